Source: an optimization exercise on an open RTL-to-GDS flow (aim: small area, a short achievable clock period and few clock cycles per item). Production flows keep margins and buffers that such runs may drop. Where RTL was checked, it was by simulation tests only, not by an equivalence proof against the original. Runs are listed by start time; runs that overlapped did not see each other's results, and the first one shown may already differ from the original design. Not every run is shown, and edits may drop behaviour that the tests do not exercise. For runs 12, 13, 17, 18 and 22, only the layout was checked, not whether the RTL still works. No driver is modelled on the clock port, so clocking that relies on it looks cheaper here than on a real chip.

==> flow/design.v <==
`timescale 1ns / 1ps
package wsht_pkg;
  localparam int unsigned ID_W = 5;
  localparam logic OP_LOAD  = 1'b0;
  localparam logic OP_CLICK = 1'b1;
  typedef struct packed {
    logic probe;   
    logic load;    
    logic move;    
  } wsht_ctrl_t;
endpackage
`timescale 1ns / 1ps
module wsht_cell
#(
  parameter int unsigned COORD_BITS = 12,
  parameter int unsigned CNT_W      = 5,
  parameter int unsigned IDX        = 0
) (
  input  logic                  clk_i,
  input  logic                  rst_ni,
  input  wsht_pkg::wsht_ctrl_t            ctrl_i,
  input  logic [CNT_W-1:0]      count_i,
  input  logic [COORD_BITS-1:0] px_i,
  input  logic [COORD_BITS-1:0] py_i,
  input  logic                  hit_above_i,
  output logic                  hit_above_o,
  output logic                  first_o,
  input  logic [COORD_BITS-1:0] prev_xl_i,
  input  logic [COORD_BITS-1:0] prev_yl_i,
  input  logic [COORD_BITS-1:0] prev_xh_i,
  input  logic [COORD_BITS-1:0] prev_yh_i,
  input  logic [wsht_pkg::ID_W-1:0]       prev_id_i,
  output logic [COORD_BITS-1:0] xl_o,
  output logic [COORD_BITS-1:0] yl_o,
  output logic [COORD_BITS-1:0] xh_o,
  output logic [COORD_BITS-1:0] yh_o,
  output logic [wsht_pkg::ID_W-1:0]       id_o
);
  logic [COORD_BITS-1:0] xl_q, yl_q, xh_q, yh_q;
  logic [wsht_pkg::ID_W-1:0]       id_q;
  logic                  hit_q, hit_d;
  logic                  occupied;
  logic                  shift;
  assign occupied = (CNT_W'(IDX) < count_i);
  assign hit_d = occupied && (px_i >= xl_q) && (px_i <= xh_q)
                          && (py_i >= yl_q) && (py_i <= yh_q);
  assign hit_above_o = hit_above_i | hit_q;
  assign first_o     = hit_q & ~hit_above_i;
  assign shift       = ctrl_i.load | (ctrl_i.move & ~hit_above_i);
  always_ff @(posedge clk_i or negedge rst_ni) begin
    if (!rst_ni) begin
      hit_q <= 1'b0;
    end else if (ctrl_i.probe) begin
      hit_q <= hit_d;
    end
  end
  always_ff @(posedge clk_i) begin
    if (shift) begin
      xl_q <= prev_xl_i;
      yl_q <= prev_yl_i;
      xh_q <= prev_xh_i;
      yh_q <= prev_yh_i;
      id_q <= prev_id_i;
    end
  end
  assign xl_o = xl_q;
  assign yl_o = yl_q;
  assign xh_o = xh_q;
  assign yh_o = yh_q;
  assign id_o = id_q;
endmodule
`timescale 1ns / 1ps
module window_stack_hit_test_move_to_front_top
#(
  parameter int unsigned MAX_WINDOWS = 16,
  parameter int unsigned COORD_BITS  = 12
) (
  input  logic                  clk_i,
  input  logic                  rst_ni,
  input  logic                  in_valid_i,
  output logic                  in_ready_o,
  input  logic                  in_operation_i,
  input  logic [COORD_BITS-1:0] in_x_low_i,
  input  logic [COORD_BITS-1:0] in_y_low_i,
  input  logic [COORD_BITS-1:0] in_x_high_i,
  input  logic [COORD_BITS-1:0] in_y_high_i,
  output logic                  out_valid_o,
  input  logic                  out_ready_i,
  output logic [4:0]            out_window_id_o,
  output logic                  out_ignored_o,
  output logic                  out_store_full_o
);
  localparam int unsigned CNT_W = $clog2(MAX_WINDOWS + 1);
  localparam logic ST_IDLE = 1'b0;
  localparam logic ST_EXEC = 1'b1;
  logic                  state_q, state_d;
  logic                  op_q;
  logic [COORD_BITS-1:0] xl_q, yl_q, xh_q, yh_q;
  logic [CNT_W-1:0]      count_q, count_d;
  logic                  out_valid_q, out_valid_d;
  logic [wsht_pkg::ID_W-1:0]       out_id_q, out_id_d;
  logic                  out_ign_q, out_ign_d;
  logic                  out_full_q, out_full_d;
  logic                  accept;
  logic                  out_free;
  logic                  finish;
  logic                  is_full;
  logic                  any_hit;
  logic [wsht_pkg::ID_W-1:0]       new_id;
  wsht_pkg::wsht_ctrl_t            ctrl;
  logic [COORD_BITS-1:0] cell_xl [MAX_WINDOWS];
  logic [COORD_BITS-1:0] cell_yl [MAX_WINDOWS];
  logic [COORD_BITS-1:0] cell_xh [MAX_WINDOWS];
  logic [COORD_BITS-1:0] cell_yh [MAX_WINDOWS];
  logic [wsht_pkg::ID_W-1:0]       cell_id [MAX_WINDOWS];
  logic [COORD_BITS-1:0] prev_xl [MAX_WINDOWS];
  logic [COORD_BITS-1:0] prev_yl [MAX_WINDOWS];
  logic [COORD_BITS-1:0] prev_xh [MAX_WINDOWS];
  logic [COORD_BITS-1:0] prev_yh [MAX_WINDOWS];
  logic [wsht_pkg::ID_W-1:0]       prev_id [MAX_WINDOWS];
  logic                  hit_above [MAX_WINDOWS+1];
  logic [MAX_WINDOWS-1:0] first;
  logic [COORD_BITS-1:0] sel_xl, sel_yl, sel_xh, sel_yh;
  logic [wsht_pkg::ID_W-1:0]       sel_id;
  assign in_ready_o = (state_q == ST_IDLE);
  assign accept     = in_valid_i && in_ready_o;
  assign out_free   = !out_valid_q || out_ready_i;
  assign finish     = (state_q == ST_EXEC) && out_free;
  assign is_full    = (count_q == CNT_W'(MAX_WINDOWS));
  assign any_hit    = hit_above[MAX_WINDOWS];
  assign new_id     = wsht_pkg::ID_W'(count_q + 1'b1);
  assign ctrl.probe = accept && (in_operation_i == wsht_pkg::OP_CLICK);
  assign ctrl.load  = finish && (op_q == wsht_pkg::OP_LOAD) && !is_full;
  assign ctrl.move  = finish && (op_q == wsht_pkg::OP_CLICK) && any_hit;
  always_comb begin
    sel_xl = '0;
    sel_yl = '0;
    sel_xh = '0;
    sel_yh = '0;
    sel_id = '0;
    for (int i = 0; i < MAX_WINDOWS; i++) begin
      if (first[i]) begin
        sel_xl = sel_xl | cell_xl[i];
        sel_yl = sel_yl | cell_yl[i];
        sel_xh = sel_xh | cell_xh[i];
        sel_yh = sel_yh | cell_yh[i];
        sel_id = sel_id | cell_id[i];
      end
    end
  end
  assign hit_above[0] = 1'b0;
  for (genvar i = 0; i < MAX_WINDOWS; i++) begin : g_cell
    if (i == 0) begin : g_top
      assign prev_xl[i] = (op_q == wsht_pkg::OP_LOAD) ? xl_q   : sel_xl;
      assign prev_yl[i] = (op_q == wsht_pkg::OP_LOAD) ? yl_q   : sel_yl;
      assign prev_xh[i] = (op_q == wsht_pkg::OP_LOAD) ? xh_q   : sel_xh;
      assign prev_yh[i] = (op_q == wsht_pkg::OP_LOAD) ? yh_q   : sel_yh;
      assign prev_id[i] = (op_q == wsht_pkg::OP_LOAD) ? new_id : sel_id;
    end else begin : g_below
      assign prev_xl[i] = cell_xl[i-1];
      assign prev_yl[i] = cell_yl[i-1];
      assign prev_xh[i] = cell_xh[i-1];
      assign prev_yh[i] = cell_yh[i-1];
      assign prev_id[i] = cell_id[i-1];
    end
    wsht_cell #(
      .COORD_BITS (COORD_BITS),
      .CNT_W      (CNT_W),
      .IDX        (i)
    ) u_cell (
      .clk_i       (clk_i),
      .rst_ni      (rst_ni),
      .ctrl_i      (ctrl),
      .count_i     (count_q),
      .px_i        (in_x_low_i),
      .py_i        (in_y_low_i),
      .hit_above_i (hit_above[i]),
      .hit_above_o (hit_above[i+1]),
      .first_o     (first[i]),
      .prev_xl_i   (prev_xl[i]),
      .prev_yl_i   (prev_yl[i]),
      .prev_xh_i   (prev_xh[i]),
      .prev_yh_i   (prev_yh[i]),
      .prev_id_i   (prev_id[i]),
      .xl_o        (cell_xl[i]),
      .yl_o        (cell_yl[i]),
      .xh_o        (cell_xh[i]),
      .yh_o        (cell_yh[i]),
      .id_o        (cell_id[i])
    );
  end
  always_comb begin
    state_d     = state_q;
    count_d     = count_q;
    out_valid_d = out_valid_q && !out_ready_i;
    out_id_d    = out_id_q;
    out_ign_d   = out_ign_q;
    out_full_d  = out_full_q;
    case (state_q)
      ST_IDLE: begin
        if (accept) begin
          state_d = ST_EXEC;
        end
      end
      ST_EXEC: begin
        if (finish) begin
          state_d     = ST_IDLE;
          out_valid_d = 1'b1;
          out_id_d    = '0;
          out_ign_d   = 1'b0;
          out_full_d  = 1'b0;
          if (op_q == wsht_pkg::OP_LOAD) begin
            if (is_full) begin
              out_full_d = 1'b1;
            end else begin
              out_id_d = new_id;
              count_d  = count_q + 1'b1;
            end
          end else if (any_hit) begin
            out_id_d = sel_id;
          end else begin
            out_ign_d = 1'b1;
          end
        end
      end
      default: begin
        state_d = ST_IDLE;
      end
    endcase
  end
  always_ff @(posedge clk_i or negedge rst_ni) begin
    if (!rst_ni) begin
      state_q     <= ST_IDLE;
      count_q     <= '0;
      out_valid_q <= 1'b0;
    end else begin
      state_q     <= state_d;
      count_q     <= count_d;
      out_valid_q <= out_valid_d;
    end
  end
  always_ff @(posedge clk_i) begin
    if (accept) begin
      op_q <= in_operation_i;
      xl_q <= in_x_low_i;
      yl_q <= in_y_low_i;
      xh_q <= in_x_high_i;
      yh_q <= in_y_high_i;
    end
    out_id_q   <= out_id_d;
    out_ign_q  <= out_ign_d;
    out_full_q <= out_full_d;
  end
  assign out_valid_o      = out_valid_q;
  assign out_window_id_o  = out_id_q;
  assign out_ignored_o    = out_ign_q;
  assign out_store_full_o = out_full_q;
endmodule
==> flow/run.sh <==
#!/bin/bash
# synth_recipe.tcl (not shown) runs the flow's synth.tcl, then flattens the netlist and writes it again
# the make line also repeats each setting of config.mk as NAME=value (left out here)
make -C /OpenROAD-flow-scripts/flow DESIGN_CONFIG=/design/flow/config.mk WORK_HOME=/design/flow/orfs CLKGATE_MAP_FILE= SYNTH_SCRIPT=/design/flow/synth_recipe.tcl finish
==> flow/config.mk <==
export PLATFORM = sky130hd
export DESIGN_NAME = window_stack_hit_test_move_to_front_top
export DESIGN_NICKNAME = window_stack_hit_test_move_to_front_top
export VERILOG_FILES = /design/flow/design.v
export SDC_FILE = /design/flow/constraint.sdc
export NUM_CORES = 4
export LEC_CHECK = 0
export CAP_MARGIN = 20
export CORE_MARGIN = 2
export CORE_UTILIZATION = 40
export PLACE_DENSITY = 0.6
export SLEW_MARGIN = 20
==> flow/constraint.sdc <==
create_clock -name core_clock -period 4.5 [get_ports {clk_i}]
set_input_delay 0.9000 -clock core_clock [delete_from_list [all_inputs] [get_ports {clk_i}]]
set_output_delay 0.9000 -clock core_clock [all_outputs]
set_load 0.01 [all_outputs]
==> results.tsv, run 1 <==
stage	metric	value	unit
critical_path	max incr delay on CP	720	ps
synth	synth warn	34	
synth	top cell type's share of synthesized area	51.15	%
global_route	vias in the first global route	37510	
sta	Slew headroom	24.04	%
sta	# setup viols final	0	
clocking	Setup Buffers After CTS	0	
synth	syn avg cell area	11.63	um2
detailed_routing	post-route ant nets	0	
detailed_routing	routed wire length	165100	um
sta	crit path time final	3653	ps
global_route	first-pass GRT wire length	243200	um
critical_path	worst path cell trace	or4_1 > nor3_2 > buf_4 > nand2_4 > nor3b_4 > buf_4 > a222oi_1 > a31oi_1	
detailed_routing	DR pass1 iterations	8	
critical_path	crit path max-delay cell type	or4_1	
clocking	CTS hold repair buffers	0	
sta	Worst Skew	24.77	ps
layout	share of layout cells above drive strength 1	7.526	%
job	max_cap viols	0	
layout	Synth-to-Final Area Change	13.30	%
clocking	Skew-Pair Late Insertion Delay	690	ps
synth	Synth Instances	4564	
critical_path	crit path max fanout	23	
synth	largest cells by area after synthesis	edfxtp_1 51%, ha_1 18%, inv_1 5.2%, a21oi_1 2.3%, a22oi_1 2.0%	
detailed_routing	# DRC	0	
sta	Final Slew Violations	0	
synth	Yosys reg bits	927	
sta	FMAX	273.7	MHz
critical_path	CP endpoint kind	register	
clocking	number of gates resized after cts	0	
synth	Async S/R FF share, synth	2.481	%
critical_path	Crit Path Class	reg2reg	
synth	number of flops mapped to enable cells by yosys	904	
global_route	Overall Global Routing Usage	24.11	%
critical_path	Critical Path RT	4890	ps
clocking	H-tree levels	3	
floorplanning	Starting Density	40.32	%
synth	top cell type by total area after synthesis	edfxtp_1	
synth	post-synth cell types	67	
floorplanning	Core Box Area	131600	um2
placed_design	PortBufs	61	
synth	mapped cell area	53070	um2
layout	Final Util	45.68	%
sta	unrepaired setup endpoints after global routing	no	
sta	Worst Tran Pin Value	1139	ps
critical_path	Arrival @ worst endpoint	4040	ps
sta	crit share post-route	81.18	%
floorplanning	die footprint	135600	um2
sta	final hold violation count	0	
synth	sequential area share after synthesis	52.24	%
clocking	Root Buffer Master	clkbuf_16	
hold_path	hold crit path type	in2async	
synth	syn_nets	5387	
global_route	gr ovfl total	0	
global_route	largest net degree at the start of global routing	80	
detailed_routing	WL per Instance	25.15	um
clocking	Reg clk slew, reported paths	60	ps
synth	synth cell count leaders	904 x edfxtp_1, 770 x ha_1, 730 x inv_1, 249 x a21oi_1, 220 x nand2_1	
detailed_routing	Vias/cell	5.883	
clocking	clock buffer depth	3	
placed_design	RePlAce Congestion	0.8938	
floorplanning	row cnt	133	
critical_path	CP dominant cell by count	buf_4	
layout	final-stage net count	5550	
clocking	TritonCTS Buffers	99	
critical_path	Setup crit start kind	register	
global_route	initial antenna violation count	4	
critical_path	Reg2Reg Depth	8	
status	status	finished clean	
synth	most common cell in the netlist	edfxtp_1	
synth	ys flop type	edfxtp_1	
floorplanning	Die Span Y	368.3	um
placed_design	Post-DP HPWL	125900	um
detailed_routing	Starting DRT DRC Count	4430	
clocking	CTS sink cnt	927	
layout	final antenna diode count	0	
detailed_routing	Vias	38630	
floorplanning	die span in x	368.3	um
floorplanning	I/O pins	62	
clocking	CTS tree	built	
sta	Final Hold Slack	349.1	ps
stage by stage:
| stage | instances | area (um2) | setup WS [ps] | TNS (ps) |
|---|---|---|---|---|
| finish | 6565 | 60130 | 846.8 | 0 |
| global route | 6565 | 60130 | 744.1 | 0 |
| global placement | 6381 | 56770 | 262.7 | 0 |
| detailed placement | 6381 | 56770 | 437.4 | 0 |
| CTS | 6565 | 60130 | 962.7 | 0 |
| floorplan | 4564 | 53160 | -1715 | -287680 |
area by class of cell:
type	instances	area (um2)
multi-input cells	2767	22330
clock buffers	124	2686
clock inverters	60	670.6
inverters	730	2740
flip-flops and latches	927	27730
well taps	1755	2196
repair buffers	202	1779
fillers	11870	71500
final timing paths:
path / slack (ps) / startpoint / to
worst min register to register: 450 / g_cell[6].u_cell.id_q[4] / g_cell[7].u_cell.id_q[4]
worst max register to register: 850 / g_cell[2].u_cell.hit_q / g_cell[0].u_cell.xh_q[5]
worst max-delay path: 850 / g_cell[2].u_cell.hit_q / g_cell[0].u_cell.xh_q[5]
max in group asynchronous: 3410 / rst_ni / g_cell[5].u_cell.hit_q
min in group core_clock: 450 / g_cell[6].u_cell.id_q[4] / g_cell[7].u_cell.id_q[4]
worst min-delay path: 350 / rst_ni / g_cell[14].u_cell.hit_q
placed cells by master (no fill, tap or decap), types with 103 or more instances in the layout:
| cell type | count |
|---|---|
| edfxtp_1 | 904 |
| ha_1 | 770 |
| inv_1 | 730 |
| a21oi_1 | 249 |
| nand2_1 | 219 |
| o21ai_0 | 160 |
| a22oi_1 | 143 |
| nor2_1 | 139 |
| nand3_1 | 129 |
| buf_4 | 123 |
| nand4_1 | 105 |
| clkbuf_16 | 103 |
critical path, delay by kind of cell, from the launching register on:
kind | cells | cell delay (ps)
flip-flops | 1 | 500
AO/OA/AOI/OAI | 2 | 850
AND/OR/NAND/NOR | 4 | 1310
buffers and inverters | 2 | 650
layer usage:
layer	global-route usage (%)	vias up	share of wire, %	routed length [um]
li1	-	17650	-	-
met1	35.34	19120	45	73940
met2	35.39	1651	42	70110
met3	4.971	201	9.7	16080
met4	7.700	2	2.9	4805
met5	0.8191	-	0.091	151
flip-flops by register name, indices dropped and copies added, names as in the netlist:
name                 cells
g_cell.u_cell.xl_q     192
out_valid_q              1
state_q                  1
count_q                  5
out_ign_q                1
g_cell.u_cell.yh_q     192
out_full_q               1
xl_q                    12
g_cell.u_cell.hit_q     16
out_id_q                 5
g_cell.u_cell.id_q      80
g_cell.u_cell.xh_q     192
xh_q                    12
yh_q                    12
yl_q                    12
g_cell.u_cell.yl_q     192
op_q                     1
kinds of logic (layout without fill, tap and decap cells):
| kind of cell | after synthesis | in the layout | synth area share [%] |
|---|---|---|---|
| adder cells (fa/ha/maj) | 770 | 770 | 18.15 |
| buffers and inverters | 870 | 1116 | 6.259 |
| AND/OR/NAND/NOR | 796 | 796 | 7.452 |
| multiplexers | 2 | 2 | 0.04008 |
| flip-flops | 927 | 927 | 52.24 |
| AO/OA/AOI/OAI | 1193 | 1193 | 15.76 |
| XOR/XNOR | 6 | 6 | 0.09902 |
Testbench counts, summed over its fixed seeds: cycles 9,608, items 4,800.
Power of run 1 is not shown: the default activity estimate is doubtful for this run.
==> run 2: changes to the inputs <==
==> flow/design.v (replaced) <==
`timescale 1ns / 1ps
package wsht_pkg;
  localparam int unsigned ID_W = 5;
  localparam logic OP_LOAD  = 1'b0;
  localparam logic OP_CLICK = 1'b1;
  typedef struct packed {
    logic probe;   
    logic load;    
    logic move;    
  } wsht_ctrl_t;
endpackage
`timescale 1ns / 1ps
module wsht_cell
#(
  parameter int unsigned COORD_BITS = 12
) (
  input  logic                  clk_i,
  input  logic                  we_i,
  input  logic [COORD_BITS-1:0] xl_i,
  input  logic [COORD_BITS-1:0] yl_i,
  input  logic [COORD_BITS-1:0] xh_i,
  input  logic [COORD_BITS-1:0] yh_i,
  input  logic [COORD_BITS-1:0] px_i,
  input  logic [COORD_BITS-1:0] py_i,
  output logic                  hit_o
);
  logic [COORD_BITS-1:0] xl_q, yl_q, xh_q, yh_q;
  assign hit_o = (px_i >= xl_q) && (px_i <= xh_q)
              && (py_i >= yl_q) && (py_i <= yh_q);
  always_ff @(posedge clk_i) begin
    if (we_i) begin
      xl_q <= xl_i;
      yl_q <= yl_i;
      xh_q <= xh_i;
      yh_q <= yh_i;
    end
  end
endmodule
`timescale 1ns / 1ps
module window_stack_hit_test_move_to_front_top
#(
  parameter int unsigned MAX_WINDOWS = 16,
  parameter int unsigned COORD_BITS  = 12
) (
  input  logic                  clk_i,
  input  logic                  rst_ni,
  input  logic                  in_valid_i,
  output logic                  in_ready_o,
  input  logic                  in_operation_i,
  input  logic [COORD_BITS-1:0] in_x_low_i,
  input  logic [COORD_BITS-1:0] in_y_low_i,
  input  logic [COORD_BITS-1:0] in_x_high_i,
  input  logic [COORD_BITS-1:0] in_y_high_i,
  output logic                  out_valid_o,
  input  logic                  out_ready_i,
  output logic [4:0]            out_window_id_o,
  output logic                  out_ignored_o,
  output logic                  out_store_full_o
);
  localparam int unsigned NW   = MAX_WINDOWS;
  localparam int unsigned ID_W = wsht_pkg::ID_W;
  logic                  in_ready_q;
  logic                  accept;
  logic [NW-1:0]         used_q;       
  logic [NW-1:0]         free_first;   
  logic [NW-1:0]         slot_hit;
  logic [NW-1:0]         flag_d;
  logic                  is_full;
  logic                  is_load;
  assign accept  = in_valid_i && in_ready_q;
  assign is_load = (in_operation_i == wsht_pkg::OP_LOAD);
  assign is_full = used_q[NW-1];
  for (genvar i = 0; i < NW; i++) begin : g_slot
    if (i == 0) begin : g_first
      assign free_first[i] = !used_q[i];
    end else begin : g_rest
      assign free_first[i] = !used_q[i] && used_q[i-1];
    end
    wsht_cell #(
      .COORD_BITS (COORD_BITS)
    ) u_cell (
      .clk_i (clk_i),
      .we_i  (accept && is_load && free_first[i]),
      .xl_i  (in_x_low_i),
      .yl_i  (in_y_low_i),
      .xh_i  (in_x_high_i),
      .yh_i  (in_y_high_i),
      .px_i  (in_x_low_i),
      .py_i  (in_y_low_i),
      .hit_o (slot_hit[i])
    );
  end
  assign flag_d = is_load ? free_first : (slot_hit & used_q);
  logic          s2_valid_q;    
  logic [NW-1:0] flag_q;        
  logic          s2_load_q;     
  logic          s2_click_q;
  logic          s2_full_q;     
  always_ff @(posedge clk_i or negedge rst_ni) begin
    if (!rst_ni) begin
      used_q     <= '0;
      s2_valid_q <= 1'b0;
    end else begin
      s2_valid_q <= accept;
      if (accept && is_load) used_q <= {used_q[NW-2:0], 1'b1};
    end
  end
  always_ff @(posedge clk_i) begin
    flag_q     <= accept ? flag_d : '0;
    s2_load_q  <= is_load && !is_full;
    s2_click_q <= !is_load;
    s2_full_q  <= is_load && is_full;
  end
  logic [NW-1:0] above_q [NW];
  logic [NW-1:0] top;           
  logic [NW-1:0] blocked;
  always_comb begin
    for (int i = 0; i < NW; i++) begin
      blocked[i] = 1'b0;
      for (int j = 0; j < NW; j++) begin
        if (j < i) blocked[i] = blocked[i] | (flag_q[j] &  above_q[j][i]);
        if (j > i) blocked[i] = blocked[i] | (flag_q[j] & ~above_q[i][j]);
      end
    end
  end
  assign top = s2_load_q ? flag_q : (flag_q & ~blocked);
  for (genvar i = 0; i < NW; i++) begin : g_row
    for (genvar j = i + 1; j < NW; j++) begin : g_col
      always_ff @(posedge clk_i) begin
        if (top[i] || top[j]) above_q[i][j] <= top[i];
      end
    end
  end
  logic [ID_W-1:0] res_id;
  logic            res_ign;
  logic            res_full;
  always_comb begin
    res_id = '0;
    for (int i = 0; i < NW; i++) begin
      if (top[i]) res_id = res_id | ID_W'(i + 1);
    end
  end
  assign res_ign  = s2_click_q && !(|flag_q);
  assign res_full = s2_full_q;
  localparam int unsigned QD = 3;
  localparam int unsigned EW = ID_W + 2;
  logic [EW-1:0] q_data [QD];
  logic [QD-1:0] q_valid;
  logic [EW-1:0] sh_data [QD];
  logic [QD-1:0] sh_valid;
  logic [EW-1:0] nx_data [QD];
  logic [QD-1:0] nx_valid;
  logic          pop;
  logic          put;
  assign pop = q_valid[0] && out_ready_i;
  always_comb begin
    for (int k = 0; k < QD; k++) begin
      if (pop) begin
        sh_data[k]  = (k + 1 < QD) ? q_data[(k + 1) % QD] : q_data[k];
        sh_valid[k] = (k + 1 < QD) ? q_valid[(k + 1) % QD] : 1'b0;
      end else begin
        sh_data[k]  = q_data[k];
        sh_valid[k] = q_valid[k];
      end
    end
    put = s2_valid_q;
    for (int k = 0; k < QD; k++) begin
      nx_data[k]  = sh_data[k];
      nx_valid[k] = sh_valid[k];
      if (put && !sh_valid[k]) begin
        nx_data[k]  = {res_id, res_ign, res_full};
        nx_valid[k] = 1'b1;
        put         = 1'b0;
      end
    end
  end
  always_ff @(posedge clk_i or negedge rst_ni) begin
    if (!rst_ni) begin
      q_valid    <= '0;
      in_ready_q <= 1'b1;
    end else begin
      q_valid    <= nx_valid;
      in_ready_q <= !nx_valid[QD-1] && !(accept && nx_valid[QD-2]);
    end
  end
  always_ff @(posedge clk_i) begin
    for (int k = 0; k < QD; k++) q_data[k] <= nx_data[k];
  end
  assign in_ready_o       = in_ready_q;
  assign out_valid_o      = q_valid[0];
  assign out_window_id_o  = q_data[0][EW-1:2];
  assign out_ignored_o    = q_data[0][1];
  assign out_store_full_o = q_data[0][0];
endmodule
==> run 2 against run 1 <==
  * Still clean
  * Critical path depth grew 3
  * Register-to-register slack gained 560 ps
  * Global-route usage shrank 3.9 points
  * Sequential share of layout area grew 3.5 points
  * Flip-flop and latch count grew 22
  * Final area shrank 5.5%
  * Clock skew grew 11 ps
  * Clock-buffer cell count grew 16
  * Largest cell class unchanged
==> results.tsv, run 2 <==
stage	metric	value	unit	change
floorplanning	I/O pins	62		unchanged
critical_path	Arrival @ worst endpoint	3750	ps	-290 ps
clocking	Root Buffer Master	clkbuf_16		
sta	Setup TNS	0	ps	unchanged
detailed_routing	Vias/cell	5.325		-9.5%
critical_path	Setup crit start kind	input pin		
placed_design	PortBufs	61		unchanged
synth	top cell type's share of synthesized area	54.70	%	+3.6 points
clocking	CTS sink cnt	949		+2.4%
sta	FMAX	322.8	MHz	+18%
clocking	TritonCTS Buffers	101		+2.0%
clocking	number of gates resized after cts	0		unchanged
sta	Slew headroom	27.77	%	+3.7 points
layout	final-stage net count	5156		-7.1%
clocking	Skew-Pair Late Insertion Delay	710	ps	+20 ps
layout	fin area	56800	um2	-5.5%
clocking	Setup Buffers After CTS	0		unchanged
placed_design	Post-DP HPWL	86060	um	-32%
synth	ys flop type	edfxtp_1		
synth	number of flops mapped to enable cells by yosys	909		+0.55%
layout	Final Util	45.88	%	+0.20 points
sta	Final Slew Violations	0		unchanged
layout	share of layout cells above drive strength 1	8.414	%	+0.89 points
floorplanning	Starting Density	40.31	%	about the same
floorplanning	die span in x	357.2	um	-3.0%
critical_path	flop2flop setup slack	1410	ps	+560 ps
detailed_routing	post-route ant nets	0		unchanged
detailed_routing	routed wire length	128300	um	-22%
global_route	first-pass GRT wire length	195100	um	-20%
critical_path	Crit Path Class	in2reg		
global_route	gr ovfl total	0		unchanged
clocking	CTS hold repair buffers	0		unchanged
critical_path	CP endpoint kind	register		
sta	Worst Tran Pin Value	1080	ps	-59.33 ps
synth	sequential area share after synthesis	56.52	%	+4.3 points
detailed_routing	# DRC	0		unchanged
global_route	Overall Global Routing Usage	20.24	%	-3.9 points
sta	final hold violation count	0		unchanged
placed_design	RePlAce Congestion	0.9462		+5.9%
global_route	initial antenna violation count	1		-3
critical_path	r2r startpoint	flag_q[6]		
floorplanning	die footprint	127600	um2	-5.9%
hold_path	hold crit path type	reg2reg		
hold_path	Worst Hold Launch	s2_full_q		
clocking	clock buffer depth	3		unchanged
clocking	H-tree levels	3		unchanged
floorplanning	Die Span Y	357.2	um	-3.0%
global_route	largest net degree at the start of global routing	50		-38%
sta	Worst Skew	35.75	ps	+10.99 ps
layout	commonest non-fill, non-tap cells in the layout	909 x edfxtp_1, 768 x ha_1, 757 x inv_1		
sta	# setup viols final	0		unchanged
job	max_cap viols	0		unchanged
sta	Final Hold Slack	476.1	ps	+127.0 ps
layout	Synth-to-Final Area Change	13.83	%	
floorplanning	row cnt	129		-3.0%
synth	mapped cell area	49900	um2	-6.0%
synth	Async S/R FF share, synth	2.213	%	-0.27 points
detailed_routing	Starting DRT DRC Count	2703		-39%
detailed_routing	DR pass1 iterations	20		+12
synth	syn avg cell area	12.24	um2	+5.2%
synth	syn_nets	4899		-9.1%
detailed_routing	Vias	32270		-16%
clocking	Reg clk slew, reported paths	60	ps	about the same
critical_path	crit path from	in_y_low_i[0]		
global_route	vias in the first global route	32000		-15%
synth	Yosys reg bits	949		+2.4%
status	status	finished clean		
placed_design	Post-DP Area	53490	um2	-5.8%
critical_path	Critical Path RT	5150	ps	+260 ps
synth	synth cell count leaders	909 x edfxtp_1, 768 x ha_1, 760 x inv_1, 310 x nand2_1, 209 x a21oi_1		
synth	most common cell in the netlist	edfxtp_1		
floorplanning	Core Box Area	123800	um2	-6.0%
clocking	CTS tree	built		
synth	post-synth cell types	72		+7.5%
sta	crit share post-route	68.84	%	-12 points
layout	most common cell after layout, fill and taps aside	edfxtp_1		
detailed_routing	WL per Instance	21.17	um	-16%
synth	top cell type by total area after synthesis	edfxtp_1		
sta	unrepaired setup endpoints after global routing	no		
synth	synth warn	6		-82%
synth	largest cells by area after synthesis	edfxtp_1 55%, ha_1 19%, inv_1 5.7%, nand2_1 2.3%, a21oi_1 2.1%		
synth	Synth Instances	4078		-11%
sta	crit path time final	3098	ps	-555.4 ps
critical_path	crit path max fanout	18		-22%
==> run 2: path summary, 6_finish.rpt <==
path	end	depth (start not counted)
worst min register to register	q_data[2][0]	0
worst max-delay path	flag_q[12]	11
worst min-delay path	q_data[2][0]	0
worst max register to register	q_data[1][4]	7
max in group asynchronous	in_ready_q	2
min in group asynchronous	q_valid[0]	2
==> run 2: layout make-up <==
class	count	area (um2)
inverters	767	2879
diodes	1	2.502
well taps	1637	2048
clock buffers	140	2868
repair buffers	203	1712
multi-input cells	2313	18650
clock inverters	49	439.2
fillers	11130	67000
flip-flops and latches	949	28200
==> run 2: kinds of logic (layout without fill, tap and decap cells) <==
| group | Yosys count | after routing | share of synthesized area, % |
|---|---|---|---|
| flops | 949 | 949 | 56.52 |
| compound gates | 763 | 763 | 10.17 |
| other cells | 0 | 1 | 0 |
| fa+ha+maj | 768 | 768 | 19.26 |
| buf+inv | 816 | 1159 | 6.274 |
| mux | 1 | 1 | 0.02257 |
| simple gates | 781 | 781 | 7.761 |
==> run 2: stage by stage <==
step           cells  setup slack (ps)
2_1_floorplan   4078            -985.4
3_5_place_dp    5869             719.7
4_1_cts         6058              1413
5_1_grt         6058              1215
6_report        6059              1402
3_3_place_gp    5869             775.6
==> run 2: layer usage <==
metal | wire, um | track usage, % | share of wire (%)
met5 | 0 | 0 | 0
met3 | 6278 | 2.776 | 4.9
met2 | 60630 | 33.95 | 47
met1 | 57430 | 27.26 | 45
met4 | 3925 | 6.151 | 3.1
==> run 2: worst max-delay path, stage by stage <==
cell and delay [ps]:
clkdlybuf4s50_1 430, inv_1 90, buf_4 310, ha_1 210, nor2b_1 40, o211ai_1 150
a211oi_1 90, a2111oi_0 620, o22ai_1 270, a2111oi_0 460, or2_1 160
Testbench counts for the RTL of run 2, summed over its fixed seeds: cycles 4,816, items 4,800.
Power of run 2 is not shown: the default activity estimate is doubtful for this run.
==> run 3: changes to the inputs <==
--- a/flow/design.v
+++ b/flow/design.v
@@ -25,8 +25,17 @@
   output logic                  hit_o
 );
   logic [COORD_BITS-1:0] xl_q, yl_q, xh_q, yh_q;
-  assign hit_o = (px_i >= xl_q) && (px_i <= xh_q)
-              && (py_i >= yl_q) && (py_i <= yh_q);
+  function automatic logic ge(input logic [COORD_BITS-1:0] a,
+                              input logic [COORD_BITS-1:0] b);
+    logic r;
+    r = 1'b1;
+    for (int i = 0; i < COORD_BITS; i++) begin
+      r = (a[i] & ~b[i]) | ((a[i] | ~b[i]) & r);
+    end
+    ge = r;
+  endfunction
+  assign hit_o = ge(px_i, xl_q) && ge(xh_q, px_i)
+              && ge(py_i, yl_q) && ge(yh_q, py_i);
   always_ff @(posedge clk_i) begin
     if (we_i) begin
       xl_q <= xl_i;
==> run 3 against run 2 <==
  * Sequential share of layout area up 8.7 points
  * Non-clock buffer count up 41
  * Final area down 15%
  * Fmax down 25%
  * Register-to-register slack worse by 430 ps
  * Area after synthesis down 17%
  * Global-route usage up 2.1 points
  * Flip-flop and latch count unchanged
  * First-iteration DRC count up 23%
  * Critical path depth up 1
  * Critical path type unchanged
  * Critical endpoint is now flag_q[13]
  * Largest cell class unchanged
==> results.tsv, run 3 <==
stage	metric	value	unit	change
placed_design	Post-DP HPWL	80070	um	-7.0%
status	status	finished clean		
critical_path	Arrival @ worst endpoint	4780	ps	+1030 ps
layout	commonest non-fill, non-tap cells in the layout	909 x edfxtp_1, 302 x nand2_1, 277 x maj3_1		
critical_path	flop2flop setup slack	980	ps	-430 ps
synth	Synth Instances	3111		-24%
clocking	Root Buffer Master	clkbuf_16		
sta	Slew headroom	30.80	%	+3.0 points
synth	sequential area share after synthesis	67.75	%	+11 points
job	max_cap viols	0		unchanged
synth	Async S/R FF share, synth	2.213	%	unchanged
floorplanning	Starting Density	40.28	%	about the same
synth	largest cells by area after synthesis	edfxtp_1 66%, maj3_1 6.7%, nand2_1 2.7%, nand2b_1 1.7%, inv_1 1.6%		
global_route	global route hottest layer	met2		
floorplanning	I/O pins	62		unchanged
critical_path	delay-heaviest family, CP	adder cells		
layout	final-stage net count	3343		-35%
layout	fin area	48320	um2	-15%
sta	Final Slew Violations	0		unchanged
sta	crit path time final	4149	ps	+1051 ps
critical_path	crit path max fanout	10		-8
critical_path	worst flop-to-flop path endpoint	flag_q[2]		
clocking	Reg clk slew, reported paths	60	ps	about the same
floorplanning	die span in x	326.6	um	-8.6%
detailed_routing	# DRC	0		unchanged
critical_path	r2r startpoint	g_slot[2].u_cell.xl_q[0]		
critical_path	Critical Path RT	5130	ps	-20 ps
synth	synth warn	6		unchanged
synth	Yosys reg bits	949		unchanged
floorplanning	Die Span Y	326.6	um	-8.6%
detailed_routing	Starting DRT DRC Count	3333		+23%
hold_path	hold crit path type	in2async		
global_route	gr ovfl total	0		unchanged
sta	Worst Tran Pin Value	1025	ps	-55.05 ps
clocking	clock buffer depth	3		unchanged
synth	syn avg cell area	13.38	um2	+9.4%
layout	Synth-to-Final Area Change	16.08	%	
critical_path	Reg2Reg Depth	9		+2
global_route	GRT met2 Usage	34.70	%	+0.74 points
critical_path	worst path cell trace	clkdlybuf4s50_1 > inv_4 > buf_4 > maj3_1 > maj3_1 > maj3_1 > maj3_1 > maj3_2 > o21bai_1 > o311ai_0 > a21o_1 > o21bai_1		
layout	Final Util	46.76	%	+0.88 points
floorplanning	Core Box Area	103300	um2	-17%
critical_path	max incr delay on CP	600	ps	-20 ps
clocking	H-tree levels	3		unchanged
detailed_routing	Vias	27450		-15%
synth	ys flop type	edfxtp_1		
floorplanning	die footprint	106700	um2	-16%
synth	most common cell in the netlist	edfxtp_1		
sta	FMAX	241.0	MHz	-25%
global_route	Overall Global Routing Usage	22.33	%	+2.1 points
sta	Worst Skew	52.94	ps	+17.19 ps
sta	crit share post-route	92.20	%	+23 points
critical_path	crit path max-delay cell type	clkdlybuf4s50_1		
clocking	number of gates resized after cts	0		unchanged
layout	most common cell after layout, fill and taps aside	edfxtp_1		
global_route	met3 Usage GRT	3.249	%	+0.47 points
detailed_routing	routed wire length	120900	um	-5.7%
layout	share of layout cells above drive strength 1	12.09	%	+3.7 points
synth	mapped cell area	41630	um2	-17%
sta	unrepaired setup endpoints after global routing	no		
placed_design	PortBufs	61		unchanged
synth	syn_nets	3164		-35%
clocking	Skew-Pair Late Insertion Delay	700	ps	about the same
global_route	met1 usage	31.54	%	+4.3 points
clocking	TritonCTS Buffers	102		+0.99%
global_route	largest net degree at the start of global routing	51		+2.0%
placed_design	RePlAce Congestion	0.9078		-4.1%
floorplanning	row cnt	118		-8.5%
critical_path	Crit Path Class	in2reg		
clocking	CTS hold repair buffers	0		unchanged
clocking	CTS tree	built		
synth	number of flops mapped to enable cells by yosys	909		unchanged
synth	top cell type's share of synthesized area	65.57	%	+11 points
critical_path	Setup crit start kind	input pin		
global_route	initial antenna violation count	2		+1
detailed_routing	Vias/cell	5.771		+8.4%
critical_path	CP endpoint kind	register		
clocking	CTS sink cnt	949		unchanged
synth	synth cell count leaders	909 x edfxtp_1, 302 x nand2_1, 277 x maj3_1, 173 x inv_1, 126 x clkbuf_1		
synth	top cell type by total area after synthesis	edfxtp_1		
critical_path	CP dominant cell by count	maj3_1		
clocking	Setup Buffers After CTS	0		unchanged
detailed_routing	post-route ant nets	0		unchanged
synth	post-synth cell types	83		+15%
global_route	first-pass GRT wire length	177300	um	-9.1%
sta	final hold violation count	0		unchanged
detailed_routing	DR pass1 iterations	6		-70%
critical_path	WP buf/inv	3		unchanged
sta	# setup viols final	0		unchanged
global_route	vias in the first global route	26350		-18%
placed_design	Post-DP Area	45030	um2	-16%
detailed_routing	WL per Instance	25.42	um	+20%
[run 3: changes by cell type in the layout (fill, tap and decap cells not counted), sizes merged, moves of 32 or more]
cell,before,now
a21o,59,9
a21oi,213,109
a221oi,6,43
ha,768,0
inv,769,183
maj3,0,314
nand2b,31,111
nand3,74,34
nand4,97,9
nor2b,38,97
o211ai,54,12
o221ai,9,41
o22ai,37,85
[run 3: cell families (layout without fill, tap and decap cells)]
logic type	after synthesis	count (layout)	synth area share, %
multiplexers	1	1	0.02705
other	0	2	0
adder cells (fa/ha/maj)	314	314	7.661
AND/OR/NAND/NOR	785	785	9.245
AO/OA/AOI/OAI	711	711	12.06
buffers and inverters	351	614	3.255
flip-flops	949	949	67.75
[run 3: area by class of cell]
class / instances / area (um2)
fillers: 9083 / 55030
flip-flops and latches: 949 / 28200
multi-input cells: 1811 / 12180
clock buffers: 125 / 2730
repair buffers: 244 / 2235
well taps: 1380 / 1727
inverters: 182 / 685.7
clock inverters: 63 / 561.8
diodes: 2 / 5.005
[run 3: worst max path at each step]
stage / from / to / slack (ps) / cells after the start
global route: in_y_low_i[1] / flag_q[13] / 300 / 12
CTS: in_y_low_i[1] / flag_q[13] / 340 / 12
global placement: in_y_low_i[1] / flag_q[13] / -330 / 12
floorplan: in_valid_i / g_slot[1].u_cell.xh_q[0] / -1070 / 4
finish: in_y_low_i[1] / flag_q[13] / 350 / 12
detailed placement: in_y_low_i[1] / flag_q[13] / -390 / 12
[run 3: layer usage]
metal	routed length [um]	part of all wire (%)
met1	52430	43
met2	55050	46
met3	8495	7.0
met4	4923	4.1
met5	10	0.0083
[run 3: stage by stage]
| step | cells | TNS, ps | hold WS (ps) | worst slack (ps) |
|---|---|---|---|---|
| after floorplan | 3111 | -458260 | 426.1 | -1072 |
| final | 4756 | 0 | 196.7 | 350.9 |
| after global routing | 4754 | 0 | 215.9 | 302.0 |
| after detailed placement | 4566 | -2213 | 513.0 | -386.9 |
| after global placement | 4566 | -1638 | 503.8 | -327.0 |
| after CTS | 4754 | 0 | 178.3 | 342.6 |
[run 3: worst reg2reg max path, cell delays in order (launching register included)]
cell      delay [ps]
edfxtp_1         350
nor2b_1          140
maj3_1           370
maj3_1           360
maj3_1           360
maj3_1           370
maj3_2           340
maj3_1           440
a211oi_1         510
o211a_1          230
Testbench counts for the RTL of run 3, summed over its fixed seeds: cycles 4,816, items 4,800.
Power of run 3 is not shown: the default activity estimate is doubtful for this run.
==> run 4: changes to the inputs <==
--- a/flow/config.mk
+++ b/flow/config.mk
@@ -5,8 +5,10 @@
 export SDC_FILE = /design/flow/constraint.sdc
 export NUM_CORES = 4
 export LEC_CHECK = 0
+export ABC_CLOCK_PERIOD_IN_PS = 2200
 export CAP_MARGIN = 20
 export CORE_MARGIN = 2
 export CORE_UTILIZATION = 40
 export PLACE_DENSITY = 0.6
+export SETUP_SLACK_MARGIN = 2.3
 export SLEW_MARGIN = 20
==> run 4 against run 3 <==
  * Clock skew shrank 15 ps
  * Still clean
  * Core utilization rose by 3.5 points
  * Final cell count rose by 3.2%
  * Area after synthesis unchanged
  * Wire length up 9.6%
  * Clock-buffer cell count up 9
  * Final area grew 7.6%
  * Synthesized cell count is the same
  * Flip-flop and latch count is the same
  * Hold slack better by 310 ps
  * Setup slack improved by 840 ps
  * Via count increased by 4.8%
==> results.tsv, run 4 <==
stage	metric	value	unit	change
floorplanning	Core Box Area	103300	um2	unchanged
layout	commonest non-fill, non-tap cells in the layout	909 x edfxtp_1, 280 x nand2_1, 212 x buf_4		
detailed_routing	DR pass1 iterations	7		+1
synth	synth warn	6		unchanged
sta	Slew headroom	26.44	%	-4.4 points
sta	Worst Skew	38.15	ps	-14.80 ps
sta	crit share post-route	73.47	%	-19 points
sta	final hold violation count	0		unchanged
global_route	largest net degree at the start of global routing	52		+2.0%
sta	Final Slew Violations	0		unchanged
detailed_routing	Vias	28770		+4.8%
sta	# setup viols final	0		unchanged
global_route	initial antenna violation count	4		+2
synth	post-synth cell types	83		unchanged
synth	ys flop type	edfxtp_1		
critical_path	CP endpoint kind	register		
layout	Synth-to-Final Area Change	24.85	%	
status	status	finished clean		
clocking	CTS sink cnt	949		unchanged
synth	synth cell count leaders	909 x edfxtp_1, 302 x nand2_1, 277 x maj3_1, 173 x inv_1, 126 x clkbuf_1		
clocking	CTS hold repair buffers	0		unchanged
detailed_routing	Starting DRT DRC Count	3440		+3.2%
placed_design	dpl cells	4552		-0.31%
detailed_routing	WL per Instance	27.00	um	+6.2%
synth	top cell type by total area after synthesis	edfxtp_1		
floorplanning	die footprint	106700	um2	unchanged
critical_path	Reg2Reg Depth	11		+2
layout	Seq. cell area	28250	um2	+0.17%
detailed_routing	# DRC	0		unchanged
synth	largest cells by area after synthesis	edfxtp_1 66%, maj3_1 6.7%, nand2_1 2.7%, nand2b_1 1.7%, inv_1 1.6%		
sta	unrepaired setup endpoints after global routing	yes		
detailed_routing	post-route ant nets	0		unchanged
floorplanning	Starting Density	40.28	%	unchanged
synth	most common cell in the netlist	edfxtp_1		
synth	Synth Instances	3111		unchanged
clocking	CTS tree	built		
critical_path	Arrival @ worst endpoint	3910	ps	-870 ps
sta	Worst Tran Pin Value	1102	ps	+76.96 ps
placed_design	Post-DP HPWL	79500	um	-0.71%
critical_path	flop2flop setup slack	1190	ps	+210 ps
critical_path	Crit Path Class	reg2reg		
synth	syn avg cell area	13.38	um2	unchanged
critical_path	crit path max fanout	1		-9
placed_design	PortBufs	61		unchanged
floorplanning	die span in x	326.6	um	unchanged
hold_path	Hold Crit Depth	1		
floorplanning	row cnt	118		unchanged
clocking	TritonCTS Buffers	104		+2.0%
placed_design	RePlAce Congestion	0.9287		+2.3%
global_route	first-pass GRT wire length	190000	um	+7.2%
clocking	clock buffer depth	3		unchanged
synth	number of flops mapped to enable cells by yosys	909		unchanged
critical_path	Critical Path RT	5110	ps	-20 ps
layout	Filler Cell Count	8782		-3.3%
detailed_routing	Vias/cell	5.860		+1.5%
layout	final-stage net count	3494		+4.5%
global_route	Overall Global Routing Usage	24.17	%	+1.8 points
floorplanning	Die Span Y	326.6	um	unchanged
global_route	gr ovfl total	0		unchanged
layout	most common cell after layout, fill and taps aside	edfxtp_1		
hold_path	hold crit path type	in2reg		
layout	share of layout cells above drive strength 1	26.22	%	+14 points
global_route	vias in the first global route	27240		+3.4%
floorplanning	I/O pins	62		unchanged
detailed_routing	routed wire length	132600	um	+9.6%
synth	syn_nets	3164		unchanged
clocking	H-tree levels	3		unchanged
layout	multi-input logic area	13560	um2	+11%
synth	sequential area share after synthesis	67.75	%	unchanged
layout	final non-filler cell total	4910		+3.2%
job	max_cap viols	0		unchanged
synth	Async S/R FF share, synth	2.213	%	unchanged
sta	FMAX	302.5	MHz	+25%
sta	crit path time final	3306	ps	-842.9 ps
synth	top cell type's share of synthesized area	65.57	%	unchanged
clocking	Skew-Pair Late Insertion Delay	700	ps	about the same
clocking	Root Buffer Master	clkbuf_16		
synth	mapped cell area	41630	um2	unchanged
synth	Yosys reg bits	949		unchanged
clocking	Reg clk slew, reported paths	60	ps	about the same
critical_path	Setup crit start kind	register		
-- run 4: cell counts after synthesis --
No cell type changed its count.
-- run 4: cell type report --
class / count / area share, %
clock buffer: 134 / 5.383
timing repair inverter: 7 / 0.09630
timing repair buffer: 385 / 7.882
sequential: 949 / 54.36
inverter: 182 / 1.565
clock inverter: 59 / 1.300
tap: 1380 / 3.322
multi-input combinational: 1812 / 26.08
antenna: 2 / 0.009630
-- run 4: repair_timing --
item | CTS | global route
setup buffers | 86 | 45
gates cloned | 23 | 9
endpoints found under the setup margin | 1054 | 372
gates resized for setup | 358 | 194
pin swaps | 119 | 121
-- run 4: final timing paths --
path | from | to
setup reg to reg | g_slot[0].u_cell.xl_q[0] | flag_q[0]
max in group asynchronous | rst_ni | in_ready_q
setup / recovery | g_slot[0].u_cell.xl_q[0] | flag_q[0]
min in group asynchronous | rst_ni | q_valid[2]
hold reg to reg | q_data[2][1] | q_data[1][1]
hold / removal | in_x_low_i[3] | g_slot[8].u_cell.xl_q[3]
-- run 4: critical path: stages (launching register included) --
cell	delay, ps
edfxtp_1	340
nor2b_1	130
maj3_2	300
maj3_2	310
maj3_2	310
maj3_2	300
maj3_2	300
maj3_2	330
maj3_2	350
a311oi_2	240
buf_4	180
o22a_1	130
-- run 4: metal layers --
| layer | share of wire (%) | track usage (%) | wire (um) |
|---|---|---|---|
| met1 | 42 | 33.29 | 55380 |
| met2 | 46 | 37.55 | 60370 |
| met3 | 7.4 | 4.002 | 9779 |
| met4 | 5.3 | 11.21 | 7017 |
| met5 | 0.0083 | 0 | 11 |
-- run 4: cells by family after synthesis --
| family | synth area share (%) |
|---|---|
| fa+ha+maj | 7.661 |
| mux | 0.02705 |
| flops | 67.75 |
| simple gates | 9.245 |
| buf+inv | 3.255 |
| compound gates | 12.06 |
-- run 4: per-stage QoR --
step / worst slack [ps] / TNS, ps / hold slack, ps / instance area [um2] / util (%)
after floorplan: 976.4 / 0 / 426.1 / 42110 / -
after global placement: -329.2 / -665.8 / 497.6 / 45100 / 43.64
after detailed placement: -312.8 / -736.1 / 513.4 / 45100 / 43.64
after CTS: 1213 / 0 / 528.5 / 50820 / 49.17
after global routing: 1081 / 0 / 485.6 / 51970 / 50.28
final: 1194 / 0 / 508.1 / 51970 / 50.29
Power of run 4 is not shown: the default activity estimate is doubtful for this run.
==> run 5: changes to the inputs <==
--- a/flow/design.v
+++ b/flow/design.v
@@ -25,13 +25,24 @@
   output logic                  hit_o
 );
   logic [COORD_BITS-1:0] xl_q, yl_q, xh_q, yh_q;
+  localparam int unsigned GRP = 4;
+  localparam int unsigned NG  = (COORD_BITS + GRP - 1) / GRP;
   function automatic logic ge(input logic [COORD_BITS-1:0] a,
                               input logic [COORD_BITS-1:0] b);
-    logic r;
+    logic [NG-1:0] g_gt, g_ge;
+    logic          r;
+    for (int k = 0; k < NG; k++) begin
+      g_gt[k] = 1'b0;
+      g_ge[k] = 1'b1;
+      for (int i = 0; i < GRP; i++) begin
+        if (k * GRP + i < COORD_BITS) begin
+          g_gt[k] = (a[k*GRP+i] & ~b[k*GRP+i]) | ((a[k*GRP+i] | ~b[k*GRP+i]) & g_gt[k]);
+          g_ge[k] = (a[k*GRP+i] & ~b[k*GRP+i]) | ((a[k*GRP+i] | ~b[k*GRP+i]) & g_ge[k]);
+        end
+      end
+    end
     r = 1'b1;
-    for (int i = 0; i < COORD_BITS; i++) begin
-      r = (a[i] & ~b[i]) | ((a[i] | ~b[i]) & r);
-    end
+    for (int k = 0; k < NG; k++) r = g_gt[k] | (g_ge[k] & r);
     ge = r;
   endfunction
   assign hit_o = ge(px_i, xl_q) && ge(xh_q, px_i)
==> run 5 against run 4 <==
  * Synthesized cell count grew 5.0%
  * First-iteration DRC count grew 6.1%
  * Sequential share of layout area shrank 2.7 points
  * Critical path type unchanged
  * Core utilization grew 0.98 points
  * Wire length grew 16%
  * Clock-buffer cell count shrank 6
  * Critical path depth shrank 3
  * Final area grew 5.2%
  * Clock skew grew 38 ps
==> results.tsv, run 5 <==
stage	metric	value	unit	change
status	status	finished clean		
floorplanning	Core Box Area	106600	um2	+3.1%
placed_design	RePlAce Congestion	0.9563		+3.0%
clocking	CTS sink cnt	949		unchanged
job	max_cap viols	0		unchanged
synth	top cell type by total area after synthesis	edfxtp_1		
clocking	CTS tree	built		
global_route	gr ovfl total	0		unchanged
clocking	Root Buffer Master	clkbuf_16		
sta	Worst Skew	76.53	ps	+38.38 ps
layout	final-stage net count	3673		+5.1%
layout	Synth-to-Final Area Change	27.55	%	
synth	syn avg cell area	13.12	um2	-1.9%
synth	most common cell in the netlist	edfxtp_1		
clocking	clock buffer depth	3		unchanged
layout	most common cell after layout, fill and taps aside	edfxtp_1		
detailed_routing	# DRC	0		unchanged
sta	worst setup margin	1780	ps	+586.2 ps
clocking	H-tree levels	3		unchanged
floorplanning	Die Span Y	331.3	um	+1.4%
placed_design	Post-DP HPWL	95570	um	+20%
synth	Async S/R FF share, synth	2.213	%	unchanged
layout	Filler Cell Count	8940		+1.8%
critical_path	max incr delay on CP	470	ps	+120 ps
sta	# setup viols final	0		unchanged
detailed_routing	routed wire length	153400	um	+16%
global_route	met1 usage	34.07	%	+0.77 points
global_route	first-pass GRT wire length	211000	um	+11%
placed_design	PortBufs	61		unchanged
floorplanning	Starting Density	40.20	%	-0.082 points
synth	Synth Instances	3266		+5.0%
sta	unrepaired setup endpoints after global routing	yes		
critical_path	crit path max fanout	2		+1
synth	Yosys reg bits	949		unchanged
layout	fin area	54660	um2	+5.2%
synth	synth warn	6		unchanged
floorplanning	row cnt	120		+1.7%
sta	crit share post-route	60.45	%	-13 points
synth	top cell type's share of synthesized area	63.70	%	-1.9 points
critical_path	Crit Path Class	reg2reg		
critical_path	CP dominant cell by count	maj3_1		
critical_path	Arrival @ worst endpoint	3310	ps	-600 ps
floorplanning	die span in x	331.3	um	+1.4%
synth	largest cells by area after synthesis	edfxtp_1 64%, maj3_1 8.4%, nand2_1 2.7%, nor2b_1 2.1%, nand2b_1 2.0%		
critical_path	worst path cell trace	nand2b_1 > maj3_1 > maj3_1 > maj3_2 > a221oi_4 > o21ai_2 > nor4b_2 > a41o_1		
detailed_routing	Starting DRT DRC Count	3651		+6.1%
layout	Final Util	51.27	%	+0.98 points
sta	Final Slew Violations	0		unchanged
sta	Slew headroom	15.27	%	-11 points
critical_path	delay-heaviest family, CP	adder cells		
critical_path	crit path max-delay cell type	a221oi_4		
critical_path	Setup crit start kind	register		
layout	share of layout cells above drive strength 1	27.34	%	+1.1 points
synth	synth cell count leaders	909 x edfxtp_1, 361 x maj3_1, 308 x nand2_1, 161 x inv_1, 152 x o21ai_0		
floorplanning	die footprint	109800	um2	+2.9%
synth	ys flop type	edfxtp_1		
global_route	vias in the first global route	28990		+6.4%
clocking	Reg clk slew, reported paths	60	ps	about the same
global_route	Overall Global Routing Usage	26.60	%	+2.4 points
global_route	GRT met2 Usage	42.92	%	+5.4 points
critical_path	WP buf/inv	0		-1
global_route	initial antenna violation count	3		-1
synth	sequential area share after synthesis	65.82	%	-1.9 points
synth	number of flops mapped to enable cells by yosys	909		unchanged
sta	final hold violation count	0		unchanged
sta	Worst Tran Pin Value	1269	ps	+167.3 ps
hold_path	hold crit path type	in2reg		
detailed_routing	DR pass1 iterations	6		-1
critical_path	CP endpoint kind	register		
synth	syn_nets	3319		+4.9%
placed_design	Post-Place Setup Slack	-71.27	ps	+241.5 ps
critical_path	Critical Path RT	5090	ps	-20 ps
global_route	global route hottest layer	met2		
detailed_routing	Vias	30740		+6.8%
floorplanning	I/O pins	62		unchanged
layout	commonest non-fill, non-tap cells in the layout	909 x edfxtp_1, 266 x maj3_1, 244 x nand2_1		
detailed_routing	WL per Instance	30.05	um	+11%
clocking	Skew-Pair Late Insertion Delay	720	ps	+20 ps
synth	mapped cell area	42850	um2	+2.9%
sta	FMAX	367.6	MHz	+22%
synth	post-synth cell types	87		+4.8%
detailed_routing	Vias/cell	6.020		+2.7%
global_route	met3 Usage GRT	5.425	%	+1.4 points
sta	crit path time final	2720	ps	-586.2 ps
placed_design	Post-DP Area	45980	um2	+1.9%
detailed_routing	post-route ant nets	0		unchanged
clocking	TritonCTS Buffers	101		-2.9%
sta	Setup TNS	0	ps	unchanged
global_route	largest net degree at the start of global routing	62		+19%
run 5: changes by cell type in the layout (fill, tap and decap cells not counted), sizes merged, moves of 12 or more:
cell / delta
maj3: +77
nor2b: +48
o21ai: +45
nand2b: +27
buf: +24
a31oi: -15
nand3: -14
clkbuf: +12
run 5: per-layer routing:
metal	vias up	part of all wire [%]
li1	13170	-
met1	15410	38
met2	1681	46
met3	478	9.3
met4	0	6.7
met5	-	0
run 5: layout make-up:
class	instances	area (um2)	area share (%)
multi-input combinational	1962	15220	27.85
timing repair buffer	423	5166	9.452
clock inverter	56	625.6	1.145
timing repair inverter	12	111.4	0.2037
tap	1403	1755	3.212
clock buffer	128	2690	4.922
inverter	171	837.1	1.531
sequential	949	28240	51.67
antenna	2	5.005	0.009157
run 5: repair_timing:
item                       4_1_cts  5_1_grt
hold endpoints to repair         0        0
pin swaps                      129      105
hold buffers                     0        0
setup buffers                  128       45
gates resized for setup        547      285
setup endpoints to repair     1056      409
gates cloned                    31       20
run 5: worst register-to-register path: cells and delay by family, from the launching register on:
| family | cells | cell delay [ps] |
|---|---|---|
| flops | 1 | 350 |
| fa+ha+maj | 3 | 1040 |
| compound gates | 3 | 880 |
| simple gates | 2 | 350 |
run 5: kinds of logic after synthesis:
| family | after synthesis | synth area share, % |
|---|---|---|
| multiplexers | 1 | 0.02628 |
| flip-flops | 949 | 65.82 |
| AO/OA/AOI/OAI | 721 | 11.49 |
| buffers and inverters | 356 | 3.513 |
| AND/OR/NAND/NOR | 848 | 9.936 |
| adder cells (fa/ha/maj) | 391 | 9.221 |
run 5: path summary, 6_finish.rpt:
| kind | from | end | slack (ps) | cells past startpoint |
|---|---|---|---|---|
| setup / recovery | g_slot[8].u_cell.yh_q[0] | flag_q[8] | 1780 | 8 |
| hold reg to reg | s2_full_q | q_data[2][0] | 490 | 0 |
| max in group asynchronous | rst_ni | used_q[14] | 3390 | 2 |
| hold / removal | in_y_low_i[0] | g_slot[11].u_cell.yl_q[0] | 410 | 1 |
| setup reg to reg | g_slot[8].u_cell.yh_q[0] | flag_q[8] | 1780 | 8 |
| min in group asynchronous | rst_ni | q_valid[0] | 540 | 1 |
run 5: metrics by stage:
step / hold slack [ps] / instances
floorplan: 426.1 / 3266
global placement: 472.5 / 4695
detailed placement: 462.2 / 4696
CTS: 374.1 / 5039
global route: 386.3 / 5104
finish: 411.6 / 5106
Testbench counts for the RTL of run 5, summed over its fixed seeds: cycles 4,816, items 4,800.
Power of run 5 is not shown: the default activity estimate is doubtful for this run.
==> run 6: changes to the inputs <==
==> flow/flow/run.sh (new file) <==
#!/bin/bash
# Standard layout (standard.sh, standard synthesis unchanged) with two
# resizer options changed: repair may swap a cell for any footprint, and the
# port buffers are plain buffers instead of delay cells.
set -uo pipefail
bash standard.sh MATCH_CELL_FOOTPRINT=0 \
  "BUFFER_PORTS_ARGS=-buffer_cell sky130_fd_sc_hd__buf_4" \
  finish > standard.log 2>&1
==> flow/standard.sh (new file) <==
#!/bin/bash
# synth_recipe.tcl (not shown) runs the flow's synth.tcl, then flattens the netlist and writes it again
# the make line also repeats each setting of config.mk as NAME=value (left out here)
make -C /OpenROAD-flow-scripts/flow DESIGN_CONFIG=/design/flow/config.mk WORK_HOME=/design/flow/orfs CLKGATE_MAP_FILE= SYNTH_SCRIPT=/design/flow/synth_recipe.tcl "${@:-finish}"
removed: flow/run.sh
==> run 6 against run 5 <==
  * Non-clock buffer count decreased by 35
  * Clock-buffer cell count increased by 10
  * Hold slack got worse by 330 ps
  * Setup slack improved by 93 ps
  * Final area decreased by 2.1%
  * First-iteration DRC count increased by 8.5%
  * Synthesized cell count unchanged
  * Clock skew decreased by 23 ps
  * Register-to-register slack improved by 90 ps
  * Global-route usage decreased by 0.58 points
  * Sequential share of layout area increased by 1.1 points
  * Critical endpoint unchanged
  * Largest cell class unchanged
==> results.tsv, run 6 <==
stage	metric	value	unit	change
global_route	first-pass GRT wire length	206100	um	-2.3%
detailed_routing	Vias	30350		-1.3%
synth	sequential area share after synthesis	65.82	%	unchanged
detailed_routing	DR pass1 iterations	6		unchanged
hold_path	hold crit path type	in2async		
critical_path	Arrival @ worst endpoint	3260	ps	-50 ps
clocking	TritonCTS Buffers	101		unchanged
synth	Yosys reg bits	949		unchanged
synth	synth warn	6		unchanged
synth	post-synth cell types	87		unchanged
sta	Worst Tran Pin Value	1211	ps	-58.17 ps
synth	top cell type by total area after synthesis	edfxtp_1		
placed_design	PortBufs	61		unchanged
sta	Worst Skew	53.50	ps	-23.04 ps
synth	ys flop type	edfxtp_1		
critical_path	r2r startpoint	g_slot[8].u_cell.xl_q[8]		
layout	final-stage net count	3635		-1.0%
sta	worst setup margin	1873	ps	+93.30 ps
detailed_routing	Starting DRT DRC Count	3960		+8.5%
synth	largest cells by area after synthesis	edfxtp_1 64%, maj3_1 8.4%, nand2_1 2.7%, nor2b_1 2.1%, nand2b_1 2.0%		
global_route	gr ovfl total	0		unchanged
layout	most common cell after layout, fill and taps aside	edfxtp_1		
global_route	vias in the first global route	28710		-0.95%
synth	top cell type's share of synthesized area	63.70	%	unchanged
detailed_routing	# DRC	0		unchanged
clocking	clock buffer depth	3		unchanged
global_route	initial antenna violation count	5		+2
synth	mapped cell area	42850	um2	unchanged
clocking	CTS sink cnt	949		unchanged
layout	multi-input logic area	14930	um2	-1.9%
synth	syn avg cell area	13.12	um2	unchanged
critical_path	crit path max fanout	2		unchanged
synth	synth cell count leaders	909 x edfxtp_1, 361 x maj3_1, 308 x nand2_1, 161 x inv_1, 152 x o21ai_0		
floorplanning	die span in x	331.3	um	unchanged
layout	commonest non-fill, non-tap cells in the layout	909 x edfxtp_1, 276 x maj3_1, 257 x nand2_1		
global_route	largest net degree at the start of global routing	51		-18%
floorplanning	I/O pins	62		unchanged
synth	syn_nets	3319		unchanged
sta	Final Slew Violations	0		unchanged
critical_path	Crit Path Class	reg2reg		
critical_path	crit path from	g_slot[8].u_cell.xl_q[8]		
critical_path	Critical Path RT	5140	ps	+50 ps
detailed_routing	WL per Instance	29.30	um	-2.5%
floorplanning	row cnt	120		unchanged
critical_path	CP endpoint kind	register		
sta	Setup TNS	0	ps	unchanged
status	status	finished clean		
placed_design	Post-Place Setup Slack	537.5	ps	+608.7 ps
synth	Synth Instances	3266		unchanged
layout	Synth-to-Final Area Change	24.91	%	
floorplanning	die footprint	109800	um2	unchanged
clocking	H-tree levels	3		unchanged
sta	crit path time final	2627	ps	-93.30 ps
detailed_routing	Vias/cell	5.980		-0.67%
detailed_routing	routed wire length	148700	um	-3.1%
floorplanning	Core Box Area	106600	um2	unchanged
sta	Final Hold Slack	84.66	ps	-327.0 ps
sta	Slew headroom	19.15	%	+3.9 points
layout	share of layout cells above drive strength 1	26.43	%	-0.91 points
clocking	CTS tree	built		
placed_design	Post-DP HPWL	95430	um	-0.14%
floorplanning	Starting Density	40.20	%	unchanged
layout	final non-filler cell total	5075		-0.61%
synth	Async S/R FF share, synth	2.213	%	unchanged
sta	crit share post-route	58.37	%	-2.1 points
clocking	Reg clk slew, reported paths	60	ps	about the same
floorplanning	Die Span Y	331.3	um	unchanged
sta	final hold violation count	0		unchanged
global_route	Overall Global Routing Usage	26.02	%	-0.58 points
clocking	Skew-Pair Late Insertion Delay	710	ps	about the same
detailed_routing	post-route ant nets	0		unchanged
sta	# setup viols final	0		unchanged
critical_path	Setup crit start kind	register		
layout	Seq. cell area	28260	um2	about the same
synth	number of flops mapped to enable cells by yosys	909		unchanged
placed_design	dpl cells	4683		-0.28%
clocking	Root Buffer Master	clkbuf_16		
sta	FMAX	380.7	MHz	+3.6%
sta	unrepaired setup endpoints after global routing	yes		
job	max_cap viols	0		unchanged
synth	most common cell in the netlist	edfxtp_1		
placed_design	RePlAce Congestion	0.9623		+0.63%
layout	Filler Cell Count	9092		+1.7%
-- run 6: cell counts after synthesis --
No cell type changed its count.
-- run 6: layer usage --
| layer | up-vias | share of wire [%] | GRT usage [%] |
|---|---|---|---|
| met1 | 15220 | 39 | 34.25 |
| met3 | 370 | 9.0 | 4.841 |
| li1 | 13090 | - | - |
| met4 | 4 | 5.9 | 12.48 |
| met5 | - | 0.022 | 0 |
| met2 | 1663 | 46 | 41.62 |
-- run 6: worst max-delay path, stage by stage, from the launching register on --
cell and delay (ps):
edfxtp_1 370, nand2b_1 160, maj3_1 360, maj3_1 360, o211ai_1 100, buf_4 190
o32a_1 150, nand4_1 340, nor4b_2 350, a41o_1 180
-- run 6: through the flow --
step                instance area (um2)  utilization, %
floorplan                         43290               -
global placement                  45640           42.82
detailed placement                45650           42.82
CTS                               51540           48.35
global route                      53520           50.20
finish                            53520           50.21
-- run 6: cell type report --
type                            count  area share [%]
Antenna cell                        2        0.009351
Inverter                          171           1.611
Multi-Input combinational cell   1961           27.89
Timing Repair Buffer              388           7.999
Clock inverter                     53           1.138
Timing Repair inverter             10          0.1426
Clock buffer                      138           5.131
Sequential cell                   949           52.80
Tap cell                         1403           3.280
-- run 6: logic make-up after synthesis --
group           synth area share (%)
buf+inv                        3.513
compound gates                 11.49
simple gates                   9.936
fa+ha+maj                      9.221
flops                          65.82
mux                          0.02628
-- run 6: path summary, 6_finish.rpt --
kind / to / cells after the start / slack [ps]
min in group core_clock: s2_click_q / 1 / 410
hold reg to reg: q_data[2][0] / 0 / 480
setup reg to reg: flag_q[8] / 9 / 1870
max in group asynchronous: in_ready_q / 1 / 4080
hold / removal: used_q[4] / 1 / 80
setup / recovery: flag_q[8] / 9 / 1870
-- run 6: repair_timing --
| action | in CTS | in global routing |
|---|---|---|
| cloned | 23 | 10 |
| setup buffers | 97 | 69 |
| hold buffers | 0 | 0 |
| resized for setup | 389 | 290 |
| setup endpoints to repair | 886 | 676 |
| pin swaps | 104 | 85 |
Power of run 6 is not shown: the default activity estimate is doubtful for this run.
==> run 7: changes to the inputs <==
==> flow/design.v (replaced) <==
`timescale 1ns / 1ps
package wsht_pkg;
  localparam int unsigned ID_W = 5;
  localparam logic OP_LOAD  = 1'b0;
  localparam logic OP_CLICK = 1'b1;
  typedef struct packed {
    logic probe;   
    logic load;    
    logic move;    
  } wsht_ctrl_t;
endpackage
`timescale 1ns / 1ps
module wsht_cell
#(
  parameter int unsigned COORD_BITS = 12
) (
  input  logic                  clk_i,
  input  logic                  we_i,
  input  logic [COORD_BITS-1:0] xl_i,
  input  logic [COORD_BITS-1:0] yl_i,
  input  logic [COORD_BITS-1:0] xh_i,
  input  logic [COORD_BITS-1:0] yh_i,
  input  logic [COORD_BITS-1:0] px_i,
  input  logic [COORD_BITS-1:0] py_i,
  output logic                  hit_x_o,
  output logic                  hit_y_o
);
  logic [COORD_BITS-1:0] xl_q, yl_q, xh_q, yh_q;
  logic                  ge_xl, le_xh, ge_yl, le_yh;
  wsht_ge #(.W(COORD_BITS)) u_ge_xl (.a_i(px_i), .b_i(xl_q), .ge_o(ge_xl));
  wsht_ge #(.W(COORD_BITS)) u_le_xh (.a_i(xh_q), .b_i(px_i), .ge_o(le_xh));
  wsht_ge #(.W(COORD_BITS)) u_ge_yl (.a_i(py_i), .b_i(yl_q), .ge_o(ge_yl));
  wsht_ge #(.W(COORD_BITS)) u_le_yh (.a_i(yh_q), .b_i(py_i), .ge_o(le_yh));
  assign hit_x_o = ge_xl & le_xh;
  assign hit_y_o = ge_yl & le_yh;
  always_ff @(posedge clk_i) begin
    if (we_i) begin
      xl_q <= xl_i;
      yl_q <= yl_i;
      xh_q <= xh_i;
      yh_q <= yh_i;
    end
  end
endmodule
module wsht_ge
#(
  parameter int unsigned W = 12
) (
  input  logic [W-1:0] a_i,
  input  logic [W-1:0] b_i,
  output logic         ge_o
);
  localparam int unsigned L = (W > 1) ? $clog2(W) : 1;
  logic [W-1:0] gt [L+1];
  logic [W-1:0] gq [L+1];
  assign gt[0] = a_i & ~b_i;
  assign gq[0] = a_i | ~b_i;
  for (genvar l = 0; l < L; l++) begin : g_lvl
    localparam int unsigned N = (W + (1 << l) - 1) >> l;
    for (genvar k = 0; k < W; k++) begin : g_rng
      if (2 * k + 1 < N) begin : g_join
        assign gt[l+1][k] = gt[l][2*k+1] | (gq[l][2*k+1] & gt[l][2*k]);
        assign gq[l+1][k] = gt[l][2*k+1] | (gq[l][2*k+1] & gq[l][2*k]);
      end else if (2 * k < N) begin : g_pass
        assign gt[l+1][k] = gt[l][2*k];
        assign gq[l+1][k] = gq[l][2*k];
      end else begin : g_none
        assign gt[l+1][k] = 1'b0;
        assign gq[l+1][k] = 1'b0;
      end
    end
  end
  assign ge_o = gq[L][0];
endmodule
`timescale 1ns / 1ps
module window_stack_hit_test_move_to_front_top
#(
  parameter int unsigned MAX_WINDOWS = 16,
  parameter int unsigned COORD_BITS  = 12
) (
  input  logic                  clk_i,
  input  logic                  rst_ni,
  input  logic                  in_valid_i,
  output logic                  in_ready_o,
  input  logic                  in_operation_i,
  input  logic [COORD_BITS-1:0] in_x_low_i,
  input  logic [COORD_BITS-1:0] in_y_low_i,
  input  logic [COORD_BITS-1:0] in_x_high_i,
  input  logic [COORD_BITS-1:0] in_y_high_i,
  output logic                  out_valid_o,
  input  logic                  out_ready_i,
  output logic [4:0]            out_window_id_o,
  output logic                  out_ignored_o,
  output logic                  out_store_full_o
);
  localparam int unsigned NW   = MAX_WINDOWS;
  localparam int unsigned ID_W = wsht_pkg::ID_W;
  logic                  busy_q;       
  logic                  accept;
  logic [NW-1:0]         used_q;       
  logic [NW-1:0]         free_first;   
  logic [NW-1:0]         hit_x, hit_y;
  logic                  is_full;
  logic                  is_load;
  assign accept  = in_valid_i && !busy_q;
  assign is_load = (in_operation_i == wsht_pkg::OP_LOAD);
  assign is_full = used_q[NW-1];
  for (genvar i = 0; i < NW; i++) begin : g_slot
    if (i == 0) begin : g_first
      assign free_first[i] = !used_q[i];
    end else begin : g_rest
      assign free_first[i] = !used_q[i] && used_q[i-1];
    end
    wsht_cell #(
      .COORD_BITS (COORD_BITS)
    ) u_cell (
      .clk_i   (clk_i),
      .we_i    (accept && is_load && free_first[i]),
      .xl_i    (in_x_low_i),
      .yl_i    (in_y_low_i),
      .xh_i    (in_x_high_i),
      .yh_i    (in_y_high_i),
      .px_i    (in_x_low_i),
      .py_i    (in_y_low_i),
      .hit_x_o (hit_x[i]),
      .hit_y_o (hit_y[i])
    );
  end
  logic [NW-1:0] hx_q, hy_q;    
  logic          s2_click_q;    
  logic          s2_load_q;     
  logic          s2_full_q;     
  always_ff @(posedge clk_i or negedge rst_ni) begin
    if (!rst_ni) begin
      used_q     <= '0;
      s2_click_q <= 1'b0;
      s2_load_q  <= 1'b0;
      s2_full_q  <= 1'b0;
    end else begin
      s2_click_q <= accept && !is_load;
      s2_load_q  <= accept && is_load && !is_full;
      s2_full_q  <= accept && is_load && is_full;
      if (accept && is_load) used_q <= {used_q[NW-2:0], 1'b1};
    end
  end
  always_ff @(posedge clk_i) begin
    hx_q <= hit_x;
    hy_q <= hit_y;
  end
  logic [NW-1:0] above_q [NW];
  logic [NW-1:0] hit;           
  logic [NW-1:0] newest;        
  logic [NW-1:0] blocked;       
  logic [NW-1:0] top;           
  for (genvar i = 0; i < NW; i++) begin : g_newest
    if (i == NW - 1) begin : g_last
      assign newest[i] = used_q[i];
    end else begin : g_rest
      assign newest[i] = used_q[i] && !used_q[i+1];
    end
  end
  assign hit = hx_q & hy_q & used_q;
  always_comb begin
    for (int i = 0; i < NW; i++) begin
      blocked[i] = 1'b0;
      for (int j = 0; j < NW; j++) begin
        if (j < i) blocked[i] = blocked[i] | (hit[j] &  above_q[j][i]);
        if (j > i) blocked[i] = blocked[i] | (hit[j] & ~above_q[i][j]);
      end
    end
  end
  assign top = ({NW{s2_click_q}} & hit & ~blocked) | ({NW{s2_load_q}} & newest);
  for (genvar i = 0; i < NW; i++) begin : g_row
    for (genvar j = i + 1; j < NW; j++) begin : g_col
      always_ff @(posedge clk_i) begin
        above_q[i][j] <= top[i] | (above_q[i][j] & ~top[j]);
      end
    end
  end
  logic          s3_valid_q;
  logic [NW-1:0] top_q;
  logic          s3_ign_q;
  logic          s3_full_q;
  always_ff @(posedge clk_i or negedge rst_ni) begin
    if (!rst_ni) begin
      s3_valid_q <= 1'b0;
    end else begin
      s3_valid_q <= s3_next;
    end
  end
  always_ff @(posedge clk_i) begin
    top_q     <= top;
    s3_ign_q  <= s2_click_q && !(|hit);
    s3_full_q <= s2_full_q;
  end
  logic [ID_W-1:0] res_id;
  always_comb begin
    res_id = '0;
    for (int i = 0; i < NW; i++) begin
      if (top_q[i]) res_id = res_id | ID_W'(i + 1);
    end
  end
  localparam int unsigned QD = 4;
  localparam int unsigned EW = ID_W + 2;
  logic [EW-1:0] q_data [QD];
  logic [QD-1:0] q_valid;
  logic [EW-1:0] sh_data [QD];
  logic [QD-1:0] sh_valid;
  logic [EW-1:0] nx_data [QD];
  logic [QD-1:0] nx_valid;
  logic          pop;
  logic          put;
  assign pop = q_valid[0] && out_ready_i;
  always_comb begin
    for (int k = 0; k < QD; k++) begin
      if (pop) begin
        sh_data[k]  = (k + 1 < QD) ? q_data[(k + 1) % QD] : q_data[k];
        sh_valid[k] = (k + 1 < QD) ? q_valid[(k + 1) % QD] : 1'b0;
      end else begin
        sh_data[k]  = q_data[k];
        sh_valid[k] = q_valid[k];
      end
    end
    put = s3_valid_q;
    for (int k = 0; k < QD; k++) begin
      nx_data[k]  = sh_data[k];
      nx_valid[k] = sh_valid[k];
      if (put && !sh_valid[k]) begin
        nx_data[k]  = {res_id, s3_ign_q, s3_full_q};
        nx_valid[k] = 1'b1;
        put         = 1'b0;
      end
    end
  end
  logic s2_next, s3_next;
  assign s2_next = accept;
  assign s3_next = s2_click_q || s2_load_q || s2_full_q;
  always_ff @(posedge clk_i or negedge rst_ni) begin
    if (!rst_ni) begin
      q_valid <= '0;
      busy_q  <= 1'b0;
    end else begin
      q_valid <= nx_valid;
      busy_q  <= nx_valid[QD-1]
              || (nx_valid[QD-2] && (s2_next || s3_next))
              || (nx_valid[QD-3] && s2_next && s3_next);
    end
  end
  always_ff @(posedge clk_i) begin
    for (int k = 0; k < QD; k++) q_data[k] <= nx_data[k];
  end
  assign in_ready_o       = !busy_q;
  assign out_valid_o      = q_valid[0];
  assign out_window_id_o  = q_data[0][EW-1:2];
  assign out_ignored_o    = q_data[0][1];
  assign out_store_full_o = q_data[0][0];
endmodule
==> run 7 against run 6 <==
  * Hold slack improved by 35 ps
  * Global-route usage fell by 4.0 points
  * Register-to-register slack improved by 360 ps
  * Core utilization fell by 2.7 points
  * Largest cell class unchanged
  * Fmax rose by 16%
  * Sequential share of layout area rose by 1.9 points
  * Area after synthesis rose by 1.5%
  * Clock skew fell by 15 ps
==> results.tsv, run 7 <==
stage	metric	value	unit	change
placed_design	PortBufs	61		unchanged
status	status	finished clean		
synth	top cell type's share of synthesized area	54.96	%	-8.7 points
layout	Filler Cell Count	9454		+4.0%
critical_path	worst path cell trace	buf_4 > nand3_4 > o22ai_2 > a211oi_4 > o2111ai_2 > nor4_4 > a21oi_2 > buf_6 > a21o_1		
synth	Async S/R FF share, synth	2.523	%	+0.31 points
floorplanning	Starting Density	40.46	%	+0.26 points
synth	post-synthesis compound-gate area fraction	16.09	%	+4.6 points
clocking	clock buffer depth	3		unchanged
layout	commonest non-fill, non-tap cells in the layout	796 x edfxtp_1, 301 x nand2_1, 240 x o21ai_0		
detailed_routing	post-route ant nets	0		unchanged
synth	synth warn	9		+3
floorplanning	row cnt	120		unchanged
detailed_routing	Starting DRT DRC Count	4244		+7.2%
floorplanning	die span in x	333.7	um	+0.74%
synth	syn_nets	3603		+8.6%
synth	Yosys reg bits	991		+4.4%
layout	final-stage net count	3740		+2.9%
sta	Final Slew Violations	0		unchanged
clocking	Reg clk slew, reported paths	70	ps	about the same
synth	top cell type by total area after synthesis	edfxtp_1		
sta	Slew headroom	28.24	%	+9.1 points
synth	syn avg cell area	12.25	um2	-6.6%
clocking	Skew-Pair Late Insertion Delay	710	ps	about the same
synth	post-synth cell types	62		-29%
critical_path	Critical Path RT	5090	ps	-50 ps
sta	crit share post-route	50.28	%	-8.1 points
clocking	TritonCTS Buffers	104		+3.0%
layout	Synth-to-Final Area Change	17.55	%	
critical_path	Setup crit start kind	register		
layout	most common cell after layout, fill and taps aside	edfxtp_1		
layout	share of layout cells above drive strength 1	16.01	%	-10 points
synth	largest cells by area after synthesis	edfxtp_1 55%, dfxtp_1 7.8%, maj3_1 3.2%, o21ai_0 2.9%, nor2b_1 2.7%		
placed_design	Post-DP HPWL	75240	um	-21%
layout	fin area	51130	um2	-4.5%
synth	adder-cell area share of the yosys netlist	4.775	%	-4.4 points
global_route	first-pass GRT wire length	186300	um	-9.6%
synth	most common cell in the netlist	edfxtp_1		
global_route	vias in the first global route	28450		-0.92%
floorplanning	Die Span Y	333.7	um	+0.74%
global_route	initial antenna violation count	3		-2
sta	crit path time final	2262	ps	-364.3 ps
detailed_routing	Vias/cell	5.899		-1.4%
synth	Synth Instances	3550		+8.7%
placed_design	Post-DP Area	45650	um2	about the same
synth	number of flops mapped to enable cells by yosys	796		-12%
sta	Worst Skew	38.24	ps	-15.25 ps
floorplanning	Core Box Area	107500	um2	+0.85%
critical_path	delay-heaviest family, CP	compound AO/OA/AOI/OAI gates		
synth	mapped cell area	43490	um2	+1.5%
synth	XOR/XNOR Fraction of Synth Area	0	%	unchanged
critical_path	crit path max fanout	7		+5
placed_design	RePlAce Congestion	0.9583		-0.42%
critical_path	CP endpoint kind	register		
layout	final antenna diode count	0		-2
critical_path	Crit Path Class	reg2reg		
synth	sequential area share after synthesis	64.22	%	-1.6 points
detailed_routing	Vias	30560		+0.70%
hold_path	hold crit path type	in2async		
detailed_routing	routed wire length	127500	um	-14%
clocking	CTS tree	built		
sta	unrepaired setup endpoints after global routing	yes		
critical_path	WP buf/inv	2		+1
floorplanning	I/O pins	62		unchanged
sta	final hold violation count	0		unchanged
global_route	gr ovfl total	0		unchanged
sta	Worst Tran Pin Value	1065	ps	-145.9 ps
critical_path	Arrival @ worst endpoint	2850	ps	-410 ps
synth	post-synthesis mux area share	0.3625	%	+0.34 points
layout	Seq. cell area	27960	um2	-1.0%
critical_path	crit path max-delay cell type	dfrtp_2		
synth	ys flop type	edfxtp_1		
synth	simple-gate portion of the synthesized area	11.14	%	+1.2 points
clocking	H-tree levels	3		unchanged
critical_path	max incr delay on CP	440	ps	+70 ps
detailed_routing	DR pass1 iterations	8		+2
job	max_cap viols	0		unchanged
clocking	Root Buffer Master	clkbuf_16		
sta	Setup TNS	0	ps	unchanged
sta	# setup viols final	0		unchanged
layout	multi-input logic area	14850	um2	-0.50%
synth	largest family of logic cells by synthesized area	compound AO/OA/AOI/OAI gates		
detailed_routing	WL per Instance	24.60	um	-16%
synth	synth cell count leaders	796 x edfxtp_1, 302 x nand2_1, 250 x o21ai_0, 189 x nor2b_1, 173 x nand2b_1		
sta	FMAX	442.0	MHz	+16%
floorplanning	die footprint	111400	um2	+1.5%
clocking	CTS sink cnt	991		+4.4%
global_route	largest net degree at the start of global routing	67		+31%
global_route	Overall Global Routing Usage	22.03	%	-4.0 points
detailed_routing	# DRC	0		unchanged
[run 7: repair_timing]
| item | in CTS | in global routing |
|---|---|---|
| hold buffers | 0 | 0 |
| gates cloned | 5 | 9 |
| setup endpoints to repair | 668 | 689 |
| pin swaps | 14 | 48 |
| gates resized for setup | 186 | 128 |
| setup buffers | 27 | 47 |
[run 7: final cells by class]
type                       count  share of cell area, %
inverter                     164                  1.344
multi-input combinational   2205                  29.05
clock inverter                56                  1.304
tap                         1403                  3.434
clock buffer                 141                  5.670
timing repair buffer         221                  4.498
sequential                   991                  54.70
[run 7: final timing paths]
| kind | startpoint | endpoint | slack (ps) | depth (start not counted) |
|---|---|---|---|---|
| min in group core_clock | s2_full_q | s3_full_q | 370 | 0 |
| worst max register to register | used_q[8] | above_q[3][7] | 2240 | 9 |
| max in group asynchronous | rst_ni | used_q[2] | 4070 | 1 |
| worst min-delay path | rst_ni | used_q[11] | 120 | 1 |
| worst min register to register | s2_full_q | s3_full_q | 370 | 0 |
| worst max-delay path | used_q[8] | above_q[3][7] | 2240 | 9 |
[run 7: cells by family after synthesis]
group | after synthesis
muxes | 14
buffers and inverters | 358
AOI/OAI and AO/OA | 1018
adders and majority gates | 200
DFF | 991
and+or+nand+nor | 969
[run 7: per-layer routing]
layer	vias to the layer above	wire (um)	GRT usage, %
met5	-	42	0
li1	13760	-	-
met4	2	3315	6.632
met3	256	12240	4.001
met1	15030	56360	32.70
met2	1518	55530	32.80
[run 7: through the flow]
stage	instances	hold WS (ps)	setup WS, ps	util, %
3_5_place_dp	4896	347.8	943.7	42.46
5_1_grt	5181	133.4	2194	47.56
2_1_floorplan	3550	339.0	1269	-
3_3_place_gp	4896	347.2	982.6	42.46
4_1_cts	5125	92.56	2270	46.68
6_report	5181	119.4	2238	47.56
Testbench counts for the RTL of run 7, summed over its fixed seeds: cycles 4,824, items 4,800.
Power of run 7 is not shown: the default activity estimate is doubtful for this run.
==> run 8: changes to the inputs <==
--- a/flow/config.mk
+++ b/flow/config.mk
@@ -5,10 +5,11 @@
 export SDC_FILE = /design/flow/constraint.sdc
 export NUM_CORES = 4
 export LEC_CHECK = 0
-export ABC_CLOCK_PERIOD_IN_PS = 2200
 export CAP_MARGIN = 20
 export CORE_MARGIN = 2
 export CORE_UTILIZATION = 40
+export CTS_CLUSTER_DIAMETER = 150
+export CTS_CLUSTER_SIZE = 30
 export PLACE_DENSITY = 0.6
 export SETUP_SLACK_MARGIN = 2.3
 export SLEW_MARGIN = 20
==> run 8 against run 7 <==
  * Still clean on timing, DRC and antenna
  * Core utilization is 2.3 points lower
  * Setup slack better by 6.6 ps
  * Fmax is 0.29% higher
  * Sequential share of layout area is 2.8 points higher
  * Hold slack better by 42 ps
  * Area after synthesis stayed put
  * Wire length is 2.0% lower
  * Final area is 4.9% lower
  * Synthesized cell count stayed put
  * Global-route usage is 0.48 points lower
==> results.tsv, run 8 <==
stage	metric	value	unit	change
clocking	CTS hold repair buffers	0		unchanged
critical_path	Critical Path RT	5040	ps	-50 ps
clocking	Root Buffer Master	clkbuf_16		
floorplanning	Core Box Area	107500	um2	unchanged
floorplanning	I/O pins	62		unchanged
synth	most common cell in the netlist	edfxtp_1		
detailed_routing	WL per Instance	24.78	um	+0.72%
global_route	initial antenna violation count	2		-1
synth	syn_nets	3603		unchanged
detailed_routing	DR pass1 iterations	9		+1
synth	syn avg cell area	12.25	um2	unchanged
layout	final-stage net count	3661		-2.1%
synth	Synth Instances	3550		unchanged
layout	Filler Cell Count	9704		+2.6%
sta	Worst Skew	37.47	ps	-0.7745 ps
layout	fin area	48620	um2	-4.9%
clocking	CTS sink cnt	991		unchanged
status	status	finished clean		
detailed_routing	Vias	29900		-2.2%
synth	top cell type's share of synthesized area	54.96	%	unchanged
global_route	gr ovfl total	0		unchanged
floorplanning	die footprint	111400	um2	unchanged
detailed_routing	Starting DRT DRC Count	4083		-3.8%
sta	Setup TNS	0	ps	unchanged
sta	unrepaired setup endpoints after global routing	yes		
critical_path	Arrival @ worst endpoint	2800	ps	-50 ps
sta	final hold violation count	0		unchanged
clocking	clock buffer depth	3		unchanged
layout	Synth-to-Final Area Change	11.78	%	
clocking	H-tree levels	2		-1
critical_path	Setup crit start kind	register		
job	max_cap viols	0		unchanged
placed_design	RePlAce Congestion	0.9583		unchanged
detailed_routing	post-route ant nets	0		unchanged
layout	multi-input logic area	14870	um2	+0.12%
synth	XOR/XNOR Fraction of Synth Area	0	%	unchanged
synth	post-synthesis compound-gate area fraction	16.09	%	unchanged
synth	post-synthesis mux area share	0.3625	%	unchanged
synth	simple-gate portion of the synthesized area	11.14	%	unchanged
clocking	Skew-Pair Late Insertion Delay	660	ps	-50 ps
detailed_routing	Vias/cell	5.933		+0.58%
hold_path	hold crit path type	in2async		
placed_design	Post-DP HPWL	75240	um	unchanged
floorplanning	die span in x	333.7	um	unchanged
sta	Worst Tran Pin Value	1069	ps	+3.776 ps
sta	crit share post-route	50.13	%	-0.15 points
clocking	TritonCTS Buffers	39		-63%
placed_design	PortBufs	61		unchanged
sta	Slew headroom	27.98	%	-0.25 points
sta	Final Slew Violations	0		unchanged
critical_path	crit path max fanout	8		+1
synth	ys flop type	edfxtp_1		
placed_design	Post-DP Area	45650	um2	unchanged
sta	crit path time final	2256	ps	-6.570 ps
floorplanning	row cnt	120		unchanged
global_route	Overall Global Routing Usage	21.55	%	-0.48 points
global_route	first-pass GRT wire length	182600	um	-2.0%
synth	synth cell count leaders	796 x edfxtp_1, 302 x nand2_1, 250 x o21ai_0, 189 x nor2b_1, 173 x nand2b_1		
synth	top cell type by total area after synthesis	edfxtp_1		
critical_path	Crit Path Class	reg2reg		
layout	commonest non-fill, non-tap cells in the layout	796 x edfxtp_1, 301 x nand2_1, 238 x o21ai_0		
global_route	largest net degree at the start of global routing	67		unchanged
layout	share of layout cells above drive strength 1	13.45	%	-2.6 points
layout	most common cell after layout, fill and taps aside	edfxtp_1		
synth	synth warn	9		unchanged
synth	post-synth cell types	62		unchanged
synth	Async S/R FF share, synth	2.523	%	unchanged
synth	adder-cell area share of the yosys netlist	4.775	%	unchanged
layout	Seq. cell area	27960	um2	unchanged
sta	# setup viols final	0		unchanged
critical_path	CP endpoint kind	register		
sta	FMAX	443.3	MHz	+0.29%
detailed_routing	# DRC	0		unchanged
synth	sequential area share after synthesis	64.22	%	unchanged
synth	Yosys reg bits	991		unchanged
clocking	CTS tree	built		
synth	largest family of logic cells by synthesized area	compound AO/OA/AOI/OAI gates		
global_route	vias in the first global route	27460		-3.5%
synth	number of flops mapped to enable cells by yosys	796		unchanged
floorplanning	Die Span Y	333.7	um	unchanged
detailed_routing	routed wire length	124900	um	-2.0%
floorplanning	Starting Density	40.46	%	unchanged
synth	mapped cell area	43490	um2	unchanged
clocking	Reg clk slew, reported paths	120	ps	+50 ps
synth	largest cells by area after synthesis	edfxtp_1 55%, dfxtp_1 7.8%, maj3_1 3.2%, o21ai_0 2.9%, nor2b_1 2.7%		
==> run 8: cell counts after synthesis <==
No cell type changed its count.
==> run 8: final timing paths <==
check	end	startpoint	slack (ps)	cells after the start
setup reg to reg	above_q[8][11]	used_q[0]	2240	8
hold / removal	s2_click_q	rst_ni	160	1
max in group asynchronous	used_q[2]	rst_ni	4020	1
hold reg to reg	s3_full_q	s2_full_q	380	0
min in group core_clock	s3_full_q	s2_full_q	380	0
setup / recovery	above_q[8][11]	used_q[0]	2240	8
==> run 8: cell families after synthesis <==
kind of cell | after synthesis
buf+inv | 358
flops | 991
fa+ha+maj | 200
mux | 14
simple gates | 969
compound gates | 1018
==> run 8: cell type report <==
cell class | instances | area share [%]
multi-input combinational | 2203 | 30.59
clock buffer | 64 | 2.200
clock inverter | 4 | 0.1338
timing repair buffer | 209 | 4.532
inverter | 164 | 1.410
tap | 1403 | 3.611
sequential | 991 | 57.52
antenna | 1 | 0.005147
==> run 8: routing by layer <==
| metal | share of wire [%] | GRT usage (%) | vias to the layer above |
|---|---|---|---|
| li1 | - | - | 13520 |
| met1 | 45 | 32.70 | 14830 |
| met2 | 44 | 32.55 | 1378 |
| met3 | 8.8 | 3.415 | 172 |
| met4 | 2.3 | 4.514 | 0 |
| met5 | 0 | 0 | - |
==> run 8: critical path: stages (launching register included) <==
cell	delay [ps]
dfrtp_2	440
and3_4	220
a22o_1	220
a221oi_2	200
o2111ai_2	170
nor4_2	380
a31oi_2	120
buf_6	220
a21bo_2	190
==> run 8: repair_timing <==
item | CTS | global route
endpoints found under the setup margin | 660 | 412
pin swaps | 11 | 61
gates cloned | 5 | 7
setup buffers | 22 | 40
resized for setup | 189 | 137
==> run 8: per-stage QoR <==
stage          std cells  hold slack, ps  util (%)  setup slack (ps)
6_report            5039           161.5     45.22              2244
5_1_grt             5038           151.0     45.22              2212
4_1_cts             4991           143.9     44.36              2283
3_5_place_dp        4896           347.8     42.46             943.7
3_3_place_gp        4896           347.2     42.46             982.6
2_1_floorplan       3550           339.0         -              1269
Power of run 8 is not shown: the default activity estimate is doubtful for this run.
==> run 9: changes to the inputs <==
--- a/flow/design.v
+++ b/flow/design.v
@@ -144,7 +144,7 @@
     end
   end
   always_ff @(posedge clk_i) begin
-    hx_q <= hit_x;
+    hx_q <= hit_x & used_q;
     hy_q <= hit_y;
   end
   logic [NW-1:0] above_q [NW];
@@ -159,7 +159,7 @@
       assign newest[i] = used_q[i] && !used_q[i+1];
     end
   end
-  assign hit = hx_q & hy_q & used_q;
+  assign hit = hx_q & hy_q;
   always_comb begin
     for (int i = 0; i < NW; i++) begin
       blocked[i] = 1'b0;
--- a/flow/config.mk
+++ b/flow/config.mk
@@ -7,9 +7,9 @@
 export LEC_CHECK = 0
 export CAP_MARGIN = 20
 export CORE_MARGIN = 2
-export CORE_UTILIZATION = 40
-export CTS_CLUSTER_DIAMETER = 150
-export CTS_CLUSTER_SIZE = 30
-export PLACE_DENSITY = 0.6
+export CORE_UTILIZATION = 60
+export CTS_CLUSTER_DIAMETER = 120
+export CTS_CLUSTER_SIZE = 22
+export PLACE_DENSITY = 0.75
 export SETUP_SLACK_MARGIN = 2.3
 export SLEW_MARGIN = 20
==> run 9 against run 8 <==
  * Critical path type unchanged
  * Final area down 1.3%
  * Critical path depth unchanged
  * Global-route usage up 12 points
  * Sequential share of layout area is 0.72 points higher
  * Final cell count decreased by 11%
  * Largest cell class unchanged
  * Area after synthesis fell by 1.1%
==> results.tsv, run 9 <==
stage	metric	value	unit	change
status	status	finished clean		
floorplanning	Die Span Y	271.8	um	-19%
clocking	Root Buffer Master	clkbuf_16		
layout	Filler Cell Count	5049		-48%
detailed_routing	post-route ant nets	0		unchanged
layout	Seq. cell area	27940	um2	-0.10%
synth	synth cell count leaders	796 x edfxtp_1, 300 x nand2_1, 217 x o21ai_0, 183 x maj3_1, 170 x dfxtp_1		
layout	commonest non-fill, non-tap cells in the layout	796 x edfxtp_1, 290 x nand2_1, 204 x o21ai_0		
placed_design	PortBufs	61		unchanged
critical_path	Setup crit start kind	register		
synth	most common cell in the netlist	edfxtp_1		
clocking	H-tree levels	2		unchanged
placed_design	RePlAce Congestion	0.9447		-1.4%
global_route	Overall Global Routing Usage	33.20	%	+12 points
synth	ys flop type	edfxtp_1		
clocking	Skew-Pair Late Insertion Delay	660	ps	about the same
clocking	CTS hold repair buffers	0		unchanged
detailed_routing	Vias/cell	6.786		+14%
critical_path	r2r startpoint	hx_q[10]		
floorplanning	I/O pins	62		unchanged
synth	post-synth cell types	70		+13%
layout	final-stage net count	3557		-2.8%
critical_path	Arrival @ worst endpoint	2820	ps	+20 ps
sta	Worst Skew	31.09	ps	-6.380 ps
detailed_routing	DR pass1 iterations	8		-1
floorplanning	Starting Density	60.40	%	+20 points
critical_path	max incr delay on CP	420	ps	-20 ps
critical_path	crit path max fanout	16		+8
synth	syn_nets	3503		-2.8%
global_route	largest net degree at the start of global routing	53		-21%
synth	syn avg cell area	12.47	um2	+1.8%
clocking	CTS sink cnt	991		unchanged
sta	crit share post-route	50.86	%	+0.73 points
synth	mapped cell area	43030	um2	-1.1%
sta	crit path time final	2289	ps	+32.89 ps
global_route	gr ovfl total	0		unchanged
global_route	initial antenna violation count	1		-1
critical_path	worst flop-to-flop path endpoint	above_q[8][9]		
placed_design	Post-Place Setup Slack	884.1	ps	-59.53 ps
synth	number of flops mapped to enable cells by yosys	796		unchanged
critical_path	Reg2Reg Depth	8		unchanged
sta	FMAX	436.9	MHz	-1.4%
detailed_routing	routed wire length	126700	um	+1.5%
critical_path	CP endpoint kind	register		
sta	Setup TNS	0	ps	unchanged
sta	unrepaired setup endpoints after global routing	yes		
detailed_routing	Starting DRT DRC Count	4571		+12%
job	max_cap viols	0		unchanged
clocking	CTS tree	built		
synth	Synth Instances	3450		-2.8%
floorplanning	die span in x	271.8	um	-19%
critical_path	flop2flop setup slack	2210	ps	-30 ps
floorplanning	Core Box Area	71240	um2	-34%
clocking	Reg clk slew, reported paths	90	ps	-30 ps
floorplanning	die footprint	73870	um2	-34%
critical_path	crit path from	hx_q[10]		
clocking	TritonCTS Buffers	51		+31%
critical_path	Critical Path RT	5030	ps	about the same
global_route	first-pass GRT wire length	184600	um	+1.1%
hold_path	hold crit path type	in2async		
critical_path	Crit Path Class	reg2reg		
sta	Final Hold Slack	167.6	ps	+6.150 ps
synth	top cell type by total area after synthesis	edfxtp_1		
critical_path	WP buf/inv	1		unchanged
detailed_routing	# DRC	0		unchanged
synth	Async S/R FF share, synth	2.523	%	unchanged
sta	final hold violation count	0		unchanged
synth	Yosys reg bits	991		unchanged
clocking	clock buffer depth	3		unchanged
synth	sequential area share after synthesis	64.92	%	+0.70 points
critical_path	worst setup path end	above_q[8][9]		
synth	synth warn	9		unchanged
layout	most common cell after layout, fill and taps aside	edfxtp_1		
layout	Synth-to-Final Area Change	11.49	%	
sta	# setup viols final	0		unchanged
critical_path	delay-heaviest family, CP	compound AO/OA/AOI/OAI gates		
sta	Final Slew Violations	0		unchanged
sta	Slew headroom	26.39	%	-1.6 points
synth	top cell type's share of synthesized area	55.55	%	+0.60 points
layout	share of layout cells above drive strength 1	13.00	%	-0.45 points
sta	Worst Tran Pin Value	1104	ps	+35.15 ps
layout	multi-input logic area	14510	um2	-2.4%
floorplanning	row cnt	98		-18%
critical_path	Worst path depth	8		unchanged
detailed_routing	Vias	30510		+2.0%
synth	largest cells by area after synthesis	edfxtp_1 56%, dfxtp_1 7.9%, maj3_1 4.3%, nand2_1 2.6%, o21ai_0 2.5%		
sta	worst setup margin	2211	ps	-32.89 ps
layout	Final Util	67.33	%	+22 points
detailed_routing	WL per Instance	28.18	um	+14%
global_route	vias in the first global route	29300		+6.7%
critical_path	crit path max-delay cell type	dfxtp_1		
placed_design	Post-DP HPWL	76000	um	+1.0%
critical_path	worst path cell trace	nand2_4 > o22ai_1 > a221oi_1 > nand3_1 > nor4_2 > a31oi_1 > buf_4 > a21bo_2		
[run 9: cell count changes in the layout (fill, tap and decap cells not counted), moves of 28 or more]
| cell | delta |
|---|---|
| a222oi_1 | -39 |
| buf_4 | -35 |
| maj3_1 | +55 |
| maj3_2 | -28 |
| nor2b_1 | -55 |
| o21ai_0 | -34 |
[run 9: metal layers]
metal | track usage, % | routed length [um]
met1 | 47.89 | 50360
met2 | 51.28 | 58080
met3 | 6.139 | 13800
met4 | 11.08 | 4473
met5 | 0 | 0
[run 9: stage by stage]
stage	area, um2	cells
final	47970	4496
after global routing	47970	4495
after CTS	47210	4464
after detailed placement	44570	4332
after global placement	44570	4332
after floorplan	43270	3450
[run 9: cell type report]
type,count,share of cell area (%)
tap,950,2.478
inverter,153,1.403
clock buffer,90,2.966
clock inverter,4,0.1435
multi-input combinational,2119,30.26
antenna,1,0.005217
timing repair inverter,3,0.04695
timing repair buffer,185,4.463
sequential,991,58.24
[run 9: worst min-delay path by stage]
stage | slack [ps] | end | cells after the start | start
floorplan | 340 | s3_full_q | 0 | s2_full_q
detailed placement | 360 | s3_full_q | 0 | s2_full_q
global route | 170 | used_q[10] | 1 | rst_ni
CTS | 150 | used_q[0] | 1 | rst_ni
finish | 170 | used_q[10] | 1 | rst_ni
global placement | 350 | s3_full_q | 0 | s2_full_q
[run 9: worst register-to-register path, stage by stage (launching register included)]
cell and delay (ps):
dfxtp_1 420, nand2_4 220, o22ai_1 180, a221oi_1 280, nand3_1 210, nor4_2 290, a31oi_1 70, buf_4 270
a21bo_2 240
[run 9: kinds of logic after synthesis]
kind of cell	synth area share [%]
fa+ha+maj	5.409
compound gates	15.96
buf+inv	3.199
flops	64.92
mux	0.3664
simple gates	10.14
[run 9: repair_timing]
action / in CTS / in global routing
setup buffers: 29 / 22
cloned: 9 / 7
gates resized for setup: 228 / 118
endpoints found under the hold margin: 0 / 0
pin swaps: 15 / 32
setup endpoints to repair: 873 / 457
Testbench counts for the RTL of run 9, summed over its fixed seeds: cycles 4,824, items 4,800.
Power of run 9 is not shown: the default activity estimate is doubtful for this run.
==> run 10: changes to the inputs <==
--- a/flow/config.mk
+++ b/flow/config.mk
@@ -7,9 +7,9 @@
 export LEC_CHECK = 0
 export CAP_MARGIN = 20
 export CORE_MARGIN = 2
-export CORE_UTILIZATION = 60
+export CORE_UTILIZATION = 40
 export CTS_CLUSTER_DIAMETER = 120
 export CTS_CLUSTER_SIZE = 22
-export PLACE_DENSITY = 0.75
-export SETUP_SLACK_MARGIN = 2.3
+export PLACE_DENSITY = 0.6
+export SETUP_SLACK_MARGIN = 2.6
 export SLEW_MARGIN = 20
==> run 10 against run 9 <==
  * Register-to-register slack better by 90 ps
  * Sequential share of layout area fell by 6.0 points
  * Largest cell class unchanged
  * Still clean on timing, DRC and antenna
  * Wire length up 14%
  * Non-clock buffer count rose by 235
  * Critical endpoint is now g_slot[5].u_cell.xh_q[0]
  * First-iteration DRC count down 6.7%
  * Final cell count is 15% higher
  * Fmax grew 4.0%
  * Flip-flop and latch count is the same
  * Final area is 12% higher
  * Die area up 49%
  * Clock skew grew 7.1 ps
==> results.tsv, run 10 <==
stage	metric	value	unit	change
synth	top cell type's share of synthesized area	55.55	%	unchanged
synth	largest cells by area after synthesis	edfxtp_1 56%, dfxtp_1 7.9%, maj3_1 4.3%, nand2_1 2.6%, o21ai_0 2.5%		
detailed_routing	met1 WL	57990	um	+15%
clocking	Reg clk slew, reported paths	100	ps	about the same
placed_design	dpl cells	4793		+11%
layout	commonest non-fill, non-tap cells in the layout	796 x edfxtp_1, 248 x nand2_1, 182 x o21ai_0		
floorplanning	I/O pins	62		unchanged
floorplanning	die span in x	332.0	um	+22%
layout	final antenna diode count	0		-1
synth	sequential area share after synthesis	64.92	%	unchanged
detailed_routing	# DRC	0		unchanged
layout	final non-filler cell total	5175		+15%
critical_path	WP buf/inv	5		+4
synth	post-synth cell types	70		unchanged
global_route	Overall Global Routing Usage	23.84	%	-9.4 points
sta	final hold violation count	0		unchanged
global_route	first-pass GRT wire length	197400	um	+6.9%
layout	fin area	53590	um2	+12%
clocking	TritonCTS Buffers	51		unchanged
floorplanning	row cnt	120		+22%
layout	Seq. cell area	27980	um2	+0.17%
critical_path	crit path max-delay cell type	dfrtp_1		
clocking	clock buffer depth	3		unchanged
critical_path	crit path max fanout	24		+8
sta	crit share post-route	48.93	%	-1.9 points
critical_path	Crit Path Class	reg2reg		
layout	Synth-to-Final Area Change	24.54	%	
sta	Final Slew Violations	0		unchanged
synth	most common cell in the netlist	edfxtp_1		
placed_design	Post-DP Area	45220	um2	+1.5%
detailed_routing	Starting DRT DRC Count	4267		-6.7%
critical_path	max incr delay on CP	380	ps	-40 ps
synth	synth warn	9		unchanged
critical_path	Critical Path RT	4840	ps	-190 ps
global_route	gr ovfl total	0		unchanged
global_route	vias in the first global route	29190		-0.38%
layout	share of layout cells above drive strength 1	25.00	%	+12 points
synth	top cell type by total area after synthesis	edfxtp_1		
layout	Filler Cell Count	9083		+80%
synth	synth cell count leaders	796 x edfxtp_1, 300 x nand2_1, 217 x o21ai_0, 183 x maj3_1, 170 x dfxtp_1		
synth	number of flops mapped to enable cells by yosys	796		unchanged
clocking	Root Buffer Master	clkbuf_16		
status	status	finished clean		
global_route	initial antenna violation count	1		unchanged
synth	Yosys reg bits	991		unchanged
clocking	H-tree levels	2		unchanged
sta	Worst Skew	38.20	ps	+7.112 ps
critical_path	delay-heaviest family, CP	buffers and inverters		
detailed_routing	DR WL met3	14460	um	+4.8%
placed_design	RePlAce Congestion	0.9329		-1.2%
synth	syn_nets	3503		unchanged
detailed_routing	DR pass1 iterations	9		+1
detailed_routing	WL per Instance	27.97	um	-0.75%
global_route	largest net degree at the start of global routing	62		+17%
floorplanning	Starting Density	40.25	%	-20 points
placed_design	Post-DP HPWL	75420	um	-0.76%
floorplanning	Core Box Area	106900	um2	+50%
critical_path	Setup crit start kind	register		
detailed_routing	post-route ant nets	0		unchanged
clocking	CTS tree	built		
sta	crit path time final	2202	ps	-87.16 ps
critical_path	flop2flop setup slack	2300	ps	+90 ps
synth	mapped cell area	43030	um2	unchanged
critical_path	Worst path depth	8		unchanged
placed_design	PortBufs	61		unchanged
job	max_cap viols	0		unchanged
layout	multi-input logic area	15830	um2	+9.1%
critical_path	CP endpoint kind	register		
critical_path	Reg2Reg Depth	8		unchanged
detailed_routing	Top Metal Used	met4		
sta	unrepaired setup endpoints after global routing	yes		
sta	Slew headroom	39.16	%	+13 points
synth	ys flop type	edfxtp_1		
floorplanning	Die Span Y	332.0	um	+22%
sta	Setup TNS	0	ps	unchanged
critical_path	Arrival @ worst endpoint	2540	ps	-280 ps
synth	Async S/R FF share, synth	2.523	%	unchanged
sta	Worst Tran Pin Value	903.0	ps	-201.1 ps
detailed_routing	routed wire length	144800	um	+14%
layout	final-stage net count	3796		+6.7%
critical_path	worst path cell trace	inv_2 > buf_6 > nand2_8 > or2_4 > buf_12 > nor3_4 > buf_12 > buf_6		
clocking	CTS sink cnt	991		unchanged
layout	most common cell after layout, fill and taps aside	edfxtp_1		
hold_path	hold crit path type	in2async		
detailed_routing	Vias/cell	6.129		-9.7%
synth	syn avg cell area	12.47	um2	unchanged
sta	# setup viols final	0		unchanged
sta	FMAX	454.2	MHz	+4.0%
synth	Synth Instances	3450		unchanged
detailed_routing	met2 wire length	66410	um	+14%
floorplanning	die footprint	110200	um2	+49%
clocking	CTS hold repair buffers	0		unchanged
clocking	Skew-Pair Late Insertion Delay	670	ps	about the same
detailed_routing	Vias	31720		+4.0%
==> run 10: per-stage QoR <==
step | setup slack (ps) | hold slack (ps) | utilization (%)
2_1_floorplan | 1290 | 339.0 | -
4_1_cts | 2299 | 130.7 | 47.64
3_5_place_dp | 926.5 | 361.1 | 42.30
6_report | 2298 | 136.6 | 50.13
3_3_place_gp | 954.6 | 369.1 | 42.30
5_1_grt | 2238 | 155.7 | 50.13
==> run 10: logic make-up after synthesis <==
| logic type | after synthesis | synth area share (%) |
|---|---|---|
| flops | 991 | 64.92 |
| fa+ha+maj | 227 | 5.409 |
| mux | 14 | 0.3664 |
| buf+inv | 343 | 3.199 |
| simple gates | 881 | 10.14 |
| compound gates | 994 | 15.96 |
==> run 10: final timing paths <==
| kind | start | endpoint |
|---|---|---|
| max | busy_q | g_slot[5].u_cell.xh_q[0] |
| max reg2reg | busy_q | g_slot[5].u_cell.xh_q[0] |
| min | rst_ni | used_q[15] |
| max in group asynchronous | rst_ni | s2_click_q |
| min in group core_clock | s2_full_q | s3_full_q |
| min reg2reg | s2_full_q | s3_full_q |
==> run 10: routing by layer <==
layer	up-vias	GRT usage, %
met1	15860	32.80
met2	1734	38.35
li1	13780	-
met4	0	7.427
met5	-	0
met3	346	4.285
==> run 10: cell type report <==
cell class              count  share of cell area (%)
flip-flops and latches    991                   52.22
clock buffers              81                   2.671
repair inverters            4                 0.08406
multi-input cells        2122                   29.54
well taps                1403                   3.276
inverters                 153                   1.343
repair buffers            420                   10.83
clock inverters             1                 0.03736
==> run 10: repair_timing <==
item	in CTS	in global routing
endpoints found under the setup margin	965	686
setup buffers	132	72
resized for setup	617	263
pin swaps	238	123
gates cloned	46	50
Power of run 10 is not shown: the default activity estimate is doubtful for this run.
==> run 11: changes to the inputs <==
--- a/flow/config.mk
+++ b/flow/config.mk
@@ -11,5 +11,5 @@
 export CTS_CLUSTER_DIAMETER = 120
 export CTS_CLUSTER_SIZE = 22
 export PLACE_DENSITY = 0.6
-export SETUP_SLACK_MARGIN = 2.6
+export SETUP_SLACK_MARGIN = 2.3
 export SLEW_MARGIN = 20
==> run 11 against run 10 <==
  * Still clean on timing, DRC and antenna
  * Core utilization fell by 4.6 points
  * Fmax fell by 0.40%
  * Area after synthesis unchanged
  * Hold slack gained 18 ps
  * Non-clock buffer count decreased by 208
  * Global-route usage decreased by 2.5 points
  * Critical path type unchanged
  * Critical endpoint is now g_slot[8].u_cell.yl_q[8]
  * Highest routed layer unchanged
==> results.tsv, run 11 <==
stage	metric	value	unit	change
sta	final hold violation count	0		unchanged
synth	Async S/R FF share, synth	2.523	%	unchanged
layout	share of layout cells above drive strength 1	13.19	%	-12 points
synth	simple-gate portion of the synthesized area	10.14	%	unchanged
sta	unrepaired setup endpoints after global routing	yes		
clocking	CTS tree	built		
floorplanning	I/O pins	62		unchanged
clocking	CTS sink cnt	991		unchanged
clocking	Reg clk slew, reported paths	100	ps	about the same
clocking	Root Buffer Master	clkbuf_16		
synth	XOR/XNOR Fraction of Synth Area	0	%	unchanged
detailed_routing	Starting DRT DRC Count	3399		-20%
clocking	TritonCTS Buffers	51		unchanged
synth	Synth Instances	3450		unchanged
sta	Worst Tran Pin Value	1048	ps	+144.8 ps
floorplanning	Core Box Area	106900	um2	unchanged
synth	ys flop type	edfxtp_1		
sta	Final Slew Violations	0		unchanged
synth	syn_nets	3503		unchanged
floorplanning	die span in x	332.0	um	unchanged
detailed_routing	Vias/cell	5.968		-2.6%
synth	most common cell in the netlist	edfxtp_1		
critical_path	Crit Path Class	reg2reg		
detailed_routing	# DRC	0		unchanged
detailed_routing	routed wire length	125100	um	-14%
detailed_routing	post-route ant nets	0		unchanged
layout	commonest non-fill, non-tap cells in the layout	796 x edfxtp_1, 290 x nand2_1, 206 x o21ai_0		
job	max_cap viols	0		unchanged
global_route	gr ovfl total	0		unchanged
clocking	H-tree levels	2		unchanged
sta	crit path time final	2211	ps	+8.890 ps
sta	Final Hold Slack	155.1	ps	+18.45 ps
global_route	initial antenna violation count	0		-1
synth	mapped cell area	43030	um2	unchanged
synth	synth cell count leaders	796 x edfxtp_1, 300 x nand2_1, 217 x o21ai_0, 183 x maj3_1, 170 x dfxtp_1		
critical_path	Reg2Reg Depth	3		-5
critical_path	Critical Path RT	4780	ps	-60 ps
global_route	largest net degree at the start of global routing	62		unchanged
sta	Worst Skew	35.98	ps	-2.220 ps
synth	post-synth cell types	70		unchanged
synth	post-synthesis mux area share	0.3664	%	unchanged
status	status	finished clean		
hold_path	hold crit path type	in2async		
detailed_routing	Vias	29600		-6.7%
layout	final-stage net count	3580		-5.7%
critical_path	worst setup path end	g_slot[8].u_cell.yl_q[8]		
critical_path	flop2flop setup slack	2290	ps	about the same
sta	# setup viols final	0		unchanged
critical_path	r2r startpoint	used_q[7]		
synth	largest family of logic cells by synthesized area	compound AO/OA/AOI/OAI gates		
placed_design	PortBufs	61		unchanged
critical_path	CP endpoint kind	register		
layout	most common cell after layout, fill and taps aside	edfxtp_1		
sta	FMAX	452.4	MHz	-0.40%
placed_design	Post-DP Area	45220	um2	unchanged
critical_path	crit path max fanout	48		+100%
placed_design	RePlAce Congestion	0.9329		unchanged
critical_path	Arrival @ worst endpoint	2490	ps	-50 ps
clocking	clock buffer depth	3		unchanged
synth	post-synthesis compound-gate area fraction	15.96	%	unchanged
clocking	Skew-Pair Late Insertion Delay	650	ps	-20 ps
sta	crit share post-route	49.12	%	+0.20 points
synth	number of flops mapped to enable cells by yosys	796		unchanged
synth	syn avg cell area	12.47	um2	unchanged
synth	adder-cell area share of the yosys netlist	5.409	%	unchanged
critical_path	crit path from	used_q[7]		
floorplanning	Starting Density	40.25	%	unchanged
global_route	first-pass GRT wire length	179500	um	-9.1%
global_route	Overall Global Routing Usage	21.35	%	-2.5 points
synth	largest cells by area after synthesis	edfxtp_1 56%, dfxtp_1 7.9%, maj3_1 4.3%, nand2_1 2.6%, o21ai_0 2.5%		
global_route	vias in the first global route	27530		-5.7%
critical_path	Setup crit start kind	register		
floorplanning	Die Span Y	332.0	um	unchanged
detailed_routing	DR pass1 iterations	8		-1
sta	Slew headroom	30.15	%	-9.0 points
sta	Setup TNS	0	ps	unchanged
synth	sequential area share after synthesis	64.92	%	unchanged
synth	Yosys reg bits	991		unchanged
layout	fin area	48630	um2	-9.2%
detailed_routing	WL per Instance	25.23	um	-9.8%
placed_design	Post-DP HPWL	75420	um	unchanged
synth	synth warn	9		unchanged
layout	Synth-to-Final Area Change	13.03	%	
floorplanning	row cnt	120		unchanged
synth	top cell type by total area after synthesis	edfxtp_1		
critical_path	worst flop-to-flop path endpoint	g_slot[8].u_cell.yl_q[8]		
synth	top cell type's share of synthesized area	55.55	%	unchanged
floorplanning	die footprint	110200	um2	unchanged
-- run 11: area by class of cell --
| cell class | instances | area [um2] |
|---|---|---|
| clock inverter | 1 | 20.02 |
| tap | 1403 | 1755 |
| timing repair buffer | 212 | 2370 |
| fill | 9657 | 58270 |
| clock buffer | 81 | 1431 |
| sequential | 991 | 27950 |
| inverter | 153 | 660.6 |
| multi-input combinational | 2118 | 14450 |
| antenna | 1 | 2.502 |
-- run 11: cell families after synthesis --
| kind of cell | Yosys count |
|---|---|
| AO/OA/AOI/OAI | 994 |
| flip-flops | 991 |
| AND/OR/NAND/NOR | 881 |
| buffers and inverters | 343 |
| adder cells (fa/ha/maj) | 227 |
| multiplexers | 14 |
-- run 11: worst min path at each step --
| stage | startpoint | end | slack, ps | cells past startpoint |
|---|---|---|---|---|
| 2_1_floorplan | s2_full_q | s3_full_q | 340 | 0 |
| 3_3_place_gp | s2_full_q | s3_full_q | 370 | 0 |
| 3_5_place_dp | s2_full_q | s3_full_q | 360 | 0 |
| 4_1_cts | rst_ni | q_valid[1] | 130 | 1 |
| 5_1_grt | rst_ni | used_q[9] | 160 | 1 |
| 6_report | rst_ni | used_q[9] | 160 | 1 |
-- run 11: timing repair --
| item | CTS | global route |
|---|---|---|
| setup buffers | 17 | 52 |
| resized for setup | 177 | 131 |
| gates cloned | 4 | 10 |
| pin swaps | 9 | 34 |
| endpoints found under the setup margin | 829 | 501 |
| hold buffers | 0 | 0 |
-- run 11: critical path: stages, from the launching register on --
cell and delay (ps):
dfrtp_1 560, nor2b_1 460, nor3b_4 270, buf_6 520
-- run 11: per-layer routing --
layer / vias to the layer above / share of wire (%) / global-route usage, %
li1: 13320 / - / -
met1: 14790 / 42 / 29.59
met2: 1302 / 47 / 34.79
met3: 197 / 7.9 / 3.153
met4: 0 / 2.9 / 6.344
met5: - / 0 / 0
-- run 11: through the flow --
stage / utilization (%) / instances / setup slack, ps
2_1_floorplan: - / 3450 / 1290
3_3_place_gp: 42.30 / 4793 / 954.6
3_5_place_dp: 42.30 / 4793 / 926.5
4_1_cts: 44.45 / 4896 / 2286
5_1_grt: 45.49 / 4959 / 2174
6_report: 45.49 / 4960 / 2289
Power of run 11 is not shown: the default activity estimate is doubtful for this run.
==> run 12: changes to the inputs <==
--- a/flow/design.v
+++ b/flow/design.v
@@ -103,6 +103,9 @@
   logic                  is_full;
   logic                  is_load;
   assign accept  = in_valid_i && !busy_q;
+  logic [NW-1:0] wr_slot_q;
+  logic [NW-1:0] used_d;
+  logic          busy_d;
   assign is_load = (in_operation_i == wsht_pkg::OP_LOAD);
   assign is_full = used_q[NW-1];
   for (genvar i = 0; i < NW; i++) begin : g_slot
@@ -115,7 +118,7 @@
       .COORD_BITS (COORD_BITS)
     ) u_cell (
       .clk_i   (clk_i),
-      .we_i    (accept && is_load && free_first[i]),
+      .we_i    (in_valid_i && is_load && wr_slot_q[i]),
       .xl_i    (in_x_low_i),
       .yl_i    (in_y_low_i),
       .xh_i    (in_x_high_i),
@@ -130,9 +133,11 @@
   logic          s2_click_q;    
   logic          s2_load_q;     
   logic          s2_full_q;     
+  assign used_d = (accept && is_load) ? {used_q[NW-2:0], 1'b1} : used_q;
   always_ff @(posedge clk_i or negedge rst_ni) begin
     if (!rst_ni) begin
       used_q     <= '0;
+      wr_slot_q  <= NW'(1);
       s2_click_q <= 1'b0;
       s2_load_q  <= 1'b0;
       s2_full_q  <= 1'b0;
@@ -140,7 +145,10 @@
       s2_click_q <= accept && !is_load;
       s2_load_q  <= accept && is_load && !is_full;
       s2_full_q  <= accept && is_load && is_full;
-      if (accept && is_load) used_q <= {used_q[NW-2:0], 1'b1};
+      used_q     <= used_d;
+      for (int i = 0; i < NW; i++) begin
+        wr_slot_q[i] <= !busy_d && !used_d[i] && (i == 0 || used_d[(i + NW - 1) % NW]);
+      end
     end
   end
   always_ff @(posedge clk_i) begin
@@ -169,16 +177,19 @@
       end
     end
   end
-  assign top = ({NW{s2_click_q}} & hit & ~blocked) | ({NW{s2_load_q}} & newest);
+  logic          hit_prev;
+  logic [NW-1:0] top_q;
+  assign hit_prev = |(hit & top_q);
+  assign top = ({NW{s2_click_q}} & (hit_prev ? top_q : (hit & ~blocked)))
+             | ({NW{s2_load_q}} & newest);
   for (genvar i = 0; i < NW; i++) begin : g_row
     for (genvar j = i + 1; j < NW; j++) begin : g_col
       always_ff @(posedge clk_i) begin
-        above_q[i][j] <= top[i] | (above_q[i][j] & ~top[j]);
+        above_q[i][j] <= top_q[i] | (above_q[i][j] & ~top_q[j]);
       end
     end
   end
   logic          s3_valid_q;
-  logic [NW-1:0] top_q;
   logic          s3_ign_q;
   logic          s3_full_q;
   always_ff @(posedge clk_i or negedge rst_ni) begin
@@ -235,15 +246,16 @@
   logic s2_next, s3_next;
   assign s2_next = accept;
   assign s3_next = s2_click_q || s2_load_q || s2_full_q;
+  assign busy_d = nx_valid[QD-1]
+               || (nx_valid[QD-2] && (s2_next || s3_next))
+               || (nx_valid[QD-3] && s2_next && s3_next);
   always_ff @(posedge clk_i or negedge rst_ni) begin
     if (!rst_ni) begin
       q_valid <= '0;
       busy_q  <= 1'b0;
     end else begin
       q_valid <= nx_valid;
-      busy_q  <= nx_valid[QD-1]
-              || (nx_valid[QD-2] && (s2_next || s3_next))
-              || (nx_valid[QD-3] && s2_next && s3_next);
+      busy_q  <= busy_d;
     end
   end
   always_ff @(posedge clk_i) begin
==> run 12 against run 11 <==
  * Fmax fell by 1.1%
  * Still clean on timing, DRC and antenna
  * Register-to-register slack got worse by 30 ps
  * Wire length fell by 1.6%
  * Flip-flop and latch count rose by 16
  * Critical path depth rose by 3
  * Non-clock buffer count fell by 55
  * First-iteration DRC count rose by 3.9%
  * Global-route usage barely moved
  * Hold slack improved by 37 ps
  * Setup slack got worse by 26 ps
  * Critical path type unchanged
  * Area after synthesis rose by 1.5%
  * Final cell count fell by 0.63%
==> results.tsv, run 12 <==
stage	metric	value	unit	change
layout	final-stage net count	3527		-1.5%
synth	Synth Instances	3453		+0.087%
hold_path	hold crit path type	in2async		
synth	syn_nets	3506		+0.086%
layout	share of layout cells above drive strength 1	12.69	%	-0.50 points
clocking	CTS hold repair buffers	0		unchanged
detailed_routing	Vias	29240		-1.2%
sta	FMAX	447.2	MHz	-1.1%
synth	synth cell count leaders	796 x edfxtp_1, 221 x nand2_1, 206 x maj3_1, 203 x o21ai_0, 170 x dfxtp_1		
sta	Setup TNS	0	ps	unchanged
synth	post-synth cell types	74		+5.7%
synth	syn avg cell area	12.65	um2	+1.4%
sta	crit path time final	2236	ps	+25.60 ps
detailed_routing	post-route ant nets	0		unchanged
placed_design	Post-DP HPWL	77490	um	+2.7%
global_route	gr ovfl total	0		unchanged
placed_design	PortBufs	61		unchanged
sta	# setup viols final	0		unchanged
placed_design	RePlAce Congestion	0.9319		-0.11%
sta	Worst Skew	28.35	ps	-7.636 ps
layout	Synth-to-Final Area Change	11.02	%	
synth	Async S/R FF share, synth	4.071	%	+1.5 points
clocking	CTS sink cnt	1007		+1.6%
critical_path	flop2flop setup slack	2260	ps	-30 ps
placed_design	Post-Place Setup Slack	1009	ps	+82.46 ps
critical_path	Setup crit start kind	register		
global_route	first-pass GRT wire length	181000	um	+0.88%
synth	most common cell in the netlist	edfxtp_1		
critical_path	r2r startpoint	hx_q[3]		
global_route	Overall Global Routing Usage	21.33	%	-0.023 points
clocking	clock buffer depth	3		unchanged
floorplanning	die footprint	111900	um2	+1.5%
critical_path	Arrival @ worst endpoint	2860	ps	+370 ps
detailed_routing	# DRC	0		unchanged
critical_path	Crit Path Class	reg2reg		
floorplanning	Core Box Area	108600	um2	+1.5%
floorplanning	Die Span Y	334.4	um	+0.75%
sta	Final Hold Slack	192.0	ps	+36.94 ps
detailed_routing	DR pass1 iterations	9		+1
floorplanning	Starting Density	40.24	%	about the same
detailed_routing	Vias/cell	5.933		-0.58%
clocking	Skew-Pair Late Insertion Delay	700	ps	+50 ps
synth	mapped cell area	43680	um2	+1.5%
synth	ys flop type	edfxtp_1		
global_route	largest net degree at the start of global routing	58		-6.5%
synth	number of flops mapped to enable cells by yosys	796		unchanged
job	max_cap viols	0		unchanged
critical_path	Critical Path RT	5120	ps	+340 ps
detailed_routing	WL per Instance	24.97	um	-1.0%
clocking	TritonCTS Buffers	51		unchanged
sta	Final Slew Violations	0		unchanged
clocking	CTS tree	built		
clocking	Reg clk slew, reported paths	90	ps	about the same
layout	commonest non-fill, non-tap cells in the layout	796 x edfxtp_1, 212 x nand2_1, 189 x o21ai_0		
critical_path	CP endpoint kind	register		
clocking	Root Buffer Master	clkbuf_16		
detailed_routing	Starting DRT DRC Count	3530		+3.9%
status	status	finished clean		
synth	top cell type's share of synthesized area	54.73	%	-0.83 points
layout	Final Util	44.67	%	-0.82 points
synth	largest cells by area after synthesis	edfxtp_1 55%, dfxtp_1 7.8%, maj3_1 4.7%, o21ai_0 2.3%, dfrtp_1 2.3%		
detailed_routing	routed wire length	123100	um	-1.6%
sta	Slew headroom	34.48	%	+4.3 points
critical_path	crit path max fanout	15		-69%
sta	crit share post-route	49.69	%	+0.57 points
critical_path	worst flop-to-flop path endpoint	top_q[3]		
layout	most common cell after layout, fill and taps aside	edfxtp_1		
sta	final hold violation count	0		unchanged
sta	Worst Tran Pin Value	972.5	ps	-75.30 ps
synth	top cell type by total area after synthesis	edfxtp_1		
global_route	vias in the first global route	26900		-2.3%
sta	worst setup margin	2264	ps	-25.60 ps
synth	Yosys reg bits	1007		+1.6%
clocking	H-tree levels	2		unchanged
synth	sequential area share after synthesis	64.87	%	about the same
critical_path	Reg2Reg Depth	6		+3
floorplanning	row cnt	121		+0.83%
synth	synth warn	9		unchanged
floorplanning	die span in x	334.4	um	+0.75%
sta	unrepaired setup endpoints after global routing	yes		
global_route	initial antenna violation count	3		+3
floorplanning	I/O pins	62		unchanged
==> run 12: worst max-delay path, stage by stage (launching register included) <==
cell and delay [ps]:
dfxtp_1 430, and2_4 360, o21ai_0 180, nor4_1 590, nand4_1 180, mux2i_1 270, a32o_1 170
==> run 12: how the worst max path moves through the flow <==
stage,cells after the start,slack [ps],startpoint,endpoint
2_1_floorplan,9,1960,in_y_low_i[1],hy_q[10]
3_3_place_gp,8,1040,in_y_low_i[2],hy_q[10]
3_5_place_dp,9,1010,in_x_low_i[1],hx_q[4]
4_1_cts,6,2220,hx_q[1],top_q[1]
5_1_grt,8,2250,top_q[15],top_q[4]
6_report,6,2260,hx_q[3],top_q[3]
==> run 12: kinds of logic after synthesis <==
group / count (synthesis) / share of synthesized area (%)
flip-flops: 1007 / 64.87
adder cells (fa/ha/maj): 236 / 5.494
multiplexers: 16 / 0.4039
AND/OR/NAND/NOR: 816 / 9.674
buffers and inverters: 342 / 3.085
AO/OA/AOI/OAI: 1036 / 16.47
==> run 12: what timing repair did <==
item / in CTS / in global routing
pin swaps: 9 / 22
setup endpoints to repair: 67 / 63
setup buffers: 25 / 12
gates resized for setup: 106 / 89
gates cloned: 5 / 5
==> run 12: metal layers <==
layer  share of wire [%]  track usage [%]  up-vias
li1                    -                -    13290
met5               0.020                0        -
met4                 3.3            7.131        4
met1                  47            32.88    14590
met2                  43            30.76     1185
met3                 7.5            2.891      177
==> run 12: through the flow <==
| stage | instance area [um2] | std cells |
|---|---|---|
| after global placement | 45830 | 4788 |
| after global routing | 48490 | 4928 |
| after detailed placement | 45830 | 4788 |
| final | 48490 | 4929 |
| after floorplan | 44120 | 3453 |
| after CTS | 47970 | 4911 |
==> run 12: layout make-up <==
class	instances	area (um2)
antenna	1	2.502
clock buffer	89	1419
clock inverter	4	62.56
fill	9730	60060
inverter	150	658.1
multi-input combinational	2104	14550
sequential	1007	28350
tap	1414	1769
timing repair buffer	157	1660
timing repair inverter	3	20.02
Power of run 12 is not shown: the default activity estimate is doubtful for this run.
==> run 13: changes to the inputs <==
--- a/flow/design.v
+++ b/flow/design.v
@@ -22,8 +22,7 @@
   input  logic [COORD_BITS-1:0] yh_i,
   input  logic [COORD_BITS-1:0] px_i,
   input  logic [COORD_BITS-1:0] py_i,
-  output logic                  hit_x_o,
-  output logic                  hit_y_o
+  output logic [3:0]            hit_o    
 );
   logic [COORD_BITS-1:0] xl_q, yl_q, xh_q, yh_q;
   logic                  ge_xl, le_xh, ge_yl, le_yh;
@@ -31,8 +30,7 @@
   wsht_ge #(.W(COORD_BITS)) u_le_xh (.a_i(xh_q), .b_i(px_i), .ge_o(le_xh));
   wsht_ge #(.W(COORD_BITS)) u_ge_yl (.a_i(py_i), .b_i(yl_q), .ge_o(ge_yl));
   wsht_ge #(.W(COORD_BITS)) u_le_yh (.a_i(yh_q), .b_i(py_i), .ge_o(le_yh));
-  assign hit_x_o = ge_xl & le_xh;
-  assign hit_y_o = ge_yl & le_yh;
+  assign hit_o = {le_yh, ge_yl, le_xh, ge_xl};
   always_ff @(posedge clk_i) begin
     if (we_i) begin
       xl_q <= xl_i;
@@ -99,7 +97,7 @@
   logic                  accept;
   logic [NW-1:0]         used_q;       
   logic [NW-1:0]         free_first;   
-  logic [NW-1:0]         hit_x, hit_y;
+  logic [3:0]            hit_b [NW];
   logic                  is_full;
   logic                  is_load;
   assign accept  = in_valid_i && !busy_q;
@@ -125,11 +123,10 @@
       .yh_i    (in_y_high_i),
       .px_i    (in_x_low_i),
       .py_i    (in_y_low_i),
-      .hit_x_o (hit_x[i]),
-      .hit_y_o (hit_y[i])
+      .hit_o   (hit_b[i])
     );
   end
-  logic [NW-1:0] hx_q, hy_q;    
+  logic [3:0]    hb_q [NW];     
   logic          s2_click_q;    
   logic          s2_load_q;     
   logic          s2_full_q;     
@@ -152,8 +149,7 @@
     end
   end
   always_ff @(posedge clk_i) begin
-    hx_q <= hit_x & used_q;
-    hy_q <= hit_y;
+    for (int i = 0; i < NW; i++) hb_q[i] <= {hit_b[i][3:1], hit_b[i][0] & used_q[i]};
   end
   logic [NW-1:0] above_q [NW];
   logic [NW-1:0] hit;           
@@ -167,7 +163,9 @@
       assign newest[i] = used_q[i] && !used_q[i+1];
     end
   end
-  assign hit = hx_q & hy_q;
+  for (genvar i = 0; i < NW; i++) begin : g_hit
+    assign hit[i] = &hb_q[i];
+  end
   always_comb begin
     for (int i = 0; i < NW; i++) begin
       blocked[i] = 1'b0;
==> run 13 against run 12 <==
  * Still clean
  * Sequential share of layout area fell by 0.46 points
  * Die area up 4.2%
  * Final cell count rose by 7.4%
  * Global-route usage increased by 0.50 points
  * Wire length increased by 5.7%
  * Flip-flop and latch count grew 32
  * Critical path depth grew 1
  * Clock skew up 7.9 ps
  * Register-to-register slack worse by 20 ps
  * Hold slack improved by 1.1 ps
  * Setup slack got worse by 20 ps
  * Critical path type unchanged
  * Critical endpoint is now top_q[5]
==> results.tsv, run 13 <==
stage	metric	value	unit	change
status	status	finished clean		
layout	most common cell after layout, fill and taps aside	edfxtp_1		
synth	top cell type's share of synthesized area	52.47	%	-2.3 points
synth	Yosys reg bits	1039		+3.2%
floorplanning	Die Span Y	341.5	um	+2.1%
floorplanning	Starting Density	40.44	%	+0.20 points
clocking	TritonCTS Buffers	54		+5.9%
sta	crit share post-route	50.13	%	+0.44 points
sta	crit path time final	2256	ps	+19.94 ps
critical_path	Arrival @ worst endpoint	2890	ps	+30 ps
critical_path	Reg2Reg Depth	7		+1
layout	Final Util	44.37	%	-0.30 points
detailed_routing	Vias/cell	5.899		-0.57%
critical_path	worst setup path end	top_q[5]		
synth	mapped cell area	45560	um2	+4.3%
job	max_cap viols	0		unchanged
synth	synth warn	16		+7
synth	Synth Instances	3728		+8.0%
synth	ys flop type	edfxtp_1		
synth	largest cells by area after synthesis	edfxtp_1 52%, dfxtp_1 8.9%, maj3_1 4.1%, nand2b_1 2.5%, nor2b_1 2.3%		
layout	fin area	49980	um2	+3.1%
synth	Async S/R FF share, synth	3.946	%	-0.13 points
layout	commonest non-fill, non-tap cells in the layout	796 x edfxtp_1, 224 x nand2_1, 201 x inv_1		
sta	final hold violation count	0		unchanged
placed_design	PortBufs	61		unchanged
clocking	H-tree levels	2		unchanged
global_route	vias in the first global route	29320		+9.0%
layout	Filler Cell Count	10210		+5.0%
clocking	Skew-Pair Late Insertion Delay	720	ps	+20 ps
critical_path	worst path cell trace	and4_4 > a222oi_1 > o2111ai_4 > nor3_4 > buf_6 > nand3_2 > nand2_1		
layout	multi-input logic area	15290	um2	+5.1%
global_route	first-pass GRT wire length	191500	um	+5.8%
clocking	CTS tree	built		
clocking	CTS hold repair buffers	0		unchanged
sta	unrepaired setup endpoints after global routing	yes		
sta	worst setup margin	2244	ps	-19.94 ps
synth	most common cell in the netlist	edfxtp_1		
synth	syn avg cell area	12.22	um2	-3.4%
placed_design	RePlAce Congestion	0.9449		+1.4%
floorplanning	I/O pins	62		unchanged
synth	post-synth cell types	66		-11%
detailed_routing	post-route ant nets	0		unchanged
critical_path	crit path max fanout	5		-10
synth	top cell type by total area after synthesis	edfxtp_1		
synth	syn_nets	3781		+7.8%
sta	Setup TNS	0	ps	unchanged
detailed_routing	routed wire length	130100	um	+5.7%
hold_path	hold crit path type	in2async		
clocking	Reg clk slew, reported paths	90	ps	about the same
placed_design	Post-DP HPWL	80370	um	+3.7%
detailed_routing	Starting DRT DRC Count	3487		-1.2%
global_route	largest net degree at the start of global routing	64		+10%
clocking	clock buffer depth	3		unchanged
layout	final-stage net count	3803		+7.8%
placed_design	Post-Place Setup Slack	1185	ps	+175.9 ps
layout	share of layout cells above drive strength 1	9.702	%	-3.0 points
synth	number of flops mapped to enable cells by yosys	796		unchanged
layout	Synth-to-Final Area Change	9.714	%	
floorplanning	die footprint	116600	um2	+4.2%
global_route	initial antenna violation count	0		-3
floorplanning	row cnt	123		+1.7%
critical_path	worst flop-to-flop path endpoint	top_q[5]		
critical_path	crit path from	hb_q[10][3]		
floorplanning	Core Box Area	112700	um2	+3.8%
critical_path	crit path max-delay cell type	a222oi_1		
critical_path	Crit Path Class	reg2reg		
critical_path	CP endpoint kind	register		
layout	Seq. cell area	28990	um2	+2.3%
detailed_routing	# DRC	0		unchanged
placed_design	Post-DP Area	47720	um2	+4.1%
critical_path	Setup crit start kind	register		
critical_path	Critical Path RT	5140	ps	+20 ps
sta	# setup viols final	0		unchanged
sta	Worst Skew	36.25	ps	+7.905 ps
clocking	CTS sink cnt	1039		+3.2%
critical_path	flop2flop setup slack	2240	ps	-20 ps
layout	final antenna diode count	0		-1
critical_path	max incr delay on CP	500	ps	-90 ps
sta	Slew headroom	36.58	%	+2.1 points
synth	sequential area share after synthesis	63.60	%	-1.3 points
sta	FMAX	443.3	MHz	-0.88%
clocking	Root Buffer Master	clkbuf_16		
critical_path	r2r startpoint	hb_q[10][3]		
detailed_routing	WL per Instance	24.58	um	-1.6%
sta	Final Slew Violations	0		unchanged
detailed_routing	Vias	31220		+6.8%
global_route	Overall Global Routing Usage	21.83	%	+0.50 points
synth	synth cell count leaders	796 x edfxtp_1, 224 x nand2_1, 214 x inv_1, 202 x dfxtp_1, 188 x maj3_1		
detailed_routing	DR pass1 iterations	9		unchanged
global_route	gr ovfl total	0		unchanged
floorplanning	die span in x	341.5	um	+2.1%
sta	Worst Tran Pin Value	941.4	ps	-31.14 ps
==> run 13: metal layers <==
layer / routed length [um] / share of wire, % / track usage, %
met2: 58870 / 45 / 34.22
met1: 58020 / 45 / 31.87
met5: 0 / 0 / 0
met3: 10040 / 7.7 / 2.967
met4: 3197 / 2.5 / 5.754
==> run 13: repair_timing <==
item / in CTS / in global routing
endpoints found under the setup margin: 68 / 90
gates cloned: 4 / 2
pin swaps: 9 / 21
gates resized for setup: 40 / 56
setup buffers: 32 / 14
==> run 13: layout make-up <==
class	instances	share of cell area, %
Clock inverter	6	0.2028
Tap cell	1500	3.755
Multi-Input combinational cell	2267	30.59
Inverter	225	1.782
Timing Repair inverter	4	0.05507
Sequential cell	1039	57.99
Clock buffer	93	2.996
Timing Repair Buffer	159	2.626
==> run 13: worst max-delay path, delay by kind of cell (launching register included) <==
family | cells | cell delay [ps]
and+or+nand+nor | 4 | 810
AOI/OAI and AO/OA | 2 | 790
DFF | 1 | 380
buffers and inverters | 1 | 200
==> run 13: how the worst min path moves through the flow <==
stage	slack [ps]	endpoint	depth (start not counted)
5_1_grt	220	q_valid[0]	1
4_1_cts	170	q_valid[0]	1
3_3_place_gp	350	s3_full_q	0
2_1_floorplan	340	s3_full_q	0
6_report	190	q_valid[0]	1
3_5_place_dp	350	s3_full_q	0
==> run 13: stage by stage <==
stage,hold WS [ps],cells
after global placement,345.9,5141
after detailed placement,350.5,5142
after floorplan,339.0,3728
after global routing,219.2,5293
after CTS,174.9,5277
final,193.1,5293
==> run 13: kinds of logic after synthesis <==
logic type | after synthesis | synth area share [%]
mux | 21 | 0.5191
fa+ha+maj | 189 | 4.155
compound gates | 1073 | 16.80
buf+inv | 423 | 3.551
simple gates | 983 | 11.38
flops | 1039 | 63.60
Power of run 13 is not shown: the default activity estimate is doubtful for this run.
==> run 14: changes to the inputs <==
--- a/flow/design.v
+++ b/flow/design.v
@@ -166,27 +166,30 @@
   for (genvar i = 0; i < NW; i++) begin : g_hit
     assign hit[i] = &hb_q[i];
   end
+  logic [NW-1:0] above_n [NW];
+  logic [NW-1:0] top_q;
+  for (genvar i = 0; i < NW; i++) begin : g_row
+    for (genvar j = 0; j < NW; j++) begin : g_col
+      if (j > i) begin : g_pair
+        assign above_n[i][j] = top_q[i] | (above_q[i][j] & ~top_q[j]);
+        always_ff @(posedge clk_i) begin
+          above_q[i][j] <= above_n[i][j];
+        end
+      end else begin : g_none
+        assign above_n[i][j] = 1'b0;
+      end
+    end
+  end
   always_comb begin
     for (int i = 0; i < NW; i++) begin
       blocked[i] = 1'b0;
       for (int j = 0; j < NW; j++) begin
-        if (j < i) blocked[i] = blocked[i] | (hit[j] &  above_q[j][i]);
-        if (j > i) blocked[i] = blocked[i] | (hit[j] & ~above_q[i][j]);
-      end
-    end
-  end
-  logic          hit_prev;
-  logic [NW-1:0] top_q;
-  assign hit_prev = |(hit & top_q);
-  assign top = ({NW{s2_click_q}} & (hit_prev ? top_q : (hit & ~blocked)))
-             | ({NW{s2_load_q}} & newest);
-  for (genvar i = 0; i < NW; i++) begin : g_row
-    for (genvar j = i + 1; j < NW; j++) begin : g_col
-      always_ff @(posedge clk_i) begin
-        above_q[i][j] <= top_q[i] | (above_q[i][j] & ~top_q[j]);
-      end
-    end
-  end
+        if (j < i) blocked[i] = blocked[i] | (hit[j] &  above_n[j][i]);
+        if (j > i) blocked[i] = blocked[i] | (hit[j] & ~above_n[i][j]);
+      end
+    end
+  end
+  assign top = ({NW{s2_click_q}} & hit & ~blocked) | ({NW{s2_load_q}} & newest);
   logic          s3_valid_q;
   logic          s3_ign_q;
   logic          s3_full_q;
==> run 14 against run 13 <==
  * Flip-flop and latch count did not move
  * Final cell count is 0.45% lower
  * Area after synthesis about the same
  * Global-route usage rose by 0.24 points
  * Register-to-register slack improved by 30 ps
  * Non-clock buffer count shrank 41
  * Setup slack gained 6.7 ps
  * Clock skew rose by 14 ps
  * Critical endpoint is now g_slot[10].u_cell.xh_q[1]
==> results.tsv, run 14 <==
stage	metric	value	unit	change
critical_path	r2r startpoint	hb_q[7][3]		
clocking	CTS tree	built		
detailed_routing	post-route ant nets	0		unchanged
global_route	vias in the first global route	28820		-1.7%
floorplanning	Core Box Area	112700	um2	unchanged
synth	top cell type's share of synthesized area	52.51	%	about the same
clocking	TritonCTS Buffers	53		-1.9%
layout	final-stage net count	3778		-0.66%
synth	number of flops mapped to enable cells by yosys	796		unchanged
clocking	Reg clk slew, reported paths	90	ps	about the same
synth	syn avg cell area	12.16	um2	-0.48%
sta	Final Slew Violations	0		unchanged
clocking	CTS sink cnt	1039		unchanged
layout	share of layout cells above drive strength 1	8.570	%	-1.1 points
synth	synth warn	18		+2
layout	final non-filler cell total	5269		-0.45%
critical_path	worst path cell trace	buf_4 > nor2b_4 > and2_2		
sta	Slew headroom	31.28	%	-5.3 points
detailed_routing	routed wire length	132800	um	+2.0%
synth	Yosys reg bits	1039		unchanged
floorplanning	row cnt	123		unchanged
clocking	H-tree levels	2		unchanged
sta	crit share post-route	49.99	%	-0.15 points
synth	Synth Instances	3743		+0.40%
floorplanning	die span in x	341.3	um	about the same
floorplanning	Starting Density	40.41	%	about the same
clocking	clock buffer depth	3		unchanged
synth	post-synth cell types	67		+1.5%
synth	sequential area share after synthesis	63.65	%	about the same
critical_path	Critical Path RT	4810	ps	-330 ps
placed_design	Post-DP HPWL	82290	um	+2.4%
critical_path	delay-heaviest family, CP	simple AND/OR/NAND/NOR gates		
detailed_routing	Starting DRT DRC Count	3547		+1.7%
layout	Filler Cell Count	10290		+0.72%
detailed_routing	WL per Instance	25.20	um	+2.5%
critical_path	crit path max fanout	24		+19
placed_design	dpl cells	5147		+0.097%
synth	most common cell in the netlist	edfxtp_1		
layout	fin area	49500	um2	-0.96%
clocking	Root Buffer Master	clkbuf_16		
job	max_cap viols	0		unchanged
placed_design	PortBufs	61		unchanged
layout	final antenna diode count	0		unchanged
sta	unrepaired setup endpoints after global routing	yes		
layout	Synth-to-Final Area Change	8.741	%	
critical_path	WP buf/inv	1		unchanged
floorplanning	Die Span Y	341.3	um	about the same
synth	Async S/R FF share, synth	3.946	%	unchanged
synth	mapped cell area	45520	um2	about the same
global_route	initial antenna violation count	1		+1
sta	crit path time final	2249	ps	-6.710 ps
floorplanning	I/O pins	62		unchanged
global_route	Overall Global Routing Usage	22.07	%	+0.24 points
critical_path	Reg2Reg Depth	5		-2
sta	# setup viols final	0		unchanged
critical_path	max incr delay on CP	940	ps	+440 ps
critical_path	Crit Path Class	in2reg		
sta	worst setup margin	2251	ps	+6.710 ps
placed_design	RePlAce Congestion	0.9554		+1.1%
floorplanning	die footprint	116500	um2	about the same
sta	FMAX	444.6	MHz	+0.30%
critical_path	worst flop-to-flop path endpoint	top_q[3]		
critical_path	Setup crit start kind	input pin		
sta	Worst Skew	50.74	ps	+14.49 ps
sta	final hold violation count	0		unchanged
placed_design	Post-Place Setup Slack	1297	ps	+112.5 ps
critical_path	Arrival @ worst endpoint	2550	ps	-340 ps
synth	ys flop type	edfxtp_1		
critical_path	CP endpoint kind	register		
synth	syn_nets	3796		+0.40%
critical_path	flop2flop setup slack	2270	ps	+30 ps
global_route	gr ovfl total	0		unchanged
layout	Seq. cell area	28990	um2	about the same
synth	top cell type by total area after synthesis	edfxtp_1		
detailed_routing	Vias	31220		-0.019%
synth	largest cells by area after synthesis	edfxtp_1 53%, dfxtp_1 8.9%, maj3_1 3.7%, nand2b_1 2.4%, dfrtp_1 2.2%		
global_route	first-pass GRT wire length	193400	um	+1.0%
layout	most common cell after layout, fill and taps aside	edfxtp_1		
clocking	Skew-Pair Late Insertion Delay	710	ps	about the same
critical_path	crit path max-delay cell type	and2_2		
layout	multi-input logic area	14970	um2	-2.1%
sta	Worst Tran Pin Value	1020	ps	+78.66 ps
sta	Setup TNS	0	ps	unchanged
synth	synth cell count leaders	796 x edfxtp_1, 261 x inv_1, 231 x nand2_1, 202 x dfxtp_1, 198 x a21oi_1		
status	status	finished clean		
placed_design	Post-DP Area	47500	um2	-0.46%
global_route	largest net degree at the start of global routing	63		-1.6%
detailed_routing	# DRC	0		unchanged
layout	commonest non-fill, non-tap cells in the layout	796 x edfxtp_1, 249 x inv_1, 231 x nand2_1		
hold_path	hold crit path type	in2async		
detailed_routing	DR pass1 iterations	7		-2
detailed_routing	Vias/cell	5.924		+0.44%
==> run 14: cell types whose count changed after synthesis, sizes merged, moves of 10 or more <==
cell,change
a21o,-48
a21oi,+56
a22oi,+13
clkbuf,-13
inv,+46
nand3b,+10
nor2,-12
o21ai,-14
==> run 14: kinds of logic (layout without fill, tap and decap cells) <==
family	after synthesis	in the layout	synth area share, %
AOI/OAI and AO/OA	1076	1076	16.66
DFF	1039	1039	63.65
and+or+nand+nor	953	955	11.05
buffers and inverters	466	490	3.925
adders and majority gates	189	189	4.219
muxes	20	20	0.4948
==> run 14: final cells by class <==
| type | instances | area share [%] |
|---|---|---|
| Sequential cell | 1039 | 58.56 |
| Tap cell | 1500 | 3.792 |
| Multi-Input combinational cell | 2240 | 30.24 |
| Clock buffer | 93 | 3.003 |
| Timing Repair Buffer | 118 | 2.037 |
| Clock inverter | 6 | 0.1744 |
| Inverter | 273 | 2.189 |
==> run 14: timing repair <==
| action | CTS | global route |
|---|---|---|
| gates resized for setup | 38 | 40 |
| hold buffers | 0 | 0 |
| cloned | 1 | 1 |
| setup endpoints to repair | 396 | 293 |
| setup buffers | 8 | 13 |
| pin swaps | 1 | 4 |
==> run 14: metal layers <==
| metal | global-route usage, % | wire, um |
|---|---|---|
| met4 | 7.076 | 4271 |
| met5 | 0 | 0 |
| met2 | 32.75 | 56980 |
| met1 | 32.70 | 60710 |
| met3 | 3.933 | 10790 |
==> run 14: worst max-delay path by stage <==
| stage | from | endpoint | slack, ps | depth (start not counted) |
|---|---|---|---|---|
| after detailed placement | in_y_low_i[2] | hb_q[5][2] | 1300 | 8 |
| after CTS | hb_q[11][3] | top_q[11] | 2120 | 6 |
| final | in_valid_i | g_slot[10].u_cell.xh_q[1] | 2250 | 3 |
| after global placement | in_x_low_i[11] | hb_q[7][1] | 1310 | 7 |
| after floorplan | in_x_low_i[0] | hb_q[9][0] | 2260 | 8 |
| after global routing | in_valid_i | g_slot[12].u_cell.xh_q[5] | 2230 | 3 |
==> run 14: metrics by stage <==
step / hold slack, ps / util [%]
after floorplan: 339.0 / -
after CTS: 169.9 / 43.72
final: 182.0 / 43.94
after global placement: 343.8 / 42.16
after global routing: 214.4 / 43.94
after detailed placement: 349.1 / 42.16
Testbench counts for the RTL of run 14, summed over its fixed seeds: cycles 4,824, items 4,800.
Power of run 14 is not shown: the default activity estimate is doubtful for this run.
==> run 15: changes to the inputs <==
==> flow/flow/run.sh (replaced) <==
#!/bin/bash
# Standard layout (standard.sh, standard synthesis unchanged) with
# resizer options changed: repair may swap a cell for any footprint, the
# port buffers are plain buffers instead of delay cells, and after CTS the
# setup repair runs a few more passes (flow/post_cts.tcl).
set -uo pipefail
bash standard.sh MATCH_CELL_FOOTPRINT=0 \
  "BUFFER_PORTS_ARGS=-buffer_cell sky130_fd_sc_hd__buf_4" \
  "POST_CTS_TCL=$PWD/flow/post_cts.tcl" \
  finish > standard.log 2>&1
==> flow/flow/post_cts.tcl (new file) <==
# Extra setup repair passes after CTS: the single pass in cts.tcl stops
# early, well short of the setup margin. Placement is legalized afterwards.
estimate_parasitics -placement
for {set pass 0} {$pass < 3} {incr pass} {
  repair_timing -setup -setup_margin $::env(SETUP_SLACK_MARGIN) \
    -repair_tns 100 -verbose
}
detailed_placement
check_placement -verbose
estimate_parasitics -placement
report_worst_slack -max
==> run 15 against run 14 <==
  * Still clean
  * Synthesized cell count stayed put
  * Final area is 0.12% higher
  * Setup slack better by 4.3 ps
  * Die area stayed put
  * Via count hardly changed
  * First-iteration DRC count is 0.54% higher
  * Critical path depth is 3 higher
  * Fmax is 0.19% higher
  * Flip-flop and latch count stayed put
  * Largest cell class unchanged
==> results.tsv, run 15 <==
stage	metric	value	unit	change
status	status	finished clean		
critical_path	WP buf/inv	1		unchanged
critical_path	worst path cell trace	clkinvlp_4 > a21o_1 > a22oi_1 > o221ai_1 > a2111oi_4 > a32o_1		
hold_path	hold crit path type	in2async		
critical_path	CP endpoint kind	register		
synth	synth warn	18		unchanged
clocking	Reg clk slew, reported paths	90	ps	about the same
detailed_routing	Vias	31220		+0.0032%
synth	ys flop type	edfxtp_1		
global_route	initial antenna violation count	1		unchanged
placed_design	PortBufs	61		unchanged
sta	FMAX	445.4	MHz	+0.19%
layout	share of layout cells above drive strength 1	8.689	%	+0.12 points
synth	Async S/R FF share, synth	3.946	%	unchanged
job	max_cap viols	0		unchanged
sta	Worst Skew	49.97	ps	-0.7723 ps
layout	Filler Cell Count	10290		-0.0097%
floorplanning	I/O pins	62		unchanged
floorplanning	Die Span Y	341.3	um	unchanged
layout	commonest non-fill, non-tap cells in the layout	796 x edfxtp_1, 249 x inv_1, 231 x nand2_1		
global_route	Overall Global Routing Usage	22.10	%	about the same
clocking	CTS sink cnt	1039		unchanged
synth	post-synth cell types	67		unchanged
sta	# setup viols final	0		unchanged
layout	Synth-to-Final Area Change	8.872	%	
detailed_routing	# DRC	0		unchanged
sta	unrepaired setup endpoints after global routing	yes		
floorplanning	Core Box Area	112700	um2	unchanged
detailed_routing	Vias/cell	5.918		-0.11%
layout	fin area	49560	um2	+0.12%
synth	number of flops mapped to enable cells by yosys	796		unchanged
sta	final hold violation count	0		unchanged
detailed_routing	Starting DRT DRC Count	3566		+0.54%
sta	Worst Tran Pin Value	1020	ps	-0.0001192 ps
layout	final non-filler cell total	5275		+0.11%
synth	Yosys reg bits	1039		unchanged
critical_path	Crit Path Class	reg2reg		
global_route	largest net degree at the start of global routing	63		unchanged
synth	most common cell in the netlist	edfxtp_1		
sta	Final Hold Slack	182.1	ps	+0.09900 ps
floorplanning	die footprint	116500	um2	unchanged
global_route	first-pass GRT wire length	193500	um	about the same
placed_design	dpl cells	5147		unchanged
layout	final-stage net count	3784		+0.16%
sta	crit share post-route	49.89	%	-0.096 points
critical_path	max incr delay on CP	590	ps	-350 ps
sta	Slew headroom	31.28	%	about the same
global_route	met3 Usage GRT	4.022	%	+0.089 points
placed_design	Post-DP Area	47500	um2	unchanged
synth	Synth Instances	3743		unchanged
placed_design	Post-DP HPWL	82290	um	unchanged
layout	most common cell after layout, fill and taps aside	edfxtp_1		
sta	Setup TNS	0	ps	unchanged
synth	top cell type by total area after synthesis	edfxtp_1		
synth	top cell type's share of synthesized area	52.51	%	unchanged
detailed_routing	DR pass1 iterations	8		+1
floorplanning	row cnt	123		unchanged
critical_path	Setup crit start kind	register		
critical_path	crit path max-delay cell type	dfxtp_1		
clocking	CTS tree	built		
synth	syn_nets	3796		unchanged
detailed_routing	WL per Instance	25.26	um	+0.25%
critical_path	delay-heaviest family, CP	compound AO/OA/AOI/OAI gates		
sta	Final Slew Violations	0		unchanged
critical_path	Critical Path RT	5130	ps	+320 ps
synth	syn avg cell area	12.16	um2	unchanged
global_route	global route hottest layer	met2		
global_route	GRT met2 Usage	32.78	%	about the same
global_route	met1 usage	32.70	%	unchanged
layout	final antenna diode count	0		unchanged
floorplanning	Starting Density	40.41	%	unchanged
floorplanning	die span in x	341.3	um	unchanged
critical_path	crit path max fanout	6		-75%
detailed_routing	post-route ant nets	0		unchanged
placed_design	RePlAce Congestion	0.9554		unchanged
detailed_routing	routed wire length	133200	um	+0.36%
synth	mapped cell area	45520	um2	unchanged
synth	largest cells by area after synthesis	edfxtp_1 53%, dfxtp_1 8.9%, maj3_1 3.7%, nand2b_1 2.4%, dfrtp_1 2.2%		
synth	synth cell count leaders	796 x edfxtp_1, 261 x inv_1, 231 x nand2_1, 202 x dfxtp_1, 198 x a21oi_1		
global_route	vias in the first global route	28860		+0.13%
synth	sequential area share after synthesis	63.65	%	unchanged
critical_path	Arrival @ worst endpoint	2870	ps	+320 ps
clocking	Skew-Pair Late Insertion Delay	710	ps	about the same
global_route	gr ovfl total	0		unchanged
sta	crit path time final	2245	ps	-4.340 ps
[run 15: cell types whose count changed in the layout (fill, tap and decap cells not counted), sizes merged]
cell	delta
and2	+1
clkbuf	-1
buf	+6
[run 15: layout make-up]
cell class | count | area [um2] | area share [%]
sequential | 1039 | 28980 | 58.48
tap | 1500 | 1877 | 3.787
timing repair buffer | 123 | 1060 | 2.138
clock inverter | 6 | 86.33 | 0.1742
inverter | 273 | 1084 | 2.186
clock buffer | 93 | 1486 | 2.999
multi-input combinational | 2241 | 14980 | 30.23
[run 15: worst paths after layout]
path | cells past startpoint | slack [ps] | startpoint | end
max | 6 | 2250 | top_q[11] | top_q[11]
min | 1 | 180 | rst_ni | q_valid[0]
max reg2reg | 6 | 2250 | top_q[11] | top_q[11]
min reg2reg | 0 | 370 | s2_full_q | s3_full_q
max in group asynchronous | 1 | 3930 | rst_ni | s2_click_q
min in group core_clock | 0 | 370 | s2_full_q | s3_full_q
[run 15: cells by family (layout without fill, tap and decap cells)]
| kind of cell | after synthesis | count (layout) | share of synthesized area [%] |
|---|---|---|---|
| compound gates | 1076 | 1076 | 16.66 |
| flops | 1039 | 1039 | 63.65 |
| simple gates | 953 | 956 | 11.05 |
| buf+inv | 466 | 495 | 3.925 |
| fa+ha+maj | 189 | 189 | 4.219 |
| mux | 20 | 20 | 0.4948 |
[run 15: per-stage QoR]
stage / util [%] / setup WS [ps]
floorplan: - / 2259
global placement: 42.16 / 1307
detailed placement: 42.16 / 1297
global route: 43.99 / 2229
finish: 43.99 / 2255
[run 15: worst register-to-register path, delay by kind of cell, from the launching register on]
family                 cells  cell delay (ps)
AOI/OAI and AO/OA          5             1330
DFF                        1              590
buffers and inverters      1              270
[run 15: metal layers]
layer	share of wire [%]	wire, um
met1	45	60470
met2	43	57040
met3	8.5	11320
met4	3.3	4395
met5	0.0075	10
Power of run 15 is not shown: the default activity estimate is doubtful for this run.
==> run 16: changes to the inputs <==
==> flow/design.v: back to that of run 9 <==
==> run 16 against run 15 <==
  * Clock skew is 16 ps lower
  * Final cell count is 6.3% lower
  * Final area decreased by 2.4%
  * Largest cell class unchanged
  * Wire length decreased by 7.0%
  * Fmax rose by 2.0%
==> results.tsv, run 16 <==
stage	metric	value	unit	change
global_route	met1 usage	29.61	%	-3.1 points
global_route	vias in the first global route	27540		-4.6%
sta	FMAX	454.3	MHz	+2.0%
synth	synth warn	9		-9
synth	top cell type's share of synthesized area	55.55	%	+3.0 points
critical_path	Critical Path RT	5060	ps	-70 ps
global_route	gr ovfl total	0		unchanged
detailed_routing	Starting DRT DRC Count	3530		-1.0%
floorplanning	Die Span Y	332.0	um	-2.7%
critical_path	crit path max-delay cell type	nor4_2		
global_route	initial antenna violation count	0		-1
detailed_routing	Vias	29350		-6.0%
layout	commonest non-fill, non-tap cells in the layout	796 x edfxtp_1, 290 x nand2_1, 206 x o21ai_0		
job	max_cap viols	0		unchanged
sta	crit path time final	2201	ps	-43.65 ps
synth	syn_nets	3503		-7.7%
synth	Yosys reg bits	991		-4.6%
sta	Setup TNS	0	ps	unchanged
critical_path	worst path cell trace	and2_4 > buf_4 > a21oi_1 > nand4_1 > nor4_2 > a21oi_4 > buf_6 > a21o_1		
synth	number of flops mapped to enable cells by yosys	796		unchanged
global_route	first-pass GRT wire length	179500	um	-7.2%
clocking	CTS sink cnt	991		-4.6%
layout	Synth-to-Final Area Change	12.47	%	
critical_path	max incr delay on CP	470	ps	-120 ps
detailed_routing	Vias/cell	5.938		+0.34%
floorplanning	Starting Density	40.25	%	-0.16 points
synth	most common cell in the netlist	edfxtp_1		
detailed_routing	post-route ant nets	0		unchanged
sta	crit share post-route	48.92	%	-0.97 points
sta	Final Slew Violations	0		unchanged
synth	top cell type by total area after synthesis	edfxtp_1		
critical_path	Arrival @ worst endpoint	2760	ps	-110 ps
critical_path	flop2flop setup slack	2300	ps	+40 ps
synth	sequential area share after synthesis	64.92	%	+1.3 points
status	status	finished clean		
layout	most common cell after layout, fill and taps aside	edfxtp_1		
critical_path	Crit Path Class	reg2reg		
synth	mapped cell area	43030	um2	-5.5%
placed_design	RePlAce Congestion	0.9329		-2.4%
synth	syn avg cell area	12.47	um2	+2.5%
synth	synth cell count leaders	796 x edfxtp_1, 300 x nand2_1, 217 x o21ai_0, 183 x maj3_1, 170 x dfxtp_1		
floorplanning	row cnt	120		-2.4%
synth	largest cells by area after synthesis	edfxtp_1 56%, dfxtp_1 7.9%, maj3_1 4.3%, nand2_1 2.6%, o21ai_0 2.5%		
sta	Worst Skew	33.57	ps	-16.40 ps
synth	Async S/R FF share, synth	2.523	%	-1.4 points
layout	Filler Cell Count	9674		-6.0%
synth	Synth Instances	3450		-7.8%
sta	Worst Tran Pin Value	1042	ps	+21.52 ps
placed_design	PortBufs	61		unchanged
sta	unrepaired setup endpoints after global routing	yes		
clocking	Reg clk slew, reported paths	90	ps	about the same
global_route	largest net degree at the start of global routing	62		-1.6%
floorplanning	I/O pins	62		unchanged
layout	share of layout cells above drive strength 1	12.63	%	+3.9 points
placed_design	Post-DP HPWL	75420	um	-8.3%
sta	final hold violation count	0		unchanged
detailed_routing	routed wire length	123900	um	-7.0%
clocking	CTS tree	built		
global_route	global route hottest layer	met2		
clocking	Skew-Pair Late Insertion Delay	650	ps	-60 ps
global_route	met3 Usage GRT	3.153	%	-0.87 points
layout	multi-input logic area	14400	um2	-3.9%
critical_path	crit path max fanout	9		+3
floorplanning	Core Box Area	106900	um2	-5.1%
hold_path	hold crit path type	in2async		
detailed_routing	WL per Instance	25.07	um	-0.74%
layout	final-stage net count	3563		-5.8%
sta	# setup viols final	0		unchanged
synth	ys flop type	edfxtp_1		
floorplanning	die span in x	332.0	um	-2.7%
floorplanning	die footprint	110200	um2	-5.4%
synth	post-synth cell types	70		+4.5%
layout	Final Util	45.27	%	+1.3 points
detailed_routing	DR pass1 iterations	8		unchanged
layout	Seq. cell area	27950	um2	-3.6%
detailed_routing	# DRC	0		unchanged
global_route	Overall Global Routing Usage	21.36	%	-0.74 points
critical_path	CP endpoint kind	register		
sta	Slew headroom	30.56	%	-0.72 points
global_route	GRT met2 Usage	34.77	%	+2.0 points
critical_path	Setup crit start kind	register		
## run 16: cell types whose count changed in the layout (fill, tap and decap cells not counted), moves of 33 or more
cell,before,now
a21oi_1,197,127
o2111ai_1,105,27
inv_1,249,136
o21ai_0,113,206
dfxtp_1,196,163
a22oi_1,81,48
a211oi_1,7,55
nand2_1,231,290
o211ai_1,50,14
a222oi_1,2,51
nand4_1,55,6
a31oi_1,74,29
## run 16: stage by stage
step	area, um2	cells	setup WS [ps]	hold WS, ps
final	48390	4943	2299	153.3
after global routing	48390	4942	2143	160.7
after detailed placement	45220	4793	926.5	361.1
after global placement	45220	4793	954.6	369.1
after floorplan	43270	3450	1290	339.0
## run 16: logic make-up after synthesis
family	Yosys count	synth area share [%]
compound gates	994	15.96
fa+ha+maj	227	5.409
buf+inv	343	3.199
flops	991	64.92
mux	14	0.3664
simple gates	881	10.14
## run 16: layout make-up
| type | instances | area share [%] |
|---|---|---|
| repair buffers | 196 | 4.509 |
| clock buffers | 81 | 2.958 |
| clock inverters | 1 | 0.04137 |
| well taps | 1403 | 3.627 |
| flip-flops and latches | 991 | 57.75 |
| inverters | 153 | 1.357 |
| multi-input cells | 2117 | 29.75 |
| diodes | 1 | 0.005171 |
## run 16: routing by layer
layer | share of wire [%] | routed length [um] | vias up
met3 | 7.3 | 9105 | 193
li1 | - | - | 13250
met4 | 2.8 | 3423 | 0
met2 | 47 | 58350 | 1150
met5 | 0 | 0 | -
met1 | 43 | 53050 | 14760
## run 16: final timing paths
check,from,to,cells past startpoint
worst max-delay path,hy_q[1],above_q[5][7],8
worst min-delay path,rst_ni,used_q[8],1
worst max register to register,hy_q[1],above_q[5][7],8
worst min register to register,s2_full_q,s3_full_q,0
max in group asynchronous,rst_ni,q_valid[0],1
min in group core_clock,s2_full_q,s3_full_q,0
## run 16: critical path, delay by kind of cell, from the launching register on
family | cells | cell delay [ps]
flip-flops | 1 | 370
AO/OA/AOI/OAI | 3 | 520
AND/OR/NAND/NOR | 3 | 830
buffers and inverters | 2 | 400
Testbench counts for the RTL of run 16, summed over its fixed seeds: cycles 4,824, items 4,800.
Power of run 16 is not shown: the default activity estimate is doubtful for this run.
==> run 17: changes to the inputs <==
--- a/flow/design.v
+++ b/flow/design.v
@@ -96,6 +96,7 @@
   localparam int unsigned NW   = MAX_WINDOWS;
   localparam int unsigned ID_W = wsht_pkg::ID_W;
   logic                  busy_q;       
+  logic                  ready_q;      
   logic                  accept;
   logic [NW-1:0]         used_q;       
   logic [NW-1:0]         free_first;   
@@ -239,17 +240,21 @@
     if (!rst_ni) begin
       q_valid <= '0;
       busy_q  <= 1'b0;
+      ready_q <= 1'b1;
     end else begin
       q_valid <= nx_valid;
       busy_q  <= nx_valid[QD-1]
               || (nx_valid[QD-2] && (s2_next || s3_next))
               || (nx_valid[QD-3] && s2_next && s3_next);
+      ready_q <= !(nx_valid[QD-1]
+              || (nx_valid[QD-2] && (s2_next || s3_next))
+              || (nx_valid[QD-3] && s2_next && s3_next));
     end
   end
   always_ff @(posedge clk_i) begin
     for (int k = 0; k < QD; k++) q_data[k] <= nx_data[k];
   end
-  assign in_ready_o       = !busy_q;
+  assign in_ready_o       = ready_q;
   assign out_valid_o      = q_valid[0];
   assign out_window_id_o  = q_data[0][EW-1:2];
   assign out_ignored_o    = q_data[0][1];
==> run 17 against run 16 <==
  * Still clean on timing, DRC and antenna
  * Largest cell class unchanged
  * Register-to-register slack lost 20 ps
  * Via count shrank 0.24%
  * Highest routed layer unchanged
  * Clock-buffer cell count grew 6
  * Critical endpoint is now hy_q[14]
  * Critical path type is now in2reg
  * Wire length grew 0.81%
  * Global-route usage shrank 0.068 points
==> results.tsv, run 17 <==
stage	metric	value	unit	change
status	status	finished clean		
synth	top cell type's share of synthesized area	55.52	%	about the same
critical_path	CP endpoint kind	register		
placed_design	RePlAce Congestion	0.9423		+1.0%
detailed_routing	DR pass1 iterations	12		+4
synth	mapped cell area	43060	um2	about the same
layout	most common cell after layout, fill and taps aside	edfxtp_1		
critical_path	crit path max fanout	23		+14
synth	largest family of logic cells by synthesized area	compound AO/OA/AOI/OAI gates		
synth	Async S/R FF share, synth	2.621	%	+0.098 points
synth	syn avg cell area	12.46	um2	-0.10%
critical_path	r2r startpoint	hx_q[2]		
clocking	CTS sink cnt	992		+0.10%
global_route	largest net degree at the start of global routing	53		-15%
synth	post-synthesis compound-gate area fraction	16.06	%	+0.096 points
floorplanning	die footprint	110300	um2	about the same
layout	final antenna diode count	0		-1
global_route	initial antenna violation count	0		unchanged
clocking	CTS tree	built		
synth	XOR/XNOR Fraction of Synth Area	0	%	unchanged
critical_path	crit path max-delay cell type	a21oi_1		
sta	crit path time final	2251	ps	+50.01 ps
global_route	gr ovfl total	0		unchanged
detailed_routing	post-route ant nets	0		unchanged
layout	Filler Cell Count	9684		+0.10%
critical_path	worst path cell trace	buf_4 > clkinvlp_4 > buf_4 > clkbuf_16 > o22ai_1 > a211oi_1 > o221ai_1 > a21oi_1 > o21ai_0 > o311a_1		
sta	final hold violation count	0		unchanged
floorplanning	row cnt	120		unchanged
layout	share of layout cells above drive strength 1	13.10	%	+0.47 points
floorplanning	I/O pins	62		unchanged
job	max_cap viols	0		unchanged
critical_path	Setup crit start kind	input pin		
synth	number of flops mapped to enable cells by yosys	796		unchanged
synth	Yosys reg bits	992		+0.10%
clocking	Skew-Pair Late Insertion Delay	710	ps	+60 ps
sta	FMAX	444.2	MHz	-2.2%
synth	largest cells by area after synthesis	edfxtp_1 56%, dfxtp_1 7.9%, maj3_1 4.5%, nand2_1 2.7%, o21ai_0 2.6%		
detailed_routing	Vias/cell	5.921		-0.30%
synth	sequential area share after synthesis	64.93	%	about the same
detailed_routing	# DRC	0		unchanged
synth	most common cell in the netlist	edfxtp_1		
critical_path	CP dominant cell by count	buf_4		
layout	Synth-to-Final Area Change	12.10	%	
critical_path	Arrival @ worst endpoint	2810	ps	+50 ps
sta	Setup TNS	0	ps	unchanged
clocking	Reg clk slew, reported paths	90	ps	about the same
synth	synth warn	9		unchanged
critical_path	Crit Path Class	in2reg		
detailed_routing	Starting DRT DRC Count	3932		+11%
sta	unrepaired setup endpoints after global routing	yes		
critical_path	WP buf/inv	4		+2
critical_path	crit path from	in_y_low_i[2]		
synth	ys flop type	edfxtp_1		
sta	Worst Skew	60.53	ps	+26.97 ps
floorplanning	Core Box Area	106900	um2	unchanged
global_route	Overall Global Routing Usage	21.29	%	-0.068 points
placed_design	dpl cells	4798		+0.10%
sta	Final Slew Violations	0		unchanged
floorplanning	die span in x	332.1	um	about the same
layout	final non-filler cell total	4946		+0.061%
placed_design	Post-DP HPWL	74140	um	-1.7%
detailed_routing	Vias	29280		-0.24%
layout	final-stage net count	3557		-0.17%
synth	Synth Instances	3456		+0.17%
synth	syn_nets	3509		+0.17%
critical_path	max incr delay on CP	380	ps	-90 ps
global_route	vias in the first global route	27140		-1.4%
synth	synth cell count leaders	796 x edfxtp_1, 305 x nand2_1, 224 x o21ai_0, 192 x maj3_1, 170 x dfxtp_1		
global_route	first-pass GRT wire length	179500	um	about the same
synth	post-synthesis mux area share	0.2354	%	-0.13 points
sta	crit share post-route	50.03	%	+1.1 points
critical_path	delay-heaviest family, CP	compound AO/OA/AOI/OAI gates		
detailed_routing	WL per Instance	25.26	um	+0.75%
synth	simple-gate portion of the synthesized area	10.21	%	+0.071 points
sta	Slew headroom	30.34	%	-0.23 points
synth	adder-cell area share of the yosys netlist	5.379	%	-0.030 points
detailed_routing	routed wire length	124900	um	+0.81%
layout	commonest non-fill, non-tap cells in the layout	796 x edfxtp_1, 295 x nand2_1, 210 x o21ai_0		
synth	top cell type by total area after synthesis	edfxtp_1		
synth	post-synth cell types	68		-2.9%
floorplanning	Die Span Y	332.1	um	about the same
sta	Worst Tran Pin Value	1034	ps	-7.523 ps
critical_path	Critical Path RT	5050	ps	about the same
layout	Final Util	45.15	%	-0.12 points
hold_path	hold crit path type	in2async		
placed_design	PortBufs	61		unchanged
floorplanning	Starting Density	40.28	%	about the same
sta	# setup viols final	0		unchanged
## run 17: cell families after synthesis
family | Yosys count
mux | 9
flops | 992
buf+inv | 340
compound gates | 998
fa+ha+maj | 227
simple gates | 890
## run 17: worst reg2reg max path, stage by stage, from the launching register on
cell,delay (ps)
dfxtp_1,370
and2_1,180
buf_4,200
a22oi_1,190
o2111ai_1,220
a2111oi_2,340
a22oi_2,190
buf_4,240
a21o_1,180
## run 17: final cells by class
cell class | count | area [um2] | area share (%)
clock buffers | 87 | 1411 | 2.924
clock inverters | 5 | 80.08 | 0.1659
inverters | 150 | 665.6 | 1.379
multi-input cells | 2133 | 14530 | 30.11
flip-flops and latches | 992 | 27970 | 57.94
well taps | 1403 | 1755 | 3.637
repair buffers | 173 | 1828 | 3.787
repair inverters | 3 | 27.53 | 0.05703
## run 17: metrics by stage
step	area [um2]	hold slack [ps]	worst slack (ps)
after floorplan	43360	339.0	1479
final	48270	112.0	2249
after global routing	48270	111.8	2157
after global placement	45250	346.7	890.9
after detailed placement	45280	347.1	852.9
## run 17: path summary, 6_finish.rpt
check | endpoint | slack (ps) | cells past startpoint
setup / recovery | hy_q[14] | 2250 | 10
hold / removal | s3_valid_q | 110 | 1
setup reg to reg | above_q[7][8] | 2280 | 8
hold reg to reg | s3_full_q | 370 | 0
max in group asynchronous | ready_q | 4090 | 1
min in group core_clock | s3_full_q | 370 | 0
## run 17: per-layer routing
metal	part of all wire (%)	GRT usage (%)	vias to the layer above
met3	7.7	2.954	206
met2	44	32.16	1305
li1	-	-	13270
met1	46	31.76	14500
met4	3.2	6.393	0
met5	0	0	-
Power of run 17 is not shown: the default activity estimate is doubtful for this run.
==> run 18: changes to the inputs <==
--- a/flow/config.mk
+++ b/flow/config.mk
@@ -11,5 +11,5 @@
 export CTS_CLUSTER_DIAMETER = 120
 export CTS_CLUSTER_SIZE = 22
 export PLACE_DENSITY = 0.6
-export SETUP_SLACK_MARGIN = 2.3
+export SETUP_SLACK_MARGIN = 2.45
 export SLEW_MARGIN = 20
==> run 18 against run 17 <==
  * Non-clock buffer count up 109
  * Setup slack better by 59 ps
  * First-iteration DRC count down 17%
  * Global-route usage up 1.5 points
  * Largest cell class unchanged
  * Final area up 4.1%
==> results.tsv, run 18 <==
stage	metric	value	unit	change
status	status	finished clean		
floorplanning	I/O pins	62		unchanged
global_route	gr ovfl total	0		unchanged
layout	share of layout cells above drive strength 1	18.74	%	+5.6 points
critical_path	max incr delay on CP	540	ps	+160 ps
layout	commonest non-fill, non-tap cells in the layout	796 x edfxtp_1, 292 x nand2_1, 191 x o21ai_0		
sta	FMAX	456.2	MHz	+2.7%
critical_path	flop2flop setup slack	2390	ps	+110 ps
placed_design	Post-Place Setup Slack	1041	ps	+187.8 ps
synth	mapped cell area	43060	um2	unchanged
critical_path	Arrival @ worst endpoint	1290	ps	-1520 ps
clocking	CTS sink cnt	992		unchanged
detailed_routing	Starting DRT DRC Count	3249		-17%
clocking	CTS tree	built		
synth	Yosys reg bits	992		unchanged
critical_path	Reg2Reg Depth	8		unchanged
detailed_routing	Vias	30050		+2.6%
detailed_routing	# DRC	0		unchanged
clocking	Reg clk slew, reported paths	100	ps	about the same
detailed_routing	post-route ant nets	0		unchanged
hold_path	hold crit path type	in2async		
sta	Worst Tran Pin Value	1064	ps	+29.78 ps
sta	# setup viols final	0		unchanged
sta	crit path time final	2192	ps	-59.29 ps
detailed_routing	Vias/cell	5.946		+0.43%
placed_design	RePlAce Congestion	0.9229		-2.1%
synth	synth cell count leaders	796 x edfxtp_1, 305 x nand2_1, 224 x o21ai_0, 192 x maj3_1, 170 x dfxtp_1		
layout	final-stage net count	3662		+3.0%
sta	worst setup margin	2308	ps	+59.29 ps
synth	number of flops mapped to enable cells by yosys	796		unchanged
detailed_routing	DR pass1 iterations	8		-4
synth	syn avg cell area	12.46	um2	unchanged
critical_path	Setup crit start kind	register		
floorplanning	Core Box Area	106900	um2	unchanged
synth	largest cells by area after synthesis	edfxtp_1 56%, dfxtp_1 7.9%, maj3_1 4.5%, nand2_1 2.7%, o21ai_0 2.6%		
synth	sequential area share after synthesis	64.93	%	unchanged
global_route	initial antenna violation count	1		+1
clocking	Skew-Pair Late Insertion Delay	670	ps	-40 ps
critical_path	r2r startpoint	hy_q[2]		
floorplanning	Starting Density	40.28	%	unchanged
critical_path	crit path max-delay cell type	dfstp_2		
floorplanning	die span in x	332.1	um	unchanged
placed_design	PortBufs	61		unchanged
floorplanning	row cnt	120		unchanged
layout	final antenna diode count	0		unchanged
floorplanning	Die Span Y	332.1	um	unchanged
layout	Synth-to-Final Area Change	16.72	%	
synth	post-synth cell types	68		unchanged
global_route	largest net degree at the start of global routing	53		unchanged
critical_path	Critical Path RT	3600	ps	-1450 ps
global_route	first-pass GRT wire length	189700	um	+5.7%
synth	top cell type by total area after synthesis	edfxtp_1		
sta	Final Slew Violations	0		unchanged
synth	Synth Instances	3456		unchanged
critical_path	crit path from	ready_q		
layout	Final Util	47.01	%	+1.9 points
sta	final hold violation count	0		unchanged
layout	most common cell after layout, fill and taps aside	edfxtp_1		
synth	most common cell in the netlist	edfxtp_1		
critical_path	worst path cell trace	buf_6		
sta	Setup TNS	0	ps	unchanged
critical_path	crit path max fanout	1		-96%
sta	Worst Skew	40.11	ps	-20.43 ps
synth	synth warn	9		unchanged
synth	ys flop type	edfxtp_1		
sta	crit share post-route	48.71	%	-1.3 points
synth	top cell type's share of synthesized area	55.52	%	unchanged
critical_path	worst flop-to-flop path endpoint	above_q[1][7]		
detailed_routing	routed wire length	131300	um	+5.1%
detailed_routing	WL per Instance	25.99	um	+2.9%
global_route	vias in the first global route	28710		+5.8%
sta	unrepaired setup endpoints after global routing	yes		
critical_path	WP buf/inv	1		-3
synth	syn_nets	3509		unchanged
placed_design	Post-DP HPWL	75680	um	+2.1%
job	max_cap viols	0		unchanged
critical_path	Crit Path Class	reg2out		
sta	Slew headroom	29.08	%	-1.3 points
critical_path	CP endpoint kind	output port		
critical_path	delay-heaviest family, CP	flip-flops		
floorplanning	die footprint	110300	um2	unchanged
global_route	Overall Global Routing Usage	22.78	%	+1.5 points
synth	Async S/R FF share, synth	2.621	%	unchanged
==> run 18: cell counts after synthesis <==
Identical to the previous run, type by type.
==> run 18: layout make-up <==
cell class                 count  area (um2)
clock inverter                 3       45.04
tap                         1403        1755
timing repair buffer         282        3232
inverter                     150       623.1
multi-input combinational   2132       15150
fill                        9470       56650
clock buffer                  91        1458
sequential                   992       27990
==> run 18: kinds of logic after synthesis <==
| group | count (synthesis) | share of synthesized area [%] |
|---|---|---|
| simple gates | 890 | 10.21 |
| buf+inv | 340 | 3.176 |
| mux | 9 | 0.2354 |
| compound gates | 998 | 16.06 |
| flops | 992 | 64.93 |
| fa+ha+maj | 227 | 5.379 |
==> run 18: worst max path at each step <==
stage                                 to  depth (start not counted)
2_1_floorplan  g_slot[13].u_cell.xh_q[0]                          5
3_3_place_gp                     hx_q[4]                          8
3_5_place_dp                    hx_q[14]                          9
5_1_grt                          hy_q[8]                          9
6_report                      in_ready_o                          1
==> run 18: per-stage QoR <==
stage,area [um2],hold slack (ps),instances
3_5_place_dp,45290,376.7,4816
2_1_floorplan,43210,339.0,3456
6_report,50260,144.7,5053
5_1_grt,50260,162.8,5053
3_3_place_gp,45290,372.5,4816
==> run 18: per-layer routing <==
layer  global-route usage [%]  up-vias  wire length [um]
met1                    30.82    15120             54890
met4                    7.650        0              5081
met3                    2.884      237              9226
met5                        0        -                 0
li1                         -    13490                 -
met2                    37.92     1206             62120
Power of run 18 is not shown: the default activity estimate is doubtful for this run.
==> run 19: changes to the inputs <==
--- a/flow/design.v
+++ b/flow/design.v
@@ -96,7 +96,6 @@
   localparam int unsigned NW   = MAX_WINDOWS;
   localparam int unsigned ID_W = wsht_pkg::ID_W;
   logic                  busy_q;       
-  logic                  ready_q;      
   logic                  accept;
   logic [NW-1:0]         used_q;       
   logic [NW-1:0]         free_first;   
@@ -240,21 +239,17 @@
     if (!rst_ni) begin
       q_valid <= '0;
       busy_q  <= 1'b0;
-      ready_q <= 1'b1;
     end else begin
       q_valid <= nx_valid;
       busy_q  <= nx_valid[QD-1]
               || (nx_valid[QD-2] && (s2_next || s3_next))
               || (nx_valid[QD-3] && s2_next && s3_next);
-      ready_q <= !(nx_valid[QD-1]
-              || (nx_valid[QD-2] && (s2_next || s3_next))
-              || (nx_valid[QD-3] && s2_next && s3_next));
     end
   end
   always_ff @(posedge clk_i) begin
     for (int k = 0; k < QD; k++) q_data[k] <= nx_data[k];
   end
-  assign in_ready_o       = ready_q;
+  assign in_ready_o       = !busy_q;
   assign out_valid_o      = q_valid[0];
   assign out_window_id_o  = q_data[0][EW-1:2];
   assign out_ignored_o    = q_data[0][1];
--- a/flow/config.mk
+++ b/flow/config.mk
@@ -7,9 +7,9 @@
 export LEC_CHECK = 0
 export CAP_MARGIN = 20
 export CORE_MARGIN = 2
-export CORE_UTILIZATION = 40
+export CORE_UTILIZATION = 50
 export CTS_CLUSTER_DIAMETER = 120
 export CTS_CLUSTER_SIZE = 22
-export PLACE_DENSITY = 0.6
-export SETUP_SLACK_MARGIN = 2.45
+export PLACE_DENSITY = 0.7
+export SETUP_SLACK_MARGIN = 2.4
 export SLEW_MARGIN = 20
==> run 19 against run 18 <==
  * Fmax rose by 1.6%
  * Via count rose by 0.16%
  * Largest cell class unchanged
  * Flip-flop and latch count fell by 1
  * Area after synthesis barely moved
  * Register-to-register slack barely moved
  * Die area fell by 20%
  * Critical path type unchanged
==> results.tsv, run 19 <==
stage	metric	value	unit	change
layout	share of layout cells above drive strength 1	15.93	%	-2.8 points
placed_design	dpl cells	4524		-6.1%
critical_path	Setup crit start kind	register		
synth	top cell type by total area after synthesis	edfxtp_1		
detailed_routing	Vias	30090		+0.16%
detailed_routing	post-route ant nets	0		unchanged
synth	Async S/R FF share, synth	2.523	%	-0.098 points
detailed_routing	routed wire length	121500	um	-7.5%
layout	commonest non-fill, non-tap cells in the layout	796 x edfxtp_1, 289 x nand2_1, 197 x o21ai_0		
floorplanning	die span in x	297.3	um	-10%
sta	Slew headroom	31.70	%	+2.6 points
placed_design	PortBufs	61		unchanged
floorplanning	row cnt	107		-11%
clocking	Skew-Pair Late Insertion Delay	650	ps	-20 ps
critical_path	worst flop-to-flop path endpoint	hy_q[5]		
detailed_routing	Starting DRT DRC Count	4058		+25%
floorplanning	die footprint	88410	um2	-20%
detailed_routing	WL per Instance	25.69	um	-1.1%
clocking	CTS tree	built		
clocking	Reg clk slew, reported paths	90	ps	about the same
global_route	gr ovfl total	0		unchanged
detailed_routing	Top Metal Used	met4		
synth	synth warn	9		unchanged
synth	adder-cell area share of the yosys netlist	5.409	%	+0.030 points
synth	ys flop type	edfxtp_1		
critical_path	Arrival @ worst endpoint	1260	ps	-30 ps
detailed_routing	DR pass1 iterations	9		+1
placed_design	Post-DP HPWL	72930	um	-3.6%
synth	synth cell count leaders	796 x edfxtp_1, 300 x nand2_1, 217 x o21ai_0, 183 x maj3_1, 170 x dfxtp_1		
sta	FMAX	463.4	MHz	+1.6%
global_route	Overall Global Routing Usage	26.00	%	+3.2 points
sta	crit path time final	2158	ps	-34.33 ps
floorplanning	Starting Density	50.45	%	+10 points
synth	syn avg cell area	12.47	um2	+0.10%
critical_path	CP endpoint kind	output port		
synth	sequential area share after synthesis	64.92	%	about the same
placed_design	RePlAce Congestion	0.9668		+4.8%
sta	Worst Tran Pin Value	1014	ps	-49.98 ps
global_route	first-pass GRT wire length	176800	um	-6.8%
layout	final non-filler cell total	4729		-6.4%
detailed_routing	met1 WL	50260	um	-8.4%
synth	top cell type's share of synthesized area	55.55	%	about the same
critical_path	r2r startpoint	g_slot[5].u_cell.yh_q[3]		
layout	final-stage net count	3596		-1.8%
synth	post-synthesis mux area share	0.3664	%	+0.13 points
sta	final hold violation count	0		unchanged
floorplanning	Die Span Y	297.3	um	-10%
job	max_cap viols	0		unchanged
synth	Yosys reg bits	991		-0.10%
synth	largest family of logic cells by synthesized area	compound AO/OA/AOI/OAI gates		
sta	# setup viols final	0		unchanged
detailed_routing	Vias/cell	6.363		+7.0%
status	status	finished clean		
sta	Worst Skew	37.07	ps	-3.039 ps
global_route	initial antenna violation count	1		unchanged
sta	crit share post-route	47.95	%	-0.76 points
global_route	largest net degree at the start of global routing	62		+17%
critical_path	crit path max fanout	3		+2
synth	syn_nets	3503		-0.17%
clocking	CTS sink cnt	991		-0.10%
critical_path	Crit Path Class	reg2out		
synth	XOR/XNOR Fraction of Synth Area	0	%	unchanged
detailed_routing	DR WL met3	10750	um	+17%
floorplanning	I/O pins	62		unchanged
synth	post-synth cell types	70		+2.9%
sta	Final Slew Violations	0		unchanged
synth	most common cell in the netlist	edfxtp_1		
layout	Synth-to-Final Area Change	14.87	%	
floorplanning	Core Box Area	85280	um2	-20%
synth	simple-gate portion of the synthesized area	10.14	%	-0.071 points
hold_path	hold crit path type	in2async		
critical_path	Critical Path RT	3600	ps	about the same
layout	most common cell after layout, fill and taps aside	edfxtp_1		
global_route	vias in the first global route	28190		-1.8%
detailed_routing	met2 wire length	55680	um	-10%
detailed_routing	# DRC	0		unchanged
synth	Synth Instances	3450		-0.17%
critical_path	flop2flop setup slack	2380	ps	about the same
synth	largest cells by area after synthesis	edfxtp_1 56%, dfxtp_1 7.9%, maj3_1 4.3%, nand2_1 2.6%, o21ai_0 2.5%		
synth	post-synthesis compound-gate area fraction	15.96	%	-0.096 points
synth	mapped cell area	43030	um2	about the same
layout	Filler Cell Count	6791		-28%
sta	Setup TNS	0	ps	unchanged
synth	number of flops mapped to enable cells by yosys	796		unchanged
sta	unrepaired setup endpoints after global routing	yes		
critical_path	Reg2Reg Depth	6		-2
## run 19: cell types whose count changed after synthesis, moves of 6 or more
cell     previous run  this run
o21ai_0           224       217
maj3_2             35        44
maj3_1            192       183
o21ai_1             4        13
and2_1             22        16
nor3b_1             2         8
## run 19: final cells by class
class | instances | area (um2) | area share, %
Clock buffer | 92 | 1473 | 2.980
Antenna cell | 1 | 2.502 | 0.005063
Sequential cell | 991 | 27940 | 56.54
Timing Repair inverter | 2 | 25.02 | 0.05063
Tap cell | 1144 | 1431 | 2.896
Clock inverter | 2 | 27.53 | 0.05570
Inverter | 153 | 693.2 | 1.403
Multi-Input combinational cell | 2118 | 15020 | 30.39
Timing Repair Buffer | 226 | 2808 | 5.681
## run 19: metal layers
layer	up-vias	track usage, %
met5	-	0
met4	0	9.367
met1	14920	36.92
met2	1582	40.94
li1	13350	-
met3	242	3.791
## run 19: stage by stage
step                      area [um2]  setup WS (ps)  hold slack [ps]  utilization [%]
after floorplan                43270           1290            339.0                -
after global placement         44790          805.0            341.4            52.53
after detailed placement       44790          800.4            343.8            52.53
after global routing           49420           2304            167.3            57.95
final                          49420           2342            153.3            57.95
## run 19: how the worst max path moves through the flow
stage                     cells after the start           from                         to
after global routing                          9  in_y_low_i[7]                    hy_q[8]
after detailed placement                      9  in_x_low_i[3]                   hx_q[12]
final                                         2         busy_q                 in_ready_o
after floorplan                               6     in_valid_i  g_slot[10].u_cell.xh_q[0]
after global placement                        9  in_x_low_i[3]                   hx_q[12]
## run 19: worst max-delay path: stages, from the launching register on
cell	delay, ps
dfrtp_1	380
inv_2	120
buf_6	120
## run 19: logic make-up after synthesis
| group | Yosys count |
|---|---|
| compound gates | 994 |
| flops | 991 |
| simple gates | 881 |
| buf+inv | 343 |
| fa+ha+maj | 227 |
| mux | 14 |
Testbench counts for the RTL of run 19, summed over its fixed seeds: cycles 4,824, items 4,800.
Power of run 19 is not shown: the default activity estimate is doubtful for this run.
==> run 20: changes to the inputs <==
==> flow/design.v: back to that of run 14 <==
--- a/flow/config.mk
+++ b/flow/config.mk
@@ -7,9 +7,9 @@
 export LEC_CHECK = 0
 export CAP_MARGIN = 20
 export CORE_MARGIN = 2
-export CORE_UTILIZATION = 50
+export CORE_UTILIZATION = 40
 export CTS_CLUSTER_DIAMETER = 120
 export CTS_CLUSTER_SIZE = 22
-export PLACE_DENSITY = 0.7
-export SETUP_SLACK_MARGIN = 2.4
+export PLACE_DENSITY = 0.6
+export SETUP_SLACK_MARGIN = 2.6
 export SLEW_MARGIN = 20
==> run 20 against run 19 <==
  * Clock skew grew 16 ps
  * Still clean on timing, DRC and antenna
  * Critical endpoint is now out_window_id_o[3]
  * Flip-flop and latch count grew 48
  * Highest routed layer is now met5
  * Critical path type unchanged
  * Critical path depth shrank 1
==> results.tsv, run 20 <==
stage	metric	value	unit	change
synth	number of flops mapped to enable cells by yosys	796		unchanged
floorplanning	I/O pins	62		unchanged
sta	Worst Tran Pin Value	1067	ps	+53.11 ps
critical_path	Arrival @ worst endpoint	1240	ps	-20 ps
synth	Yosys reg bits	1039		+4.8%
detailed_routing	WL per Instance	26.43	um	+2.9%
synth	synth warn	18		+9
global_route	vias in the first global route	29590		+5.0%
job	max_cap viols	0		unchanged
critical_path	Reg2Reg Depth	6		unchanged
layout	fin area	51720	um2	+4.7%
sta	Final Slew Violations	0		unchanged
global_route	first-pass GRT wire length	203900	um	+15%
critical_path	flop2flop setup slack	2570	ps	+190 ps
clocking	Skew-Pair Late Insertion Delay	720	ps	+70 ps
synth	Async S/R FF share, synth	3.946	%	+1.4 points
clocking	CTS tree	built		
synth	syn avg cell area	12.16	um2	-2.5%
critical_path	Setup crit start kind	register		
detailed_routing	post-route ant nets	0		unchanged
critical_path	worst flop-to-flop path endpoint	hb_q[13][0]		
floorplanning	Die Span Y	341.3	um	+15%
synth	sequential area share after synthesis	63.65	%	-1.3 points
critical_path	max incr delay on CP	430	ps	+50 ps
critical_path	delay-heaviest family, CP	flip-flops		
status	status	finished clean		
layout	final antenna diode count	0		-1
detailed_routing	Starting DRT DRC Count	3783		-6.8%
sta	Slew headroom	28.12	%	-3.6 points
floorplanning	Core Box Area	112700	um2	+32%
synth	synth cell count leaders	796 x edfxtp_1, 261 x inv_1, 231 x nand2_1, 202 x dfxtp_1, 198 x a21oi_1		
placed_design	PortBufs	61		unchanged
synth	top cell type's share of synthesized area	52.51	%	-3.0 points
synth	ys flop type	edfxtp_1		
layout	final-stage net count	3871		+7.6%
layout	most common cell after layout, fill and taps aside	edfxtp_1		
sta	crit path time final	2144	ps	-13.79 ps
placed_design	RePlAce Congestion	0.9387		-2.9%
critical_path	CP endpoint kind	output port		
synth	top cell type by total area after synthesis	edfxtp_1		
floorplanning	die footprint	116500	um2	+32%
global_route	gr ovfl total	0		unchanged
detailed_routing	Vias	32130		+6.8%
layout	multi-input logic area	16070	um2	+7.0%
detailed_routing	routed wire length	141700	um	+17%
synth	most common cell in the netlist	edfxtp_1		
synth	mapped cell area	45520	um2	+5.8%
sta	Setup TNS	0	ps	unchanged
floorplanning	row cnt	123		+15%
detailed_routing	Vias/cell	5.994		-5.8%
critical_path	crit path from	q_data[0][5]		
sta	FMAX	466.4	MHz	+0.64%
detailed_routing	# DRC	0		unchanged
critical_path	Critical Path RT	3600	ps	about the same
layout	Seq. cell area	29030	um2	+3.9%
sta	unrepaired setup endpoints after global routing	yes		
critical_path	WP buf/inv	1		-1
layout	commonest non-fill, non-tap cells in the layout	796 x edfxtp_1, 240 x inv_1, 229 x nand2_1		
global_route	Overall Global Routing Usage	23.55	%	-2.4 points
synth	Synth Instances	3743		+8.5%
synth	syn_nets	3796		+8.4%
placed_design	Post-DP Area	48120	um2	+7.4%
sta	Worst Skew	52.96	ps	+15.89 ps
critical_path	Crit Path Class	reg2out		
detailed_routing	DR pass1 iterations	8		-1
placed_design	Post-DP HPWL	80670	um	+11%
global_route	largest net degree at the start of global routing	63		+1.6%
layout	share of layout cells above drive strength 1	16.50	%	+0.57 points
critical_path	worst path cell trace	buf_6		
hold_path	hold crit path type	in2async		
sta	# setup viols final	0		unchanged
critical_path	crit path max-delay cell type	edfxtp_1		
layout	Filler Cell Count	10120		+49%
critical_path	crit path max fanout	1		-2
sta	final hold violation count	0		unchanged
clocking	CTS sink cnt	1039		+4.8%
floorplanning	die span in x	341.3	um	+15%
synth	post-synth cell types	67		-4.3%
clocking	Reg clk slew, reported paths	90	ps	about the same
global_route	initial antenna violation count	4		+3
sta	crit share post-route	47.64	%	-0.31 points
synth	largest cells by area after synthesis	edfxtp_1 53%, dfxtp_1 8.9%, maj3_1 3.7%, nand2b_1 2.4%, dfrtp_1 2.2%		
critical_path	r2r startpoint	g_slot[13].u_cell.xl_q[0]		
floorplanning	Starting Density	40.41	%	-10 points
layout	Synth-to-Final Area Change	13.62	%	
-- run 20: final cells by class --
type | count | area share (%)
Timing Repair Buffer | 188 | 3.800
Timing Repair inverter | 6 | 0.08225
Multi-Input combinational cell | 2257 | 31.06
Sequential cell | 1039 | 56.12
Tap cell | 1500 | 3.629
Clock inverter | 5 | 0.1669
Clock buffer | 93 | 2.874
Inverter | 273 | 2.269
-- run 20: cell families (layout without fill, tap and decap cells) --
kind of cell               count (synthesis)  in the layout  share of synthesized area, %
adders and majority gates                189            189                         4.219
DFF                                     1039           1039                         63.65
and+or+nand+nor                          953            972                         11.05
buffers and inverters                    466            565                         3.925
AOI/OAI and AO/OA                       1076           1076                         16.66
muxes                                     20             20                        0.4948
-- run 20: through the flow --
step	hold WS [ps]	worst slack (ps)	utilization, %	std cells
5_1_grt	215.3	2312	45.91	5361
6_report	197.7	2356	45.91	5361
3_3_place_gp	341.8	1088	42.72	5140
2_1_floorplan	339.0	2259	-	3743
3_5_place_dp	348.9	1099	42.72	5140
-- run 20: worst reg2reg max path: stages (launching register included) --
cell and delay (ps):
edfxtp_1 360, nor2b_2 150, maj3_2 290, maj3_2 350
o21a_1 230, a2111oi_4 330, a211o_1 140
-- run 20: how the worst max path moves through the flow --
stage                         endpoint  slack, ps  depth (start not counted)
finish              out_window_id_o[3]       2360                          1
global route        out_window_id_o[3]       2310                          1
detailed placement          hb_q[9][0]       1100                          8
global placement            hb_q[9][0]       1090                          8
floorplan                   hb_q[9][0]       2260                          8
-- run 20: layer usage --
metal	vias up	routed length, um	GRT usage, %
li1	14390	-	-
met1	16080	62480	34.55
met3	240	11520	3.300
met4	6	5382	7.939
met5	-	27	0
met2	1421	62280	35.84
Testbench counts for the RTL of run 20, summed over its fixed seeds: cycles 4,824, items 4,800.
Power of run 20 is not shown: the default activity estimate is doubtful for this run.
==> run 21: changes to the inputs <==
--- a/flow/config.mk
+++ b/flow/config.mk
@@ -11,5 +11,5 @@
 export CTS_CLUSTER_DIAMETER = 120
 export CTS_CLUSTER_SIZE = 22
 export PLACE_DENSITY = 0.6
-export SETUP_SLACK_MARGIN = 2.6
+export SETUP_SLACK_MARGIN = 2.45
 export SLEW_MARGIN = 20
==> run 21 against run 20 <==
  * Final cell count is 1.4% lower
  * Wire length is 8.0% lower
  * Setup slack better by 8.0 ps
  * Still clean
  * Non-clock buffer count is 51 lower
==> results.tsv, run 21 <==
stage	metric	value	unit	change
sta	Worst Skew	38.56	ps	-14.40 ps
synth	Synth Instances	3743		unchanged
layout	most common cell after layout, fill and taps aside	edfxtp_1		
sta	FMAX	468.2	MHz	+0.38%
detailed_routing	# DRC	0		unchanged
synth	sequential area share after synthesis	63.65	%	unchanged
clocking	CTS tree	built		
synth	post-synthesis compound-gate area fraction	16.66	%	unchanged
floorplanning	Starting Density	40.41	%	unchanged
placed_design	RePlAce Congestion	0.9470		+0.88%
floorplanning	row cnt	123		unchanged
sta	# setup viols final	0		unchanged
global_route	gr ovfl total	0		unchanged
synth	top cell type's share of synthesized area	52.51	%	unchanged
floorplanning	die footprint	116500	um2	unchanged
global_route	Overall Global Routing Usage	21.88	%	-1.7 points
sta	Slew headroom	33.35	%	+5.2 points
sta	final hold violation count	0		unchanged
synth	most common cell in the netlist	edfxtp_1		
floorplanning	Core Box Area	112700	um2	unchanged
critical_path	CP endpoint kind	output port		
layout	Seq. cell area	29000	um2	about the same
detailed_routing	Vias	31100		-3.2%
critical_path	Setup crit start kind	register		
sta	unrepaired setup endpoints after global routing	yes		
clocking	CTS sink cnt	1039		unchanged
layout	share of layout cells above drive strength 1	10.97	%	-5.5 points
status	status	finished clean		
synth	mapped cell area	45520	um2	unchanged
layout	Filler Cell Count	10310		+1.9%
detailed_routing	post-route ant nets	0		unchanged
sta	Worst Tran Pin Value	989.3	ps	-77.61 ps
placed_design	Post-DP HPWL	80930	um	+0.31%
global_route	initial antenna violation count	1		-3
critical_path	Arrival @ worst endpoint	1240	ps	about the same
sta	Setup TNS	0	ps	unchanged
critical_path	Critical Path RT	3600	ps	about the same
critical_path	max incr delay on CP	380	ps	-50 ps
critical_path	Crit Path Class	reg2out		
detailed_routing	routed wire length	130400	um	-8.0%
synth	synth cell count leaders	796 x edfxtp_1, 261 x inv_1, 231 x nand2_1, 202 x dfxtp_1, 198 x a21oi_1		
detailed_routing	DR pass1 iterations	7		-1
critical_path	crit path max fanout	2		+1
sta	Final Slew Violations	0		unchanged
detailed_routing	Starting DRT DRC Count	3345		-12%
critical_path	crit path max-delay cell type	dfrtp_1		
clocking	Reg clk slew, reported paths	90	ps	about the same
synth	Async S/R FF share, synth	3.946	%	unchanged
job	max_cap viols	0		unchanged
floorplanning	die span in x	341.3	um	unchanged
detailed_routing	WL per Instance	24.67	um	-6.7%
clocking	Skew-Pair Late Insertion Delay	710	ps	about the same
synth	post-synthesis mux area share	0.4948	%	unchanged
floorplanning	Die Span Y	341.3	um	unchanged
synth	largest cells by area after synthesis	edfxtp_1 53%, dfxtp_1 8.9%, maj3_1 3.7%, nand2b_1 2.4%, dfrtp_1 2.2%		
global_route	vias in the first global route	29280		-1.1%
synth	Yosys reg bits	1039		unchanged
synth	syn avg cell area	12.16	um2	unchanged
placed_design	PortBufs	61		unchanged
sta	crit share post-route	47.47	%	-0.18 points
detailed_routing	Vias/cell	5.885		-1.8%
synth	simple-gate portion of the synthesized area	11.05	%	unchanged
layout	final-stage net count	3799		-1.9%
synth	largest family of logic cells by synthesized area	compound AO/OA/AOI/OAI gates		
critical_path	worst path cell trace	inv_2 > buf_6		
floorplanning	I/O pins	62		unchanged
synth	XOR/XNOR Fraction of Synth Area	0	%	unchanged
sta	crit path time final	2136	ps	-8.020 ps
synth	synth warn	18		unchanged
global_route	largest net degree at the start of global routing	69		+9.5%
hold_path	hold crit path type	in2async		
synth	top cell type by total area after synthesis	edfxtp_1		
global_route	first-pass GRT wire length	192700	um	-5.5%
synth	number of flops mapped to enable cells by yosys	796		unchanged
synth	ys flop type	edfxtp_1		
synth	post-synth cell types	67		unchanged
synth	adder-cell area share of the yosys netlist	4.219	%	unchanged
critical_path	delay-heaviest family, CP	flip-flops		
layout	multi-input logic area	15190	um2	-5.4%
critical_path	WP buf/inv	2		+1
layout	Synth-to-Final Area Change	9.785	%	
synth	syn_nets	3796		unchanged
layout	commonest non-fill, non-tap cells in the layout	796 x edfxtp_1, 245 x inv_1, 231 x nand2_1		
[run 21: cell counts after synthesis]
Identical to the previous run, type by type.
[run 21: cell families after synthesis]
| family | Yosys count |
|---|---|
| compound gates | 1076 |
| fa+ha+maj | 189 |
| buf+inv | 466 |
| flops | 1039 |
| mux | 20 |
| simple gates | 953 |
[run 21: cell type report]
cell class | count | share of cell area (%)
inverters | 273 | 2.248
flip-flops and latches | 1039 | 58.03
repair inverters | 4 | 0.05508
repair buffers | 137 | 2.424
well taps | 1500 | 3.755
diodes | 1 | 0.005007
multi-input cells | 2238 | 30.40
clock buffers | 88 | 2.917
clock inverters | 5 | 0.1677
[run 21: worst reg2reg max path, cell delays in order (launching register included)]
cell	delay [ps]
dfxtp_1	510
nand4_1	650
o22ai_1	440
nor4_2	130
a32o_1	230
[run 21: path summary, 6_finish.rpt]
check,from,endpoint,slack (ps),cells after the start
worst max-delay path,busy_q,in_ready_o,2360,2
worst min-delay path,rst_ni,q_valid[0],190,1
worst max register to register,hb_q[1][3],top_q[6],2420,4
worst min register to register,s2_full_q,s3_full_q,370,0
max in group asynchronous,rst_ni,s2_load_q,3900,1
min in group core_clock,s2_full_q,s3_full_q,370,0
[run 21: metal layers]
metal / global-route usage [%] / wire, um
met1: 32.25 / 58870
met2: 32.94 / 56140
met3: 3.544 / 10790
met4: 6.984 / 4555
met5: 0 / 13
[run 21: metrics by stage]
step	cell area [um2]	std cells	utilization [%]	setup slack, ps	hold slack [ps]
2_1_floorplan	46120	3743	-	2259	339.0
3_3_place_gp	47670	5142	42.32	1262	343.7
3_5_place_dp	47670	5142	42.32	1218	347.3
5_1_grt	49970	5284	44.36	2284	203.3
6_report	49980	5285	44.36	2364	186.8
Power of run 21 is not shown: the default activity estimate is doubtful for this run.
==> run 22: changes to the inputs <==
--- a/flow/design.v
+++ b/flow/design.v
@@ -22,7 +22,8 @@
   input  logic [COORD_BITS-1:0] yh_i,
   input  logic [COORD_BITS-1:0] px_i,
   input  logic [COORD_BITS-1:0] py_i,
-  output logic [3:0]            hit_o    
+  output logic                  hit_x_o,
+  output logic                  hit_y_o
 );
   logic [COORD_BITS-1:0] xl_q, yl_q, xh_q, yh_q;
   logic                  ge_xl, le_xh, ge_yl, le_yh;
@@ -30,7 +31,8 @@
   wsht_ge #(.W(COORD_BITS)) u_le_xh (.a_i(xh_q), .b_i(px_i), .ge_o(le_xh));
   wsht_ge #(.W(COORD_BITS)) u_ge_yl (.a_i(py_i), .b_i(yl_q), .ge_o(ge_yl));
   wsht_ge #(.W(COORD_BITS)) u_le_yh (.a_i(yh_q), .b_i(py_i), .ge_o(le_yh));
-  assign hit_o = {le_yh, ge_yl, le_xh, ge_xl};
+  assign hit_x_o = ge_xl & le_xh;
+  assign hit_y_o = ge_yl & le_yh;
   always_ff @(posedge clk_i) begin
     if (we_i) begin
       xl_q <= xl_i;
@@ -94,10 +96,12 @@
   localparam int unsigned NW   = MAX_WINDOWS;
   localparam int unsigned ID_W = wsht_pkg::ID_W;
   logic                  busy_q;       
+  logic                  ready_q;      
+  logic                  out_valid_q;  
   logic                  accept;
   logic [NW-1:0]         used_q;       
   logic [NW-1:0]         free_first;   
-  logic [3:0]            hit_b [NW];
+  logic [NW-1:0]         hit_x, hit_y;
   logic                  is_full;
   logic                  is_load;
   assign accept  = in_valid_i && !busy_q;
@@ -123,10 +127,11 @@
       .yh_i    (in_y_high_i),
       .px_i    (in_x_low_i),
       .py_i    (in_y_low_i),
-      .hit_o   (hit_b[i])
+      .hit_x_o (hit_x[i]),
+      .hit_y_o (hit_y[i])
     );
   end
-  logic [3:0]    hb_q [NW];     
+  logic [NW-1:0] hx_q, hy_q;    
   logic          s2_click_q;    
   logic          s2_load_q;     
   logic          s2_full_q;     
@@ -134,7 +139,7 @@
   always_ff @(posedge clk_i or negedge rst_ni) begin
     if (!rst_ni) begin
       used_q     <= '0;
-      wr_slot_q  <= NW'(1);
+      wr_slot_q  <= '0;
       s2_click_q <= 1'b0;
       s2_load_q  <= 1'b0;
       s2_full_q  <= 1'b0;
@@ -149,7 +154,8 @@
     end
   end
   always_ff @(posedge clk_i) begin
-    for (int i = 0; i < NW; i++) hb_q[i] <= {hit_b[i][3:1], hit_b[i][0] & used_q[i]};
+    hx_q <= hit_x & used_q;
+    hy_q <= hit_y;
   end
   logic [NW-1:0] above_q [NW];
   logic [NW-1:0] hit;           
@@ -163,9 +169,7 @@
       assign newest[i] = used_q[i] && !used_q[i+1];
     end
   end
-  for (genvar i = 0; i < NW; i++) begin : g_hit
-    assign hit[i] = &hb_q[i];
-  end
+  assign hit = hx_q & hy_q;
   logic [NW-1:0] above_n [NW];
   logic [NW-1:0] top_q;
   for (genvar i = 0; i < NW; i++) begin : g_row
@@ -252,18 +256,22 @@
                || (nx_valid[QD-3] && s2_next && s3_next);
   always_ff @(posedge clk_i or negedge rst_ni) begin
     if (!rst_ni) begin
-      q_valid <= '0;
-      busy_q  <= 1'b0;
+      q_valid     <= '0;
+      busy_q      <= 1'b1;
+      ready_q     <= 1'b0;
+      out_valid_q <= 1'b0;
     end else begin
-      q_valid <= nx_valid;
-      busy_q  <= busy_d;
+      q_valid     <= nx_valid;
+      busy_q      <= busy_d;
+      ready_q     <= !busy_d;
+      out_valid_q <= |nx_valid;
     end
   end
   always_ff @(posedge clk_i) begin
     for (int k = 0; k < QD; k++) q_data[k] <= nx_data[k];
   end
-  assign in_ready_o       = !busy_q;
-  assign out_valid_o      = q_valid[0];
+  assign in_ready_o       = ready_q;
+  assign out_valid_o      = out_valid_q;
   assign out_window_id_o  = q_data[0][EW-1:2];
   assign out_ignored_o    = q_data[0][1];
   assign out_store_full_o = q_data[0][0];
==> run 22 against run 21 <==
  * Register-to-register slack about the same
  * Core utilization rose by 1.3 points
  * Die area down 4.3%
  * Critical path type is now in2reg
  * Via count fell by 6.1%
  * First-iteration DRC count increased by 14%
  * Setup slack improved by 10 ps
  * Fmax is 0.48% higher
  * Critical endpoint is now hy_q[12]
==> results.tsv, run 22 <==
stage	metric	value	unit	change
critical_path	max incr delay on CP	350	ps	-30 ps
synth	most common cell in the netlist	edfxtp_1		
critical_path	flop2flop setup slack	2410	ps	about the same
sta	FMAX	470.4	MHz	+0.48%
sta	Slew headroom	33.05	%	-0.30 points
clocking	Skew-Pair Late Insertion Delay	690	ps	-20 ps
critical_path	Crit Path Class	in2reg		
layout	final antenna diode count	0		-1
detailed_routing	post-route ant nets	0		unchanged
detailed_routing	Vias/cell	5.945		+1.0%
layout	most common cell after layout, fill and taps aside	edfxtp_1		
sta	# setup viols final	0		unchanged
floorplanning	Core Box Area	108400	um2	-3.8%
status	status	finished clean		
synth	synth cell count leaders	796 x edfxtp_1, 210 x maj3_1, 203 x nand2_1, 201 x o21ai_0, 170 x dfxtp_1		
sta	Worst Tran Pin Value	993.8	ps	+4.474 ps
synth	post-synth cell types	74		+10%
synth	sequential area share after synthesis	65.21	%	+1.6 points
sta	crit share post-route	47.24	%	-0.23 points
synth	Yosys reg bits	1009		-2.9%
layout	Filler Cell Count	9557		-7.3%
placed_design	Post-DP HPWL	74350	um	-8.1%
critical_path	Critical Path RT	5070	ps	+1470 ps
synth	ys flop type	edfxtp_1		
sta	unrepaired setup endpoints after global routing	yes		
global_route	largest net degree at the start of global routing	61		-12%
floorplanning	die footprint	111500	um2	-4.3%
detailed_routing	DR pass1 iterations	9		+2
synth	syn_nets	3455		-9.0%
critical_path	Setup crit start kind	input pin		
synth	largest cells by area after synthesis	edfxtp_1 55%, dfxtp_1 7.8%, maj3_1 4.8%, dfrtp_1 2.4%, nand2b_1 2.3%		
layout	final-stage net count	3512		-7.6%
synth	top cell type's share of synthesized area	54.91	%	+2.4 points
synth	mapped cell area	43530	um2	-4.4%
layout	share of layout cells above drive strength 1	16.55	%	+5.6 points
sta	Setup TNS	0	ps	unchanged
floorplanning	Starting Density	40.16	%	-0.25 points
critical_path	CP dominant cell by count	maj3_2		
global_route	vias in the first global route	26960		-7.9%
synth	top cell type by total area after synthesis	edfxtp_1		
clocking	CTS tree	built		
floorplanning	I/O pins	62		unchanged
global_route	initial antenna violation count	2		+1
critical_path	CP endpoint kind	register		
hold_path	hold crit path type	in2async		
sta	Worst Skew	33.96	ps	-4.603 ps
layout	Synth-to-Final Area Change	13.76	%	
global_route	Overall Global Routing Usage	21.57	%	-0.30 points
floorplanning	row cnt	121		-1.6%
critical_path	crit path max-delay cell type	maj3_1		
detailed_routing	WL per Instance	25.61	um	+3.8%
synth	Async S/R FF share, synth	4.262	%	+0.32 points
sta	final hold violation count	0		unchanged
global_route	first-pass GRT wire length	181900	um	-5.6%
job	max_cap viols	0		unchanged
sta	crit path time final	2126	ps	-10.13 ps
layout	commonest non-fill, non-tap cells in the layout	796 x edfxtp_1, 197 x nand2_1, 181 x o21ai_0		
detailed_routing	# DRC	0		unchanged
global_route	gr ovfl total	0		unchanged
detailed_routing	Starting DRT DRC Count	3820		+14%
floorplanning	Die Span Y	333.9	um	-2.2%
synth	syn avg cell area	12.79	um2	+5.2%
placed_design	RePlAce Congestion	0.9231		-2.5%
floorplanning	die span in x	333.9	um	-2.2%
critical_path	Arrival @ worst endpoint	2690	ps	+1450 ps
synth	Synth Instances	3402		-9.1%
critical_path	crit path max fanout	7		+5
clocking	Reg clk slew, reported paths	90	ps	about the same
critical_path	worst path cell trace	buf_16 > buf_12 > nand2b_1 > maj3_1 > a21boi_1 > maj3_2 > maj3_2 > o311a_1		
detailed_routing	routed wire length	125800	um	-3.5%
synth	number of flops mapped to enable cells by yosys	796		unchanged
sta	Final Slew Violations	0		unchanged
clocking	CTS sink cnt	1009		-2.9%
placed_design	PortBufs	61		unchanged
detailed_routing	Vias	29210		-6.1%
synth	synth warn	10		-8
-- run 22: changes by cell type after synthesis, sizes merged, moves of 32 or more --
| cell | previous run | this run |
|---|---|---|
| nand4 | 55 | 12 |
| a31oi | 78 | 23 |
| a211oi | 7 | 51 |
| maj3 | 189 | 238 |
| o21ai | 122 | 211 |
| a22oi | 81 | 35 |
| o2111ai | 105 | 25 |
| inv | 262 | 127 |
| a21o | 88 | 126 |
| dfxtp | 202 | 170 |
| nor2 | 173 | 140 |
| a222oi | 2 | 46 |
| a21oi | 198 | 136 |
| o211ai | 50 | 17 |
-- run 22: kinds of logic after synthesis --
group	synth area share (%)
muxes	0.4398
buffers and inverters	2.915
AOI/OAI and AO/OA	16.21
DFF	65.21
adders and majority gates	5.553
and+or+nand+nor	9.678
-- run 22: stage by stage --
stage               utilization, %  cells  setup slack [ps]  area [um2]  hold WS [ps]
finish                       45.68   4913              2374       49520         186.7
floorplan                        -   3402              1990       44240         339.0
detailed placement           42.26   4730             918.2       45810         347.8
global placement             42.26   4730             949.0       45810         343.8
global route                 45.68   4913              2302       49520         217.0
-- run 22: critical path, delay by kind of cell --
family | cells | cell delay [ps]
fa+ha+maj | 3 | 980
simple gates | 1 | 80
compound gates | 2 | 420
buf+inv | 2 | 290
-- run 22: cell type report --
| type | instances | area, um2 | area share (%) |
|---|---|---|---|
| clock buffer | 89 | 1419 | 2.865 |
| clock inverter | 4 | 60.06 | 0.1213 |
| inverter | 132 | 688.2 | 1.390 |
| multi-input combinational | 2073 | 14910 | 30.11 |
| sequential | 1009 | 28400 | 57.36 |
| tap | 1414 | 1769 | 3.573 |
| timing repair buffer | 186 | 2206 | 4.455 |
| timing repair inverter | 6 | 62.56 | 0.1263 |
-- run 22: final timing paths --
kind                       depth (start not counted)    endpoint                 startpoint
max                                                8    hy_q[12]              in_y_low_i[3]
min                                                1  q_valid[0]                     rst_ni
max reg2reg                                        6    hy_q[15]  g_slot[15].u_cell.yh_q[3]
min in group core_clock                            0   s3_full_q                  s2_full_q
min reg2reg                                        0   s3_full_q                  s2_full_q
max in group asynchronous                          1  s2_click_q                     rst_ni
-- run 22: routing by layer --
metal,vias to the layer above,part of all wire (%),track usage [%]
li1,13200,-,-
met1,14510,45,32.38
met2,1293,44,32.53
met3,203,8.0,3.085
met4,2,2.8,6.028
met5,-,0.0064,0
Power of run 22 is not shown: the default activity estimate is doubtful for this run.
==> run 23: changes to the inputs <==
--- a/flow/design.v
+++ b/flow/design.v
@@ -22,8 +22,7 @@
   input  logic [COORD_BITS-1:0] yh_i,
   input  logic [COORD_BITS-1:0] px_i,
   input  logic [COORD_BITS-1:0] py_i,
-  output logic                  hit_x_o,
-  output logic                  hit_y_o
+  output logic [3:0]            hit_o    
 );
   logic [COORD_BITS-1:0] xl_q, yl_q, xh_q, yh_q;
   logic                  ge_xl, le_xh, ge_yl, le_yh;
@@ -31,8 +30,7 @@
   wsht_ge #(.W(COORD_BITS)) u_le_xh (.a_i(xh_q), .b_i(px_i), .ge_o(le_xh));
   wsht_ge #(.W(COORD_BITS)) u_ge_yl (.a_i(py_i), .b_i(yl_q), .ge_o(ge_yl));
   wsht_ge #(.W(COORD_BITS)) u_le_yh (.a_i(yh_q), .b_i(py_i), .ge_o(le_yh));
-  assign hit_x_o = ge_xl & le_xh;
-  assign hit_y_o = ge_yl & le_yh;
+  assign hit_o = {le_yh, ge_yl, le_xh, ge_xl};
   always_ff @(posedge clk_i) begin
     if (we_i) begin
       xl_q <= xl_i;
@@ -101,7 +99,7 @@
   logic                  accept;
   logic [NW-1:0]         used_q;       
   logic [NW-1:0]         free_first;   
-  logic [NW-1:0]         hit_x, hit_y;
+  logic [3:0]            hit_b [NW];
   logic                  is_full;
   logic                  is_load;
   assign accept  = in_valid_i && !busy_q;
@@ -127,11 +125,10 @@
       .yh_i    (in_y_high_i),
       .px_i    (in_x_low_i),
       .py_i    (in_y_low_i),
-      .hit_x_o (hit_x[i]),
-      .hit_y_o (hit_y[i])
+      .hit_o   (hit_b[i])
     );
   end
-  logic [NW-1:0] hx_q, hy_q;    
+  logic [3:0]    hb_q [NW];     
   logic          s2_click_q;    
   logic          s2_load_q;     
   logic          s2_full_q;     
@@ -154,8 +151,7 @@
     end
   end
   always_ff @(posedge clk_i) begin
-    hx_q <= hit_x & used_q;
-    hy_q <= hit_y;
+    for (int i = 0; i < NW; i++) hb_q[i] <= {hit_b[i][3:1], hit_b[i][0] & used_q[i]};
   end
   logic [NW-1:0] above_q [NW];
   logic [NW-1:0] hit;           
@@ -169,7 +165,9 @@
       assign newest[i] = used_q[i] && !used_q[i+1];
     end
   end
-  assign hit = hx_q & hy_q;
+  for (genvar i = 0; i < NW; i++) begin : g_hit
+    assign hit[i] = &hb_q[i];
+  end
   logic [NW-1:0] above_n [NW];
   logic [NW-1:0] top_q;
   for (genvar i = 0; i < NW; i++) begin : g_row
==> run 23 against run 22 <==
  * First-iteration DRC count down 14%
  * Core utilization down 1.1 points
  * Fmax up 0.55%
  * Via count up 6.5%
  * Highest routed layer is now met4
==> results.tsv, run 23 <==
stage	metric	value	unit	change
status	status	finished clean		
global_route	initial antenna violation count	1		-1
sta	Setup TNS	0	ps	unchanged
global_route	first-pass GRT wire length	190800	um	+4.9%
hold_path	hold crit path type	in2async		
detailed_routing	Vias	31120		+6.5%
placed_design	Post-DP HPWL	78340	um	+5.4%
sta	FMAX	473.0	MHz	+0.55%
floorplanning	Core Box Area	112700	um2	+3.9%
synth	syn_nets	3775		+9.3%
floorplanning	die span in x	341.3	um	+2.2%
clocking	CTS sink cnt	1041		+3.2%
synth	Synth Instances	3722		+9.4%
critical_path	Crit Path Class	reg2out		
critical_path	Reg2Reg Depth	8		+2
synth	syn avg cell area	12.23	um2	-4.4%
critical_path	crit path from	ready_q		
synth	Async S/R FF share, synth	4.131	%	-0.13 points
sta	Worst Skew	28.13	ps	-5.824 ps
critical_path	Arrival @ worst endpoint	1210	ps	-1480 ps
floorplanning	I/O pins	62		unchanged
detailed_routing	Vias/cell	5.884		-1.0%
synth	ys flop type	edfxtp_1		
placed_design	RePlAce Congestion	0.9125		-1.1%
critical_path	Worst path depth	1		-7
synth	largest cells by area after synthesis	edfxtp_1 53%, dfxtp_1 8.9%, maj3_1 3.7%, nand2b_1 2.4%, dfrtp_1 2.3%		
layout	Final Util	44.59	%	-1.1 points
layout	most common cell after layout, fill and taps aside	edfxtp_1		
layout	final-stage net count	3798		+8.1%
critical_path	delay-heaviest family, CP	flip-flops		
sta	Final Slew Violations	0		unchanged
clocking	Reg clk slew, reported paths	90	ps	about the same
floorplanning	die footprint	116500	um2	+4.5%
synth	number of flops mapped to enable cells by yosys	796		unchanged
global_route	largest net degree at the start of global routing	75		+23%
critical_path	max incr delay on CP	420	ps	+70 ps
layout	Synth-to-Final Area Change	10.37	%	
critical_path	Setup crit start kind	register		
layout	share of layout cells above drive strength 1	11.40	%	-5.1 points
critical_path	flop2flop setup slack	2460	ps	+50 ps
detailed_routing	WL per Instance	24.83	um	-3.0%
detailed_routing	DR pass1 iterations	5		-4
layout	Filler Cell Count	10200		+6.8%
critical_path	worst path cell trace	buf_6		
clocking	CTS tree	built		
floorplanning	Die Span Y	341.3	um	+2.2%
detailed_routing	routed wire length	131300	um	+4.4%
synth	Yosys reg bits	1041		+3.2%
detailed_routing	post-route ant nets	0		unchanged
detailed_routing	# DRC	0		unchanged
sta	Worst Tran Pin Value	933.6	ps	-60.17 ps
synth	most common cell in the netlist	edfxtp_1		
global_route	gr ovfl total	0		unchanged
sta	final hold violation count	0		unchanged
floorplanning	row cnt	123		+1.7%
critical_path	WP buf/inv	1		-1
detailed_routing	Starting DRT DRC Count	3279		-14%
placed_design	PortBufs	61		unchanged
sta	# setup viols final	0		unchanged
synth	top cell type by total area after synthesis	edfxtp_1		
synth	top cell type's share of synthesized area	52.52	%	-2.4 points
floorplanning	Starting Density	40.40	%	+0.24 points
sta	crit share post-route	46.98	%	-0.26 points
critical_path	worst setup path end	in_ready_o		
clocking	Skew-Pair Late Insertion Delay	690	ps	about the same
layout	Seq. cell area	29050	um2	+2.3%
critical_path	CP endpoint kind	output port		
synth	mapped cell area	45510	um2	+4.6%
synth	synth warn	18		+8
synth	post-synth cell types	68		-8.1%
global_route	vias in the first global route	28940		+7.3%
sta	Slew headroom	37.56	%	+4.5 points
critical_path	worst flop-to-flop path endpoint	top_q[11]		
layout	multi-input logic area	15220	um2	+2.1%
layout	commonest non-fill, non-tap cells in the layout	796 x edfxtp_1, 239 x nand2_1, 225 x inv_1		
critical_path	crit path max-delay cell type	dfrtp_1		
sta	unrepaired setup endpoints after global routing	yes		
synth	sequential area share after synthesis	63.78	%	-1.4 points
sta	crit path time final	2114	ps	-11.70 ps
global_route	Overall Global Routing Usage	21.82	%	+0.24 points
critical_path	Critical Path RT	3600	ps	-1470 ps
critical_path	r2r startpoint	top_q[14]		
synth	synth cell count leaders	796 x edfxtp_1, 244 x inv_1, 239 x nand2_1, 202 x dfxtp_1, 188 x a21oi_1		
job	max_cap viols	0		unchanged
critical_path	crit path max fanout	1		-6
-- run 23: changes by cell type after synthesis, moves of 41 or more --
cell       change
a31oi_1       +52
nand4_1       +46
maj3_1        -41
o2111ai_1     +81
o21ai_0       -81
inv_1        +125
a222oi_1      -42
a211oi_1      -46
a21oi_1       +52
-- run 23: cell type report --
type / instances / share of cell area, %
clock inverters: 6 / 0.1694
flip-flops and latches: 1041 / 57.83
multi-input cells: 2235 / 30.30
diodes: 1 / 0.004982
repair inverters: 4 / 0.04484
well taps: 1500 / 3.737
repair buffers: 158 / 2.905
clock buffers: 92 / 2.932
inverters: 252 / 2.078
-- run 23: cell families (layout without fill, tap and decap cells) --
kind of cell    Yosys count  count (layout)  share of synthesized area (%)
simple gates            956             958                          11.07
other cells               0               1                              0
mux                      21              21                         0.5196
fa+ha+maj               187             187                          4.162
flops                  1041            1041                          63.78
compound gates         1069            1069                          16.67
buf+inv                 448             512                          3.802
-- run 23: per-stage QoR --
step	cell area (um2)	worst slack [ps]	instances	hold slack [ps]
after floorplan	46190	2298	3722	339.0
after global placement	47720	1243	5126	351.1
after detailed placement	47720	1234	5126	349.1
after global routing	50230	2318	5288	217.7
final	50230	2386	5289	200.4
-- run 23: worst min path at each step --
stage / endpoint / slack [ps] / depth (start not counted)
6_report: out_valid_q / 200 / 1
5_1_grt: out_valid_q / 220 / 1
3_5_place_dp: s3_full_q / 350 / 0
3_3_place_gp: s3_full_q / 350 / 0
2_1_floorplan: s3_full_q / 340 / 0
-- run 23: routing by layer --
metal | vias to the layer above | global-route usage (%) | wire (um)
li1 | 14210 | - | -
met1 | 15380 | 32.15 | 58410
met2 | 1307 | 33.22 | 57630
met3 | 223 | 3.333 | 11240
met4 | 0 | 6.544 | 4066
met5 | - | 0 | 0
Testbench counts for the RTL of run 23, summed over its fixed seeds: cycles 4,832, items 4,800.
Power of run 23 is not shown: the default activity estimate is doubtful for this run.
==> run 24: changes to the inputs <==
--- a/flow/config.mk
+++ b/flow/config.mk
@@ -8,8 +8,8 @@
 export CAP_MARGIN = 20
 export CORE_MARGIN = 2
 export CORE_UTILIZATION = 40
-export CTS_CLUSTER_DIAMETER = 120
-export CTS_CLUSTER_SIZE = 22
+export CTS_CLUSTER_DIAMETER = 130
+export CTS_CLUSTER_SIZE = 26
 export PLACE_DENSITY = 0.6
 export SETUP_SLACK_MARGIN = 2.45
 export SLEW_MARGIN = 20
==> run 24 against run 23 <==
  * Still clean on timing, DRC and antenna
  * Via count decreased by 0.58%
  * Die area stayed put
  * Core utilization decreased by 0.14 points
  * Critical endpoint is now hb_q[5][1]
==> results.tsv, run 24 <==
stage	metric	value	unit	change
status	status	finished clean		
synth	mapped cell area	45510	um2	unchanged
layout	share of layout cells above drive strength 1	11.41	%	about the same
layout	final-stage net count	3795		-0.079%
placed_design	Post-DP HPWL	78340	um	unchanged
sta	Setup TNS	0	ps	unchanged
synth	number of flops mapped to enable cells by yosys	796		unchanged
synth	synth warn	18		unchanged
detailed_routing	post-route ant nets	0		unchanged
synth	syn_nets	3775		unchanged
clocking	Reg clk slew, reported paths	100	ps	about the same
sta	FMAX	472.0	MHz	-0.21%
floorplanning	I/O pins	62		unchanged
synth	top cell type by total area after synthesis	edfxtp_1		
synth	Yosys reg bits	1041		unchanged
sta	unrepaired setup endpoints after global routing	yes		
floorplanning	die footprint	116500	um2	unchanged
detailed_routing	routed wire length	131500	um	about the same
detailed_routing	DR pass1 iterations	7		+2
detailed_routing	Vias	30940		-0.58%
critical_path	crit path max fanout	37		+36
synth	synth cell count leaders	796 x edfxtp_1, 244 x inv_1, 239 x nand2_1, 202 x dfxtp_1, 188 x a21oi_1		
job	max_cap viols	0		unchanged
floorplanning	die span in x	341.3	um	unchanged
global_route	first-pass GRT wire length	191100	um	+0.13%
layout	Synth-to-Final Area Change	10.03	%	
placed_design	RePlAce Congestion	0.9125		unchanged
floorplanning	row cnt	123		unchanged
global_route	Overall Global Routing Usage	21.86	%	+0.042 points
critical_path	Reg2Reg Depth	8		unchanged
layout	most common cell after layout, fill and taps aside	edfxtp_1		
critical_path	Setup crit start kind	input pin		
clocking	Skew-Pair Late Insertion Delay	680	ps	about the same
synth	syn avg cell area	12.23	um2	unchanged
critical_path	Crit Path Class	in2reg		
sta	# setup viols final	0		unchanged
synth	post-synth cell types	68		unchanged
hold_path	hold crit path type	in2async		
sta	Final Slew Violations	0		unchanged
floorplanning	Starting Density	40.40	%	unchanged
critical_path	CP endpoint kind	register		
clocking	CTS sink cnt	1041		unchanged
sta	crit path time final	2119	ps	+4.440 ps
detailed_routing	# DRC	0		unchanged
critical_path	Arrival @ worst endpoint	2670	ps	+1460 ps
sta	crit share post-route	47.08	%	+0.099 points
synth	Async S/R FF share, synth	4.131	%	unchanged
synth	top cell type's share of synthesized area	52.52	%	unchanged
synth	most common cell in the netlist	edfxtp_1		
detailed_routing	Starting DRT DRC Count	3377		+3.0%
sta	Worst Skew	28.11	ps	-0.02620 ps
placed_design	PortBufs	61		unchanged
detailed_routing	Vias/cell	5.859		-0.42%
synth	sequential area share after synthesis	63.78	%	unchanged
layout	multi-input logic area	15220	um2	about the same
global_route	vias in the first global route	28820		-0.42%
clocking	CTS tree	built		
layout	Filler Cell Count	10200		-0.059%
detailed_routing	WL per Instance	24.89	um	+0.24%
sta	Slew headroom	38.29	%	+0.73 points
global_route	initial antenna violation count	3		+2
critical_path	Critical Path RT	5050	ps	+1450 ps
layout	Seq. cell area	29050	um2	about the same
floorplanning	Die Span Y	341.3	um	unchanged
global_route	largest net degree at the start of global routing	75		unchanged
synth	ys flop type	edfxtp_1		
floorplanning	Core Box Area	112700	um2	unchanged
sta	Worst Tran Pin Value	925.6	ps	-7.980 ps
synth	Synth Instances	3722		unchanged
sta	final hold violation count	0		unchanged
global_route	gr ovfl total	0		unchanged
layout	commonest non-fill, non-tap cells in the layout	796 x edfxtp_1, 239 x nand2_1, 225 x inv_1		
synth	largest cells by area after synthesis	edfxtp_1 53%, dfxtp_1 8.9%, maj3_1 3.7%, nand2b_1 2.4%, dfrtp_1 2.3%		
[run 24: kinds of logic (layout without fill, tap and decap cells)]
logic type / Yosys count / count (layout) / synth area share (%)
AND/OR/NAND/NOR: 956 / 958 / 11.07
flip-flops: 1041 / 1041 / 63.78
AO/OA/AOI/OAI: 1069 / 1069 / 16.67
buffers and inverters: 448 / 502 / 3.802
other: 0 / 3 / 0
adder cells (fa/ha/maj): 187 / 187 / 4.162
multiplexers: 21 / 21 / 0.5196
[run 24: final timing paths]
| kind | slack [ps] | end | start |
|---|---|---|---|
| worst max-delay path | 2380 | hb_q[5][1] | in_x_low_i[10] |
| worst min-delay path | 200 | out_valid_q | rst_ni |
| worst max register to register | 2470 | top_q[11] | top_q[14] |
| worst min register to register | 370 | s3_full_q | s2_full_q |
| max in group asynchronous | 3900 | s2_load_q | rst_ni |
| min in group core_clock | 370 | s3_full_q | s2_full_q |
[run 24: metrics by stage]
stage               instance area (um2)  cells  hold WS (ps)  setup WS, ps  utilization (%)
floorplan                         46190   3722         339.0          2298                -
detailed placement                47720   5126         349.1          1234            42.36
global placement                  47720   5126         351.1          1243            42.36
global route                      50070   5279         204.4          2303            44.45
finish                            50080   5281         199.0          2381            44.45
[run 24: worst max-delay path, cell delays in order]
cell and delay, ps:
buf_4 200, buf_8 290, nand2b_1 100, maj3_1 350, o21ai_0 110, nor2_1 160, a31oi_1 430, nand2_1 100
[run 24: cell type report]
cell class / count / share of cell area, %
diodes: 3 / 0.01499
multi-input cells: 2235 / 30.40
well taps: 1500 / 3.748
flip-flops and latches: 1041 / 58.01
clock buffers: 79 / 2.589
clock inverters: 5 / 0.1174
repair inverters: 4 / 0.04498
repair buffers: 162 / 2.978
inverters: 252 / 2.099
[run 24: routing by layer]
metal  vias to the layer above  wire length, um  track usage, %
li1                      14190                -               -
met1                     15320            58720           32.10
met2                      1228            57960           33.34
met3                       202            10690           3.472
met4                         0             4076           6.489
met5                         -                0               0
Power of run 24 is not shown: the default activity estimate is doubtful for this run.
==> run 25: changes to the inputs <==
--- a/flow/config.mk
+++ b/flow/config.mk
@@ -8,8 +8,8 @@
 export CAP_MARGIN = 20
 export CORE_MARGIN = 2
 export CORE_UTILIZATION = 40
-export CTS_CLUSTER_DIAMETER = 130
-export CTS_CLUSTER_SIZE = 26
+export CTS_CLUSTER_DIAMETER = 120
+export CTS_CLUSTER_SIZE = 22
 export PLACE_DENSITY = 0.6
-export SETUP_SLACK_MARGIN = 2.45
+export SETUP_SLACK_MARGIN = 2.4
 export SLEW_MARGIN = 20
==> run 25 against run 24 <==
  * Final cell count down 0.17%
  * First-iteration DRC count up 6.0%
  * Via count up 1.3%
  * Area after synthesis unchanged
==> results.tsv, run 25 <==
stage	metric	value	unit	change
status	status	finished clean		
critical_path	Critical Path RT	5070	ps	+20 ps
floorplanning	I/O pins	62		unchanged
floorplanning	die span in x	341.3	um	unchanged
detailed_routing	Vias/cell	5.944		+1.5%
sta	crit path time final	2233	ps	+114.5 ps
global_route	largest net degree at the start of global routing	75		unchanged
synth	syn_nets	3775		unchanged
synth	Async S/R FF share, synth	4.131	%	unchanged
synth	synth warn	18		unchanged
synth	most common cell in the netlist	edfxtp_1		
clocking	Skew-Pair Late Insertion Delay	710	ps	+30 ps
critical_path	CP endpoint kind	register		
critical_path	worst flop-to-flop path endpoint	top_q[7]		
hold_path	hold crit path type	in2async		
global_route	Overall Global Routing Usage	22.26	%	+0.40 points
placed_design	Post-DP HPWL	81950	um	+4.6%
global_route	vias in the first global route	29890		+3.7%
placed_design	Post-DP Area	47690	um2	about the same
sta	Slew headroom	34.49	%	-3.8 points
sta	# setup viols final	0		unchanged
detailed_routing	WL per Instance	25.18	um	+1.1%
layout	Synth-to-Final Area Change	9.777	%	
synth	largest cells by area after synthesis	edfxtp_1 53%, dfxtp_1 8.9%, maj3_1 3.7%, nand2b_1 2.4%, dfrtp_1 2.3%		
floorplanning	Starting Density	40.40	%	unchanged
sta	crit share post-route	49.62	%	+2.5 points
sta	Worst Skew	39.93	ps	+11.82 ps
synth	Yosys reg bits	1041		unchanged
synth	top cell type by total area after synthesis	edfxtp_1		
critical_path	max incr delay on CP	620	ps	+190 ps
floorplanning	Die Span Y	341.3	um	unchanged
sta	FMAX	447.8	MHz	-5.1%
critical_path	flop2flop setup slack	2270	ps	-200 ps
detailed_routing	routed wire length	132700	um	+0.97%
layout	fin area	49960	um2	-0.23%
synth	post-synth cell types	68		unchanged
detailed_routing	Vias	31340		+1.3%
layout	final antenna diode count	0		-3
synth	syn avg cell area	12.23	um2	unchanged
critical_path	crit path max-delay cell type	o22ai_1		
floorplanning	die footprint	116500	um2	unchanged
critical_path	worst path cell trace	nand4_1 > o22ai_1 > a2111oi_0 > a32o_1		
detailed_routing	DR pass1 iterations	7		unchanged
sta	Worst Tran Pin Value	981.3	ps	+55.62 ps
critical_path	Reg2Reg Depth	4		-4
sta	Final Slew Violations	0		unchanged
detailed_routing	Starting DRT DRC Count	3578		+6.0%
detailed_routing	# DRC	0		unchanged
critical_path	r2r startpoint	hb_q[14][3]		
sta	final hold violation count	0		unchanged
synth	sequential area share after synthesis	63.78	%	unchanged
layout	final non-filler cell total	5272		-0.17%
clocking	CTS tree	built		
synth	ys flop type	edfxtp_1		
global_route	gr ovfl total	0		unchanged
floorplanning	Core Box Area	112700	um2	unchanged
layout	Filler Cell Count	10290		+0.88%
critical_path	Crit Path Class	reg2reg		
critical_path	crit path max fanout	10		-73%
global_route	initial antenna violation count	3		unchanged
placed_design	RePlAce Congestion	0.9480		+3.9%
synth	mapped cell area	45510	um2	unchanged
clocking	Reg clk slew, reported paths	90	ps	about the same
placed_design	PortBufs	61		unchanged
critical_path	Arrival @ worst endpoint	2810	ps	+140 ps
floorplanning	row cnt	123		unchanged
layout	most common cell after layout, fill and taps aside	edfxtp_1		
clocking	CTS sink cnt	1041		unchanged
synth	synth cell count leaders	796 x edfxtp_1, 244 x inv_1, 239 x nand2_1, 202 x dfxtp_1, 188 x a21oi_1		
synth	number of flops mapped to enable cells by yosys	796		unchanged
synth	top cell type's share of synthesized area	52.52	%	unchanged
job	max_cap viols	0		unchanged
sta	unrepaired setup endpoints after global routing	yes		
global_route	first-pass GRT wire length	194700	um	+1.9%
critical_path	Setup crit start kind	register		
critical_path	delay-heaviest family, CP	compound AO/OA/AOI/OAI gates		
sta	Setup TNS	0	ps	unchanged
layout	final-stage net count	3780		-0.40%
placed_design	dpl cells	5131		+0.098%
layout	share of layout cells above drive strength 1	10.07	%	-1.3 points
layout	Final Util	44.35	%	-0.10 points
critical_path	WP buf/inv	0		-2
synth	Synth Instances	3722		unchanged
layout	commonest non-fill, non-tap cells in the layout	796 x edfxtp_1, 239 x nand2_1, 229 x inv_1		
detailed_routing	post-route ant nets	0		unchanged
## run 25: cell counts after synthesis
Identical to the previous run, type by type.
## run 25: area by class of cell
cell class	instances	area [um2]	share of cell area (%)
clock buffer	97	1534	3.070
clock inverter	3	52.55	0.1052
inverter	252	1022	2.046
multi-input combinational	2234	15120	30.27
sequential	1041	29040	58.12
tap	1500	1877	3.757
timing repair buffer	141	1289	2.580
timing repair inverter	4	25.02	0.05009
## run 25: kinds of logic after synthesis
group | count (synthesis) | synth area share, %
compound gates | 1069 | 16.67
flops | 1041 | 63.78
simple gates | 956 | 11.07
buf+inv | 448 | 3.802
fa+ha+maj | 187 | 4.162
mux | 21 | 0.5196
## run 25: through the flow
| stage | hold slack (ps) | setup slack [ps] |
|---|---|---|
| after floorplan | 339.0 | 2208 |
| after global placement | 346.5 | 1179 |
| after detailed placement | 350.9 | 1156 |
| after global routing | 225.7 | 2289 |
| final | 204.9 | 2267 |
## run 25: worst max path at each step
stage	startpoint	endpoint	slack (ps)	depth (start not counted)
2_1_floorplan	in_valid_i	g_slot[14].u_cell.xh_q[0]	2210	3
3_3_place_gp	in_x_low_i[6]	hb_q[11][0]	1180	7
3_5_place_dp	in_x_low_i[6]	hb_q[11][0]	1160	7
5_1_grt	top_q[12]	top_q[12]	2290	6
6_report	hb_q[14][3]	top_q[7]	2270	4
## run 25: routing by layer
metal	vias to the layer above	routed length [um]	share of wire (%)	global-route usage (%)
met5	-	27	0.020	0
met4	4	4588	3.5	7.416
met3	262	9436	7.1	2.789
met2	1216	60350	45	35.62
met1	15690	58330	44	31.41
li1	14160	-	-	-
Power of run 25 is not shown: the default activity estimate is doubtful for this run.
==> run 26: changes to the inputs <==
--- a/flow/config.mk
+++ b/flow/config.mk
@@ -7,9 +7,9 @@
 export LEC_CHECK = 0
 export CAP_MARGIN = 20
 export CORE_MARGIN = 2
-export CORE_UTILIZATION = 40
+export CORE_UTILIZATION = 45
 export CTS_CLUSTER_DIAMETER = 120
 export CTS_CLUSTER_SIZE = 22
-export PLACE_DENSITY = 0.6
-export SETUP_SLACK_MARGIN = 2.4
+export PLACE_DENSITY = 0.65
+export SETUP_SLACK_MARGIN = 2.45
 export SLEW_MARGIN = 20
==> run 26 against run 25 <==
  * Final cell count is 3.5% lower
  * Die area shrank 11%
  * Setup slack improved by 69 ps
  * Global-route usage is 2.3 points higher
  * Highest routed layer unchanged
  * Still clean on timing, DRC and antenna
  * Sequential share of layout area is essentially flat
  * Flip-flop and latch count did not move
  * Hold slack worse by 4.6 ps
  * Wire length is 2.2% higher
  * First-iteration DRC count increased by 7.4%
  * Non-clock buffer count increased by 3
  * Final area about the same
  * Critical endpoint is now top_q[4]
==> results.tsv, run 26 <==
stage	metric	value	unit	change
placed_design	PortBufs	61		unchanged
floorplanning	Starting Density	45.44	%	+5.0 points
critical_path	delay-heaviest family, CP	simple AND/OR/NAND/NOR gates		
critical_path	flop2flop setup slack	2340	ps	+70 ps
synth	synth cell count leaders	796 x edfxtp_1, 244 x inv_1, 239 x nand2_1, 202 x dfxtp_1, 188 x a21oi_1		
synth	syn_nets	3775		unchanged
synth	largest cells by area after synthesis	edfxtp_1 53%, dfxtp_1 8.9%, maj3_1 3.7%, nand2b_1 2.4%, dfrtp_1 2.3%		
critical_path	Arrival @ worst endpoint	2780	ps	-30 ps
clocking	CTS tree	built		
critical_path	WP buf/inv	0		unchanged
critical_path	Crit Path Class	reg2reg		
sta	crit path time final	2164	ps	-69.45 ps
critical_path	Setup crit start kind	register		
placed_design	RePlAce Congestion	0.9799		+3.4%
sta	Slew headroom	30.11	%	-4.4 points
floorplanning	die footprint	103700	um2	-11%
synth	sequential area share after synthesis	63.78	%	unchanged
critical_path	crit path max fanout	13		+3
critical_path	worst path cell trace	and4_1 > o211ai_1 > nor4_1 > a32o_1		
floorplanning	die span in x	322.0	um	-5.7%
synth	Synth Instances	3722		unchanged
layout	commonest non-fill, non-tap cells in the layout	796 x edfxtp_1, 239 x nand2_1, 224 x inv_1		
global_route	Overall Global Routing Usage	24.55	%	+2.3 points
layout	Filler Cell Count	8691		-16%
synth	Async S/R FF share, synth	4.131	%	unchanged
critical_path	r2r startpoint	hb_q[4][1]		
layout	share of layout cells above drive strength 1	11.16	%	+1.1 points
global_route	first-pass GRT wire length	190200	um	-2.3%
detailed_routing	# DRC	0		unchanged
status	status	finished clean		
detailed_routing	routed wire length	135700	um	+2.2%
detailed_routing	post-route ant nets	0		unchanged
floorplanning	Core Box Area	100100	um2	-11%
synth	top cell type's share of synthesized area	52.52	%	unchanged
synth	syn avg cell area	12.23	um2	unchanged
global_route	largest net degree at the start of global routing	75		unchanged
layout	most common cell after layout, fill and taps aside	edfxtp_1		
synth	ys flop type	edfxtp_1		
sta	crit share post-route	48.08	%	-1.5 points
clocking	CTS sink cnt	1041		unchanged
clocking	Reg clk slew, reported paths	100	ps	about the same
synth	Yosys reg bits	1041		unchanged
job	max_cap viols	0		unchanged
hold_path	hold crit path type	in2async		
sta	unrepaired setup endpoints after global routing	yes		
layout	Seq. cell area	29040	um2	about the same
critical_path	max incr delay on CP	770	ps	+150 ps
critical_path	Reg2Reg Depth	4		unchanged
global_route	initial antenna violation count	7		+4
synth	number of flops mapped to enable cells by yosys	796		unchanged
sta	final hold violation count	0		unchanged
sta	Worst Skew	31.53	ps	-8.400 ps
layout	final antenna diode count	0		unchanged
sta	Final Slew Violations	0		unchanged
detailed_routing	Vias	31650		+1.0%
clocking	Skew-Pair Late Insertion Delay	700	ps	about the same
floorplanning	Die Span Y	322.0	um	-5.7%
global_route	vias in the first global route	29190		-2.4%
global_route	gr ovfl total	0		unchanged
detailed_routing	WL per Instance	26.67	um	+5.9%
sta	Worst Tran Pin Value	1037	ps	+56.12 ps
sta	Setup TNS	0	ps	unchanged
critical_path	CP endpoint kind	register		
synth	synth warn	18		unchanged
sta	# setup viols final	0		unchanged
synth	post-synth cell types	68		unchanged
critical_path	crit path max-delay cell type	and4_1		
detailed_routing	Vias/cell	6.220		+4.6%
synth	most common cell in the netlist	edfxtp_1		
synth	mapped cell area	45510	um2	unchanged
layout	final-stage net count	3801		+0.56%
floorplanning	row cnt	116		-5.7%
layout	multi-input logic area	15360	um2	+1.6%
critical_path	worst flop-to-flop path endpoint	top_q[4]		
layout	Synth-to-Final Area Change	9.799	%	about the same
synth	top cell type by total area after synthesis	edfxtp_1		
sta	FMAX	462.2	MHz	+3.2%
floorplanning	I/O pins	62		unchanged
detailed_routing	DR pass1 iterations	9		+2
detailed_routing	Starting DRT DRC Count	3841		+7.4%
placed_design	Post-DP HPWL	77350	um	-5.6%
critical_path	Critical Path RT	5120	ps	+50 ps
[run 26: worst max-delay path by stage]
stage / startpoint / to / slack (ps) / cells after the start
after detailed placement: in_x_low_i[8] / hb_q[6][1] / 1250 / 7
final: hb_q[4][1] / top_q[4] / 2340 / 4
after global routing: top_q[14] / top_q[14] / 2320 / 6
after floorplan: in_y_low_i[11] / hb_q[13][2] / 2300 / 7
after global placement: in_x_low_i[8] / hb_q[6][1] / 1270 / 7
[run 26: area by class of cell]
class                           count  area share (%)
Inverter                          252           2.088
Timing Repair Buffer              144           2.619
Multi-Input combinational cell   2250           30.75
Clock buffer                       94           3.047
Timing Repair inverter              6         0.08513
Sequential cell                  1041           58.11
Clock inverter                      4         0.05759
Tap cell                         1298           3.250
[run 26: routing by layer]
layer,GRT usage (%),routed length (um)
met5,0,92
met4,8.474,5368
met3,3.703,12960
met2,37.45,59800
met1,35.77,57500
[run 26: metrics by stage]
step	setup slack (ps)	utilization (%)	hold WS, ps	cell area [um2]	instances
after floorplan	2298	-	339.0	46190	3722
after global placement	1273	47.41	351.0	47480	4924
after detailed placement	1253	47.41	345.1	47480	4924
after global routing	2318	49.90	235.4	49970	5089
final	2336	49.90	200.3	49970	5089
[run 26: cell families after synthesis]
family                     Yosys count  synth area share [%]
buffers and inverters              448                 3.802
and+or+nand+nor                    956                 11.07
AOI/OAI and AO/OA                 1069                 16.67
muxes                               21                0.5196
DFF                               1041                 63.78
adders and majority gates          187                 4.162
Power of run 26 is not shown: the default activity estimate is doubtful for this run.
==> run 27: changes to the inputs <==
--- a/flow/config.mk
+++ b/flow/config.mk
@@ -7,9 +7,9 @@
 export LEC_CHECK = 0
 export CAP_MARGIN = 20
 export CORE_MARGIN = 2
-export CORE_UTILIZATION = 45
+export CORE_UTILIZATION = 35
 export CTS_CLUSTER_DIAMETER = 120
 export CTS_CLUSTER_SIZE = 22
-export PLACE_DENSITY = 0.65
+export PLACE_DENSITY = 0.55
 export SETUP_SLACK_MARGIN = 2.45
 export SLEW_MARGIN = 20
==> run 27 against run 26 <==
  * Area after synthesis unchanged
  * Critical path depth decreased by 3
  * Non-clock buffer count increased by 27
  * Clock skew increased by 35 ps
  * Critical endpoint is now out_window_id_o[0]
  * Core utilization decreased by 11 points
  * Flip-flop and latch count unchanged
  * Highest routed layer unchanged
  * Still clean on timing, DRC and antenna
  * Hold slack got worse by 31 ps
  * Sequential share of layout area decreased by 1.0 points
  * Wire length increased by 5.3%
  * Final area increased by 1.8%
==> results.tsv, run 27 <==
stage	metric	value	unit	change
status	status	finished clean		
global_route	largest net degree at the start of global routing	61		-19%
sta	crit path time final	2149	ps	-14.27 ps
layout	final-stage net count	3826		+0.66%
detailed_routing	DR pass1 iterations	6		-3
synth	ys flop type	edfxtp_1		
critical_path	WP buf/inv	1		+1
synth	Synth Instances	3722		unchanged
synth	syn_nets	3775		unchanged
synth	number of flops mapped to enable cells by yosys	796		unchanged
synth	sequential area share after synthesis	63.78	%	unchanged
placed_design	RePlAce Congestion	0.9076		-7.4%
synth	top cell type's share of synthesized area	52.52	%	unchanged
layout	most common cell after layout, fill and taps aside	edfxtp_1		
detailed_routing	Starting DRT DRC Count	3528		-8.1%
critical_path	Arrival @ worst endpoint	1250	ps	-1530 ps
synth	Async S/R FF share, synth	4.131	%	unchanged
sta	FMAX	465.3	MHz	+0.66%
synth	syn avg cell area	12.23	um2	unchanged
sta	Final Slew Violations	0		unchanged
critical_path	max incr delay on CP	410	ps	-360 ps
global_route	Overall Global Routing Usage	19.77	%	-4.8 points
sta	Slew headroom	35.25	%	+5.1 points
synth	top cell type by total area after synthesis	edfxtp_1		
synth	synth cell count leaders	796 x edfxtp_1, 244 x inv_1, 239 x nand2_1, 202 x dfxtp_1, 188 x a21oi_1		
sta	# setup viols final	0		unchanged
sta	crit share post-route	47.76	%	-0.32 points
critical_path	crit path max fanout	1		-12
detailed_routing	Vias/cell	5.665		-8.9%
sta	Worst Tran Pin Value	969.9	ps	-67.46 ps
floorplanning	die footprint	132900	um2	+28%
detailed_routing	WL per Instance	25.71	um	-3.6%
floorplanning	row cnt	132		+14%
sta	unrepaired setup endpoints after global routing	yes		
floorplanning	Die Span Y	364.6	um	+13%
sta	final hold violation count	0		unchanged
layout	commonest non-fill, non-tap cells in the layout	796 x edfxtp_1, 238 x nand2_1, 225 x inv_1		
placed_design	Post-DP HPWL	80840	um	+4.5%
synth	synth warn	18		unchanged
floorplanning	Starting Density	35.19	%	-10 points
detailed_routing	# DRC	0		unchanged
critical_path	Critical Path RT	3600	ps	-1520 ps
floorplanning	I/O pins	62		unchanged
global_route	vias in the first global route	29560		+1.3%
synth	largest cells by area after synthesis	edfxtp_1 53%, dfxtp_1 8.9%, maj3_1 3.7%, nand2b_1 2.4%, dfrtp_1 2.3%		
clocking	Skew-Pair Late Insertion Delay	730	ps	+30 ps
detailed_routing	routed wire length	142900	um	+5.3%
synth	mapped cell area	45510	um2	unchanged
critical_path	Setup crit start kind	register		
layout	share of layout cells above drive strength 1	12.13	%	+0.98 points
synth	post-synth cell types	68		unchanged
sta	Setup TNS	0	ps	unchanged
global_route	gr ovfl total	0		unchanged
detailed_routing	post-route ant nets	0		unchanged
critical_path	Reg2Reg Depth	6		+2
critical_path	delay-heaviest family, CP	flip-flops		
job	max_cap viols	0		unchanged
critical_path	Worst path depth	1		-3
clocking	CTS sink cnt	1041		unchanged
global_route	initial antenna violation count	9		+2
layout	Synth-to-Final Area Change	11.82	%	
clocking	CTS tree	built		
floorplanning	die span in x	364.6	um	+13%
global_route	first-pass GRT wire length	195500	um	+2.8%
sta	Worst Skew	66.43	ps	+34.90 ps
critical_path	worst path cell trace	buf_6		
hold_path	hold crit path type	in2async		
placed_design	PortBufs	61		unchanged
critical_path	Crit Path Class	reg2out		
critical_path	CP endpoint kind	output port		
detailed_routing	Vias	31500		-0.49%
synth	most common cell in the netlist	edfxtp_1		
floorplanning	Core Box Area	129300	um2	+29%
synth	Yosys reg bits	1041		unchanged
clocking	Reg clk slew, reported paths	90	ps	about the same
critical_path	crit path max-delay cell type	edfxtp_1		
## run 27: final timing paths
kind	start	slack, ps	to
setup / recovery	q_data[0][2]	2350	out_window_id_o[0]
hold / removal	rst_ni	170	out_valid_q
setup reg to reg	hb_q[5][3]	2460	s3_ign_q
hold reg to reg	s2_full_q	370	s3_full_q
max in group asynchronous	rst_ni	3900	s2_click_q
min in group core_clock	s2_full_q	370	s3_full_q
## run 27: cell families (layout without fill, tap and decap cells)
family                     Yosys count  after routing  synth area share (%)
and+or+nand+nor                    956            973                 11.07
DFF                               1041           1041                 63.78
adders and majority gates          187            187                 4.162
other                                0              2                     0
muxes                               21             21                0.5196
buffers and inverters              448            525                 3.802
AOI/OAI and AO/OA                 1069           1069                 16.67
## run 27: cell type report
class / instances / area (um2)
tap: 1742 / 2180
antenna: 2 / 5.005
inverter: 252 / 1057
multi-input combinational: 2250 / 15360
timing repair buffer: 171 / 1587
fill: 12200 / 78430
clock buffer: 93 / 1498
clock inverter: 5 / 118.9
sequential: 1041 / 29050
timing repair inverter: 4 / 30.03
## run 27: per-layer routing
layer | routed length (um) | share of wire (%) | track usage, % | up-vias
li1 | - | - | - | 14270
met1 | 61990 | 43 | 27.80 | 15770
met2 | 65530 | 46 | 31.49 | 1200
met3 | 10840 | 7.6 | 3.052 | 240
met4 | 4498 | 3.1 | 5.915 | 14
met5 | 81 | 0.057 | 0 | -
## run 27: per-stage QoR
stage               instances  hold WS (ps)  cell area, um2  setup WS, ps  util (%)
floorplan                3722         339.0           46190          2298         -
global placement         5367         350.8           48020          1255     37.13
detailed placement       5367         350.8           48020          1251     37.13
global route             5558         192.4           50880          2283     39.35
finish                   5560         169.4           50890          2351     39.35
Power of run 27 is not shown: the default activity estimate is doubtful for this run.
==> run 28: changes to the inputs <==
--- a/flow/config.mk
+++ b/flow/config.mk
@@ -7,9 +7,10 @@
 export LEC_CHECK = 0
 export CAP_MARGIN = 20
 export CORE_MARGIN = 2
-export CORE_UTILIZATION = 35
+export CORE_UTILIZATION = 40
 export CTS_CLUSTER_DIAMETER = 120
 export CTS_CLUSTER_SIZE = 22
-export PLACE_DENSITY = 0.55
+export GPL_ROUTABILITY_DRIVEN = 0
+export PLACE_DENSITY = 0.6
 export SETUP_SLACK_MARGIN = 2.45
 export SLEW_MARGIN = 20
==> run 28 against run 27 <==
  * Synthesized cell count is the same
  * Die area shrank 12%
  * Critical path type unchanged
  * Via count shrank 1.2%
  * Core utilization grew 5.2 points
  * Global-route usage grew 2.0 points
  * First-iteration DRC count shrank 7.1%
  * Register-to-register slack is essentially flat
  * Critical path depth is the same
==> results.tsv, run 28 <==
stage	metric	value	unit	change
floorplanning	die footprint	116500	um2	-12%
sta	# setup viols final	0		unchanged
synth	largest family of logic cells by synthesized area	compound AO/OA/AOI/OAI gates		
sta	FMAX	473.0	MHz	+1.7%
critical_path	crit path max-delay cell type	dfrtp_1		
synth	XOR/XNOR Fraction of Synth Area	0	%	unchanged
global_route	first-pass GRT wire length	190800	um	-2.4%
sta	crit share post-route	46.98	%	-0.78 points
global_route	initial antenna violation count	1		-8
synth	syn_nets	3775		unchanged
critical_path	Arrival @ worst endpoint	1210	ps	-40 ps
placed_design	Post-DP HPWL	78340	um	-3.1%
clocking	CTS sink cnt	1041		unchanged
synth	post-synthesis compound-gate area fraction	16.67	%	unchanged
detailed_routing	WL per Instance	24.83	um	-3.4%
synth	simple-gate portion of the synthesized area	11.07	%	unchanged
floorplanning	Die Span Y	341.3	um	-6.4%
synth	top cell type's share of synthesized area	52.52	%	unchanged
detailed_routing	DR pass1 iterations	5		-1
critical_path	WP buf/inv	1		unchanged
sta	final hold violation count	0		unchanged
synth	largest cells by area after synthesis	edfxtp_1 53%, dfxtp_1 8.9%, maj3_1 3.7%, nand2b_1 2.4%, dfrtp_1 2.3%		
detailed_routing	Vias/cell	5.884		+3.9%
global_route	gr ovfl total	0		unchanged
floorplanning	row cnt	123		-6.8%
status	status	finished clean		
synth	Async S/R FF share, synth	4.131	%	unchanged
layout	Synth-to-Final Area Change	10.37	%	
critical_path	delay-heaviest family, CP	flip-flops		
synth	most common cell in the netlist	edfxtp_1		
sta	crit path time final	2114	ps	-35.21 ps
detailed_routing	post-route ant nets	0		unchanged
global_route	vias in the first global route	28940		-2.1%
layout	commonest non-fill, non-tap cells in the layout	796 x edfxtp_1, 239 x nand2_1, 225 x inv_1		
synth	post-synth cell types	68		unchanged
hold_path	hold crit path type	in2async		
synth	mapped cell area	45510	um2	unchanged
sta	Worst Skew	28.13	ps	-38.29 ps
critical_path	Critical Path RT	3600	ps	about the same
synth	synth cell count leaders	796 x edfxtp_1, 244 x inv_1, 239 x nand2_1, 202 x dfxtp_1, 188 x a21oi_1		
global_route	largest net degree at the start of global routing	75		+23%
synth	post-synthesis mux area share	0.5196	%	unchanged
layout	final-stage net count	3798		-0.73%
synth	sequential area share after synthesis	63.78	%	unchanged
layout	Seq. cell area	29050	um2	about the same
synth	number of flops mapped to enable cells by yosys	796		unchanged
placed_design	PortBufs	61		unchanged
synth	adder-cell area share of the yosys netlist	4.162	%	unchanged
synth	syn avg cell area	12.23	um2	unchanged
critical_path	worst path cell trace	buf_6		
critical_path	crit path max fanout	1		unchanged
floorplanning	Starting Density	40.40	%	+5.2 points
global_route	Overall Global Routing Usage	21.82	%	+2.0 points
clocking	Reg clk slew, reported paths	90	ps	about the same
detailed_routing	Vias	31120		-1.2%
sta	Final Slew Violations	0		unchanged
floorplanning	die span in x	341.3	um	-6.4%
floorplanning	Core Box Area	112700	um2	-13%
critical_path	Crit Path Class	reg2out		
critical_path	Setup crit start kind	register		
job	max_cap viols	0		unchanged
synth	synth warn	18		unchanged
critical_path	max incr delay on CP	420	ps	about the same
detailed_routing	routed wire length	131300	um	-8.1%
synth	Yosys reg bits	1041		unchanged
synth	Synth Instances	3722		unchanged
sta	Slew headroom	37.56	%	+2.3 points
synth	top cell type by total area after synthesis	edfxtp_1		
synth	ys flop type	edfxtp_1		
critical_path	CP endpoint kind	output port		
clocking	CTS tree	built		
layout	multi-input logic area	15220	um2	-0.91%
floorplanning	I/O pins	62		unchanged
layout	Filler Cell Count	10200		-16%
clocking	Skew-Pair Late Insertion Delay	690	ps	-40 ps
detailed_routing	Starting DRT DRC Count	3279		-7.1%
sta	unrepaired setup endpoints after global routing	yes		
sta	Setup TNS	0	ps	unchanged
layout	most common cell after layout, fill and taps aside	edfxtp_1		
layout	share of layout cells above drive strength 1	11.40	%	-0.73 points
sta	Worst Tran Pin Value	933.6	ps	-36.30 ps
detailed_routing	# DRC	0		unchanged
==> run 28: cell counts after synthesis <==
Identical to the previous run, type by type.
==> run 28: layout make-up <==
| class | count | area share [%] |
|---|---|---|
| clock inverters | 6 | 0.1694 |
| diodes | 1 | 0.004982 |
| flip-flops and latches | 1041 | 57.83 |
| multi-input cells | 2235 | 30.30 |
| clock buffers | 92 | 2.932 |
| repair inverters | 4 | 0.04484 |
| well taps | 1500 | 3.737 |
| inverters | 252 | 2.078 |
| repair buffers | 158 | 2.905 |
==> run 28: per-stage QoR <==
stage                     instance area, um2  util (%)  hold slack (ps)  worst slack [ps]  cells
after global routing                   50230     44.58            217.7              2318   5288
after detailed placement               47720     42.36            349.1              1234   5126
after floorplan                        46190         -            339.0              2298   3722
after global placement                 47720     42.36            351.1              1243   5126
final                                  50230     44.59            200.4              2386   5289
==> run 28: final timing paths <==
| kind | from | end | slack (ps) | cells after the start |
|---|---|---|---|---|
| setup / recovery | ready_q | in_ready_o | 2390 | 1 |
| hold reg to reg | s2_full_q | s3_full_q | 370 | 0 |
| hold / removal | rst_ni | out_valid_q | 200 | 1 |
| max in group asynchronous | rst_ni | s2_load_q | 3880 | 1 |
| setup reg to reg | top_q[14] | top_q[11] | 2460 | 8 |
| min in group core_clock | s2_full_q | s3_full_q | 370 | 0 |
==> run 28: logic make-up after synthesis <==
group / Yosys count
AO/OA/AOI/OAI: 1069
flip-flops: 1041
AND/OR/NAND/NOR: 956
buffers and inverters: 448
adder cells (fa/ha/maj): 187
multiplexers: 21
==> run 28: routing by layer <==
metal	wire (um)	track usage, %	vias to the layer above
li1	-	-	14210
met1	58410	32.15	15380
met2	57630	33.22	1307
met3	11240	3.333	223
met4	4066	6.544	0
met5	0	0	-
Power of run 28 is not shown: the default activity estimate is doubtful for this run.
==> run 29: changes to the inputs <==
--- a/flow/config.mk
+++ b/flow/config.mk
@@ -8,9 +8,8 @@
 export CAP_MARGIN = 20
 export CORE_MARGIN = 2
 export CORE_UTILIZATION = 40
-export CTS_CLUSTER_DIAMETER = 120
-export CTS_CLUSTER_SIZE = 22
-export GPL_ROUTABILITY_DRIVEN = 0
+export CTS_CLUSTER_DIAMETER = 100
+export CTS_CLUSTER_SIZE = 18
 export PLACE_DENSITY = 0.6
 export SETUP_SLACK_MARGIN = 2.45
 export SLEW_MARGIN = 20
==> run 29 against run 28 <==
  * Clock skew grew 1.2 ps
  * Synthesized cell count unchanged
  * Fmax grew 0.86%
  * First-iteration DRC count is 11% higher
  * Setup slack improved by 18 ps
  * Via count grew 1.3%
  * Final area is 1.1% higher
  * Critical endpoint unchanged
  * Die area unchanged
  * Critical path depth did not move
==> results.tsv, run 29 <==
stage	metric	value	unit	change
layout	Synth-to-Final Area Change	11.62	%	
placed_design	RePlAce Congestion	0.9125		
synth	synth cell count leaders	796 x edfxtp_1, 244 x inv_1, 239 x nand2_1, 202 x dfxtp_1, 188 x a21oi_1		
detailed_routing	DR pass1 iterations	7		+2
global_route	largest net degree at the start of global routing	75		unchanged
floorplanning	die span in x	341.3	um	unchanged
critical_path	crit path from	ready_q		
clocking	CTS tree	built		
global_route	first-pass GRT wire length	191600	um	+0.39%
floorplanning	die footprint	116500	um2	unchanged
detailed_routing	DR WL met3	13310	um	+18%
global_route	initial antenna violation count	5		+4
placed_design	Post-DP HPWL	78340	um	unchanged
sta	FMAX	477.1	MHz	+0.86%
critical_path	Arrival @ worst endpoint	1200	ps	about the same
job	max_cap viols	0		unchanged
critical_path	crit path max fanout	1		unchanged
critical_path	worst setup path end	in_ready_o		
synth	Yosys reg bits	1041		unchanged
synth	top cell type's share of synthesized area	52.52	%	unchanged
synth	synth warn	18		unchanged
sta	Slew headroom	37.70	%	+0.15 points
sta	final hold violation count	0		unchanged
synth	post-synthesis compound-gate area fraction	16.67	%	unchanged
layout	commonest non-fill, non-tap cells in the layout	796 x edfxtp_1, 239 x nand2_1, 226 x inv_1		
synth	top cell type by total area after synthesis	edfxtp_1		
synth	adder-cell area share of the yosys netlist	4.162	%	unchanged
detailed_routing	met2 wire length	60450	um	+4.9%
global_route	Overall Global Routing Usage	21.95	%	+0.14 points
critical_path	r2r startpoint	hb_q[6][1]		
floorplanning	Core Box Area	112700	um2	unchanged
sta	Setup TNS	0	ps	unchanged
synth	post-synth cell types	68		unchanged
hold_path	hold crit path type	in2async		
synth	ys flop type	edfxtp_1		
sta	crit share post-route	46.58	%	-0.40 points
floorplanning	row cnt	123		unchanged
detailed_routing	Vias	31540		+1.3%
detailed_routing	post-route ant nets	0		unchanged
critical_path	Worst path depth	1		unchanged
sta	Worst Tran Pin Value	933.2	ps	-0.4714 ps
critical_path	worst path cell trace	buf_6		
synth	largest cells by area after synthesis	edfxtp_1 53%, dfxtp_1 8.9%, maj3_1 3.7%, nand2b_1 2.4%, dfrtp_1 2.3%		
detailed_routing	routed wire length	138100	um	+5.2%
status	status	finished clean		
floorplanning	Die Span Y	341.3	um	unchanged
sta	worst setup margin	2404	ps	+18.11 ps
synth	most common cell in the netlist	edfxtp_1		
floorplanning	Starting Density	40.40	%	unchanged
synth	number of flops mapped to enable cells by yosys	796		unchanged
clocking	Skew-Pair Late Insertion Delay	670	ps	-20 ps
floorplanning	I/O pins	62		unchanged
sta	# setup viols final	0		unchanged
critical_path	WP buf/inv	1		unchanged
detailed_routing	WL per Instance	25.94	um	+4.5%
detailed_routing	met1 WL	59730	um	+2.3%
detailed_routing	Starting DRT DRC Count	3631		+11%
critical_path	Critical Path RT	3600	ps	about the same
synth	post-synthesis mux area share	0.5196	%	unchanged
global_route	vias in the first global route	29130		+0.65%
detailed_routing	# DRC	0		unchanged
layout	share of layout cells above drive strength 1	12.06	%	+0.65 points
critical_path	delay-heaviest family, CP	flip-flops		
detailed_routing	Vias/cell	5.923		+0.66%
sta	unrepaired setup endpoints after global routing	yes		
critical_path	Crit Path Class	reg2out		
clocking	Reg clk slew, reported paths	80	ps	about the same
critical_path	max incr delay on CP	410	ps	about the same
detailed_routing	Top Metal Used	met5		
layout	final-stage net count	3826		+0.74%
layout	Filler Cell Count	10150		-0.53%
critical_path	worst flop-to-flop path endpoint	top_q[1]		
critical_path	crit path max-delay cell type	dfrtp_1		
synth	mapped cell area	45510	um2	unchanged
clocking	CTS sink cnt	1041		unchanged
sta	Final Hold Slack	223.1	ps	+22.66 ps
synth	Synth Instances	3722		unchanged
synth	Async S/R FF share, synth	4.131	%	unchanged
layout	multi-input logic area	15350	um2	+0.89%
synth	largest family of logic cells by synthesized area	compound AO/OA/AOI/OAI gates		
synth	syn avg cell area	12.23	um2	unchanged
placed_design	PortBufs	61		unchanged
synth	XOR/XNOR Fraction of Synth Area	0	%	unchanged
critical_path	flop2flop setup slack	2410	ps	-50 ps
sta	crit path time final	2096	ps	-18.11 ps
sta	Final Slew Violations	0		unchanged
synth	simple-gate portion of the synthesized area	11.07	%	unchanged
layout	Seq. cell area	29050	um2	unchanged
synth	syn_nets	3775		unchanged
global_route	gr ovfl total	0		unchanged
critical_path	Reg2Reg Depth	5		-3
layout	most common cell after layout, fill and taps aside	edfxtp_1		
sta	Worst Skew	29.36	ps	+1.230 ps
critical_path	Setup crit start kind	register		
placed_design	Post-Place Setup Slack	1234	ps	unchanged
critical_path	CP endpoint kind	output port		
synth	sequential area share after synthesis	63.78	%	unchanged
-- run 29: cell counts after synthesis --
No cell type changed its count.
-- run 29: metrics by stage --
step	utilization, %	cells	instance area [um2]
global placement	42.36	5126	47720
global route	45.09	5324	50800
finish	45.09	5325	50800
floorplan	-	3722	46190
detailed placement	42.36	5126	47720
-- run 29: cell families after synthesis --
group                      count (synthesis)
AOI/OAI and AO/OA                       1069
adders and majority gates                187
and+or+nand+nor                          956
buffers and inverters                    448
DFF                                     1041
muxes                                     21
-- run 29: final cells by class --
| type | instances | area share (%) |
|---|---|---|
| clock buffer | 115 | 3.781 |
| inverter | 252 | 2.066 |
| timing repair inverter | 4 | 0.04433 |
| timing repair buffer | 156 | 2.850 |
| antenna | 1 | 0.004926 |
| tap | 1500 | 3.694 |
| multi-input combinational | 2250 | 30.23 |
| clock inverter | 6 | 0.1552 |
| sequential | 1041 | 57.18 |
-- run 29: per-layer routing --
metal / up-vias / global-route usage (%)
li1: 14300 / -
met1: 15490 / 32.17
met2: 1472 / 33.25
met3: 270 / 3.456
met4: 10 / 7.241
met5: - / 0
-- run 29: worst min path at each step --
| stage | to | cells after the start | start |
|---|---|---|---|
| final | out_valid_q | 1 | rst_ni |
| after global routing | out_valid_q | 1 | rst_ni |
| after detailed placement | s3_full_q | 0 | s2_full_q |
| after global placement | s3_full_q | 0 | s2_full_q |
| after floorplan | s3_full_q | 0 | s2_full_q |
Power of run 29 is not shown: the default activity estimate is doubtful for this run.
==> run 30: changes to the inputs <==
--- a/flow/config.mk
+++ b/flow/config.mk
@@ -8,8 +8,8 @@
 export CAP_MARGIN = 20
 export CORE_MARGIN = 2
 export CORE_UTILIZATION = 40
-export CTS_CLUSTER_DIAMETER = 100
-export CTS_CLUSTER_SIZE = 18
-export PLACE_DENSITY = 0.6
+export CTS_CLUSTER_DIAMETER = 120
+export CTS_CLUSTER_SIZE = 22
+export PLACE_DENSITY = 0.66
 export SETUP_SLACK_MARGIN = 2.45
 export SLEW_MARGIN = 20
==> run 30 against run 29 <==
  * Still clean
  * Sequential share of layout area rose by 0.61 points
  * Global-route usage fell by 0.74 points
  * Register-to-register slack got worse by 20 ps
  * Wire length fell by 7.2%
  * Core utilization fell by 0.48 points
  * Flip-flop and latch count did not move
  * Clock skew rose by 8.9 ps
  * Area after synthesis did not move
  * Final area fell by 1.1%
  * Non-clock buffer count fell by 7
  * Critical endpoint is now out_window_id_o[1]
  * Largest cell class unchanged
==> results.tsv, run 30 <==
stage	metric	value	unit	change
critical_path	Critical Path RT	3600	ps	about the same
critical_path	crit path from	q_data[0][3]		
detailed_routing	Vias/cell	5.961		+0.65%
synth	ys flop type	edfxtp_1		
critical_path	flop2flop setup slack	2390	ps	-20 ps
detailed_routing	post-route ant nets	0		unchanged
synth	Synth Instances	3722		unchanged
synth	most common cell in the netlist	edfxtp_1		
status	status	finished clean		
clocking	Reg clk slew, reported paths	90	ps	about the same
critical_path	r2r startpoint	hb_q[2][3]		
critical_path	crit path max fanout	1		unchanged
floorplanning	Starting Density	40.40	%	unchanged
global_route	gr ovfl total	0		unchanged
critical_path	worst setup path end	out_window_id_o[1]		
clocking	CTS sink cnt	1041		unchanged
sta	crit share post-route	46.86	%	+0.29 points
critical_path	crit path max-delay cell type	edfxtp_1		
layout	commonest non-fill, non-tap cells in the layout	796 x edfxtp_1, 239 x nand2_1, 223 x inv_1		
sta	Final Slew Violations	0		unchanged
synth	Async S/R FF share, synth	4.131	%	unchanged
synth	sequential area share after synthesis	63.78	%	unchanged
critical_path	WP buf/inv	1		unchanged
sta	Worst Skew	38.24	ps	+8.882 ps
synth	largest cells by area after synthesis	edfxtp_1 53%, dfxtp_1 8.9%, maj3_1 3.7%, nand2b_1 2.4%, dfrtp_1 2.3%		
floorplanning	row cnt	123		unchanged
global_route	met3 Usage GRT	3.661	%	+0.21 points
floorplanning	Die Span Y	341.3	um	unchanged
sta	Worst Tran Pin Value	1044	ps	+110.8 ps
sta	FMAX	474.2	MHz	-0.61%
global_route	first-pass GRT wire length	186500	um	-2.6%
job	max_cap viols	0		unchanged
critical_path	Setup crit start kind	register		
detailed_routing	Starting DRT DRC Count	3270		-9.9%
global_route	global route hottest layer	met2		
sta	final hold violation count	0		unchanged
layout	most common cell after layout, fill and taps aside	edfxtp_1		
sta	crit path time final	2109	ps	+12.87 ps
detailed_routing	DR pass1 iterations	8		+1
detailed_routing	# DRC	0		unchanged
floorplanning	die span in x	341.3	um	unchanged
synth	number of flops mapped to enable cells by yosys	796		unchanged
global_route	met1 usage	29.27	%	-2.9 points
hold_path	hold crit path type	in2async		
sta	# setup viols final	0		unchanged
placed_design	RePlAce Congestion	0.9253		+1.4%
critical_path	worst path cell trace	buf_6		
floorplanning	I/O pins	62		unchanged
critical_path	Crit Path Class	reg2out		
critical_path	Worst path depth	1		unchanged
synth	post-synth cell types	68		unchanged
critical_path	delay-heaviest family, CP	flip-flops		
sta	unrepaired setup endpoints after global routing	yes		
global_route	initial antenna violation count	2		-3
global_route	vias in the first global route	29490		+1.2%
critical_path	CP endpoint kind	output port		
placed_design	Post-DP HPWL	78290	um	about the same
clocking	Skew-Pair Late Insertion Delay	710	ps	+40 ps
detailed_routing	Vias	31500		-0.13%
detailed_routing	WL per Instance	24.27	um	-6.4%
critical_path	worst flop-to-flop path endpoint	top_q[1]		
synth	synth warn	18		unchanged
floorplanning	die footprint	116500	um2	unchanged
clocking	CTS tree	built		
detailed_routing	routed wire length	128200	um	-7.2%
critical_path	Reg2Reg Depth	5		unchanged
sta	Setup TNS	0	ps	unchanged
synth	Yosys reg bits	1041		unchanged
synth	mapped cell area	45510	um2	unchanged
layout	final-stage net count	3791		-0.91%
synth	syn_nets	3775		unchanged
synth	top cell type's share of synthesized area	52.52	%	unchanged
global_route	Overall Global Routing Usage	21.22	%	-0.74 points
sta	Slew headroom	29.66	%	-8.0 points
global_route	GRT met2 Usage	33.68	%	+0.43 points
layout	Filler Cell Count	10130		-0.22%
floorplanning	Core Box Area	112700	um2	unchanged
placed_design	PortBufs	61		unchanged
layout	share of layout cells above drive strength 1	11.26	%	-0.79 points
synth	syn avg cell area	12.23	um2	unchanged
global_route	largest net degree at the start of global routing	75		unchanged
synth	synth cell count leaders	796 x edfxtp_1, 244 x inv_1, 239 x nand2_1, 202 x dfxtp_1, 188 x a21oi_1		
synth	top cell type by total area after synthesis	edfxtp_1		
critical_path	max incr delay on CP	400	ps	about the same
layout	Synth-to-Final Area Change	10.43	%	
critical_path	Arrival @ worst endpoint	1210	ps	about the same
## run 30: changes by cell type in the layout (fill, tap and decap cells not counted), moves of 5 or more
cell | before | now
buf_4 | 119 | 109
buf_12 | 14 | 8
and2_4 | 32 | 17
clkbuf_1 | 45 | 40
clkbuf_16 | 70 | 55
clkinvlp_4 | 18 | 24
buf_6 | 17 | 22
## run 30: per-stage QoR
step	cells	instance area (um2)	hold WS, ps	utilization [%]	setup WS, ps
floorplan	3722	46190	339.0	-	2298
global placement	5122	47710	344.2	42.35	1306
detailed placement	5122	47710	349.8	42.35	1272
global route	5282	50250	213.9	44.61	2324
finish	5284	50260	202.7	44.61	2391
## run 30: cell families after synthesis
| group | count (synthesis) | synth area share (%) |
|---|---|---|
| muxes | 21 | 0.5196 |
| DFF | 1041 | 63.78 |
| AOI/OAI and AO/OA | 1069 | 16.67 |
| adders and majority gates | 187 | 4.162 |
| and+or+nand+nor | 956 | 11.07 |
| buffers and inverters | 448 | 3.802 |
## run 30: routing by layer
metal,vias to the layer above,part of all wire [%]
li1,14180,-
met1,15750,42
met2,1305,46
met3,261,7.8
met4,2,3.7
met5,-,0.010
## run 30: worst min-delay path by stage
stage	endpoint	slack, ps	depth (start not counted)
after detailed placement	s3_full_q	350	0
after global placement	s3_full_q	340	0
final	q_valid[0]	200	1
after global routing	q_valid[3]	210	1
after floorplan	s3_full_q	340	0
## run 30: cell type report
class / count / area [um2] / share of cell area, %
Multi-Input combinational cell: 2235 / 15240 / 30.33
Inverter: 252 / 1057 / 2.104
Timing Repair Buffer: 149 / 1399 / 2.783
Tap cell: 1500 / 1877 / 3.734
Clock buffer: 94 / 1501 / 2.988
Sequential cell: 1041 / 29040 / 57.78
Clock inverter: 6 / 101.3 / 0.2017
Timing Repair inverter: 5 / 35.03 / 0.06971
Antenna cell: 2 / 5.005 / 0.009958
Power of run 30 is not shown: the default activity estimate is doubtful for this run.
==> run 31: changes to the inputs <==
--- a/flow/config.mk
+++ b/flow/config.mk
@@ -10,6 +10,6 @@
 export CORE_UTILIZATION = 40
 export CTS_CLUSTER_DIAMETER = 120
 export CTS_CLUSTER_SIZE = 22
-export PLACE_DENSITY = 0.66
+export PLACE_DENSITY = 0.54
 export SETUP_SLACK_MARGIN = 2.45
 export SLEW_MARGIN = 20
==> run 31 against run 30 <==
  * Still clean on timing, DRC and antenna
  * Final cell count increased by 0.11%
  * Global-route usage increased by 1.6 points
  * Final area about the same
  * Wire length increased by 6.1%
  * Setup slack got worse by 80 ps
  * Critical path type is now in2reg
==> results.tsv, run 31 <==
stage	metric	value	unit	change
synth	post-synth cell types	68		unchanged
floorplanning	Die Span Y	341.3	um	unchanged
synth	largest cells by area after synthesis	edfxtp_1 53%, dfxtp_1 8.9%, maj3_1 3.7%, nand2b_1 2.4%, dfrtp_1 2.3%		
synth	synth warn	18		unchanged
layout	Synth-to-Final Area Change	10.54	%	about the same
detailed_routing	DR pass1 iterations	8		unchanged
detailed_routing	routed wire length	136100	um	+6.1%
synth	number of flops mapped to enable cells by yosys	796		unchanged
clocking	Reg clk slew, reported paths	90	ps	about the same
synth	mapped cell area	45510	um2	unchanged
critical_path	Crit Path Class	in2reg		
layout	final antenna diode count	0		-2
layout	share of layout cells above drive strength 1	11.32	%	+0.055 points
critical_path	Setup crit start kind	input pin		
critical_path	CP endpoint kind	register		
global_route	gr ovfl total	0		unchanged
layout	most common cell after layout, fill and taps aside	edfxtp_1		
detailed_routing	Vias/cell	5.900		-1.0%
hold_path	hold crit path type	in2async		
detailed_routing	WL per Instance	25.72	um	+6.0%
status	status	finished clean		
placed_design	Post-DP HPWL	82840	um	+5.8%
job	max_cap viols	0		unchanged
sta	unrepaired setup endpoints after global routing	yes		
sta	Slew headroom	34.52	%	+4.9 points
synth	Yosys reg bits	1041		unchanged
synth	top cell type by total area after synthesis	edfxtp_1		
layout	commonest non-fill, non-tap cells in the layout	796 x edfxtp_1, 239 x nand2_1, 228 x inv_1		
detailed_routing	# DRC	0		unchanged
sta	# setup viols final	0		unchanged
synth	sequential area share after synthesis	63.78	%	unchanged
synth	syn_nets	3775		unchanged
global_route	first-pass GRT wire length	198300	um	+6.3%
global_route	largest net degree at the start of global routing	75		unchanged
critical_path	Arrival @ worst endpoint	2500	ps	+1290 ps
sta	Worst Skew	25.62	ps	-12.62 ps
detailed_routing	post-route ant nets	0		unchanged
synth	Synth Instances	3722		unchanged
sta	Final Hold Slack	193.4	ps	-9.242 ps
critical_path	Critical Path RT	4820	ps	+1220 ps
synth	most common cell in the netlist	edfxtp_1		
synth	syn avg cell area	12.23	um2	unchanged
global_route	vias in the first global route	29500		+0.037%
sta	FMAX	456.9	MHz	-3.7%
floorplanning	die footprint	116500	um2	unchanged
global_route	initial antenna violation count	1		-1
sta	Final Slew Violations	0		unchanged
critical_path	crit path max fanout	48		+47
placed_design	PortBufs	61		unchanged
floorplanning	Core Box Area	112700	um2	unchanged
sta	crit share post-route	48.64	%	+1.8 points
synth	top cell type's share of synthesized area	52.52	%	unchanged
placed_design	RePlAce Congestion	0.8934		-3.4%
global_route	Overall Global Routing Usage	22.80	%	+1.6 points
floorplanning	Starting Density	40.40	%	unchanged
clocking	Skew-Pair Late Insertion Delay	700	ps	about the same
detailed_routing	Vias	31210		-0.91%
floorplanning	die span in x	341.3	um	unchanged
floorplanning	row cnt	123		unchanged
detailed_routing	Starting DRT DRC Count	3294		+0.73%
synth	synth cell count leaders	796 x edfxtp_1, 244 x inv_1, 239 x nand2_1, 202 x dfxtp_1, 188 x a21oi_1		
sta	Worst Tran Pin Value	972.0	ps	-72.05 ps
synth	Async S/R FF share, synth	4.131	%	unchanged
sta	Setup TNS	0	ps	unchanged
clocking	CTS sink cnt	1041		unchanged
clocking	CTS tree	built		
floorplanning	I/O pins	62		unchanged
sta	final hold violation count	0		unchanged
layout	final-stage net count	3800		+0.24%
sta	crit path time final	2189	ps	+79.92 ps
synth	ys flop type	edfxtp_1		
[run 31: layout make-up]
cell class	count	area (um2)
Clock inverter	5	61.31
Inverter	252	1044
Sequential cell	1041	29050
Tap cell	1500	1877
Timing Repair inverter	2	15.01
Fill cell	10310	62350
Clock buffer	93	1476
Multi-Input combinational cell	2235	15220
Timing Repair Buffer	162	1560
[run 31: per-stage QoR]
step	area (um2)	instances	utilization [%]	setup slack, ps
3_3_place_gp	47770	5132	42.40	1174
6_report	50300	5290	44.65	2311
3_5_place_dp	47770	5132	42.40	1150
5_1_grt	50300	5290	44.65	2248
2_1_floorplan	46190	3722	-	2298
[run 31: logic make-up after synthesis]
family / after synthesis / share of synthesized area (%)
buf+inv: 448 / 3.802
simple gates: 956 / 11.07
compound gates: 1069 / 16.67
flops: 1041 / 63.78
fa+ha+maj: 187 / 4.162
mux: 21 / 0.5196
[run 31: path summary, 6_finish.rpt]
| kind | end | cells after the start | slack [ps] | startpoint |
|---|---|---|---|---|
| max reg2reg | top_q[7] | 4 | 2400 | hb_q[14][3] |
| max | g_slot[1].u_cell.yl_q[4] | 4 | 2310 | in_valid_i |
| min in group core_clock | s3_full_q | 0 | 360 | s2_full_q |
| min reg2reg | s3_full_q | 0 | 360 | s2_full_q |
| max in group asynchronous | s2_click_q | 1 | 3910 | rst_ni |
| min | q_valid[0] | 1 | 190 | rst_ni |
[run 31: layer usage]
| layer | up-vias | track usage (%) | share of wire, % |
|---|---|---|---|
| met5 | - | 0 | 0.0066 |
| met4 | 2 | 6.333 | 2.6 |
| met3 | 202 | 3.056 | 7.1 |
| met2 | 1186 | 35.07 | 44 |
| met1 | 15610 | 33.74 | 46 |
| li1 | 14210 | - | - |
[run 31: worst max-delay path, cell delays in order]
cell and delay, ps:
buf_4 100, clkinvlp_4 140, nor2_4 440, and2_4 830
Power of run 31 is not shown: the default activity estimate is doubtful for this run.

## static timing again, ports no longer ideal
No port has a modelled driver above. Below, the same layouts with a new extraction and two added sets of constraints. Step 1, drivers: a clkbuf_16 drives clk_i and a buf_2 each remaining input, both assumed. Step 2, shift: input delay + t, output delay - t, t = (earliest + latest rising clock arrival at the registers) / 2. This alone moves slack from input paths to output paths. a / b / c = ideal / step 1 / step 2; a / b = the first two.
run | shift t [ns] | setup slack, ns | worst setup path at the end | slew at the worst register clock pin (ns)
run 1 | 0.748 | 0.847 / 0.847 / 0.463 | input to register | 0.07 / 0.07
run 2 | 0.760 | 1.402 / 1.408 / 0.688 | input to register | 0.07 / 0.07
run 3 | 0.744 | 0.351 / 0.391 / -0.353 | input to register | 0.07 / 0.07
run 4 | 0.758 | 1.194 / 1.194 / 0.493 | input to register | 0.07 / 0.07
run 5 | 0.752 | 1.780 / 1.715 / 0.962 | input to register | 0.07 / 0.07
run 6 | 0.759 | 1.873 / 1.826 / 1.067 | input to register | 0.07 / 0.07
run 7 | 0.756 | 2.238 / 2.231 / 1.475 | input to register | 0.07 / 0.07
run 8 | 0.699 | 2.244 / 2.189 / 1.490 | input to register | 0.12 / 0.12
run 9 | 0.718 | 2.211 / 2.167 / 1.450 | input to register | 0.11 / 0.11
run 10 | 0.715 | 2.298 / 2.179 / 1.464 | input to register | 0.10 / 0.10
run 11 | 0.704 | 2.289 / 2.191 / 1.487 | input to register | 0.10 / 0.10
run 12 | 0.743 | 2.264 / 2.219 / 1.476 | input to register | 0.10 / 0.10
run 13 | 0.766 | 2.244 / 2.244 / 1.539 | input to register | 0.10 / 0.10
run 14 | 0.760 | 2.251 / 2.255 / 1.494 | input to register | 0.10 / 0.10
run 15 | 0.756 | 2.255 / 2.255 / 1.511 | input to register | 0.10 / 0.10
run 16 | 0.703 | 2.299 / 2.196 / 1.493 | input to register | 0.10 / 0.10
run 17 | 0.738 | 2.249 / 2.167 / 1.429 | input to register | 0.10 / 0.10
run 18 | 0.716 | 2.308 / 2.214 / 1.498 | input to register | 0.10 / 0.10
run 19 | 0.698 | 2.342 / 2.200 / 1.503 | input to register | 0.10 / 0.10
run 20 | 0.766 | 2.356 / 2.281 / 1.770 | input to register | 0.11 / 0.11
run 21 | 0.758 | 2.364 / 2.299 / 1.710 | input to register | 0.10 / 0.10
run 22 | 0.748 | 2.374 / 2.283 / 1.535 | input to register | 0.10 / 0.10
run 23 | 0.741 | 2.386 / 2.315 / 1.752 | input to register | 0.10 / 0.10
run 24 | 0.736 | 2.381 / 2.315 / 1.682 | input to register | 0.11 / 0.11
run 25 | 0.751 | 2.267 / 2.267 / 1.651 | input to register | 0.10 / 0.10
run 26 | 0.752 | 2.336 / 2.308 / 1.762 | input to register | 0.10 / 0.10
run 27 | 0.769 | 2.351 / 2.276 / 1.718 | input to register | 0.10 / 0.10
run 28 | 0.741 | 2.386 / 2.315 / 1.752 | input to register | 0.10 / 0.10
run 29 | 0.726 | 2.404 / 2.332 / 1.782 | input to register | 0.09 / 0.09
run 30 | 0.758 | 2.391 / 2.321 / 1.723 | input to register | 0.10 / 0.10
run 31 | 0.754 | 2.311 / 2.321 / 1.599 | input to register | 0.10 / 0.10
With both steps, setup timing fails in run 3, where it was met with ideal ports.
